Context: an optimization exercise on an open-source flow, tuned for small area, a short achievable clock period and few clock cycles per item. The choices shown serve that exercise and are no tape-out recipe.
RTL that was checked went through simulation tests only; none was proved equivalent to the original.
Order is by start time. A run may have started before the one above it ended, and the first run may already hold edits.
The series may have gaps, and a smaller design here may also do less where the tests do not look.
For runs 2 to 8, 10 and 11, only the layout was checked, not whether the RTL still works.
Power figures rest on the tool's default switching activity, not on a simulated workload.

File: design/flow/config.mk
export PLATFORM = sky130hd
export DESIGN_NAME = per_channel_min_max_mean
export DESIGN_NICKNAME = per_channel_min_max_mean
export VERILOG_FILES = /design/flow/design.v
export SDC_FILE = /design/flow/constraint.sdc
export NUM_CORES = 4
export LEC_CHECK = 0
export CAP_MARGIN = 20
export CORE_MARGIN = 2
export CORE_UTILIZATION = 40
export PLACE_DENSITY = 0.6
export SLEW_MARGIN = 20
File: design/flow/constraint.sdc
create_clock -name core_clock -period 7.0 [get_ports {clk_i}]
set_input_delay 1.4000 -clock core_clock [delete_from_list [all_inputs] [get_ports {clk_i}]]
set_output_delay 1.4000 -clock core_clock [all_outputs]
set_load 0.01 [all_outputs]
File: design/flow/design.v
package pcmmm_pkg;
  localparam int unsigned ValueW   = 20;
  localparam int unsigned TimeW    = 17;
  localparam int unsigned ChanW    = 4;
  localparam int unsigned SumW     = 36;
  localparam int unsigned CountW   = 16;
  localparam int unsigned DefChannels = 16;
  localparam int unsigned QueueDepth  = 4;
  localparam logic [ValueW-1:0] LowReset  = 20'd9000;
  localparam logic [ValueW-1:0] HighReset = 20'd16000;
  localparam logic [CountW-1:0] CountMax  = '1;
  typedef enum logic {
    OpRecord = 1'b0,
    OpRead   = 1'b1
  } op_e;
  typedef enum logic {
    RegLowLimit  = 1'b0,
    RegHighLimit = 1'b1
  } reg_idx_e;
  typedef struct packed {
    op_e               op;
    logic              in_range;
    logic [ChanW-1:0]  chan;
    logic              win_ok;
    logic [ValueW-1:0] value;
    logic [TimeW-1:0]  stamp;
  } cmd_t;
  typedef struct packed {
    logic [ChanW-1:0]  chan;
    logic              has_data;
    logic [ValueW-1:0] min_value;
    logic [TimeW-1:0]  min_time;
    logic [ValueW-1:0] max_value;
    logic [TimeW-1:0]  max_time;
    logic [SumW-1:0]   sum;
    logic [CountW-1:0] count;
  } snap_t;
  typedef enum logic [1:0] {
    DivIdle,
    DivRun,
    DivDone
  } div_state_e;
endpackage
import pcmmm_pkg::*;
module pcmmm_front #(
  parameter int unsigned Channels = DefChannels
) (
  input  logic              clk_i,
  input  logic              rst_ni,
  input  logic              s_tvalid_i,
  output logic              s_tready_o,
  input  logic              op_i,
  input  logic [ChanW-1:0]  chan_i,
  input  logic [ValueW-1:0] value_i,
  input  logic [TimeW-1:0]  stamp_i,
  input  logic [ValueW-1:0] low_limit_i,
  input  logic [ValueW-1:0] high_limit_i,
  output logic              cmd_valid_o,
  input  logic              cmd_ready_i,
  output pcmmm_pkg::cmd_t              cmd_o
);
  localparam int unsigned PtrW = $clog2(QueueDepth);
  logic [ChanW+ValueW+TimeW+2:0] mem_q [QueueDepth];   
  logic [PtrW-1:0] wr_q, wr_d, rd_q, rd_d;
  logic [PtrW:0]   cnt_q, cnt_d;
  pcmmm_pkg::cmd_t            cmd_in;
  logic            push, pop;
  assign s_tready_o  = (cnt_q != (PtrW+1)'(QueueDepth));
  assign cmd_valid_o = (cnt_q != '0);
  assign cmd_o       = mem_q[rd_q];
  assign push        = s_tvalid_i && s_tready_o;
  assign pop         = cmd_valid_o && cmd_ready_i;
  always_comb begin
    cmd_in.op       = op_i ? OpRead : OpRecord;
    cmd_in.in_range = (32'(chan_i) < Channels);
    cmd_in.chan     = chan_i;
    cmd_in.win_ok   = (value_i >= low_limit_i) && (value_i <= high_limit_i);
    cmd_in.value    = value_i;
    cmd_in.stamp    = stamp_i;
  end
  always_comb begin
    wr_d  = push ? wr_q + 1'b1 : wr_q;
    rd_d  = pop ? rd_q + 1'b1 : rd_q;
    cnt_d = cnt_q + (PtrW+1)'(push) - (PtrW+1)'(pop);
  end
  always_ff @(posedge clk_i or negedge rst_ni) begin
    if (!rst_ni) begin
      wr_q  <= '0;
      rd_q  <= '0;
      cnt_q <= '0;
    end else begin
      wr_q  <= wr_d;
      rd_q  <= rd_d;
      cnt_q <= cnt_d;
    end
  end
  always_ff @(posedge clk_i) begin
    if (push) begin
      mem_q[wr_q] <= cmd_in;
    end
  end
endmodule
import pcmmm_pkg::*;
module pcmmm_back #(
  parameter int unsigned Channels = DefChannels
) (
  input  logic              clk_i,
  input  logic              rst_ni,
  input  logic              cmd_valid_i,
  output logic              cmd_ready_o,
  input  pcmmm_pkg::cmd_t              cmd_i,
  output logic              res_valid_o,
  input  logic              res_ready_i,
  output pcmmm_pkg::snap_t             res_o,
  output logic [ValueW-1:0] mean_o
);
  localparam int unsigned IdxW = (Channels > 1) ? $clog2(Channels) : 1;
  localparam int unsigned StepW = $clog2(SumW + 1);
  logic [ValueW-1:0] minv_q [Channels];
  logic [TimeW-1:0]  mint_q [Channels];
  logic [ValueW-1:0] maxv_q [Channels];
  logic [TimeW-1:0]  maxt_q [Channels];
  logic [SumW-1:0]   sum_q  [Channels];
  logic [CountW-1:0] cnt_q  [Channels];
  logic [IdxW-1:0]   idx;
  logic              take, rec;
  pcmmm_pkg::div_state_e        st_q, st_d;
  pcmmm_pkg::snap_t             snap_q;
  logic [SumW-1:0]   quo_q, quo_d;
  logic [CountW:0]   rem_q, rem_d;
  logic [StepW-1:0]  step_q, step_d;
  logic [CountW:0]   trial;
  logic              load;
  assign idx  = IdxW'(cmd_i.chan);
  assign take = cmd_valid_i && cmd_ready_o;
  assign rec  = take && (cmd_i.op == OpRecord) && cmd_i.in_range && cmd_i.win_ok;
  assign load = take && (cmd_i.op == OpRead);
  assign cmd_ready_o = (st_q == DivIdle);
  always_ff @(posedge clk_i or negedge rst_ni) begin
    if (!rst_ni) begin
      for (int c = 0; c < Channels; c++) begin
        minv_q[c] <= '0;
        mint_q[c] <= '0;
        maxv_q[c] <= '0;
        maxt_q[c] <= '0;
        sum_q[c]  <= '0;
        cnt_q[c]  <= '0;
      end
    end else if (rec) begin
      if (cnt_q[idx] == '0) begin
        minv_q[idx] <= cmd_i.value;
        mint_q[idx] <= cmd_i.stamp;
        maxv_q[idx] <= cmd_i.value;
        maxt_q[idx] <= cmd_i.stamp;
      end else begin
        if (cmd_i.value < minv_q[idx] ||
            (cmd_i.value == minv_q[idx] && cmd_i.stamp < mint_q[idx])) begin
          minv_q[idx] <= cmd_i.value;
          mint_q[idx] <= cmd_i.stamp;
        end
        if (cmd_i.value > maxv_q[idx] ||
            (cmd_i.value == maxv_q[idx] && cmd_i.stamp < maxt_q[idx])) begin
          maxv_q[idx] <= cmd_i.value;
          maxt_q[idx] <= cmd_i.stamp;
        end
      end
      if (cnt_q[idx] != CountMax) begin
        sum_q[idx] <= sum_q[idx] + SumW'(cmd_i.value);
        cnt_q[idx] <= cnt_q[idx] + 1'b1;
      end
    end
  end
  always_comb begin
    st_d = st_q;
    case (st_q)
      DivIdle: if (load) st_d = DivRun;
      DivRun:  if (step_q == StepW'(SumW - 1)) st_d = DivDone;
      DivDone: if (res_ready_i) st_d = DivIdle;
      default: st_d = DivIdle;
    endcase
  end
  assign trial = {rem_q[CountW-1:0], quo_q[SumW-1]};
  always_comb begin
    quo_d  = quo_q;
    rem_d  = rem_q;
    step_d = step_q;
    if (load) begin
      quo_d  = (cmd_i.in_range && cnt_q[idx] != '0) ? sum_q[idx] : '0;
      rem_d  = '0;
      step_d = '0;
    end else if (st_q == DivRun) begin
      step_d = step_q + 1'b1;
      if (trial >= {1'b0, snap_q.count}) begin
        rem_d = trial - {1'b0, snap_q.count};
        quo_d = {quo_q[SumW-2:0], 1'b1};
      end else begin
        rem_d = trial;
        quo_d = {quo_q[SumW-2:0], 1'b0};
      end
    end
  end
  always_ff @(posedge clk_i or negedge rst_ni) begin
    if (!rst_ni) begin
      st_q   <= DivIdle;
      step_q <= '0;
    end else begin
      st_q   <= st_d;
      step_q <= step_d;
    end
  end
  always_ff @(posedge clk_i) begin
    quo_q <= quo_d;
    rem_q <= rem_d;
    if (load) begin
      snap_q.chan     <= cmd_i.chan;
      if (cmd_i.in_range && cnt_q[idx] != '0) begin
        snap_q.has_data  <= 1'b1;
        snap_q.min_value <= minv_q[idx];
        snap_q.min_time  <= mint_q[idx];
        snap_q.max_value <= maxv_q[idx];
        snap_q.max_time  <= maxt_q[idx];
        snap_q.sum       <= sum_q[idx];
        snap_q.count     <= cnt_q[idx];
      end else begin
        snap_q.has_data  <= 1'b0;
        snap_q.min_value <= '0;
        snap_q.min_time  <= '0;
        snap_q.max_value <= '0;
        snap_q.max_time  <= '0;
        snap_q.sum       <= '0;
        snap_q.count     <= '0;
      end
    end
  end
  assign res_valid_o = (st_q == DivDone);
  assign res_o       = snap_q;
  assign mean_o      = snap_q.has_data ? quo_q[ValueW-1:0] : '0;
endmodule
import pcmmm_pkg::*;
module per_channel_min_max_mean #(
  parameter int unsigned Channels = DefChannels
) (
  input  logic        clk_i,
  input  logic        rst_ni,
  input  logic        s_axis_tvalid,
  output logic        s_axis_tready,
  input  logic        s_axis_tuser,   
  input  logic [47:0] s_axis_tdata,   
  output logic        m_axis_tvalid,
  input  logic        m_axis_tready,
  output logic [119:0] m_axis_tdata,  
  input  logic        cfg_valid_i,
  output logic        cfg_ready_o,
  input  logic        cfg_index_i,
  input  logic [ValueW-1:0] cfg_data_i
);
  logic [ValueW-1:0] low_q, high_q;
  logic              cmd_valid, cmd_ready;
  pcmmm_pkg::cmd_t              cmd;
  pcmmm_pkg::snap_t             res;
  logic [ValueW-1:0] mean;
  assign cfg_ready_o = 1'b1;
  always_ff @(posedge clk_i or negedge rst_ni) begin
    if (!rst_ni) begin
      low_q  <= LowReset;
      high_q <= HighReset;
    end else if (cfg_valid_i) begin
      case (cfg_index_i)
        RegLowLimit:  low_q  <= cfg_data_i;
        RegHighLimit: high_q <= cfg_data_i;
        default: ;
      endcase
    end
  end
  pcmmm_front #(.Channels(Channels)) u_front (
    .clk_i,
    .rst_ni,
    .s_tvalid_i   (s_axis_tvalid),
    .s_tready_o   (s_axis_tready),
    .op_i         (s_axis_tuser),
    .chan_i       (s_axis_tdata[3:0]),
    .value_i      (s_axis_tdata[23:4]),
    .stamp_i      (s_axis_tdata[40:24]),
    .low_limit_i  (low_q),
    .high_limit_i (high_q),
    .cmd_valid_o  (cmd_valid),
    .cmd_ready_i  (cmd_ready),
    .cmd_o        (cmd)
  );
  pcmmm_back #(.Channels(Channels)) u_back (
    .clk_i,
    .rst_ni,
    .cmd_valid_i (cmd_valid),
    .cmd_ready_o (cmd_ready),
    .cmd_i       (cmd),
    .res_valid_o (m_axis_tvalid),
    .res_ready_i (m_axis_tready),
    .res_o       (res),
    .mean_o      (mean)
  );
  assign m_axis_tdata = {5'b0, res.count, mean, res.max_time, res.max_value,
                         res.min_time, res.min_value, res.has_data, res.chan};
endmodule
File: design/flow/run.sh
#!/bin/bash
# synth_recipe.tcl (not shown) runs the flow's synth.tcl, then flattens the netlist and writes it again
# the make line also repeats each setting of config.mk as NAME=value (left out here)
make -C /OpenROAD-flow-scripts/flow DESIGN_CONFIG=/design/flow/config.mk WORK_HOME=/design/flow/orfs CLKGATE_MAP_FILE= SYNTH_SCRIPT=/design/flow/synth_recipe.tcl finish
==> impl_metrics.ini, run 1 <==
[clocking]
cts_buffer_depth = 4
cts_root_buf = clkbuf_16
clk_pin_slew_worst_paths_ps = 50
clk_latency_ps = 900
cts_buffers = 276
cts_tree = done
cts.sinks = 2390
ctsHtreeMaxLevel = 5
hold_buffers = 0

[routing]
viasPerCell = 5.97
drt_iter0_drc = 8468
drc = 0
routed_wl_um = 365000
wl_per_cell_um = 28.6
antenna_left = 0
dr.pass1.iters = 6
num_vias = 76200

[sta]
slew_violations = 0
rsz0062_at_grt = no
slew_headroom = 0.241
tightest_slew_ps = 1130
hold-worst-slack_ps = 443
finalHoldViolations = 0
setup_viol = 0
post-route-min-period_ps = 6810
timing.final.crit_share = 0.973
finalSetupTns_ps = 0
fmax_mhz = 147
worst_clock_skew_ps = 93.9

[synthesis]
synth.cell_area_sq_um = 106000
yosysWarnings = 9
synth_cell_type_count = 99
synth_flop_cell = dfrtp_1
seq_area_frac_synth = 0.575
yosysTopAreaCell = dfrtp_1
synthMostInstantiatedCell = dfrtp_1
yosysTopAreaCellShare = 0.484
synth-seq-cells = 2390
synth_edf_count = 303
yosys-top-cells-count = dfrtp_1, nand2_1, o21ai_0
avgSynthCellArea_sq_um = 12.1
synth_cells = 8791
synth_top_cells_by_area = dfrtp_1, edfxtp_1, mux2_2
async_flop_share = 0.867

[flow_run]
drv_cap = 0

[critical_path]
crit_slowest_cell = o22ai_1
setup.worst_path.class = flip-flop to flip-flop
startpoint_type = flip-flop
worst_ep_required_time_ps = 7730
crit_family = compound AO/OA/AOI/OAI gates
critPathCaptureType = flip-flop
worst-path-buf-inv = 6
worst-path-max-fanout = 23
cpPeakStageDelay_ps = 550
r2r_slack_ps = 190
cp.arrival_ps = 7540

[cells_and_area]
fillCellCount = 23600
fin_cells = 12800
drive_above_1_share = 0.207
finish.utilization = 0.469
syn_to_final_growth_pct = 16.7
nets = 9254

[floorplanning]
die_h_um = 520
start_util = 0.402
die_area_sq_um = 270000
coreArea_sq_um = 265000
die_w_um = 520
io_pins = 198
rows = 189

[global_routing]
grt_overflow = 0
grt_usage = 0.265
grt_max_degree = 182
grt_first_pass_wirelength_um = 534000
grt_pass1_vias = 76800
antenna_found_initial = 22

[status]
status = no timing/DRC/antenna violations

[power]
clkPwrFrac = 0.263
powerDensity_nw_per_um2 = 448
swShare = 0.400
p_int_w = 0.0334
leakage_nw = 57.5
vdd_ir_drop_max_mv = 0.322
pwr-share-seq = 0.352
p_sw_w = 0.0223
p_comb_frac = 0.386

[place]
dp_cells = 12300
gp_congestion = 0.888
io_buffers = 184
dp_hpwl_um = 230000

[worst_hold_path]
hold_class = input pin to async pin
## path summary, 6_finish.rpt
path	start	to	cells after the start
max	u_front.rd_q[1]	u_back.maxt_q[8][6]	26
max in group asynchronous	rst_ni	u_back.minv_q[12][13]	3
min reg2reg	u_back.sum_q[4][25]	u_back.sum_q[4][25]	2
min	rst_ni	u_front.cnt_q[0]	1
min in group core_clock	u_back.sum_q[4][25]	u_back.sum_q[4][25]	2
max reg2reg	u_front.rd_q[1]	u_back.maxt_q[8][6]	26
## registers in the layout, summed over array words and instances, names as in the netlist, 36 cells and up
register       flops
u_back.quo_q      36
u_back.maxt_q    272
u_back.sum_q     576
u_front.mem_q    172
u_back.maxv_q    320
u_back.minv_q    320
u_back.snap_q     95
u_back.cnt_q     256
u_back.mint_q    272
## cells by family (layout without fill, tap and decap cells)
logic type,Yosys count,after routing,synth area share
buf+inv,853,1289,0.0389
flops,2390,2390,0.575
other cells,2,13,0.0000705
simple gates,1805,1805,0.0767
mux,1349,1349,0.152
compound gates,2168,2168,0.133
xor+xnor,64,64,0.00527
fa+ha+maj,160,160,0.0190
## stage by stage
step	power [W]	area (sq um)	worst slack, ps
floorplan	0.0309	106000	1030
global placement	0.0401	115000	276
detailed placement	0.0407	115000	192
CTS	0.0554	124000	163
global route	0.0580	124000	11.4
finish	0.0557	124000	191
## cell usage in the layout, fill, tap and decap left out, drive strengths merged, types with 11 or more instances in the layout
cell           count
dfstp             11
nor2             189
o22a              19
a32oi             27
and2              31
a31oi             34
buf              515
bufinv            15
dfrtp           2060
nand2b            25
clkdlybuf4s50    183
clkbuf           404
inv              115
mux4              41
mux2i             64
a22oi            400
a21o              53
o221ai            13
a222oi            28
mux2            1244
o31ai             11
and3              42
xnor2             33
xor2              31
nand2           1109
edfxtp           303
o22ai             71
or3               11
ha               157
a221oi           164
dfxtp             16
nand3            147
a21oi            154
nor3              49
nand3b            18
nand4             86
nor2b             40
o21ai            938
a22o             155
clkinv            54
## timing repair
item	4_1_cts	5_1_grt
setup buffers	0	4
resized for setup	0	1
endpoints found under the setup margin	0	95
## metal layers
metal,global-route usage,share of wire,wire (um),vias up
met3,0.0577,0.086,31400,803
met2,0.414,0.45,165000,3404
met4,0.108,0.044,16000,12
met1,0.359,0.42,153000,39500
li1,-,-,-,32500
met5,0,0.00021,75,-
## worst register-to-register path: stages (launching register included)
cell	delay (ps)
dfrtp_2	500
mux2i_1	170
buf_4	170
mux2_4	300
inv_4	220
or2_1	440
nor2_4	60
buf_12	230
a22o_1	220
a221oi_1	280
nand3_1	140
o22ai_1	550
ha_1	390
a21o_1	160
a21oi_1	190
nor2b_1	70
o21ai_0	150
a21oi_1	110
a211oi_1	240
buf_4	160
a21oi_1	70
o31ai_1	540
a311o_2	320
buf_12	220
nand2_4	190
buf_12	270
mux2_4	370
## power by group through the flow
stage	Clock [W]	Sequential (W)	Combinational [W]
floorplan	0	0.0192	0.0116
global placement	0	0.0195	0.0206
detailed placement	0	0.0197	0.0210
CTS	0.0148	0.0195	0.0211
global route	0.0154	0.0199	0.0227
finish	0.0146	0.0196	0.0215
## area by class of cell
class / instances / area, sq um / share of cell area
flip-flops and latches: 2390 / 61300 / 0.493
multi-input cells: 5552 / 41400 / 0.333
clock buffers: 404 / 8150 / 0.0656
repair buffers: 698 / 7630 / 0.0614
well taps: 3533 / 4420 / 0.0356
clock inverters: 86 / 957 / 0.00770
inverters: 101 / 394 / 0.00317
diodes: 7 / 17.5 / 0.000141
Testbench counts, summed over its fixed seeds: cycles 43,369, reads 909.
==> run 2: changes to the inputs <==
==> design/flow/design.v (replaced) <==
package pcmmm_pkg;
  localparam int unsigned ValueW   = 20;
  localparam int unsigned TimeW    = 17;
  localparam int unsigned ChanW    = 4;
  localparam int unsigned SumW     = 36;
  localparam int unsigned CountW   = 16;
  localparam int unsigned Channels = 16;
  localparam logic [ValueW-1:0] LowReset  = 20'd9000;
  localparam logic [ValueW-1:0] HighReset = 20'd16000;
  localparam logic [CountW-1:0] CountMax  = '1;
endpackage
import pcmmm_pkg::*;
module per_channel_min_max_mean (
  input  logic        clk_i,
  input  logic        rst_ni,
  input  logic        s_axis_tvalid,
  output logic        s_axis_tready,
  input  logic        s_axis_tuser,   
  input  logic [47:0] s_axis_tdata,   
  output logic        m_axis_tvalid,
  input  logic        m_axis_tready,
  output logic [119:0] m_axis_tdata,  
  input  logic        cfg_valid_i,
  output logic        cfg_ready_o,
  input  logic        cfg_index_i,
  input  logic [ValueW-1:0] cfg_data_i
);
  localparam int unsigned DivR   = 3;                          
  localparam int unsigned DivS   = (ValueW + DivR - 1) / DivR;  
  localparam int unsigned DivP   = DivS * DivR;                
  localparam int unsigned NMul   = (1 << DivR) - 1;            
  localparam int unsigned MulW   = CountW + DivR;
  localparam int unsigned StepW  = $clog2(DivS + 1);
  localparam int unsigned QDepth = 1;                          
  localparam int unsigned Cap    = QDepth + 1;                 
  localparam int unsigned CapW   = $clog2(Cap + 1);
  localparam int unsigned SnapW  = ChanW + 1 + 2 * (ValueW + TimeW) + CountW + SumW;
  assign cfg_ready_o = 1'b1;
  logic              cfg_v_q, cfg_i_q;
  logic [ValueW-1:0] cfg_d_q;
  logic [ValueW-1:0] low_q, high_q;
  always_ff @(posedge clk_i or negedge rst_ni) begin
    if (!rst_ni) begin
      cfg_v_q <= 1'b0;
      low_q   <= LowReset;
      high_q  <= HighReset;
    end else begin
      cfg_v_q <= cfg_valid_i;
      if (cfg_v_q) begin
        if (cfg_i_q) high_q <= cfg_d_q;
        else         low_q  <= cfg_d_q;
      end
    end
  end
  always_ff @(posedge clk_i) begin
    cfg_i_q <= cfg_index_i;
    cfg_d_q <= cfg_data_i;
  end
  logic              tready_q;
  logic              take;
  logic              a_vld, a_op;
  logic [ChanW-1:0]  a_ch;
  logic [ValueW-1:0] a_val;
  logic [TimeW-1:0]  a_ts;
  assign s_axis_tready = tready_q;
  assign take = s_axis_tvalid && tready_q;
  always_ff @(posedge clk_i or negedge rst_ni) begin
    if (!rst_ni) a_vld <= 1'b0;
    else         a_vld <= take;
  end
  always_ff @(posedge clk_i) begin
    a_op  <= s_axis_tuser;
    a_ch  <= s_axis_tdata[3:0];
    a_val <= s_axis_tdata[23:4];
    a_ts  <= s_axis_tdata[40:24];
  end
  logic [Channels-1:0] vld_q;
  logic [ValueW-1:0]   minv_q [Channels];
  logic [TimeW-1:0]    mint_q [Channels];
  logic [ValueW-1:0]   maxv_q [Channels];
  logic [TimeW-1:0]    maxt_q [Channels];
  logic [SumW-1:0]     sum_q  [Channels];
  logic [CountW-1:0]   cnt_q  [Channels];
  logic              b_rec, b_rd;
  logic [ChanW-1:0]  b_ch;
  logic [ValueW-1:0] b_val;
  logic [TimeW-1:0]  b_ts;
  logic              e_vld;
  logic [ValueW-1:0] e_minv, e_maxv;
  logic [TimeW-1:0]  e_mint, e_maxt;
  logic [SumW-1:0]   e_sum;
  logic [CountW-1:0] e_cnt;
  logic [ValueW-1:0] n_minv, n_maxv;
  logic [TimeW-1:0]  n_mint, n_maxt;
  logic [SumW-1:0]   n_sum;
  logic [CountW-1:0] n_cnt;
  logic a_win, a_rec, fwd;
  assign a_win = (a_val >= low_q) && (a_val <= high_q);
  assign a_rec = a_vld && !a_op && a_win;
  assign fwd   = b_rec && (a_ch == b_ch);
  always_ff @(posedge clk_i or negedge rst_ni) begin
    if (!rst_ni) begin
      b_rec <= 1'b0;
      b_rd  <= 1'b0;
    end else begin
      b_rec <= a_rec;
      b_rd  <= a_vld && a_op;
    end
  end
  always_ff @(posedge clk_i) begin
    b_ch  <= a_ch;
    b_val <= a_val;
    b_ts  <= a_ts;
    if (fwd) begin
      e_vld  <= 1'b1;
      e_minv <= n_minv;
      e_mint <= n_mint;
      e_maxv <= n_maxv;
      e_maxt <= n_maxt;
      e_sum  <= n_sum;
      e_cnt  <= n_cnt;
    end else begin
      e_vld  <= vld_q[a_ch];
      e_minv <= minv_q[a_ch];
      e_mint <= mint_q[a_ch];
      e_maxv <= maxv_q[a_ch];
      e_maxt <= maxt_q[a_ch];
      e_sum  <= sum_q[a_ch];
      e_cnt  <= cnt_q[a_ch];
    end
  end
  logic lt_min, gt_max, sat;
  assign lt_min = {b_val, b_ts} < {e_minv, e_mint};
  assign gt_max = {b_val, ~b_ts} > {e_maxv, ~e_maxt};
  assign sat    = (e_cnt == CountMax);
  always_comb begin
    if (!e_vld) begin
      n_minv = b_val;
      n_mint = b_ts;
      n_maxv = b_val;
      n_maxt = b_ts;
      n_sum  = SumW'(b_val);
      n_cnt  = CountW'(1);
    end else begin
      n_minv = lt_min ? b_val : e_minv;
      n_mint = lt_min ? b_ts  : e_mint;
      n_maxv = gt_max ? b_val : e_maxv;
      n_maxt = gt_max ? b_ts  : e_maxt;
      n_sum  = sat ? e_sum : e_sum + SumW'(b_val);
      n_cnt  = sat ? e_cnt : e_cnt + 1'b1;
    end
  end
  always_ff @(posedge clk_i or negedge rst_ni) begin
    if (!rst_ni) begin
      vld_q <= '0;
    end else if (b_rec) begin
      vld_q[b_ch] <= 1'b1;
    end
  end
  always_ff @(posedge clk_i) begin
    if (b_rec) begin
      minv_q[b_ch] <= n_minv;
      mint_q[b_ch] <= n_mint;
      maxv_q[b_ch] <= n_maxv;
      maxt_q[b_ch] <= n_maxt;
      sum_q[b_ch]  <= n_sum;
      cnt_q[b_ch]  <= n_cnt;
    end
  end
  logic [SnapW-1:0] snap;
  assign snap = {b_ch, e_vld,
                 {(SnapW-ChanW-1){e_vld}} & {e_minv, e_mint, e_maxv, e_maxt, e_cnt, e_sum}};
  logic [SnapW-1:0] q_d [QDepth];
  logic [QDepth-1:0] q_v;
  logic [QDepth:0]   q_mv;    
  logic              o_free;
  always_comb begin
    q_mv[QDepth] = q_v[QDepth-1] && o_free;
    for (int k = QDepth - 1; k >= 1; k--) begin
      q_mv[k] = q_v[k-1] && (!q_v[k] || q_mv[k+1]);
    end
    q_mv[0] = b_rd;
  end
  always_ff @(posedge clk_i or negedge rst_ni) begin
    if (!rst_ni) begin
      q_v <= '0;
    end else begin
      for (int k = 0; k < QDepth; k++) begin
        if (q_mv[k])        q_v[k] <= 1'b1;
        else if (q_mv[k+1]) q_v[k] <= 1'b0;
      end
    end
  end
  always_ff @(posedge clk_i) begin
    if (q_mv[0]) q_d[0] <= snap;
    for (int k = 1; k < QDepth; k++) begin
      if (q_mv[k]) q_d[k] <= q_d[k-1];
    end
  end
  logic                o_busy, o_done;
  logic [StepW-1:0]    o_step;
  logic [ChanW-1:0]    o_ch;
  logic                o_has;
  logic [ValueW-1:0]   o_minv, o_maxv;
  logic [TimeW-1:0]    o_mint, o_maxt;
  logic [CountW-1:0]   o_cnt;
  logic [CountW-1:0]   o_rem;
  logic [DivP-1:0]     o_qd;       
  logic [MulW-1:0]     o_mul [NMul+1];   
  logic              load;
  logic [SnapW-1:0]  head;
  logic [ChanW-1:0]  h_ch;
  logic              h_has;
  logic [ValueW-1:0] h_minv, h_maxv;
  logic [TimeW-1:0]  h_mint, h_maxt;
  logic [CountW-1:0] h_cnt;
  logic [SumW-1:0]   h_sum;
  assign head = q_d[QDepth-1];
  assign {h_ch, h_has, h_minv, h_mint, h_maxv, h_maxt, h_cnt, h_sum} = head;
  assign o_free = !o_busy || (o_done && m_axis_tready);
  assign load   = q_mv[QDepth];
  logic [MulW-1:0] mul [NMul+1];
  always_comb begin
    mul[0] = '0;
    for (int j = 1; j <= NMul; j++) begin
      if (j == 1)          mul[j] = MulW'(o_cnt);
      else if (j % 2 == 1) mul[j] = o_mul[j];
      else                 mul[j] = mul[j/2] << 1;
    end
  end
  logic [CountW+DivR-1:0] trial;
  logic [DivR-1:0]        qbits;
  logic [CountW-1:0]      rem_n;
  assign trial = {o_rem, o_qd[DivP-1 -: DivR]};
  always_comb begin
    qbits = '0;
    rem_n = trial[CountW-1:0];
    for (int j = 1; j <= NMul; j++) begin
      if (trial >= mul[j]) begin
        qbits = DivR'(j);
        rem_n = CountW'(trial - mul[j]);
      end
    end
    if (!o_has) qbits = '0;
  end
  always_ff @(posedge clk_i or negedge rst_ni) begin
    if (!rst_ni) begin
      o_busy <= 1'b0;
      o_done <= 1'b0;
      o_step <= '0;
    end else if (load) begin
      o_busy <= 1'b1;
      o_done <= 1'b0;
      o_step <= '0;
    end else if (o_busy && !o_done) begin
      o_step <= o_step + 1'b1;
      if (o_step == StepW'(DivS - 1)) o_done <= 1'b1;
    end else if (o_done && m_axis_tready) begin
      o_busy <= 1'b0;
      o_done <= 1'b0;
    end
  end
  always_ff @(posedge clk_i) begin
    if (load) begin
      o_ch   <= h_ch;
      o_has  <= h_has;
      o_minv <= h_minv;
      o_mint <= h_mint;
      o_maxv <= h_maxv;
      o_maxt <= h_maxt;
      o_cnt  <= h_cnt;
      o_rem  <= CountW'(h_sum >> DivP);
      o_qd   <= h_sum[DivP-1:0];
      for (int j = 3; j <= NMul; j += 2) o_mul[j] <= MulW'(j) * MulW'(h_cnt);
    end else if (o_busy && !o_done) begin
      o_rem <= rem_n;
      o_qd  <= {o_qd[DivP-DivR-1:0], qbits};
    end
  end
  assign m_axis_tvalid = o_done;
  assign m_axis_tdata  = {5'b0, o_cnt, o_qd[ValueW-1:0], o_maxt, o_maxv,
                          o_mint, o_minv, o_has, o_ch};
  logic [CapW-1:0] infl_q, infl_d;
  logic            fire;
  assign fire   = o_done && m_axis_tready;
  assign infl_d = infl_q + CapW'(take && s_axis_tuser) - CapW'(fire);
  always_ff @(posedge clk_i or negedge rst_ni) begin
    if (!rst_ni) begin
      infl_q   <= '0;
      tready_q <= 1'b1;
    end else begin
      infl_q   <= infl_d;
      tready_q <= (infl_d < CapW'(Cap)) || (s_axis_tvalid && !take && !s_axis_tuser);
    end
  end
endmodule
==> impl_metrics.ini, run 2 <==
[status]
status = no timing/DRC/antenna violations

[global_routing]
grt_overflow = 0
grt_pass1_vias = 57400
grt_first_pass_wirelength_um = 403000
antenna_found_initial = 6
grt_max_degree = 112
grt_usage = 0.205

[sta]
finalHoldViolations = 0
tightest_slew_ps = 1210
worst_clock_skew_ps = 111
finalSetupTns_ps = 0
hold-worst-slack_ps = 328
slew_headroom = 0.182
rsz0062_at_grt = no
post-route-min-period_ps = 6330
slew_violations = 0
setup_viol = 0
fmax_mhz = 158
timing.final.crit_share = 0.905

[clocking]
clk_pin_slew_worst_paths_ps = 60
cts.sinks = 2504
clk_latency_ps = 950
post-cts-setup-buffer-count = 0
cts_root_buf = clkbuf_16
cts_resized = 0
hold_buffers = 0
cts_buffer_depth = 4
ctsHtreeMaxLevel = 5
cts_tree = done
cts_buffers = 282

[routing]
met2_length_um = 145000
antenna_left = 0
wl_per_cell_um = 28.3
drt_iter0_drc = 5358
top_layer_used = met4
routed_wl_um = 280000
num_vias = 56300
viasPerCell = 5.70
dr.pass1.iters = 5
wl_met1_um = 112000
drc = 0
dr_wl_met3_um = 14600

[synthesis]
yosysTopAreaCellShare = 0.660
synth.cell_area_sq_um = 106000
synth_cell_type_count = 85
yosysTopAreaCell = edfxtp_1
yosysWarnings = 4
synth-seq-cells = 2504
synth_flop_cell = edfxtp_1
synth_cells = 5752
avgSynthCellArea_sq_um = 18.4
seq_area_frac_synth = 0.697
async_flop_share = 0.0276
yosys-top-cells-count = edfxtp_1, mux4_2, ha_1
synth_edf_count = 2329
synthMostInstantiatedCell = edfxtp_1
synth_top_cells_by_area = edfxtp_1, mux4_2, ha_1

[worst_hold_path]
hold_class = flip-flop to flip-flop
worstHoldEndpoint = b_ts[5]
worstHoldPathCells = 0
min_from = a_ts[5]

[cells_and_area]
syn_to_final_growth_pct = 14.7
largest_reg_flops = 576
reg_top3 = sum_q: 576 flops, maxv_q: 320 flops, minv_q: 320 flops
layout_common_cells = edfxtp_1, mux4_2, ha_1
nets = 6576
regMostFlops = sum_q
drive_above_1_share = 0.212
postLayoutCellArea_sq_um = 121000
final_common_cell = edfxtp_1

[critical_path]
crit_path_frequent_cell = buf_12
crit_slowest_cell = dfxtp_4
timing.rr.start = b_ch[0]
worst_ep_required_time_ps = 7570
startpoint_type = flip-flop
r2r_cells = 16
worst-path-buf-inv = 5
crit_family = multiplexers
cpPeakStageDelay_ps = 870
r2r_slack_ps = 670
cp.arrival_ps = 6900
rr_endpoint = mint_q[13][5]
cp_cell_sequence = buf_12, buf_12, mux4_2, mux4_2, inv_1, ha_1, nand3_1, a21oi_1, o31a_1, o21a_1, a2111oi_1, buf_4, nor4_1, o21ai_4, buf_12, mux2i_1
critPathCaptureType = flip-flop
setup.worst_path.class = flip-flop to flip-flop
worst-path-max-fanout = 35

[floorplanning]
coreArea_sq_um = 263000
die_w_um = 519
die_area_sq_um = 269000
start_util = 0.403
die_h_um = 519
rows = 188
io_pins = 198

[power]
powerDensity_nw_per_um2 = 334
leakage_nw = 41.1
vdd_ir_drop_max_mv = 0.243

[place]
dp_hpwl_um = 162000
gp_congestion = 0.885
io_buffers = 184
place_area_sq_um = 113000

[flow_run]
drv_cap = 0
run 2: cell count changes after synthesis, moves of 395 or more:
cell	change
dfrtp_1	-2003
nand2_1	-872
edfxtp_1	+2026
mux2_2	-576
a22oi_1	-395
mux4_2	+594
o21ai_0	-804
mux2_1	-445
run 2: final cells by class:
cell class              count  area [sq um]
fillers                 22200        141000
well taps                3515          4400
repair buffers            359          3640
inverters                 238           903
diodes                      1          2.50
clock buffers             352          7550
clock inverters           123           905
multi-input cells        2773         30200
flip-flops and latches   2504         73800
run 2: kinds of logic after synthesis:
kind of cell    synth area share
compound gates            0.0407
xor+xnor                  0.0130
fa+ha+maj                 0.0422
buf+inv                   0.0205
flops                      0.697
mux                        0.147
other cells            0.0000709
simple gates              0.0396
run 2: worst max-delay path by stage:
stage             from            end  slack, ps  cells past startpoint
2_1_floorplan  b_ch[1]    cnt_q[8][0]      -1350                     14
4_1_cts        b_ch[0]  mint_q[0][16]        410                     16
3_5_place_dp   b_ch[0]  mint_q[7][16]        390                     16
3_3_place_gp   b_ch[0]  mint_q[4][16]        480                     16
5_1_grt        b_ch[0]  mint_q[12][5]        290                     15
6_report       b_ch[0]  mint_q[13][5]        670                     16
run 2: report_power, final:
group / total [W] / switching, W / internal [W]
Clock: 0.0138 / 0.00574 / 0.00801
Sequential: 0.0181 / 0.000604 / 0.0175
Combinational: 0.00871 / 0.00534 / 0.00337
Total: 0.0406 / 0.0117 / 0.0289
run 2: stage by stage:
stage          cells  setup slack, ps  total power (W)  utilization
2_1_floorplan   5756            -1350           0.0240            -
3_3_place_gp    9387              477           0.0269        0.430
3_5_place_dp    9387              391           0.0270        0.430
4_1_cts         9862              411           0.0408        0.462
5_1_grt         9865              288           0.0422        0.462
6_report        9865              668           0.0406        0.462
run 2: per-layer routing:
layer | vias up | global-route usage
li1 | 24000 | -
met1 | 30100 | 0.262
met2 | 1763 | 0.363
met3 | 428 | 0.0261
met4 | 0 | 0.0608
met5 | - | 0
==> run 3: changes to the inputs <==
--- a/design/flow/design.v
+++ b/design/flow/design.v
@@ -31,56 +31,49 @@
   localparam int unsigned NMul   = (1 << DivR) - 1;            
   localparam int unsigned MulW   = CountW + DivR;
   localparam int unsigned StepW  = $clog2(DivS + 1);
-  localparam int unsigned QDepth = 1;                          
+  localparam int unsigned QDepth = 2;                          
   localparam int unsigned Cap    = QDepth + 1;                 
   localparam int unsigned CapW   = $clog2(Cap + 1);
   localparam int unsigned SnapW  = ChanW + 1 + 2 * (ValueW + TimeW) + CountW + SumW;
   assign cfg_ready_o = 1'b1;
-  logic              cfg_v_q, cfg_i_q;
-  logic [ValueW-1:0] cfg_d_q;
   logic [ValueW-1:0] low_q, high_q;
   always_ff @(posedge clk_i or negedge rst_ni) begin
     if (!rst_ni) begin
-      cfg_v_q <= 1'b0;
-      low_q   <= LowReset;
-      high_q  <= HighReset;
-    end else begin
-      cfg_v_q <= cfg_valid_i;
-      if (cfg_v_q) begin
-        if (cfg_i_q) high_q <= cfg_d_q;
-        else         low_q  <= cfg_d_q;
-      end
-    end
-  end
-  always_ff @(posedge clk_i) begin
-    cfg_i_q <= cfg_index_i;
-    cfg_d_q <= cfg_data_i;
+      low_q  <= LowReset;
+      high_q <= HighReset;
+    end else if (cfg_valid_i) begin
+      if (cfg_index_i) high_q <= cfg_data_i;
+      else             low_q  <= cfg_data_i;
+    end
   end
   logic              tready_q;
   logic              take;
-  logic              a_vld, a_op;
-  logic [ChanW-1:0]  a_ch;
-  logic [ValueW-1:0] a_val;
-  logic [TimeW-1:0]  a_ts;
+  logic [ChanW-1:0]  in_ch;
+  logic [ValueW-1:0] in_val;
+  logic [TimeW-1:0]  in_ts;
+  logic [Channels-1:0] in_sel;
   assign s_axis_tready = tready_q;
-  assign take = s_axis_tvalid && tready_q;
-  always_ff @(posedge clk_i or negedge rst_ni) begin
-    if (!rst_ni) a_vld <= 1'b0;
-    else         a_vld <= take;
-  end
-  always_ff @(posedge clk_i) begin
-    a_op  <= s_axis_tuser;
-    a_ch  <= s_axis_tdata[3:0];
-    a_val <= s_axis_tdata[23:4];
-    a_ts  <= s_axis_tdata[40:24];
-  end
-  logic [Channels-1:0] vld_q;
-  logic [ValueW-1:0]   minv_q [Channels];
-  logic [TimeW-1:0]    mint_q [Channels];
-  logic [ValueW-1:0]   maxv_q [Channels];
-  logic [TimeW-1:0]    maxt_q [Channels];
-  logic [SumW-1:0]     sum_q  [Channels];
-  logic [CountW-1:0]   cnt_q  [Channels];
+  assign take   = s_axis_tvalid && tready_q;
+  assign in_ch  = s_axis_tdata[3:0];
+  assign in_val = s_axis_tdata[23:4];
+  assign in_ts  = s_axis_tdata[40:24];
+  always_comb begin
+    for (int c = 0; c < Channels; c++) in_sel[c] = (in_ch == ChanW'(c));
+  end
+  localparam int unsigned StatW = 2 * (ValueW + TimeW) + SumW + CountW;
+  logic [Channels-1:0]            vld_q;
+  logic [Channels-1:0][StatW-1:0] stat_q;    
+  logic [Channels-1:0]            b_sel;   
+  logic                           r_vld;
+  logic [StatW-1:0]               r_stat;
+  always_comb begin
+    r_vld  = 1'b0;
+    r_stat = '0;
+    for (int c = 0; c < Channels; c++) begin
+      r_vld  = r_vld  | (in_sel[c] & vld_q[c]);
+      r_stat = r_stat | ({StatW{in_sel[c]}} & stat_q[c]);
+    end
+  end
   logic              b_rec, b_rd;
   logic [ChanW-1:0]  b_ch;
   logic [ValueW-1:0] b_val;
@@ -94,23 +87,23 @@
   logic [TimeW-1:0]  n_mint, n_maxt;
   logic [SumW-1:0]   n_sum;
   logic [CountW-1:0] n_cnt;
-  logic a_win, a_rec, fwd;
-  assign a_win = (a_val >= low_q) && (a_val <= high_q);
-  assign a_rec = a_vld && !a_op && a_win;
-  assign fwd   = b_rec && (a_ch == b_ch);
+  logic in_win, fwd;
+  assign in_win = (in_val >= low_q) && (in_val <= high_q);
+  assign fwd    = b_rec && (in_ch == b_ch);
   always_ff @(posedge clk_i or negedge rst_ni) begin
     if (!rst_ni) begin
       b_rec <= 1'b0;
       b_rd  <= 1'b0;
     end else begin
-      b_rec <= a_rec;
-      b_rd  <= a_vld && a_op;
-    end
-  end
-  always_ff @(posedge clk_i) begin
-    b_ch  <= a_ch;
-    b_val <= a_val;
-    b_ts  <= a_ts;
+      b_rec <= take && !s_axis_tuser && in_win;
+      b_rd  <= take && s_axis_tuser;
+    end
+  end
+  always_ff @(posedge clk_i) begin
+    b_ch  <= in_ch;
+    b_val <= in_val;
+    b_ts  <= in_ts;
+    b_sel <= in_sel;
     if (fwd) begin
       e_vld  <= 1'b1;
       e_minv <= n_minv;
@@ -120,13 +113,8 @@
       e_sum  <= n_sum;
       e_cnt  <= n_cnt;
     end else begin
-      e_vld  <= vld_q[a_ch];
-      e_minv <= minv_q[a_ch];
-      e_mint <= mint_q[a_ch];
-      e_maxv <= maxv_q[a_ch];
-      e_maxt <= maxt_q[a_ch];
-      e_sum  <= sum_q[a_ch];
-      e_cnt  <= cnt_q[a_ch];
+      e_vld <= r_vld;
+      {e_minv, e_mint, e_maxv, e_maxt, e_sum, e_cnt} <= r_stat;
     end
   end
   logic lt_min, gt_max, sat;
@@ -153,18 +141,15 @@
   always_ff @(posedge clk_i or negedge rst_ni) begin
     if (!rst_ni) begin
       vld_q <= '0;
-    end else if (b_rec) begin
-      vld_q[b_ch] <= 1'b1;
-    end
-  end
-  always_ff @(posedge clk_i) begin
-    if (b_rec) begin
-      minv_q[b_ch] <= n_minv;
-      mint_q[b_ch] <= n_mint;
-      maxv_q[b_ch] <= n_maxv;
-      maxt_q[b_ch] <= n_maxt;
-      sum_q[b_ch]  <= n_sum;
-      cnt_q[b_ch]  <= n_cnt;
+    end else begin
+      for (int c = 0; c < Channels; c++) begin
+        if (b_rec && b_sel[c]) vld_q[c] <= 1'b1;
+      end
+    end
+  end
+  always_ff @(posedge clk_i) begin
+    for (int c = 0; c < Channels; c++) begin
+      if (b_rec && b_sel[c]) stat_q[c] <= {n_minv, n_mint, n_maxv, n_maxt, n_sum, n_cnt};
     end
   end
   logic [SnapW-1:0] snap;
--- a/design/flow/config.mk
+++ b/design/flow/config.mk
@@ -5,8 +5,10 @@
 export SDC_FILE = /design/flow/constraint.sdc
 export NUM_CORES = 4
 export LEC_CHECK = 0
+export ABC_CLOCK_PERIOD_IN_PS = 3000
 export CAP_MARGIN = 20
 export CORE_MARGIN = 2
 export CORE_UTILIZATION = 40
 export PLACE_DENSITY = 0.6
+export SETUP_SLACK_MARGIN = 4.0
 export SLEW_MARGIN = 20
==> impl_metrics.ini, run 3 <==
[synthesis]
yosys-top-cells-count = edfxtp_1, a221oi_1, a22o_1
yosysTopAreaCell = edfxtp_1
synthSimpleGateAreaFrac = 0.0490
synth-adder-area-share = 0.0410
synth_top_cells_by_area = edfxtp_1, ha_1, dfxtp_1
seq_area_frac_synth = 0.734
synth_xor_xnor_area_share = 0.0131
synth_cell_type_count = 101
synth_edf_count = 2460
avgSynthCellArea_sq_um = 16.0
synthMostInstantiatedCell = edfxtp_1
yosysWarnings = 4
synth_cells = 6735
synth_comb_area_leader = compound AO/OA/AOI/OAI gates
synthMuxAreaShare = 0.0186
synth_compound_area_frac = 0.122
async_flop_share = 0.0251
synth-seq-cells = 2713
synth.cell_area_sq_um = 108000
yosysTopAreaCellShare = 0.684
synth_flop_cell = edfxtp_1

[worst_hold_path]
hold_class = flip-flop to flip-flop

[sta]
slew_violations = 0
timing.final.crit_share = 0.546
post-route-min-period_ps = 3820
slew_headroom = 0.199
fmax_mhz = 262
setup_viol = 0
rsz0062_at_grt = yes
finalSetupTns_ps = 0
hold-worst-slack_ps = 415
tightest_slew_ps = 1200
finalHoldViolations = 0
worst_slack_ps = 3180
worst_clock_skew_ps = 65.6

[clocking]
cts_buffers = 288
cts_tree = done
cts_root_buf = clkbuf_16
clk_pin_slew_worst_paths_ps = 60
cts.sinks = 2713
cts_buffer_depth = 4
clk_latency_ps = 880
ctsHtreeMaxLevel = 5

[global_routing]
antenna_found_initial = 14
grt_usage = 0.246
grt_pass1_vias = 67000
grt_first_pass_wirelength_um = 488000
grt_max_degree = 108
grt_overflow = 0

[cells_and_area]
regMostFlops = stat_q
largest_reg_flops = 2016
area.sequential_sq_um = 79400
multiInputGateArea_sq_um = 30500
fillCellCount = 21800
drive_above_1_share = 0.235
syn_to_final_growth_pct = 24.7
final_common_cell = edfxtp_1
nets = 8012
fin_cells = 11400
reg_top3 = stat_q: 2016 flops, q_d: 262 flops, e_sum: 36 flops
layout_common_cells = edfxtp_1, a221oi_1, a22o_1

[power]
p_total_w = 0.0476
powerDensity_nw_per_um2 = 353
vdd_ir_drop_max_mv = 0.222
leakage_nw = 46.8

[floorplanning]
start_util = 0.403
die_w_um = 524
io_pins = 198
die_area_sq_um = 274000
rows = 190
coreArea_sq_um = 268000
die_h_um = 524

[routing]
antenna_left = 0
viasPerCell = 6.09
drt_iter0_drc = 8499
drc = 0
dr.pass1.iters = 8
routed_wl_um = 353000
wl_per_cell_um = 31.0
num_vias = 69300

[critical_path]
worst_ep_required_time_ps = 7590
critPathCaptureType = flip-flop
cp.arrival_ps = 4410
worst-path-max-fanout = 10
setup.worst_path.class = flip-flop to flip-flop
startpoint_type = flip-flop

[place]
io_buffers = 184
dp_cells = 10300
dp_hpwl_um = 173000
gp_congestion = 0.919
post-place-ws_ps = 2100

[flow_run]
drv_cap = 0

[status]
status = no timing/DRC/antenna violations
run 3: changes by cell type after synthesis, moves of 31 or more:
cell,change
a22o_1,+360
a221oi_1,+362
nand4_1,+148
dfxtp_1,+79
a22oi_1,+291
mux2_1,+31
clkbuf_1,+141
edfxtp_1,+131
mux2_2,+60
buf_2,-46
mux4_2,-635
run 3: metrics by stage:
stage | util | instance area [sq um]
6_report | 0.502 | 135000
5_1_grt | 0.502 | 135000
4_1_cts | 0.492 | 132000
3_5_place_dp | 0.429 | 115000
3_3_place_gp | 0.429 | 115000
2_1_floorplan | - | 109000
run 3: what timing repair did:
item / 4_1_cts / 5_1_grt
setup endpoints to repair: 2362 / 1953
gates resized for setup: 833 / 328
pin swaps: 163 / 147
hold buffers: 0 / 0
setup buffers: 405 / 99
hold endpoints to repair: 0 / 0
cloned: 75 / 26
run 3: worst max-delay path, cell delays in order, from the launching register on:
cell and delay, ps:
dfxtp_2 320, inv_4 120, ha_4 220, a21o_1 150, a21o_1 200, a221oi_4 410, nor3_2 110, o41ai_4 610
a211oi_2 190, o21ai_4 210, buf_12 190, buf_12 120, buf_16 140, mux2_4 360, buf_12 150
run 3: worst paths after layout:
check                            start     endpoint  slack (ps)  depth (start not counted)
setup / recovery            e_mint[10]  stat_q[488]        3180                         14
hold / removal             q_d[1][130]      o_ch[3]         410                          0
setup reg to reg            e_mint[10]  stat_q[488]        3180                         14
hold reg to reg            q_d[1][130]      o_ch[3]         410                          0
max in group asynchronous       rst_ni         b_rd        5610                          1
min in group asynchronous       rst_ni   high_q[19]         700                          1
run 3: layout make-up:
class | instances | share of cell area
timing repair buffer | 858 | 0.0754
timing repair inverter | 2 | 0.000130
clock buffer | 399 | 0.0592
tap | 3552 | 0.0330
sequential | 2713 | 0.589
multi-input combinational | 3490 | 0.226
clock inverter | 122 | 0.00916
antenna | 7 | 0.000130
inverter | 245 | 0.00728
run 3: kinds of logic (layout without fill, tap and decap cells):
logic type,count (synthesis),after routing
other cells,2,13
fa+ha+maj,339,339
buf+inv,592,1626
mux,181,225
flops,2713,2713
xor+xnor,161,161
compound gates,1704,1706
simple gates,1043,1053
run 3: power breakdown:
part	switching [W]	internal [W]
combinational	0.00714	0.00574
clock	0.00629	0.00875
sequential	0.000557	0.0191
run 3: metal layers:
metal,vias to the layer above,track usage,routed length (um)
li1,28900,-,-
met1,35800,0.339,140000
met2,3965,0.393,164000
met3,702,0.0393,34000
met4,6,0.0945,15300
met5,-,0,46
==> run 4: changes to the inputs <==
--- a/design/flow/config.mk
+++ b/design/flow/config.mk
@@ -5,10 +5,10 @@
 export SDC_FILE = /design/flow/constraint.sdc
 export NUM_CORES = 4
 export LEC_CHECK = 0
-export ABC_CLOCK_PERIOD_IN_PS = 3000
+export ABC_CLOCK_PERIOD_IN_PS = 3700
 export CAP_MARGIN = 20
 export CORE_MARGIN = 2
 export CORE_UTILIZATION = 40
 export PLACE_DENSITY = 0.6
-export SETUP_SLACK_MARGIN = 4.0
+export SETUP_SLACK_MARGIN = 3.3
 export SLEW_MARGIN = 20
==> impl_metrics.ini, run 4 <==
[status]
status = no timing/DRC/antenna violations

[critical_path]
critPathCaptureType = flip-flop
crit_path_frequent_cell = a221o_1
cp.arrival_ps = 4430
worst-path-buf-inv = 3
worst-path-max-fanout = 5
crit_slowest_cell = edfxtp_1
cp_cell_sequence = buf_6, inv_4, ha_4, inv_1, fa_2, a21o_1, a221o_1, a211o_1, a21oi_2, xor2_1, nor2_1, a31oi_1, nand4_1, a31o_1, a221o_1
worst_ep_required_time_ps = 7650
startpoint_type = flip-flop
crit_family = compound AO/OA/AOI/OAI gates
cpPeakStageDelay_ps = 410
setup.worst_path.class = flip-flop to flip-flop

[synthesis]
avgSynthCellArea_sq_um = 16.0
synthSimpleGateAreaFrac = 0.0490
synth_flop_cell = edfxtp_1
synth.cell_area_sq_um = 108000
synth_compound_area_frac = 0.122
yosys-top-cells-count = edfxtp_1, a221oi_1, a22o_1
synth-adder-area-share = 0.0410
synth_comb_area_leader = compound AO/OA/AOI/OAI gates
synth_edf_count = 2460
synth-seq-cells = 2713
yosysTopAreaCellShare = 0.684
synth_top_cells_by_area = edfxtp_1, ha_1, dfxtp_1
synth_cell_type_count = 101
synthMostInstantiatedCell = edfxtp_1
yosysWarnings = 4
async_flop_share = 0.0251
synthMuxAreaShare = 0.0186
synth_xor_xnor_area_share = 0.0131
yosysTopAreaCell = edfxtp_1
seq_area_frac_synth = 0.734
synth_cells = 6735

[sta]
setup_viol = 0
finalHoldViolations = 0
slew_headroom = 0.257
fmax_mhz = 265
tightest_slew_ps = 1110
finalSetupTns_ps = 0
timing.final.crit_share = 0.539
rsz0062_at_grt = yes
post-route-min-period_ps = 3780
worst_clock_skew_ps = 81.1
slew_violations = 0

[power]
vdd_ir_drop_max_mv = 0.252
leakage_nw = 43.6
powerDensity_nw_per_um2 = 353

[global_routing]
grt_overflow = 0
grt_pass1_vias = 64900
grt_usage = 0.234
grt_max_degree = 132
antenna_found_initial = 11
grt_first_pass_wirelength_um = 465000

[cells_and_area]
reg_top3 = stat_q: 2016 flops, q_d: 262 flops, e_sum: 36 flops
largest_reg_flops = 2016
syn_to_final_growth_pct = 18.1
layout_common_cells = edfxtp_1, a221oi_1, a22o_1
postLayoutCellArea_sq_um = 128000
final_common_cell = edfxtp_1
regMostFlops = stat_q
drive_above_1_share = 0.158
nets = 7634

[place]
gp_congestion = 0.892
place_area_sq_um = 115000
dp_hpwl_um = 177000
io_buffers = 184

[clocking]
cts.sinks = 2713
clk_latency_ps = 950
cts_tree = done
cts_root_buf = clkbuf_16
ctsHtreeMaxLevel = 5
clk_pin_slew_worst_paths_ps = 60
cts_buffer_depth = 4
cts_buffers = 297

[floorplanning]
rows = 190
start_util = 0.403
coreArea_sq_um = 268000
die_h_um = 524
io_pins = 198
die_w_um = 524
die_area_sq_um = 274000

[routing]
viasPerCell = 6.03
num_vias = 66400
wl_per_cell_um = 30.1
drc = 0
dr.pass1.iters = 6
drt_iter0_drc = 8053
antenna_left = 0
routed_wl_um = 331000

[worst_hold_path]
hold_class = flip-flop to flip-flop

[flow_run]
drv_cap = 0
## run 4: worst paths after layout
path                            start          to  slack [ps]  cells after the start
min                        q_d[1][87]  o_maxv[18]         390                      0
max reg2reg                  o_qd[19]   o_rem[11]        3220                     15
max in group asynchronous      rst_ni        b_rd        5630                      1
min in group asynchronous      rst_ni  high_q[14]         630                      1
min reg2reg                q_d[1][87]  o_maxv[18]         390                      0
max                          o_qd[19]   o_rem[11]        3220                     15
## run 4: power breakdown
| group | switching (W) | internal (W) | leakage, nW | total [W] |
|---|---|---|---|---|
| clock | 0.00621 | 0.00909 | 4.60 | 0.0153 |
| combinational | 0.00596 | 0.00407 | 14.4 | 0.0100 |
| sequential | 0.000585 | 0.0191 | 24.6 | 0.0197 |
| total | 0.0128 | 0.0322 | 43.6 | 0.0450 |
## run 4: final cells by class
type | count | area, sq um
Antenna cell | 3 | 7.51
Clock inverter | 118 | 1270
Tap cell | 3552 | 4440
Timing Repair Buffer | 521 | 5650
Clock buffer | 404 | 8170
Multi-Input combinational cell | 3442 | 27700
Fill cell | 22600 | 141000
Inverter | 245 | 955
Sequential cell | 2713 | 79300
## run 4: metrics by stage
step / util / worst slack, ps / power [W] / hold WS (ps) / instances
after CTS: 0.469 / 3120 / 0.0444 / 391 / 10900
after detailed placement: 0.428 / 1800 / 0.0286 / 405 / 10300
after global placement: 0.428 / 1790 / 0.0285 / 401 / 10300
after floorplan: - / 3390 / 0.0258 / 400 / 6739
final: 0.476 / 3220 / 0.0450 / 388 / 11000
after global routing: 0.475 / 3110 / 0.0466 / 404 / 11000
## run 4: metal layers
metal / up-vias / global-route usage / part of all wire
li1: 28000 / - / -
met1: 34400 / 0.326 / 0.41
met2: 3387 / 0.377 / 0.47
met3: 595 / 0.0352 / 0.088
met4: 8 / 0.0789 / 0.034
met5: - / 0 / 0.00016
## run 4: logic make-up after synthesis
kind of cell / count (synthesis)
AOI/OAI and AO/OA: 1704
and+or+nand+nor: 1043
xor gates and xnor gates: 161
muxes: 181
buffers and inverters: 592
adders and majority gates: 339
DFF: 2713
other: 2
## run 4: repair_timing
item / CTS / global route
pin swaps: 27 / 38
endpoints found under the hold margin: 0 / 0
hold buffers: 0 / 0
resized for setup: 218 / 145
cloned: 6 / 14
endpoints found under the setup margin: 1584 / 1178
setup buffers: 75 / 95
## run 4: worst reg2reg max path, cell delays in order (launching register included)
cell	delay [ps]
edfxtp_1	410
buf_6	160
inv_4	80
ha_4	150
inv_1	60
fa_2	360
a21o_1	200
a221o_1	400
a211o_1	340
a21oi_2	140
xor2_1	210
nor2_1	70
a31oi_1	150
nand4_1	200
a31o_1	320
a221o_1	300
==> run 5: changes to the inputs <==
--- a/design/flow/design.v
+++ b/design/flow/design.v
@@ -63,7 +63,6 @@
   localparam int unsigned StatW = 2 * (ValueW + TimeW) + SumW + CountW;
   logic [Channels-1:0]            vld_q;
   logic [Channels-1:0][StatW-1:0] stat_q;    
-  logic [Channels-1:0]            b_sel;   
   logic                           r_vld;
   logic [StatW-1:0]               r_stat;
   always_comb begin
@@ -74,87 +73,124 @@
       r_stat = r_stat | ({StatW{in_sel[c]}} & stat_q[c]);
     end
   end
-  logic              b_rec, b_rd;
-  logic [ChanW-1:0]  b_ch;
-  logic [ValueW-1:0] b_val;
-  logic [TimeW-1:0]  b_ts;
-  logic              e_vld;
-  logic [ValueW-1:0] e_minv, e_maxv;
-  logic [TimeW-1:0]  e_mint, e_maxt;
-  logic [SumW-1:0]   e_sum;
-  logic [CountW-1:0] e_cnt;
-  logic [ValueW-1:0] n_minv, n_maxv;
-  logic [TimeW-1:0]  n_mint, n_maxt;
-  logic [SumW-1:0]   n_sum;
-  logic [CountW-1:0] n_cnt;
-  logic in_win, fwd;
+  logic                y_rec, y_rd, y_fwd;
+  logic [ChanW-1:0]    y_ch;
+  logic [Channels-1:0] y_sel;
+  logic [ValueW-1:0]   y_val;
+  logic [TimeW-1:0]    y_ts;
+  logic                y_evld;
+  logic [StatW-1:0]    y_e;
+  logic                w_rec, w_rd, w_lte, w_gte;
+  logic [ChanW-1:0]    w_ch;
+  logic [Channels-1:0] w_sel;
+  logic [ValueW-1:0]   w_val;
+  logic [TimeW-1:0]    w_ts;
+  logic                w_evld;
+  logic [ValueW-1:0]   e_minv, e_maxv;
+  logic [TimeW-1:0]    e_mint, e_maxt;
+  logic [SumW-1:0]     e_sum;
+  logic [CountW-1:0]   e_cnt;
+  logic [StatW-1:0]    n_stat;    
+  logic in_win, in_fwd;
   assign in_win = (in_val >= low_q) && (in_val <= high_q);
-  assign fwd    = b_rec && (in_ch == b_ch);
+  assign in_fwd = w_rec && (in_ch == w_ch);
   always_ff @(posedge clk_i or negedge rst_ni) begin
     if (!rst_ni) begin
-      b_rec <= 1'b0;
-      b_rd  <= 1'b0;
+      y_rec <= 1'b0;
+      y_rd  <= 1'b0;
     end else begin
-      b_rec <= take && !s_axis_tuser && in_win;
-      b_rd  <= take && s_axis_tuser;
+      y_rec <= take && !s_axis_tuser && in_win;
+      y_rd  <= take && s_axis_tuser;
     end
   end
   always_ff @(posedge clk_i) begin
-    b_ch  <= in_ch;
-    b_val <= in_val;
-    b_ts  <= in_ts;
-    b_sel <= in_sel;
-    if (fwd) begin
-      e_vld  <= 1'b1;
-      e_minv <= n_minv;
-      e_mint <= n_mint;
-      e_maxv <= n_maxv;
-      e_maxt <= n_maxt;
-      e_sum  <= n_sum;
-      e_cnt  <= n_cnt;
-    end else begin
-      e_vld <= r_vld;
-      {e_minv, e_mint, e_maxv, e_maxt, e_sum, e_cnt} <= r_stat;
-    end
-  end
-  logic lt_min, gt_max, sat;
-  assign lt_min = {b_val, b_ts} < {e_minv, e_mint};
-  assign gt_max = {b_val, ~b_ts} > {e_maxv, ~e_maxt};
-  assign sat    = (e_cnt == CountMax);
-  always_comb begin
-    if (!e_vld) begin
-      n_minv = b_val;
-      n_mint = b_ts;
-      n_maxv = b_val;
-      n_maxt = b_ts;
-      n_sum  = SumW'(b_val);
-      n_cnt  = CountW'(1);
-    end else begin
-      n_minv = lt_min ? b_val : e_minv;
-      n_mint = lt_min ? b_ts  : e_mint;
-      n_maxv = gt_max ? b_val : e_maxv;
-      n_maxt = gt_max ? b_ts  : e_maxt;
-      n_sum  = sat ? e_sum : e_sum + SumW'(b_val);
-      n_cnt  = sat ? e_cnt : e_cnt + 1'b1;
+    y_ch  <= in_ch;
+    y_sel <= in_sel;
+    y_val <= in_val;
+    y_ts  <= in_ts;
+    y_fwd <= y_rec && (in_ch == y_ch);
+    if (in_fwd) begin
+      y_evld <= 1'b1;
+      y_e    <= n_stat;
+    end else begin
+      y_evld <= r_vld;
+      y_e    <= r_stat;
     end
   end
+  logic [ValueW-1:0] y_minv, y_maxv;
+  logic [TimeW-1:0]  y_mint, y_maxt;
+  assign {y_minv, y_mint, y_maxv, y_maxt} = y_e[StatW-1 -: 2 * (ValueW + TimeW)];
+  logic c1_lt, c2_lt, c1_gt, c2_gt, y_lt, y_gt;
+  assign c1_lt = (y_val < y_minv) || (y_val == y_minv && y_ts < y_mint);
+  assign c2_lt = (y_val < w_val)  || (y_val == w_val  && y_ts < w_ts);
+  assign c1_gt = (y_val > y_maxv) || (y_val == y_maxv && y_ts < y_maxt);
+  assign c2_gt = (y_val > w_val)  || (y_val == w_val  && y_ts < w_ts);
+  assign y_lt  = (y_fwd && w_lte) ? c2_lt : c1_lt;
+  assign y_gt  = (y_fwd && w_gte) ? c2_gt : c1_gt;
+  always_ff @(posedge clk_i or negedge rst_ni) begin
+    if (!rst_ni) begin
+      w_rec <= 1'b0;
+      w_rd  <= 1'b0;
+    end else begin
+      w_rec <= y_rec;
+      w_rd  <= y_rd;
+    end
+  end
+  always_ff @(posedge clk_i) begin
+    w_ch  <= y_ch;
+    w_sel <= y_sel;
+    w_val <= y_val;
+    w_ts  <= y_ts;
+    if (y_fwd) begin
+      w_evld <= 1'b1;
+      {e_minv, e_mint, e_maxv, e_maxt, e_sum, e_cnt} <= n_stat;
+      w_lte  <= y_lt;
+      w_gte  <= y_gt;
+    end else begin
+      w_evld <= y_evld;
+      {e_minv, e_mint, e_maxv, e_maxt, e_sum, e_cnt} <= y_e;
+      w_lte  <= y_lt || !y_evld;
+      w_gte  <= y_gt || !y_evld;
+    end
+  end
+  logic sat;
+  logic [SumW-1:0]   n_sum;
+  logic [CountW-1:0] n_cnt;
+  assign sat = (e_cnt == CountMax);
+  always_comb begin
+    if (!w_evld) begin
+      n_sum = SumW'(w_val);
+      n_cnt = CountW'(1);
+    end else if (sat) begin
+      n_sum = e_sum;
+      n_cnt = e_cnt;
+    end else begin
+      n_sum = e_sum + SumW'(w_val);
+      n_cnt = e_cnt + 1'b1;
+    end
+  end
+  assign n_stat = {w_lte ? w_val : e_minv, w_lte ? w_ts : e_mint,
+                   w_gte ? w_val : e_maxv, w_gte ? w_ts : e_maxt,
+                   n_sum, n_cnt};
   always_ff @(posedge clk_i or negedge rst_ni) begin
     if (!rst_ni) begin
       vld_q <= '0;
     end else begin
       for (int c = 0; c < Channels; c++) begin
-        if (b_rec && b_sel[c]) vld_q[c] <= 1'b1;
+        if (w_rec && w_sel[c]) vld_q[c] <= 1'b1;
       end
     end
   end
   always_ff @(posedge clk_i) begin
     for (int c = 0; c < Channels; c++) begin
-      if (b_rec && b_sel[c]) stat_q[c] <= {n_minv, n_mint, n_maxv, n_maxt, n_sum, n_cnt};
+      if (w_rec && w_sel[c]) stat_q[c] <= n_stat;
     end
   end
   logic [SnapW-1:0] snap;
-  assign snap = {b_ch, e_vld,
-                 {(SnapW-ChanW-1){e_vld}} & {e_minv, e_mint, e_maxv, e_maxt, e_cnt, e_sum}};
+  logic             b_rd;
+  assign b_rd = w_rd;
+  assign snap = {w_ch, w_evld,
+                 {(SnapW-ChanW-1){w_evld}} & {e_minv, e_mint, e_maxv, e_maxt, e_cnt, e_sum}};
   logic [SnapW-1:0] q_d [QDepth];
   logic [QDepth-1:0] q_v;
   logic [QDepth:0]   q_mv;    
@@ -217,13 +253,24 @@
   logic [DivR-1:0]        qbits;
   logic [CountW-1:0]      rem_n;
   assign trial = {o_rem, o_qd[DivP-1 -: DivR]};
+  logic [NMul+1:0]        ge;
+  logic [CountW+DivR-1:0] diff [NMul+1];
   always_comb begin
-    qbits = '0;
-    rem_n = trial[CountW-1:0];
+    diff[0]    = trial;
+    ge[0]      = 1'b1;
+    ge[NMul+1] = 1'b0;
     for (int j = 1; j <= NMul; j++) begin
-      if (trial >= mul[j]) begin
-        qbits = DivR'(j);
-        rem_n = CountW'(trial - mul[j]);
+      diff[j] = trial - mul[j];
+      ge[j]   = (trial >= mul[j]);
+    end
+  end
+  always_comb begin
+    qbits = '0;
+    rem_n = '0;
+    for (int j = 0; j <= NMul; j++) begin
+      if (ge[j] && !ge[j+1]) begin
+        qbits = qbits | DivR'(j);
+        rem_n = rem_n | diff[j][CountW-1:0];
       end
     end
     if (!o_has) qbits = '0;
--- a/design/flow/config.mk
+++ b/design/flow/config.mk
@@ -5,10 +5,9 @@
 export SDC_FILE = /design/flow/constraint.sdc
 export NUM_CORES = 4
 export LEC_CHECK = 0
-export ABC_CLOCK_PERIOD_IN_PS = 3700
 export CAP_MARGIN = 20
 export CORE_MARGIN = 2
 export CORE_UTILIZATION = 40
 export PLACE_DENSITY = 0.6
-export SETUP_SLACK_MARGIN = 3.3
+export SETUP_SLACK_MARGIN = 4.0
 export SLEW_MARGIN = 20
==> impl_metrics.ini, run 5 <==
[power]
swShare = 0.284
pwr-share-seq = 0.441
p_sw_w = 0.0135
p_comb_frac = 0.233
vdd_ir_drop_max_mv = 0.219
p_int_w = 0.0341
powerDensity_nw_per_um2 = 348
leakage_nw = 48.2
clkPwrFrac = 0.326

[routing]
viasPerCell = 5.93
dr.pass1.iters = 8
antenna_left = 0
num_vias = 71800
drc = 0
wl_per_cell_um = 29.1
routed_wl_um = 352000
drt_iter0_drc = 8913

[place]
place_area_sq_um = 121000
dp_hpwl_um = 180000
gp_congestion = 0.916
post-place-ws_ps = 2090
io_buffers = 184

[status]
status = no timing/DRC/antenna violations

[cells_and_area]
syn_to_final_growth_pct = 20.0
layout_common_cells = edfxtp_1, a22oi_1, dfxtp_1
reg_top3 = stat_q: 2016 flops, q_d: 262 flops, y_e: 126 flops
regMostFlops = stat_q
largest_reg_flops = 2016
fillCellCount = 23500
nets = 8588
postLayoutCellArea_sq_um = 137000
drive_above_1_share = 0.176
finish.utilization = 0.484
final_common_cell = edfxtp_1

[synthesis]
synth_cell_type_count = 104
synthMostInstantiatedCell = edfxtp_1
synth-seq-cells = 2902
async_flop_share = 0.0241
seq_area_frac_synth = 0.729
yosysTopAreaCell = edfxtp_1
synth_flop_cell = edfxtp_1
synth_cells = 7517
yosys-top-cells-count = edfxtp_1, a22oi_1, dfxtp_1
avgSynthCellArea_sq_um = 15.2
synth_top_cells_by_area = edfxtp_1, dfxtp_1, a22oi_1
synth.cell_area_sq_um = 114000
synth_edf_count = 2460
yosysTopAreaCellShare = 0.648
yosysWarnings = 5

[critical_path]
cp.arrival_ps = 3980
crit_family = compound AO/OA/AOI/OAI gates
worst-path-buf-inv = 2
timing.rr.start = o_qd[18]
cpPeakStageDelay_ps = 460
critPathCaptureType = flip-flop
crit_slowest_cell = edfxtp_1
critPathLaunch = o_qd[18]
setup.worst_path.class = flip-flop to flip-flop
crit_path_frequent_cell = nor2_1
startpoint_type = flip-flop
worst_ep_required_time_ps = 7560
worst-path-max-fanout = 3
r2r_slack_ps = 3580
cp_cell_sequence = inv_2, ha_4, inv_4, fa_2, a211oi_2, nor2_1, o41a_1, a41o_1, o41ai_4, xor2_1, nor2_1, a221oi_1, a31oi_1
rr_endpoint = o_rem[12]
r2r_cells = 13

[clocking]
ctsHtreeMaxLevel = 5
clk_latency_ps = 860
cts.sinks = 2902
cts_tree = done
hold_buffers = 0
cts_buffers = 291
cts_root_buf = clkbuf_16
clk_pin_slew_worst_paths_ps = 60
cts_buffer_depth = 4

[sta]
tightest_slew_ps = 1180
slew_headroom = 0.211
finalHoldViolations = 0
post-route-min-period_ps = 3420
rsz0062_at_grt = yes
fmax_mhz = 292
hold-worst-slack_ps = 324
timing.final.crit_share = 0.489
finalSetupTns_ps = 0
slew_violations = 0
worst_clock_skew_ps = 53.5
worst_slack_ps = 3580
setup_viol = 0

[worst_hold_path]
min_from = y_sel[4]
worstHoldEndpoint = w_sel[4]
worstHoldPathCells = 0
hold_class = flip-flop to flip-flop

[global_routing]
grt_overflow = 0
antenna_found_initial = 9
grt_first_pass_wirelength_um = 493000
grt_max_degree = 128
grt_usage = 0.234
grt_pass1_vias = 69000

[floorplanning]
die_w_um = 538
coreArea_sq_um = 283000
die_h_um = 538
io_pins = 198
start_util = 0.403
rows = 195
die_area_sq_um = 289000

[flow_run]
drv_cap = 0
[run 5: what timing repair did]
action                     4_1_cts  5_1_grt
pin swaps                      148      131
setup buffers                  234       87
resized for setup              626      252
gates cloned                    19       15
setup endpoints to repair     1098      743
[run 5: worst reg2reg max path: cells and delay by family (launching register included)]
family,cells,cell delay [ps]
compound gates,6,1600
fa+ha+maj,2,550
flops,1,460
xor+xnor,1,200
buf+inv,2,170
simple gates,2,160
[run 5: area by class of cell]
type | instances | area (sq um) | share of cell area
clock inverters | 130 | 1310 | 0.00955
well taps | 3743 | 4680 | 0.0342
repair inverters | 2 | 22.5 | 0.000165
clock buffers | 396 | 8100 | 0.0592
diodes | 3 | 7.51 | 0.0000549
inverters | 365 | 1430 | 0.0105
flip-flops and latches | 2902 | 83100 | 0.608
multi-input cells | 3912 | 31000 | 0.227
repair buffers | 666 | 7100 | 0.0519
[run 5: cells by family after synthesis]
group                    Yosys count  synth area share
flip-flops                      2902             0.729
XOR/XNOR                         153            0.0118
AO/OA/AOI/OAI                   1885             0.120
other                              2         0.0000659
buffers and inverters            718            0.0243
adder cells (fa/ha/maj)          373            0.0425
multiplexers                     144            0.0134
AND/OR/NAND/NOR                 1340            0.0594
[run 5: worst max path at each step]
stage,cells past startpoint,to,slack [ps]
2_1_floorplan,13,o_mul[7][16],3880
3_3_place_gp,9,y_e[115],2000
3_5_place_dp,9,y_e[42],2090
4_1_cts,13,o_rem[14],3670
5_1_grt,14,o_mul[7][16],3500
6_report,13,o_rem[12],3580
[run 5: metrics by stage]
| stage | power [W] | instances |
|---|---|---|
| floorplan | 0.0269 | 7521 |
| global placement | 0.0295 | 11200 |
| detailed placement | 0.0297 | 11200 |
| CTS | 0.0466 | 12000 |
| global route | 0.0493 | 12100 |
| finish | 0.0476 | 12100 |
[run 5: layer usage]
| metal | vias up | routed length [um] | share of wire | global-route usage |
|---|---|---|---|---|
| li1 | 30700 | - | - | - |
| met1 | 36800 | 142000 | 0.40 | 0.323 |
| met2 | 3764 | 167000 | 0.47 | 0.383 |
| met3 | 617 | 33100 | 0.094 | 0.0360 |
| met4 | 4 | 9900 | 0.028 | 0.0672 |
| met5 | - | 25 | 0.000071 | 0 |
[run 5: power groups by stage]
| stage | registers, W | clock network, W | logic [W] |
|---|---|---|---|
| 6_report | 0.0210 | 0.0155 | 0.0111 |
| 5_1_grt | 0.0211 | 0.0163 | 0.0119 |
| 4_1_cts | 0.0210 | 0.0157 | 0.0100 |
| 3_5_place_dp | 0.0215 | 0 | 0.00822 |
| 3_3_place_gp | 0.0215 | 0 | 0.00805 |
| 2_1_floorplan | 0.0212 | 0 | 0.00570 |
==> run 6: changes to the inputs <==
--- a/design/flow/config.mk
+++ b/design/flow/config.mk
@@ -9,5 +9,5 @@
 export CORE_MARGIN = 2
 export CORE_UTILIZATION = 40
 export PLACE_DENSITY = 0.6
-export SETUP_SLACK_MARGIN = 4.0
+export SETUP_SLACK_MARGIN = 3.6
 export SLEW_MARGIN = 20
==> impl_metrics.ini, run 6 <==
[floorplanning]
start_util = 0.403
io_pins = 198
die_h_um = 538
die_w_um = 538
die_area_sq_um = 289000
coreArea_sq_um = 283000
rows = 195

[global_routing]
grt_first_pass_wirelength_um = 483000
grt_pass1_vias = 68200
grt_max_degree = 114
grt_overflow = 0
antenna_found_initial = 8
grt_usage = 0.228

[critical_path]
startpoint_type = flip-flop
critPathCaptureType = primary output
cpPeakStageDelay_ps = 460
cp_cell_sequence = buf_4, buf_4, clkdlybuf4s50_1
worst_ep_required_time_ps = 5600
crit_slowest_cell = clkdlybuf4s50_1
worst-path-buf-inv = 3
crit_family = buffers and inverters
crit_path_frequent_cell = buf_4
setup.worst_path.class = flip-flop to primary output
cp.arrival_ps = 2020
r2r_slack_ps = 3580
worst-path-max-fanout = 3

[power]
p_sw_w = 0.0128
powerDensity_nw_per_um2 = 345
swShare = 0.279
leakage_nw = 46.3
vdd_ir_drop_max_mv = 0.251
pwr-share-seq = 0.461
p_int_w = 0.0330
p_comb_frac = 0.207
clkPwrFrac = 0.333

[clocking]
cts.sinks = 2902
hold_buffers = 0
clk_pin_slew_worst_paths_ps = 60
cts_tree = done
cts_buffer_depth = 4
cts_buffers = 282
clk_latency_ps = 860
cts_root_buf = clkbuf_16
ctsHtreeMaxLevel = 5

[cells_and_area]
syn_to_final_growth_pct = 16.2
reg_top3 = stat_q: 2016 flops, q_d: 262 flops, y_e: 126 flops
drive_above_1_share = 0.125
postLayoutCellArea_sq_um = 132000
layout_common_cells = edfxtp_1, a22oi_1, dfxtp_1
nets = 8363
largest_reg_flops = 2016
final_common_cell = edfxtp_1
regMostFlops = stat_q
finish.utilization = 0.468

[status]
status = no timing/DRC/antenna violations

[synthesis]
synth_flop_cell = edfxtp_1
async_flop_share = 0.0241
synth_edf_count = 2460
yosysWarnings = 5
yosysTopAreaCell = edfxtp_1
synth_cell_type_count = 104
yosys-top-cells-count = edfxtp_1, a22oi_1, dfxtp_1
avgSynthCellArea_sq_um = 15.2
synth-seq-cells = 2902
synth_top_cells_by_area = edfxtp_1, dfxtp_1, a22oi_1
seq_area_frac_synth = 0.729
synthMostInstantiatedCell = edfxtp_1
synth_cells = 7517
synth.cell_area_sq_um = 114000
yosysTopAreaCellShare = 0.648

[sta]
finalSetupTns_ps = 0
slew_headroom = 0.120
rsz0062_at_grt = yes
post-route-min-period_ps = 3420
timing.final.crit_share = 0.488
slew_violations = 0
fmax_mhz = 293
worst_slack_ps = 3580
finalHoldViolations = 0
tightest_slew_ps = 1320
worst_clock_skew_ps = 62.2
hold-worst-slack_ps = 327
setup_viol = 0

[routing]
wl_per_cell_um = 28.5
routed_wl_um = 339000
dr.pass1.iters = 6
viasPerCell = 5.88
num_vias = 69900
antenna_left = 0
drt_iter0_drc = 7905
drc = 0

[place]
place_area_sq_um = 121000
io_buffers = 184
post-place-ws_ps = 2200
gp_congestion = 0.891
dp_hpwl_um = 175000

[worst_hold_path]
hold_class = flip-flop to flip-flop

[flow_run]
drv_cap = 0
run 6: cell counts after synthesis:
Identical to the previous run, type by type.
run 6: cells by family after synthesis:
| group | Yosys count | share of synthesized area |
|---|---|---|
| DFF | 2902 | 0.729 |
| muxes | 144 | 0.0134 |
| AOI/OAI and AO/OA | 1885 | 0.120 |
| buffers and inverters | 718 | 0.0243 |
| and+or+nand+nor | 1340 | 0.0594 |
| other | 2 | 0.0000659 |
| xor gates and xnor gates | 153 | 0.0118 |
| adders and majority gates | 373 | 0.0425 |
run 6: final timing paths:
path | start | endpoint | depth (start not counted)
min in group asynchronous | rst_ni | o_step[2] | 1
max reg2reg | o_cnt[1] | o_rem[2] | 11
min | y_sel[14] | w_sel[14] | 0
max | o_qd[19] | m_axis_tdata[98] | 3
max in group asynchronous | rst_ni | w_rd | 1
min reg2reg | y_sel[14] | w_sel[14] | 0
run 6: timing repair:
action | 4_1_cts | 5_1_grt
setup endpoints to repair | 694 | 495
resized for setup | 123 | 110
pin swaps | 40 | 35
setup buffers | 104 | 44
cloned | 6 | 3
run 6: area by class of cell:
cell class,count,area [sq um]
fillers,24100,150000
flip-flops and latches,2902,83100
multi-input cells,3902,29200
clock buffers,372,7720
repair buffers,460,4770
well taps,3743,4680
clock inverters,140,1450
inverters,365,1390
repair inverters,2,15.0
diodes,3,7.51
run 6: power groups by stage:
stage	Clock [W]	Combinational (W)	Sequential (W)
2_1_floorplan	0	0.00565	0.0212
3_3_place_gp	0	0.00799	0.0215
3_5_place_dp	0	0.00817	0.0215
4_1_cts	0.0154	0.00888	0.0211
5_1_grt	0.0161	0.0103	0.0211
6_report	0.0152	0.00945	0.0211
run 6: layer usage:
metal  GRT usage  share of wire
met1       0.319           0.41
met2       0.373           0.47
met3      0.0337          0.088
met4      0.0612          0.027
met5           0       0.000044
run 6: per-stage QoR:
step / power, W / cells
4_1_cts: 0.0454 / 11800
3_5_place_dp: 0.0297 / 11200
5_1_grt: 0.0475 / 11900
6_report: 0.0457 / 11900
3_3_place_gp: 0.0295 / 11200
2_1_floorplan: 0.0268 / 7521
==> run 7: changes to the inputs <==
--- a/design/flow/design.v
+++ b/design/flow/design.v
@@ -70,7 +70,7 @@
     r_stat = '0;
     for (int c = 0; c < Channels; c++) begin
       r_vld  = r_vld  | (in_sel[c] & vld_q[c]);
-      r_stat = r_stat | ({StatW{in_sel[c]}} & stat_q[c]);
+      r_stat = r_stat | ({StatW{in_sel[c] & vld_q[c]}} & stat_q[c]);
     end
   end
   logic                y_rec, y_rd, y_fwd;
@@ -88,8 +88,8 @@
   logic                w_evld;
   logic [ValueW-1:0]   e_minv, e_maxv;
   logic [TimeW-1:0]    e_mint, e_maxt;
-  logic [SumW-1:0]     e_sum;
-  logic [CountW-1:0]   e_cnt;
+  logic [SumW-1:0]     w_nsum;    
+  logic [CountW-1:0]   w_ncnt;
   logic [StatW-1:0]    n_stat;    
   logic in_win, in_fwd;
   assign in_win = (in_val >= low_q) && (in_val <= high_q);
@@ -136,42 +136,36 @@
       w_rd  <= y_rd;
     end
   end
+  logic [SumW-1:0]   y_sum, y_nsum;
+  logic [CountW-1:0] y_cnt, y_ncnt;
+  logic              y_add;
+  assign y_sum  = y_fwd ? w_nsum : y_e[CountW +: SumW];
+  assign y_cnt  = y_fwd ? w_ncnt : y_e[0 +: CountW];
+  assign y_add  = y_rec && (y_cnt != CountMax);
+  assign y_nsum = y_add ? y_sum + SumW'(y_val) : y_sum;
+  assign y_ncnt = y_add ? y_cnt + 1'b1 : y_cnt;
   always_ff @(posedge clk_i) begin
-    w_ch  <= y_ch;
-    w_sel <= y_sel;
-    w_val <= y_val;
-    w_ts  <= y_ts;
+    w_ch   <= y_ch;
+    w_sel  <= y_sel;
+    w_val  <= y_val;
+    w_ts   <= y_ts;
+    w_nsum <= y_nsum;
+    w_ncnt <= y_ncnt;
     if (y_fwd) begin
       w_evld <= 1'b1;
-      {e_minv, e_mint, e_maxv, e_maxt, e_sum, e_cnt} <= n_stat;
+      {e_minv, e_mint, e_maxv, e_maxt} <= n_stat[StatW-1 -: 2 * (ValueW + TimeW)];
       w_lte  <= y_lt;
       w_gte  <= y_gt;
     end else begin
       w_evld <= y_evld;
-      {e_minv, e_mint, e_maxv, e_maxt, e_sum, e_cnt} <= y_e;
+      {e_minv, e_mint, e_maxv, e_maxt} <= y_e[StatW-1 -: 2 * (ValueW + TimeW)];
       w_lte  <= y_lt || !y_evld;
       w_gte  <= y_gt || !y_evld;
     end
   end
-  logic sat;
-  logic [SumW-1:0]   n_sum;
-  logic [CountW-1:0] n_cnt;
-  assign sat = (e_cnt == CountMax);
-  always_comb begin
-    if (!w_evld) begin
-      n_sum = SumW'(w_val);
-      n_cnt = CountW'(1);
-    end else if (sat) begin
-      n_sum = e_sum;
-      n_cnt = e_cnt;
-    end else begin
-      n_sum = e_sum + SumW'(w_val);
-      n_cnt = e_cnt + 1'b1;
-    end
-  end
   assign n_stat = {w_lte ? w_val : e_minv, w_lte ? w_ts : e_mint,
                    w_gte ? w_val : e_maxv, w_gte ? w_ts : e_maxt,
-                   n_sum, n_cnt};
+                   w_nsum, w_ncnt};
   always_ff @(posedge clk_i or negedge rst_ni) begin
     if (!rst_ni) begin
       vld_q <= '0;
@@ -189,8 +183,7 @@
   logic [SnapW-1:0] snap;
   logic             b_rd;
   assign b_rd = w_rd;
-  assign snap = {w_ch, w_evld,
-                 {(SnapW-ChanW-1){w_evld}} & {e_minv, e_mint, e_maxv, e_maxt, e_cnt, e_sum}};
+  assign snap = {w_ch, w_evld, e_minv, e_mint, e_maxv, e_maxt, w_ncnt, w_nsum};
   logic [SnapW-1:0] q_d [QDepth];
   logic [QDepth-1:0] q_v;
   logic [QDepth:0]   q_mv;    
@@ -292,23 +285,28 @@
       o_done <= 1'b0;
     end
   end
-  always_ff @(posedge clk_i) begin
-    if (load) begin
-      o_ch   <= h_ch;
-      o_has  <= h_has;
-      o_minv <= h_minv;
-      o_mint <= h_mint;
-      o_maxv <= h_maxv;
-      o_maxt <= h_maxt;
-      o_cnt  <= h_cnt;
-      o_rem  <= CountW'(h_sum >> DivP);
-      o_qd   <= h_sum[DivP-1:0];
+  localparam int unsigned OutW = ChanW + 1 + 2 * (ValueW + TimeW) + CountW;
+  logic [OutW-1:0] o_out, h_out;
+  logic            o_step_en;
+  assign h_out     = {h_ch, h_has, h_minv, h_mint, h_maxv, h_maxt, h_cnt};
+  assign o_step_en = o_busy && !o_done;
+  assign {o_ch, o_has, o_minv, o_mint, o_maxv, o_maxt, o_cnt} = o_out;
+  always_ff @(posedge clk_i or negedge rst_ni) begin
+    if (!rst_ni) begin
+      o_out <= '0;
+      o_qd  <= '0;
+      for (int j = 3; j <= NMul; j += 2) o_mul[j] <= '0;
+    end else if (load) begin
+      o_out <= h_out;
+      o_qd  <= h_sum[DivP-1:0];
       for (int j = 3; j <= NMul; j += 2) o_mul[j] <= MulW'(j) * MulW'(h_cnt);
-    end else if (o_busy && !o_done) begin
-      o_rem <= rem_n;
+    end else if (o_step_en) begin
       o_qd  <= {o_qd[DivP-DivR-1:0], qbits};
     end
   end
+  always_ff @(posedge clk_i) begin
+    o_rem <= load ? CountW'(h_sum >> DivP) : rem_n;
+  end
   assign m_axis_tvalid = o_done;
   assign m_axis_tdata  = {5'b0, o_cnt, o_qd[ValueW-1:0], o_maxt, o_maxv,
                           o_mint, o_minv, o_has, o_ch};
--- a/design/flow/config.mk
+++ b/design/flow/config.mk
@@ -5,9 +5,10 @@
 export SDC_FILE = /design/flow/constraint.sdc
 export NUM_CORES = 4
 export LEC_CHECK = 0
+export ABC_CLOCK_PERIOD_IN_PS = 2800
 export CAP_MARGIN = 20
 export CORE_MARGIN = 2
 export CORE_UTILIZATION = 40
 export PLACE_DENSITY = 0.6
-export SETUP_SLACK_MARGIN = 3.6
+export SETUP_SLACK_MARGIN = 4.2
 export SLEW_MARGIN = 20
==> impl_metrics.ini, run 7 <==
[floorplanning]
coreArea_sq_um = 282000
rows = 195
die_area_sq_um = 288000
die_h_um = 536
start_util = 0.402
die_w_um = 536
io_pins = 198

[sta]
worst_clock_skew_ps = 50.5
slew_headroom = 0.267
finalSetupTns_ps = 0
timing.final.crit_share = 0.467
finalHoldViolations = 0
post-route-min-period_ps = 3270
setup_viol = 0
rsz0062_at_grt = yes
worst_slack_ps = 3730
slew_violations = 0
fmax_mhz = 306
tightest_slew_ps = 1100

[cells_and_area]
fillCellCount = 23600
syn_to_final_growth_pct = 21.2
postLayoutCellArea_sq_um = 137000
regMostFlops = stat_q
largest_reg_flops = 2016
layout_common_cells = edfxtp_1, a22oi_1, nand2_1
reg_top3 = stat_q: 2016 flops, q_d: 262 flops, y_e: 126 flops
finish.utilization = 0.487
drive_above_1_share = 0.208
nets = 8732
final_common_cell = edfxtp_1

[status]
status = no timing/DRC/antenna violations

[routing]
viasPerCell = 6.01
drc = 0
wl_per_cell_um = 30.8
num_vias = 73700
dr.pass1.iters = 6
drt_iter0_drc = 9352
antenna_left = 0
routed_wl_um = 378000

[clocking]
cts.sinks = 2902
cts_buffer_depth = 4
cts_buffers = 286
hold_buffers = 0
ctsHtreeMaxLevel = 5
clk_latency_ps = 850
clk_pin_slew_worst_paths_ps = 60
cts_tree = done
cts_root_buf = clkbuf_16

[synthesis]
avgSynthCellArea_sq_um = 14.9
synthMostInstantiatedCell = edfxtp_1
synthMuxAreaShare = 0.0135
synth-seq-cells = 2902
synth_cells = 7630
synth_edf_count = 2278
synthSimpleGateAreaFrac = 0.0587
synth_comb_area_leader = compound AO/OA/AOI/OAI gates
yosys-top-cells-count = edfxtp_1, a22oi_1, nand2_1
synth_top_cells_by_area = edfxtp_1, dfxtp_1, dfrtp_1
synth_cell_type_count = 85
synth-adder-area-share = 0.0428
async_flop_share = 0.0817
yosysWarnings = 5
synth.cell_area_sq_um = 113000
synth_flop_cell = edfxtp_1
synth_compound_area_frac = 0.122
yosysTopAreaCell = edfxtp_1
synth_xor_xnor_area_share = 0.0139
yosysTopAreaCellShare = 0.604
seq_area_frac_synth = 0.724

[place]
dp_hpwl_um = 184000
place_area_sq_um = 121000
gp_congestion = 0.885
post-place-ws_ps = 2080
io_buffers = 184

[global_routing]
met1_usage = 0.351
grt_max_degree = 134
grt_overflow = 0
grt_pass1_vias = 70600
grtUsageMet2 = 0.406
grt_usage = 0.253
top_usage_layer = met2
met3_usage = 0.0410
antenna_found_initial = 16
grt_first_pass_wirelength_um = 525000

[critical_path]
setup.worst_path.class = flip-flop to flip-flop
startpoint_type = flip-flop
r2r_cells = 12
rr_endpoint = o_mul[5][17]
setup.worst_path.end = o_mul[5][17]
worst-path-max-fanout = 2
critPathCaptureType = flip-flop
timing.rr.start = q_d[1][39]
r2r_slack_ps = 3730
cp.arrival_ps = 3950
worst_ep_required_time_ps = 7680
critPathLaunch = q_d[1][39]

[power]
p_int_w = 0.0350
swShare = 0.306
vdd_ir_drop_max_mv = 0.247
p_comb_frac = 0.269
powerDensity_nw_per_um2 = 367
p_sw_w = 0.0154
leakage_nw = 48.8
clkPwrFrac = 0.305
pwr-share-seq = 0.426

[flow_run]
drv_cap = 0

[worst_hold_path]
hold_class = flip-flop to flip-flop
[run 7: cell types whose count changed after synthesis, moves of 41 or more]
cell / change
o21ai_0: +42
a221oi_1: +41
dfrtp_1: +167
edfxtp_1: -182
a22o_1: +43
a41oi_1: +49
nand3_1: -54
and2_1: -119
a22oi_1: -69
nand2_1: +251
and3_1: +54
[run 7: cells by family (layout without fill, tap and decap cells)]
| family | after synthesis | in the layout |
|---|---|---|
| compound gates | 1918 | 1919 |
| xor+xnor | 180 | 180 |
| fa+ha+maj | 373 | 373 |
| buf+inv | 708 | 1559 |
| flops | 2902 | 2902 |
| mux | 147 | 147 |
| other cells | 2 | 15 |
| simple gates | 1400 | 1428 |
[run 7: metrics by stage]
step	total power [W]	instances	hold slack, ps
3_5_place_dp	0.0322	11300	312
6_report	0.0504	12300	326
5_1_grt	0.0523	12300	332
3_3_place_gp	0.0319	11300	311
4_1_cts	0.0490	12200	328
2_1_floorplan	0.0284	7634	310
[run 7: critical path, stage by stage (launching register included)]
cell and delay [ps]:
edfxtp_1 430, ha_1 320, ha_2 210, fa_2 350, a21o_1 170, a21oi_2 160, o21bai_2 120, a2111oi_4 360
nor3_2 100, or4b_1 480, a31oi_1 190, xor2_1 170, o21ai_1 80
[run 7: metal layers]
| layer | up-vias | share of wire |
|---|---|---|
| met5 | - | 0.00016 |
| met4 | 10 | 0.035 |
| met3 | 688 | 0.099 |
| met2 | 4007 | 0.46 |
| met1 | 37900 | 0.40 |
| li1 | 31100 | - |
[run 7: worst min path at each step]
stage | to | cells past startpoint | slack, ps | start
2_1_floorplan | w_sel[0] | 0 | 310 | y_sel[0]
4_1_cts | w_sel[11] | 0 | 330 | y_sel[11]
6_report | w_sel[12] | 0 | 330 | y_sel[12]
3_3_place_gp | w_sel[0] | 0 | 310 | y_sel[0]
3_5_place_dp | w_sel[2] | 0 | 310 | y_sel[2]
5_1_grt | w_sel[12] | 0 | 330 | y_sel[12]
[run 7: cell type report]
type	instances	area (sq um)	share of cell area
antenna	9	22.5	0.000164
tap	3743	4680	0.0341
timing repair buffer	703	7520	0.0548
sequential	2902	82200	0.598
inverter	338	1270	0.00928
clock buffer	411	8190	0.0597
clock inverter	107	1070	0.00776
multi-input combinational	4053	32400	0.236
[run 7: power groups by stage]
stage | logic [W] | registers, W | clock network (W)
floorplan | 0.00711 | 0.0213 | 0
global placement | 0.0103 | 0.0217 | 0
detailed placement | 0.0105 | 0.0217 | 0
CTS | 0.0121 | 0.0214 | 0.0155
global route | 0.0146 | 0.0215 | 0.0162
finish | 0.0136 | 0.0214 | 0.0154
[run 7: repair_timing]
action,CTS,global route
pin swaps,163,147
setup buffers,284,91
endpoints found under the setup margin,1098,486
gates resized for setup,1005,239
gates cloned,47,7
==> run 8: changes to the inputs <==
--- a/design/flow/design.v
+++ b/design/flow/design.v
@@ -35,6 +35,7 @@
   localparam int unsigned Cap    = QDepth + 1;                 
   localparam int unsigned CapW   = $clog2(Cap + 1);
   localparam int unsigned SnapW  = ChanW + 1 + 2 * (ValueW + TimeW) + CountW + SumW;
+  localparam int unsigned OutW   = SnapW - SumW;                  
   assign cfg_ready_o = 1'b1;
   logic [ValueW-1:0] low_q, high_q;
   always_ff @(posedge clk_i or negedge rst_ni) begin
@@ -142,7 +143,10 @@
   assign y_sum  = y_fwd ? w_nsum : y_e[CountW +: SumW];
   assign y_cnt  = y_fwd ? w_ncnt : y_e[0 +: CountW];
   assign y_add  = y_rec && (y_cnt != CountMax);
-  assign y_nsum = y_add ? y_sum + SumW'(y_val) : y_sum;
+  logic [SumW-1:0] y_sum_r, y_sum_w;
+  assign y_sum_r = y_e[CountW +: SumW] + SumW'(y_val);
+  assign y_sum_w = w_nsum + SumW'(y_val);
+  assign y_nsum  = !y_add ? y_sum : y_fwd ? y_sum_w : y_sum_r;
   assign y_ncnt = y_add ? y_cnt + 1'b1 : y_cnt;
   always_ff @(posedge clk_i) begin
     w_ch   <= y_ch;
@@ -205,12 +209,17 @@
       end
     end
   end
+  logic [CountW-1:0] hq_cnt;
   always_ff @(posedge clk_i) begin
     if (q_mv[0]) q_d[0] <= snap;
     for (int k = 1; k < QDepth; k++) begin
       if (q_mv[k]) q_d[k] <= q_d[k-1];
     end
   end
+  always_ff @(posedge clk_i or negedge rst_ni) begin
+    if (!rst_ni)              hq_cnt <= '0;
+    else if (q_mv[QDepth-1])  hq_cnt <= q_d[QDepth-2][SumW +: CountW];    
+  end
   logic                o_busy, o_done;
   logic [StepW-1:0]    o_step;
   logic [ChanW-1:0]    o_ch;
@@ -219,7 +228,8 @@
   logic [TimeW-1:0]    o_mint, o_maxt;
   logic [CountW-1:0]   o_cnt;
   logic [CountW-1:0]   o_rem;
-  logic [DivP-1:0]     o_qd;       
+  logic [DivP-1:0]     o_dv;       
+  logic [ValueW-1:0]   o_q;        
   logic [MulW-1:0]     o_mul [NMul+1];   
   logic              load;
   logic [SnapW-1:0]  head;
@@ -230,7 +240,9 @@
   logic [CountW-1:0] h_cnt;
   logic [SumW-1:0]   h_sum;
   assign head = q_d[QDepth-1];
-  assign {h_ch, h_has, h_minv, h_mint, h_maxv, h_maxt, h_cnt, h_sum} = head;
+  assign {h_ch, h_has, h_minv, h_mint, h_maxv, h_maxt} = head[SnapW-1 -: OutW - CountW];
+  assign h_sum = head[SumW-1:0];
+  assign h_cnt = hq_cnt;
   assign o_free = !o_busy || (o_done && m_axis_tready);
   assign load   = q_mv[QDepth];
   logic [MulW-1:0] mul [NMul+1];
@@ -245,7 +257,7 @@
   logic [CountW+DivR-1:0] trial;
   logic [DivR-1:0]        qbits;
   logic [CountW-1:0]      rem_n;
-  assign trial = {o_rem, o_qd[DivP-1 -: DivR]};
+  assign trial = {o_rem, o_dv[DivP-1 -: DivR]};
   logic [NMul+1:0]        ge;
   logic [CountW+DivR-1:0] diff [NMul+1];
   always_comb begin
@@ -285,7 +297,6 @@
       o_done <= 1'b0;
     end
   end
-  localparam int unsigned OutW = ChanW + 1 + 2 * (ValueW + TimeW) + CountW;
   logic [OutW-1:0] o_out, h_out;
   logic            o_step_en;
   assign h_out     = {h_ch, h_has, h_minv, h_mint, h_maxv, h_maxt, h_cnt};
@@ -294,21 +305,21 @@
   always_ff @(posedge clk_i or negedge rst_ni) begin
     if (!rst_ni) begin
       o_out <= '0;
-      o_qd  <= '0;
+      o_q   <= '0;
       for (int j = 3; j <= NMul; j += 2) o_mul[j] <= '0;
     end else if (load) begin
       o_out <= h_out;
-      o_qd  <= h_sum[DivP-1:0];
       for (int j = 3; j <= NMul; j += 2) o_mul[j] <= MulW'(j) * MulW'(h_cnt);
     end else if (o_step_en) begin
-      o_qd  <= {o_qd[DivP-DivR-1:0], qbits};
+      o_q   <= ValueW'({o_q, qbits});
     end
   end
   always_ff @(posedge clk_i) begin
     o_rem <= load ? CountW'(h_sum >> DivP) : rem_n;
+    o_dv  <= load ? h_sum[DivP-1:0] : o_dv << DivR;
   end
   assign m_axis_tvalid = o_done;
-  assign m_axis_tdata  = {5'b0, o_cnt, o_qd[ValueW-1:0], o_maxt, o_maxv,
+  assign m_axis_tdata  = {5'b0, o_cnt, o_q, o_maxt, o_maxv,
                           o_mint, o_minv, o_has, o_ch};
   logic [CapW-1:0] infl_q, infl_d;
   logic            fire;
--- a/design/flow/config.mk
+++ b/design/flow/config.mk
@@ -5,10 +5,11 @@
 export SDC_FILE = /design/flow/constraint.sdc
 export NUM_CORES = 4
 export LEC_CHECK = 0
-export ABC_CLOCK_PERIOD_IN_PS = 2800
 export CAP_MARGIN = 20
 export CORE_MARGIN = 2
 export CORE_UTILIZATION = 40
+export CTS_BUF_LIST = sky130_fd_sc_hd__clkbuf_8
+export CTS_CLUSTER_SIZE = 24
 export PLACE_DENSITY = 0.6
 export SETUP_SLACK_MARGIN = 4.2
 export SLEW_MARGIN = 20
==> impl_metrics.ini, run 8 <==
[status]
status = no timing/DRC/antenna violations

[synthesis]
synth_cells = 7793
async_flop_share = 0.0862
yosys-top-cells-count = edfxtp_1, nand2_1, a22oi_1
synth_top_cells_by_area = edfxtp_1, dfxtp_1, dfrtp_1
avgSynthCellArea_sq_um = 14.7
synthMostInstantiatedCell = edfxtp_1
synth_flop_cell = edfxtp_1
seq_area_frac_synth = 0.722
synth_edf_count = 2298
yosysTopAreaCellShare = 0.601
synth_cell_type_count = 81
yosysWarnings = 5
synth.cell_area_sq_um = 115000
yosysTopAreaCell = edfxtp_1
synth-seq-cells = 2922

[critical_path]
cp.arrival_ps = 4230
crit_path_frequent_cell = buf_12
cpPeakStageDelay_ps = 440
r2r_cells = 13
cp_cell_sequence = buf_12, buf_4, buf_12, buf_12, inv_4, a31oi_1, a221oi_4, nand4_1, or2_2, o21bai_1, a21oi_4, mux2i_1, o211ai_1
worst-path-max-fanout = 10
r2r_slack_ps = 3540
crit_slowest_cell = or2_2
setup.worst_path.class = flip-flop to flip-flop
startpoint_type = flip-flop
worst_ep_required_time_ps = 7770
critPathCaptureType = flip-flop

[power]
powerDensity_nw_per_um2 = 369
leakage_nw = 50.8
vdd_ir_drop_max_mv = 0.230

[routing]
dr.pass1.iters = 6
wl_met1_um = 155000
viasPerCell = 5.93
num_vias = 75900
drt_iter0_drc = 9366
wl_per_cell_um = 30.5
top_layer_used = met5
met2_length_um = 180000
routed_wl_um = 390000
antenna_left = 0
drc = 0
dr_wl_met3_um = 40300

[cells_and_area]
drive_above_1_share = 0.225
regMostFlops = stat_q
syn_to_final_growth_pct = 21.0
final_common_cell = edfxtp_1
fillCellCount = 24200
fin_cells = 12800
postLayoutCellArea_sq_um = 139000
nets = 9091
layout_common_cells = edfxtp_1, nand2_1, inv_1, clkbuf_8, a22oi_1
largest_reg_flops = 2016
reg_top3 = stat_q: 2016 flops, q_d: 246 flops, y_e: 126 flops

[floorplanning]
die_h_um = 540
rows = 196
coreArea_sq_um = 285000
io_pins = 198
start_util = 0.402
die_w_um = 540
die_area_sq_um = 291000

[sta]
fmax_mhz = 289
timing.final.crit_share = 0.494
slew_violations = 0
finalSetupTns_ps = 0
tightest_slew_ps = 1020
finalHoldViolations = 0
worst_slack_ps = 3540
hold-worst-slack_ps = 329
worst_clock_skew_ps = 104
post-route-min-period_ps = 3460
slew_headroom = 0.322
rsz0062_at_grt = yes
setup_viol = 0

[global_routing]
grt_max_degree = 114
grt_first_pass_wirelength_um = 540000
grt_usage = 0.257
grt_pass1_vias = 73100
antenna_found_initial = 18
grt_overflow = 0

[clocking]
cts_root_buf = clkbuf_8
ctsHtreeMaxLevel = 5
cts.sinks = 2922
clk_latency_ps = 1090
cts_buffers = 441
cts_buffer_depth = 4
cts_tree = done
hold_buffers = 0
clk_pin_slew_worst_paths_ps = 70

[worst_hold_path]
hold_class = flip-flop to flip-flop
worstHoldPathCells = 0

[flow_run]
drv_cap = 0

[place]
io_buffers = 184
post-place-ws_ps = 2090
dp_cells = 11500
place_area_sq_um = 123000
dp_hpwl_um = 189000
gp_congestion = 0.882
==> run 8: cell families after synthesis <==
kind of cell	synth area share
AO/OA/AOI/OAI	0.122
XOR/XNOR	0.0132
adder cells (fa/ha/maj)	0.0424
buffers and inverters	0.0242
flip-flops	0.722
multiplexers	0.0148
other	0.0000655
AND/OR/NAND/NOR	0.0614
==> run 8: final cells by class <==
class / instances / area, sq um / share of cell area
Antenna cell: 7 / 17.5 / 0.000126
Clock buffer: 499 / 6870 / 0.0495
Clock inverter: 325 / 1730 / 0.0125
Inverter: 338 / 1280 / 0.00926
Multi-Input combinational cell: 4189 / 33200 / 0.239
Sequential cell: 2922 / 82900 / 0.597
Tap cell: 3762 / 4710 / 0.0339
Timing Repair Buffer: 750 / 8100 / 0.0583
==> run 8: through the flow <==
| step | power (W) | util |
|---|---|---|
| detailed placement | 0.0342 | 0.433 |
| CTS | 0.0497 | 0.479 |
| floorplan | 0.0301 | - |
| global placement | 0.0340 | 0.432 |
| finish | 0.0513 | 0.487 |
| global route | 0.0535 | 0.487 |
==> run 8: what timing repair did <==
item / 4_1_cts / 5_1_grt
endpoints found under the setup margin: 830 / 461
setup buffers: 285 / 112
cloned: 49 / 15
pin swaps: 147 / 137
gates resized for setup: 893 / 217
==> run 8: power by group <==
group          internal [W]  total (W)  switching, W
clock               0.00698     0.0137       0.00669
sequential           0.0205     0.0219       0.00143
combinational       0.00693     0.0156       0.00870
==> run 8: routing by layer <==
metal	up-vias	global-route usage
met2	4301	0.408
met3	724	0.0483
met5	-	0
li1	32100	-
met4	8	0.0887
met1	38800	0.352
==> run 8: worst max-delay path: cells and delay by family, from the launching register on <==
| family | cells | cell delay [ps] |
|---|---|---|
| AOI/OAI and AO/OA | 5 | 1140 |
| buffers and inverters | 5 | 800 |
| DFF | 1 | 350 |
| muxes | 1 | 210 |
| and+or+nand+nor | 2 | 690 |
==> run 8: worst paths after layout <==
path                           start          end
max                            y_fwd   w_nsum[34]
min                        y_sel[13]    w_sel[13]
max reg2reg                    y_fwd   w_nsum[34]
min reg2reg                y_sel[13]    w_sel[13]
max in group asynchronous     rst_ni  o_mul[7][0]
min in group asynchronous     rst_ni    o_out[17]
==> run 9: changes to the inputs <==
--- a/design/flow/design.v
+++ b/design/flow/design.v
@@ -35,7 +35,6 @@
   localparam int unsigned Cap    = QDepth + 1;                 
   localparam int unsigned CapW   = $clog2(Cap + 1);
   localparam int unsigned SnapW  = ChanW + 1 + 2 * (ValueW + TimeW) + CountW + SumW;
-  localparam int unsigned OutW   = SnapW - SumW;                  
   assign cfg_ready_o = 1'b1;
   logic [ValueW-1:0] low_q, high_q;
   always_ff @(posedge clk_i or negedge rst_ni) begin
@@ -47,14 +46,14 @@
       else             low_q  <= cfg_data_i;
     end
   end
-  logic              tready_q;
   logic              take;
   logic [ChanW-1:0]  in_ch;
   logic [ValueW-1:0] in_val;
   logic [TimeW-1:0]  in_ts;
   logic [Channels-1:0] in_sel;
-  assign s_axis_tready = tready_q;
-  assign take   = s_axis_tvalid && tready_q;
+  logic full_q;
+  assign s_axis_tready = !full_q || !s_axis_tuser;
+  assign take   = s_axis_tvalid && s_axis_tready;
   assign in_ch  = s_axis_tdata[3:0];
   assign in_val = s_axis_tdata[23:4];
   assign in_ts  = s_axis_tdata[40:24];
@@ -143,10 +142,7 @@
   assign y_sum  = y_fwd ? w_nsum : y_e[CountW +: SumW];
   assign y_cnt  = y_fwd ? w_ncnt : y_e[0 +: CountW];
   assign y_add  = y_rec && (y_cnt != CountMax);
-  logic [SumW-1:0] y_sum_r, y_sum_w;
-  assign y_sum_r = y_e[CountW +: SumW] + SumW'(y_val);
-  assign y_sum_w = w_nsum + SumW'(y_val);
-  assign y_nsum  = !y_add ? y_sum : y_fwd ? y_sum_w : y_sum_r;
+  assign y_nsum = y_add ? y_sum + SumW'(y_val) : y_sum;
   assign y_ncnt = y_add ? y_cnt + 1'b1 : y_cnt;
   always_ff @(posedge clk_i) begin
     w_ch   <= y_ch;
@@ -209,17 +205,12 @@
       end
     end
   end
-  logic [CountW-1:0] hq_cnt;
   always_ff @(posedge clk_i) begin
     if (q_mv[0]) q_d[0] <= snap;
     for (int k = 1; k < QDepth; k++) begin
       if (q_mv[k]) q_d[k] <= q_d[k-1];
     end
   end
-  always_ff @(posedge clk_i or negedge rst_ni) begin
-    if (!rst_ni)              hq_cnt <= '0;
-    else if (q_mv[QDepth-1])  hq_cnt <= q_d[QDepth-2][SumW +: CountW];    
-  end
   logic                o_busy, o_done;
   logic [StepW-1:0]    o_step;
   logic [ChanW-1:0]    o_ch;
@@ -228,8 +219,7 @@
   logic [TimeW-1:0]    o_mint, o_maxt;
   logic [CountW-1:0]   o_cnt;
   logic [CountW-1:0]   o_rem;
-  logic [DivP-1:0]     o_dv;       
-  logic [ValueW-1:0]   o_q;        
+  logic [DivP-1:0]     o_qd;       
   logic [MulW-1:0]     o_mul [NMul+1];   
   logic              load;
   logic [SnapW-1:0]  head;
@@ -240,9 +230,7 @@
   logic [CountW-1:0] h_cnt;
   logic [SumW-1:0]   h_sum;
   assign head = q_d[QDepth-1];
-  assign {h_ch, h_has, h_minv, h_mint, h_maxv, h_maxt} = head[SnapW-1 -: OutW - CountW];
-  assign h_sum = head[SumW-1:0];
-  assign h_cnt = hq_cnt;
+  assign {h_ch, h_has, h_minv, h_mint, h_maxv, h_maxt, h_cnt, h_sum} = head;
   assign o_free = !o_busy || (o_done && m_axis_tready);
   assign load   = q_mv[QDepth];
   logic [MulW-1:0] mul [NMul+1];
@@ -257,7 +245,7 @@
   logic [CountW+DivR-1:0] trial;
   logic [DivR-1:0]        qbits;
   logic [CountW-1:0]      rem_n;
-  assign trial = {o_rem, o_dv[DivP-1 -: DivR]};
+  assign trial = {o_rem, o_qd[DivP-1 -: DivR]};
   logic [NMul+1:0]        ge;
   logic [CountW+DivR-1:0] diff [NMul+1];
   always_comb begin
@@ -297,6 +285,7 @@
       o_done <= 1'b0;
     end
   end
+  localparam int unsigned OutW = ChanW + 1 + 2 * (ValueW + TimeW) + CountW;
   logic [OutW-1:0] o_out, h_out;
   logic            o_step_en;
   assign h_out     = {h_ch, h_has, h_minv, h_mint, h_maxv, h_maxt, h_cnt};
@@ -305,21 +294,21 @@
   always_ff @(posedge clk_i or negedge rst_ni) begin
     if (!rst_ni) begin
       o_out <= '0;
-      o_q   <= '0;
+      o_qd  <= '0;
       for (int j = 3; j <= NMul; j += 2) o_mul[j] <= '0;
     end else if (load) begin
       o_out <= h_out;
+      o_qd  <= h_sum[DivP-1:0];
       for (int j = 3; j <= NMul; j += 2) o_mul[j] <= MulW'(j) * MulW'(h_cnt);
     end else if (o_step_en) begin
-      o_q   <= ValueW'({o_q, qbits});
+      o_qd  <= {o_qd[DivP-DivR-1:0], qbits};
     end
   end
   always_ff @(posedge clk_i) begin
     o_rem <= load ? CountW'(h_sum >> DivP) : rem_n;
-    o_dv  <= load ? h_sum[DivP-1:0] : o_dv << DivR;
   end
   assign m_axis_tvalid = o_done;
-  assign m_axis_tdata  = {5'b0, o_cnt, o_q, o_maxt, o_maxv,
+  assign m_axis_tdata  = {5'b0, o_cnt, o_qd[ValueW-1:0], o_maxt, o_maxv,
                           o_mint, o_minv, o_has, o_ch};
   logic [CapW-1:0] infl_q, infl_d;
   logic            fire;
@@ -327,11 +316,11 @@
   assign infl_d = infl_q + CapW'(take && s_axis_tuser) - CapW'(fire);
   always_ff @(posedge clk_i or negedge rst_ni) begin
     if (!rst_ni) begin
-      infl_q   <= '0;
-      tready_q <= 1'b1;
+      infl_q <= '0;
+      full_q <= 1'b0;
     end else begin
-      infl_q   <= infl_d;
-      tready_q <= (infl_d < CapW'(Cap)) || (s_axis_tvalid && !take && !s_axis_tuser);
+      infl_q <= infl_d;
+      full_q <= (infl_d >= CapW'(Cap));
     end
   end
 endmodule
--- a/design/flow/config.mk
+++ b/design/flow/config.mk
@@ -8,8 +8,6 @@
 export CAP_MARGIN = 20
 export CORE_MARGIN = 2
 export CORE_UTILIZATION = 40
-export CTS_BUF_LIST = sky130_fd_sc_hd__clkbuf_8
-export CTS_CLUSTER_SIZE = 24
 export PLACE_DENSITY = 0.6
 export SETUP_SLACK_MARGIN = 4.2
 export SLEW_MARGIN = 20
==> impl_metrics.ini, run 9 <==
[critical_path]
critPathCaptureType = flip-flop
setup.worst_path.end = w_nsum[28]
cp.arrival_ps = 4070
rr_endpoint = w_nsum[28]
startpoint_type = flip-flop
r2r_cells = 17
worst_ep_required_time_ps = 7770
worst-path-max-fanout = 5
setup.worst_path.class = flip-flop to flip-flop
timing.rr.start = y_fwd
critPathLaunch = y_fwd
r2r_slack_ps = 3700

[power]
p_comb_frac = 0.257
clkPwrFrac = 0.311
p_sw_w = 0.0150
leakage_nw = 48.5
vdd_ir_drop_max_mv = 0.260
p_int_w = 0.0346
swShare = 0.302
powerDensity_nw_per_um2 = 366
pwr-share-seq = 0.432

[sta]
fmax_mhz = 303
setup_viol = 0
worst_clock_skew_ps = 53.1
slew_violations = 0
worst_slack_ps = 3700
rsz0062_at_grt = yes
finalSetupTns_ps = 0
tightest_slew_ps = 1160
finalHoldViolations = 0
timing.final.crit_share = 0.471
post-route-min-period_ps = 3300
slew_headroom = 0.224

[global_routing]
grt_max_degree = 135
antenna_found_initial = 18
grt_usage = 0.246
grt_overflow = 0
grt_pass1_vias = 69600
grt_first_pass_wirelength_um = 512000

[routing]
wl_per_cell_um = 30.0
drt_iter0_drc = 8570
antenna_left = 0
num_vias = 72900
drc = 0
dr.pass1.iters = 6
viasPerCell = 5.98
routed_wl_um = 366000

[worst_hold_path]
hold_class = flip-flop to flip-flop

[clocking]
cts_root_buf = clkbuf_16
cts_buffer_depth = 4
ctsHtreeMaxLevel = 5
clk_latency_ps = 860
cts_buffers = 284
cts_tree = done
cts.sinks = 2902
clk_pin_slew_worst_paths_ps = 60

[cells_and_area]
syn_to_final_growth_pct = 19.5
layout_common_cells = edfxtp_1, a22oi_1, nand2_1
postLayoutCellArea_sq_um = 136000
drive_above_1_share = 0.191
regMostFlops = stat_q
largest_reg_flops = 2016
nets = 8659
reg_top3 = stat_q: 2016 flops, q_d: 262 flops, y_e: 126 flops
fillCellCount = 23800
final_common_cell = edfxtp_1

[flow_run]
drv_cap = 0

[floorplanning]
io_pins = 198
die_area_sq_um = 288000
rows = 195
start_util = 0.402
die_h_um = 536
die_w_um = 536
coreArea_sq_um = 282000

[synthesis]
yosysWarnings = 5
yosys-top-cells-count = edfxtp_1, a22oi_1, nand2_1
synth_flop_cell = edfxtp_1
async_flop_share = 0.0817
synth_edf_count = 2278
synth_cells = 7632
avgSynthCellArea_sq_um = 14.9
synth_top_cells_by_area = edfxtp_1, dfxtp_1, dfrtp_1
synth.cell_area_sq_um = 113000
yosysTopAreaCell = edfxtp_1
seq_area_frac_synth = 0.724
synth-seq-cells = 2902
yosysTopAreaCellShare = 0.603
synthMostInstantiatedCell = edfxtp_1
synth_cell_type_count = 82

[place]
dp_hpwl_um = 187000
gp_congestion = 0.897
post-place-ws_ps = 2040
io_buffers = 184
place_area_sq_um = 122000

[status]
status = no timing/DRC/antenna violations
==> run 9: cell types whose count changed in the layout (fill, tap and decap cells not counted), sizes merged, moves of 18 or more <==
cell    previous run  this run
clkbuf           508       391
inv              519       356
clkinv           123        83
a22oi            564       585
edfxtp          2298      2278
nand2            601       465
buf              665       565
nor2             253       271
==> run 9: worst min path at each step <==
stage / startpoint / cells after the start / to / slack, ps
3_3_place_gp: y_sel[1] / 0 / w_sel[1] / 310
5_1_grt: y_sel[4] / 0 / w_sel[4] / 330
3_5_place_dp: y_sel[12] / 0 / w_sel[12] / 310
2_1_floorplan: y_sel[0] / 0 / w_sel[0] / 310
6_report: y_sel[13] / 0 / w_sel[13] / 310
4_1_cts: y_sel[12] / 0 / w_sel[12] / 330
==> run 9: power groups by stage <==
stage	Sequential, W	Clock (W)	Combinational [W]
floorplan	0.0213	0	0.00722
global placement	0.0217	0	0.0102
detailed placement	0.0217	0	0.0104
CTS	0.0214	0.0156	0.0119
global route	0.0216	0.0163	0.0138
finish	0.0214	0.0155	0.0127
==> run 9: repair_timing <==
action / CTS / global route
setup endpoints to repair: 1108 / 424
pin swaps: 163 / 107
cloned: 30 / 3
resized for setup: 864 / 117
setup buffers: 253 / 45
hold buffers: 0 / 0
endpoints found under the hold margin: 0 / 0
==> run 9: critical path: stages (launching register included) <==
cell	delay [ps]
dfxtp_4	360
buf_4	140
buf_12	140
mux2_4	220
ha_4	150
inv_2	40
fa_2	380
nor2b_4	150
o31ai_4	90
a211oi_4	340
or2_4	190
o211ai_1	90
buf_4	170
a31oi_4	230
nor2_4	60
buf_6	150
nor4_4	140
xor2_1	180
==> run 9: per-stage QoR <==
stage	cells	util	power [W]	hold slack, ps
after floorplan	7636	-	0.0285	310
after global placement	11300	0.432	0.0319	311
after detailed placement	11300	0.432	0.0322	312
after CTS	12100	0.477	0.0490	326
after global routing	12200	0.480	0.0516	334
final	12200	0.481	0.0496	314
==> run 9: final cells by class <==
cell class | instances | area, sq um | area share
Timing Repair Buffer | 628 | 6220 | 0.0459
Antenna cell | 11 | 27.5 | 0.000203
Clock buffer | 387 | 7960 | 0.0587
Tap cell | 3743 | 4680 | 0.0346
Inverter | 350 | 1330 | 0.00982
Sequential cell | 2902 | 82200 | 0.606
Clock inverter | 126 | 1360 | 0.0100
Multi-Input combinational cell | 4045 | 31800 | 0.235
==> run 9: kinds of logic after synthesis <==
| group | count (synthesis) | share of synthesized area |
|---|---|---|
| flip-flops | 2902 | 0.724 |
| AO/OA/AOI/OAI | 1939 | 0.124 |
| AND/OR/NAND/NOR | 1381 | 0.0580 |
| buffers and inverters | 717 | 0.0243 |
| adder cells (fa/ha/maj) | 373 | 0.0427 |
| XOR/XNOR | 173 | 0.0134 |
| multiplexers | 145 | 0.0133 |
| other | 2 | 0.0000662 |
==> run 9: layer usage <==
metal	wire length [um]	vias up	part of all wire	track usage
met2	170000	3896	0.47	0.397
met5	70	-	0.00019	0
met4	12400	10	0.034	0.0748
met3	33700	619	0.092	0.0359
met1	149000	37400	0.41	0.344
li1	-	30900	-	-
Testbench counts for the RTL of run 9, summed over its fixed seeds: cycles 11,047, reads 909.
==> run 10: changes to the inputs <==
--- a/design/flow/design.v
+++ b/design/flow/design.v
@@ -142,7 +142,13 @@
   assign y_sum  = y_fwd ? w_nsum : y_e[CountW +: SumW];
   assign y_cnt  = y_fwd ? w_ncnt : y_e[0 +: CountW];
   assign y_add  = y_rec && (y_cnt != CountMax);
-  assign y_nsum = y_add ? y_sum + SumW'(y_val) : y_sum;
+  localparam int unsigned HiW = SumW - ValueW;
+  logic [ValueW:0]  y_lo;
+  logic [HiW-1:0]   y_hi, y_hi1;
+  assign y_lo   = {1'b0, y_sum[ValueW-1:0]} + {1'b0, y_val};
+  assign y_hi   = y_sum[SumW-1:ValueW];
+  assign y_hi1  = y_hi + 1'b1;
+  assign y_nsum = !y_add ? y_sum : {y_lo[ValueW] ? y_hi1 : y_hi, y_lo[ValueW-1:0]};
   assign y_ncnt = y_add ? y_cnt + 1'b1 : y_cnt;
   always_ff @(posedge clk_i) begin
     w_ch   <= y_ch;
@@ -259,10 +265,12 @@
   end
   always_comb begin
     qbits = '0;
-    rem_n = '0;
+    rem_n = {CountW{load}} & CountW'(h_sum >> DivP);
     for (int j = 0; j <= NMul; j++) begin
       if (ge[j] && !ge[j+1]) begin
         qbits = qbits | DivR'(j);
+      end
+      if (ge[j] && !ge[j+1] && !load) begin
         rem_n = rem_n | diff[j][CountW-1:0];
       end
     end
@@ -305,7 +313,7 @@
     end
   end
   always_ff @(posedge clk_i) begin
-    o_rem <= load ? CountW'(h_sum >> DivP) : rem_n;
+    o_rem <= rem_n;
   end
   assign m_axis_tvalid = o_done;
   assign m_axis_tdata  = {5'b0, o_cnt, o_qd[ValueW-1:0], o_maxt, o_maxv,
==> impl_metrics.ini, run 10 <==
[critical_path]
critPathCaptureType = flip-flop
r2r_slack_ps = 3510
cp.arrival_ps = 4200
cpPeakStageDelay_ps = 510
cp_cell_sequence = mux2_4, ha_4, inv_2, fa_2, and2b_1, o31a_1, o221ai_4, o31a_1, buf_6, o21ai_4, buf_6, o21ai_4, nor4b_4, xnor2_1, mux2i_1
worst-path-max-fanout = 6
worst_ep_required_time_ps = 7710
timing.rr.start = y_fwd
rr_endpoint = w_nsum[32]
setup.worst_path.end = w_nsum[32]
r2r_cells = 15
startpoint_type = flip-flop
crit_slowest_cell = dfxtp_4
critPathLaunch = y_fwd
setup.worst_path.class = flip-flop to flip-flop

[floorplanning]
io_pins = 198
die_w_um = 537
die_area_sq_um = 288000
rows = 195
die_h_um = 537
coreArea_sq_um = 282000
start_util = 0.402

[place]
gp_congestion = 0.912
io_buffers = 184
dp_hpwl_um = 188000
post-place-ws_ps = 2130

[sta]
worst_clock_skew_ps = 51.2
finalHoldViolations = 0
slew_headroom = 0.285
slew_violations = 0
worst_slack_ps = 3510
rsz0062_at_grt = yes
timing.final.crit_share = 0.498
post-route-min-period_ps = 3490
tightest_slew_ps = 1070
setup_viol = 0
finalSetupTns_ps = 0
fmax_mhz = 287

[global_routing]
grt_pass1_vias = 69800
grt_usage = 0.247
grt_overflow = 0
grt_first_pass_wirelength_um = 514000
grt_max_degree = 132
antenna_found_initial = 14

[clocking]
cts_root_buf = clkbuf_16
cts.sinks = 2902
ctsHtreeMaxLevel = 5
clk_latency_ps = 870
clk_pin_slew_worst_paths_ps = 60
cts_buffers = 287
cts_tree = done
cts_buffer_depth = 4
hold_buffers = 0

[status]
status = no timing/DRC/antenna violations

[cells_and_area]
final_common_cell = edfxtp_1
drive_above_1_share = 0.203
layout_common_cells = edfxtp_1, a22oi_1, nand2_1
reg_top3 = stat_q: 2016 flops, q_d: 262 flops, y_e: 126 flops
regMostFlops = stat_q
largest_reg_flops = 2016
nets = 8703
syn_to_final_growth_pct = 20.1

[synthesis]
yosysTopAreaCell = edfxtp_1
synthMostInstantiatedCell = edfxtp_1
async_flop_share = 0.0817
synth_cell_type_count = 99
yosysWarnings = 5
avgSynthCellArea_sq_um = 14.8
yosys-top-cells-count = edfxtp_1, a22oi_1, nand2_1
yosysTopAreaCellShare = 0.602
synth_cells = 7650
synth_flop_cell = edfxtp_1
seq_area_frac_synth = 0.723
synth_top_cells_by_area = edfxtp_1, dfxtp_1, dfrtp_1
synth_edf_count = 2278
synth-seq-cells = 2902
synth.cell_area_sq_um = 114000

[routing]
wl_per_cell_um = 30.2
antenna_left = 0
viasPerCell = 5.97
num_vias = 73000
drc = 0
drt_iter0_drc = 8906
dr.pass1.iters = 6
routed_wl_um = 370000

[worst_hold_path]
hold_class = flip-flop to flip-flop
worstHoldPathCells = 0

[power]
leakage_nw = 48.8
vdd_ir_drop_max_mv = 0.281
powerDensity_nw_per_um2 = 368

[flow_run]
drv_cap = 0
## run 10: cell count changes after synthesis, moves of 18 or more
cell	previous run	this run
a21o_1	105	86
buf_2	7	40
a21oi_1	316	298
clkbuf_1	267	218
nand2_1	465	502
nor2_1	271	251
## run 10: logic make-up after synthesis
logic type               share of synthesized area
flip-flops                                   0.723
AO/OA/AOI/OAI                                0.122
AND/OR/NAND/NOR                             0.0617
buffers and inverters                       0.0245
adder cells (fa/ha/maj)                     0.0428
XOR/XNOR                                    0.0132
multiplexers                                0.0136
other                                    0.0000661
## run 10: power breakdown
part / switching, W / internal (W) / leakage [nW] / total, W
clock network: 0.00648 / 0.00872 / 4.47 / 0.0152
registers: 0.00135 / 0.0203 / 26.9 / 0.0217
logic: 0.00759 / 0.00577 / 17.5 / 0.0134
total: 0.0154 / 0.0348 / 48.8 / 0.0502
## run 10: metal layers
metal  share of wire  vias up  GRT usage
li1                -    31000          -
met1            0.41    37600      0.343
met2            0.46     3707      0.396
met3           0.099      623     0.0453
met4           0.032        6     0.0717
met5         0.00011        -          0
## run 10: final cells by class
type | instances | area [sq um]
antenna | 6 | 15.0
clock buffer | 378 | 7920
timing repair buffer | 650 | 6650
tap | 3743 | 4680
fill | 23500 | 146000
sequential | 2902 | 82200
inverter | 345 | 1310
multi-input combinational | 4068 | 32500
clock inverter | 133 | 1180
## run 10: worst min path at each step
| stage | endpoint | slack [ps] | startpoint |
|---|---|---|---|
| 2_1_floorplan | w_sel[0] | 310 | y_sel[0] |
| 3_3_place_gp | w_sel[15] | 310 | y_sel[15] |
| 3_5_place_dp | w_sel[13] | 310 | y_sel[13] |
| 4_1_cts | w_sel[4] | 320 | y_sel[4] |
| 5_1_grt | w_sel[0] | 330 | y_sel[0] |
| 6_report | w_sel[4] | 330 | y_sel[4] |
## run 10: metrics by stage
stage          utilization  cell area, sq um  total power, W  hold slack [ps]  cells
2_1_floorplan            -            117000          0.0287              310   7654
3_3_place_gp         0.432            122000          0.0322              311  11300
3_5_place_dp         0.432            122000          0.0325              312  11300
4_1_cts              0.478            135000          0.0491              324  12100
5_1_grt              0.483            136000          0.0522              333  12200
6_report             0.483            136000          0.0502              326  12200
## run 10: worst max-delay path, delay by kind of cell, from the launching register on
family / cells / cell delay, ps
buf+inv: 3 / 330
flops: 1 / 510
fa+ha+maj: 2 / 480
simple gates: 2 / 530
xor+xnor: 1 / 160
compound gates: 5 / 1010
mux: 2 / 320
## run 10: what timing repair did
item	in CTS	in global routing
pin swaps	129	127
resized for setup	909	204
setup buffers	257	72
cloned	28	5
setup endpoints to repair	814	329
==> run 11: changes to the inputs <==
--- a/design/flow/config.mk
+++ b/design/flow/config.mk
@@ -8,6 +8,8 @@
 export CAP_MARGIN = 20
 export CORE_MARGIN = 2
 export CORE_UTILIZATION = 40
+export CTS_CLUSTER_DIAMETER = 100
+export CTS_CLUSTER_SIZE = 20
 export PLACE_DENSITY = 0.6
 export SETUP_SLACK_MARGIN = 4.2
 export SLEW_MARGIN = 20
==> impl_metrics.ini, run 11 <==
[sta]
worst_slack_ps = 3480
slew_headroom = 0.272
rsz0062_at_grt = yes
worst_clock_skew_ps = 45.4
fmax_mhz = 284
timing.final.crit_share = 0.503
hold-worst-slack_ps = 331
slew_violations = 0
tightest_slew_ps = 1090
post-route-min-period_ps = 3520
finalSetupTns_ps = 0
setup_viol = 0
finalHoldViolations = 0

[cells_and_area]
largest_reg_flops = 2016
fillCellCount = 24000
regMostFlops = stat_q
nets = 8604
drive_above_1_share = 0.182
final_common_cell = edfxtp_1
layout_common_cells = edfxtp_1, a22oi_1, nand2_1
reg_top3 = stat_q: 2016 flops, q_d: 262 flops, y_e: 126 flops
syn_to_final_growth_pct = 16.7

[routing]
wl_per_cell_um = 30.6
dr_wl_met3_um = 34600
viasPerCell = 6.03
num_vias = 72700
routed_wl_um = 369000
dr.pass1.iters = 6
met2_length_um = 170000
wl_met1_um = 151000
antenna_left = 0
drt_iter0_drc = 9189
top_layer_used = met5
drc = 0

[clocking]
ctsHtreeMaxLevel = 4
cts_buffer_depth = 4
cts_root_buf = clkbuf_16
clk_pin_slew_worst_paths_ps = 90
cts.sinks = 2902
cts_tree = done
clk_latency_ps = 890
cts_buffers = 172

[synthesis]
synth-seq-cells = 2902
async_flop_share = 0.0817
yosysTopAreaCellShare = 0.602
synth_cell_type_count = 99
yosysTopAreaCell = edfxtp_1
seq_area_frac_synth = 0.723
synth.cell_area_sq_um = 114000
synth_cells = 7650
synth_edf_count = 2278
avgSynthCellArea_sq_um = 14.8
synth_flop_cell = edfxtp_1
yosys-top-cells-count = edfxtp_1, a22oi_1, nand2_1
yosysWarnings = 5
synthMostInstantiatedCell = edfxtp_1
synth_top_cells_by_area = edfxtp_1, dfxtp_1, dfrtp_1

[place]
dp_hpwl_um = 188000
post-place-ws_ps = 2130
io_buffers = 184
gp_congestion = 0.912

[flow_run]
drv_cap = 0

[power]
leakage_nw = 46.8
p_sw_w = 0.0145
powerDensity_nw_per_um2 = 342
p_comb_frac = 0.295
vdd_ir_drop_max_mv = 0.228
clkPwrFrac = 0.228
pwr-share-seq = 0.477
p_int_w = 0.0308
swShare = 0.320

[floorplanning]
die_w_um = 537
start_util = 0.402
rows = 195
die_area_sq_um = 288000
die_h_um = 537
coreArea_sq_um = 282000
io_pins = 198

[critical_path]
cp_cell_sequence = mux2_4, ha_4, inv_2, fa_2, and2b_1, o31a_1, o221ai_4, o31a_1, o21ai_4, buf_6, o21ai_4, nor4b_4, xnor2_1, mux2i_1
critPathCaptureType = flip-flop
crit_slowest_cell = dfxtp_4
cpPeakStageDelay_ps = 500
cp.arrival_ps = 4250
crit_family = compound AO/OA/AOI/OAI gates
worst-path-buf-inv = 2
critPathLaunch = y_fwd
startpoint_type = flip-flop
setup.worst_path.class = flip-flop to flip-flop
worst-path-max-fanout = 5
r2r_cells = 14
worst_ep_required_time_ps = 7730
rr_endpoint = w_nsum[32]
timing.rr.start = y_fwd
r2r_slack_ps = 3480

[worst_hold_path]
hold_class = flip-flop to flip-flop
min_from = y_sel[2]
worstHoldEndpoint = w_sel[2]
worstHoldPathCells = 0

[status]
status = no timing/DRC/antenna violations

[global_routing]
grt_max_degree = 132
grt_pass1_vias = 68600
grt_first_pass_wirelength_um = 514000
antenna_found_initial = 15
grt_usage = 0.247
grt_overflow = 0
run 11: per-stage QoR:
step | cells | util | power [W] | cell area, sq um
3_5_place_dp | 11300 | 0.432 | 0.0325 | 122000
4_1_cts | 12000 | 0.464 | 0.0444 | 131000
6_report | 12000 | 0.470 | 0.0454 | 133000
3_3_place_gp | 11300 | 0.432 | 0.0322 | 122000
5_1_grt | 12000 | 0.470 | 0.0472 | 133000
2_1_floorplan | 7654 | - | 0.0287 | 117000
run 11: per-layer routing:
metal	up-vias	global-route usage
met5	-	0
met2	3703	0.395
li1	30700	-
met4	8	0.0757
met1	37600	0.348
met3	620	0.0392
run 11: cell type report:
class	instances	area, sq um	share of cell area
antenna	13	32.5	0.000245
clock buffer	302	4890	0.0369
clock inverter	5	65.1	0.000491
inverter	345	1310	0.00991
multi-input combinational	4067	32500	0.245
sequential	2902	82200	0.620
tap	3743	4680	0.0353
timing repair buffer	667	6900	0.0520
run 11: what timing repair did:
item                                    CTS  global route
endpoints found under the setup margin  816           379
resized for setup                       923           204
hold buffers                              0             0
setup buffers                           270            72
pin swaps                               130           112
cloned                                   31             5
run 11: logic make-up after synthesis:
logic type	Yosys count	share of synthesized area
AO/OA/AOI/OAI	1893	0.122
multiplexers	148	0.0136
buffers and inverters	710	0.0245
flip-flops	2902	0.723
XOR/XNOR	171	0.0132
AND/OR/NAND/NOR	1450	0.0617
other	2	0.0000661
adder cells (fa/ha/maj)	374	0.0428
run 11: power groups by stage:
stage / registers (W) / clock network [W] / logic (W)
6_report: 0.0216 / 0.0103 / 0.0134
2_1_floorplan: 0.0215 / 0 / 0.00720
4_1_cts: 0.0216 / 0.0105 / 0.0124
3_5_place_dp: 0.0220 / 0 / 0.0105
5_1_grt: 0.0218 / 0.0110 / 0.0144
3_3_place_gp: 0.0219 / 0 / 0.0103
run 11: worst reg2reg max path, cell delays in order, from the launching register on:
cell and delay (ps):
dfxtp_4 500, mux2_4 240, ha_4 130, inv_2 40
fa_2 360, and2b_1 230, o31a_1 280, o221ai_4 160
o31a_1 370, o21ai_4 290, buf_6 150, o21ai_4 70
nor4b_4 300, xnor2_1 150, mux2i_1 90
run 11: worst max-delay path by stage:
stage	endpoint	cells after the start
global placement	y_e[68]	8
floorplan	w_nsum[27]	18
finish	w_nsum[32]	14
global route	w_nsum[32]	14
CTS	w_nsum[32]	13
detailed placement	y_e[68]	8
==> run 12: changes to the inputs <==
--- a/design/flow/design.v
+++ b/design/flow/design.v
@@ -142,13 +142,7 @@
   assign y_sum  = y_fwd ? w_nsum : y_e[CountW +: SumW];
   assign y_cnt  = y_fwd ? w_ncnt : y_e[0 +: CountW];
   assign y_add  = y_rec && (y_cnt != CountMax);
-  localparam int unsigned HiW = SumW - ValueW;
-  logic [ValueW:0]  y_lo;
-  logic [HiW-1:0]   y_hi, y_hi1;
-  assign y_lo   = {1'b0, y_sum[ValueW-1:0]} + {1'b0, y_val};
-  assign y_hi   = y_sum[SumW-1:ValueW];
-  assign y_hi1  = y_hi + 1'b1;
-  assign y_nsum = !y_add ? y_sum : {y_lo[ValueW] ? y_hi1 : y_hi, y_lo[ValueW-1:0]};
+  assign y_nsum = y_add ? y_sum + SumW'(y_val) : y_sum;
   assign y_ncnt = y_add ? y_cnt + 1'b1 : y_cnt;
   always_ff @(posedge clk_i) begin
     w_ch   <= y_ch;
@@ -265,12 +259,10 @@
   end
   always_comb begin
     qbits = '0;
-    rem_n = {CountW{load}} & CountW'(h_sum >> DivP);
+    rem_n = '0;
     for (int j = 0; j <= NMul; j++) begin
       if (ge[j] && !ge[j+1]) begin
         qbits = qbits | DivR'(j);
-      end
-      if (ge[j] && !ge[j+1] && !load) begin
         rem_n = rem_n | diff[j][CountW-1:0];
       end
     end
@@ -313,7 +305,7 @@
     end
   end
   always_ff @(posedge clk_i) begin
-    o_rem <= rem_n;
+    o_rem <= load ? CountW'(h_sum >> DivP) : rem_n;
   end
   assign m_axis_tvalid = o_done;
   assign m_axis_tdata  = {5'b0, o_cnt, o_qd[ValueW-1:0], o_maxt, o_maxv,
==> impl_metrics.ini, run 12 <==
[synthesis]
synth_cell_type_count = 82
synth_flop_cell = edfxtp_1
yosysTopAreaCellShare = 0.603
synth.cell_area_sq_um = 113000
yosysWarnings = 5
synthMostInstantiatedCell = edfxtp_1
yosys-top-cells-count = edfxtp_1, a22oi_1, nand2_1
synth_edf_count = 2278
seq_area_frac_synth = 0.724
synth_top_cells_by_area = edfxtp_1, dfxtp_1, dfrtp_1
synth-seq-cells = 2902
yosysTopAreaCell = edfxtp_1
synth_cells = 7632
avgSynthCellArea_sq_um = 14.9
async_flop_share = 0.0817

[clocking]
cts_buffer_depth = 4
cts_tree = done
ctsHtreeMaxLevel = 4
clk_pin_slew_worst_paths_ps = 90
cts_buffers = 172
cts.sinks = 2902
hold_buffers = 0
cts_root_buf = clkbuf_16
clk_latency_ps = 870

[sta]
worst_slack_ps = 3630
worst_clock_skew_ps = 48.3
finalHoldViolations = 0
slew_violations = 0
finalSetupTns_ps = 0
timing.final.crit_share = 0.482
post-route-min-period_ps = 3370
fmax_mhz = 296
setup_viol = 0
slew_headroom = 0.282
tightest_slew_ps = 1050
rsz0062_at_grt = yes

[floorplanning]
rows = 195
die_area_sq_um = 288000
die_w_um = 536
io_pins = 198
coreArea_sq_um = 282000
start_util = 0.402
die_h_um = 536

[critical_path]
r2r_slack_ps = 3630
cp.arrival_ps = 4110
startpoint_type = flip-flop
setup.worst_path.class = flip-flop to flip-flop
critPathCaptureType = flip-flop
critPathLaunch = y_fwd
worst_ep_required_time_ps = 7740
timing.rr.start = y_fwd
worst-path-max-fanout = 5

[cells_and_area]
largest_reg_flops = 2016
layout_common_cells = edfxtp_1, a22oi_1, nand2_1
nets = 8623
finish.utilization = 0.470
syn_to_final_growth_pct = 16.8
reg_top3 = stat_q: 2016 flops, q_d: 262 flops, y_e: 126 flops
fin_cells = 12100
drive_above_1_share = 0.181
regMostFlops = stat_q
final_common_cell = edfxtp_1

[global_routing]
grt_overflow = 0
antenna_found_initial = 13
grt_usage = 0.246
grt_max_degree = 135
grt_pass1_vias = 68400
grt_first_pass_wirelength_um = 510000

[routing]
wl_per_cell_um = 30.4
dr.pass1.iters = 7
viasPerCell = 6.00
routed_wl_um = 367000
drt_iter0_drc = 8815
antenna_left = 0
drc = 0
num_vias = 72300

[power]
leakage_nw = 46.8
powerDensity_nw_per_um2 = 341
vdd_ir_drop_max_mv = 0.287

[worst_hold_path]
min_from = y_sel[13]
hold_class = flip-flop to flip-flop

[place]
post-place-ws_ps = 2040
dp_cells = 11300
io_buffers = 184
dp_hpwl_um = 187000
gp_congestion = 0.897

[status]
status = no timing/DRC/antenna violations

[flow_run]
drv_cap = 0
run 12: worst max-delay path, cell delays in order, from the launching register on:
cell	delay, ps
dfxtp_4	400
buf_12	160
mux2i_4	300
inv_2	90
ha_4	290
a211oi_4	70
o21ai_2	190
a311oi_2	130
o31a_1	400
o211ai_1	200
buf_4	170
nand4b_1	160
buf_6	200
a211oi_4	240
xnor2_1	140
mux2i_1	80
run 12: layer usage:
| layer | share of wire | vias up | global-route usage |
|---|---|---|---|
| li1 | - | 30700 | - |
| met1 | 0.41 | 37400 | 0.348 |
| met2 | 0.47 | 3667 | 0.398 |
| met3 | 0.089 | 539 | 0.0310 |
| met4 | 0.035 | 4 | 0.0710 |
| met5 | 0.000082 | - | 0 |
run 12: cell type report:
cell class	count	area [sq um]
Antenna cell	7	17.5
Clock buffer	295	4840
Clock inverter	7	87.6
Fill cell	24100	150000
Inverter	350	1330
Multi-Input combinational cell	4047	32200
Sequential cell	2902	82200
Tap cell	3743	4680
Timing Repair Buffer	702	7200
run 12: logic make-up (layout without fill, tap and decap cells):
group	Yosys count	in the layout	synth area share
xor+xnor	173	173	0.0134
compound gates	1939	1939	0.124
other cells	2	13	0.0000662
buf+inv	717	1354	0.0243
fa+ha+maj	373	373	0.0427
flops	2902	2902	0.724
simple gates	1381	1411	0.0580
mux	145	145	0.0133
run 12: final timing paths:
check,endpoint,depth (start not counted)
min reg2reg,w_sel[13],0
max reg2reg,w_nsum[31],15
max in group asynchronous,o_mul[7][0],2
max,w_nsum[31],15
min in group asynchronous,o_out[67],1
min,w_sel[13],0
run 12: report_power, final:
group          internal, W  leakage, nW  switching (W)
clock              0.00475         2.34        0.00555
sequential          0.0202         26.8        0.00128
combinational      0.00599         17.6        0.00741
total               0.0309         46.8         0.0142
run 12: what timing repair did:
item                                    4_1_cts  5_1_grt
setup buffers                               277       88
gates resized for setup                     885      234
gates cloned                                 35        7
endpoints found under the setup margin     1098      482
pin swaps                                   158      141
run 12: metrics by stage:
step	power (W)	area [sq um]	hold slack [ps]
global route	0.0470	132000	330
global placement	0.0319	122000	311
floorplan	0.0285	117000	310
detailed placement	0.0322	122000	312
finish	0.0451	132000	312
CTS	0.0440	131000	326
Testbench counts for the RTL of run 12, summed over its fixed seeds: cycles 11,047, reads 909.
==> run 13: changes to the inputs <==
--- a/design/flow/config.mk
+++ b/design/flow/config.mk
@@ -11,5 +11,5 @@
 export CTS_CLUSTER_DIAMETER = 100
 export CTS_CLUSTER_SIZE = 20
 export PLACE_DENSITY = 0.6
-export SETUP_SLACK_MARGIN = 4.2
+export SETUP_SLACK_MARGIN = 3.7
 export SLEW_MARGIN = 20
==> impl_metrics.ini, run 13 <==
[status]
status = no timing/DRC/antenna violations

[sta]
fmax_mhz = 289
worst_clock_skew_ps = 61.2
finalSetupTns_ps = 0
hold-worst-slack_ps = 326
post-route-min-period_ps = 3460
tightest_slew_ps = 1120
timing.final.crit_share = 0.495
finalHoldViolations = 0
slew_headroom = 0.235
rsz0062_at_grt = yes
slew_violations = 0
setup_viol = 0

[cells_and_area]
final_common_cell = edfxtp_1
fin_cells = 11800
regMostFlops = stat_q
layout_common_cells = edfxtp_1, a22oi_1, nand2_1
syn_to_final_growth_pct = 13.2
nets = 8396
largest_reg_flops = 2016
postLayoutCellArea_sq_um = 128000
reg_top3 = stat_q: 2016 flops, q_d: 262 flops, y_e: 126 flops
drive_above_1_share = 0.105

[critical_path]
setup.worst_path.class = input pin to flip-flop
critPathCaptureType = flip-flop
worst-path-max-fanout = 102
cp.arrival_ps = 4210
worst_ep_required_time_ps = 7750
startpoint_type = input pin

[global_routing]
grt_pass1_vias = 66900
grt_max_degree = 133
antenna_found_initial = 10
grt_first_pass_wirelength_um = 488000
grt_overflow = 0
grt_usage = 0.233

[floorplanning]
die_area_sq_um = 288000
io_pins = 198
die_h_um = 536
coreArea_sq_um = 282000
start_util = 0.402
die_w_um = 536
rows = 195

[clocking]
clk_pin_slew_worst_paths_ps = 80
cts_buffers = 173
ctsHtreeMaxLevel = 4
cts.sinks = 2902
cts_buffer_depth = 4
cts_root_buf = clkbuf_16
cts_tree = done
clk_latency_ps = 880

[synthesis]
synth_top_cells_by_area = edfxtp_1, dfxtp_1, dfrtp_1
synth_edf_count = 2278
async_flop_share = 0.0817
synth_flop_cell = edfxtp_1
synth_cell_type_count = 82
avgSynthCellArea_sq_um = 14.9
yosys-top-cells-count = edfxtp_1, a22oi_1, nand2_1
synthMostInstantiatedCell = edfxtp_1
synth.cell_area_sq_um = 113000
yosysTopAreaCell = edfxtp_1
yosysTopAreaCellShare = 0.603
yosysWarnings = 5
synth_cells = 7632
synth-seq-cells = 2902
seq_area_frac_synth = 0.724

[power]
leakage_nw = 44.8
vdd_ir_drop_max_mv = 0.239
powerDensity_nw_per_um2 = 340

[routing]
drc = 0
num_vias = 70700
dr.pass1.iters = 6
routed_wl_um = 350000
wl_per_cell_um = 29.6
viasPerCell = 5.97
drt_iter0_drc = 8545
antenna_left = 0

[place]
gp_congestion = 0.901
io_buffers = 184
dp_hpwl_um = 182000
dp_cells = 11300
place_area_sq_um = 120000

[worst_hold_path]
hold_class = flip-flop to flip-flop

[flow_run]
drv_cap = 0
run 13: cell type report:
cell class	count	area, sq um
Clock inverter	8	118
Timing Repair Buffer	479	5070
Fill cell	24600	154000
Multi-Input combinational cell	4042	30100
Inverter	350	1320
Tap cell	3743	4680
Antenna cell	8	20.0
Clock buffer	302	4880
Sequential cell	2902	82200
run 13: cell families after synthesis:
family | Yosys count | synth area share
AND/OR/NAND/NOR | 1381 | 0.0580
other | 2 | 0.0000662
buffers and inverters | 717 | 0.0243
XOR/XNOR | 173 | 0.0134
AO/OA/AOI/OAI | 1939 | 0.124
flip-flops | 2902 | 0.724
adder cells (fa/ha/maj) | 373 | 0.0427
multiplexers | 145 | 0.0133
run 13: stage by stage:
stage | worst slack [ps] | util | total power, W
2_1_floorplan | 3670 | - | 0.0282
3_3_place_gp | 2230 | 0.427 | 0.0316
3_5_place_dp | 2240 | 0.427 | 0.0319
4_1_cts | 3660 | 0.451 | 0.0429
5_1_grt | 3450 | 0.455 | 0.0454
6_report | 3540 | 0.455 | 0.0436
run 13: repair_timing:
item	4_1_cts	5_1_grt
pin swaps	65	68
endpoints found under the setup margin	210	133
hold buffers	0	0
cloned	18	8
resized for setup	195	128
setup buffers	95	74
run 13: worst max-delay path, stage by stage:
cell and delay, ps:
clkdlybuf4s15_2 530, xnor2_1 200, nand3_1 440, nor4_4 370
buf_4 230, buf_12 460, nor3_1 150, a21oi_1 300
run 13: worst paths after layout:
| kind | endpoint | slack, ps | start | depth (start not counted) |
|---|---|---|---|---|
| min reg2reg | w_sel[3] | 330 | y_sel[3] | 0 |
| max reg2reg | w_nsum[25] | 3600 | y_fwd | 15 |
| min in group asynchronous | o_out[33] | 520 | rst_ni | 1 |
| max | y_e[64] | 3540 | s_axis_tdata[2] | 8 |
| min | w_sel[3] | 330 | y_sel[3] | 0 |
| max in group asynchronous | o_mul[5][1] | 5060 | rst_ni | 2 |
run 13: metal layers:
metal	global-route usage	wire, um
met3	0.0332	31800
met2	0.384	164000
met1	0.326	144000
met5	0	33
met4	0.0599	10300
run 13: where the power goes:
group / internal [W] / switching, W / total [W]
registers: 0.0202 / 0.00130 / 0.0214
logic: 0.00509 / 0.00672 / 0.0118
clock network: 0.00478 / 0.00554 / 0.0103
==> run 14: changes to the inputs <==
--- a/design/flow/design.v
+++ b/design/flow/design.v
@@ -211,6 +211,11 @@
       if (q_mv[k]) q_d[k] <= q_d[k-1];
     end
   end
+  logic [CountW-1:0] hq_cnt;
+  always_ff @(posedge clk_i or negedge rst_ni) begin
+    if (!rst_ni)             hq_cnt <= '0;
+    else if (q_mv[QDepth-1]) hq_cnt <= q_d[QDepth-2][SumW +: CountW];
+  end
   logic                o_busy, o_done;
   logic [StepW-1:0]    o_step;
   logic [ChanW-1:0]    o_ch;
@@ -230,7 +235,9 @@
   logic [CountW-1:0] h_cnt;
   logic [SumW-1:0]   h_sum;
   assign head = q_d[QDepth-1];
-  assign {h_ch, h_has, h_minv, h_mint, h_maxv, h_maxt, h_cnt, h_sum} = head;
+  logic [CountW-1:0] h_cnt_q;    
+  assign {h_ch, h_has, h_minv, h_mint, h_maxv, h_maxt, h_cnt_q, h_sum} = head;
+  assign h_cnt = hq_cnt;
   assign o_free = !o_busy || (o_done && m_axis_tready);
   assign load   = q_mv[QDepth];
   logic [MulW-1:0] mul [NMul+1];
@@ -259,10 +266,12 @@
   end
   always_comb begin
     qbits = '0;
-    rem_n = '0;
+    rem_n = {CountW{load}} & CountW'(h_sum >> DivP);
     for (int j = 0; j <= NMul; j++) begin
       if (ge[j] && !ge[j+1]) begin
         qbits = qbits | DivR'(j);
+      end
+      if (ge[j] && !ge[j+1] && !load) begin
         rem_n = rem_n | diff[j][CountW-1:0];
       end
     end
@@ -305,7 +314,7 @@
     end
   end
   always_ff @(posedge clk_i) begin
-    o_rem <= load ? CountW'(h_sum >> DivP) : rem_n;
+    o_rem <= rem_n;
   end
   assign m_axis_tvalid = o_done;
   assign m_axis_tdata  = {5'b0, o_cnt, o_qd[ValueW-1:0], o_maxt, o_maxv,
==> impl_metrics.ini, run 14 <==
[power]
p_comb_frac = 0.289
powerDensity_nw_per_um2 = 351
leakage_nw = 44.5
p_sw_w = 0.0145
swShare = 0.323
p_total_w = 0.0449
p_int_w = 0.0304
pwr-share-seq = 0.480
vdd_ir_drop_max_mv = 0.218
clkPwrFrac = 0.231

[clocking]
cts_tree = done
clk_latency_ps = 870
cts_root_buf = clkbuf_16
hold_buffers = 0
clk_pin_slew_worst_paths_ps = 90
ctsHtreeMaxLevel = 4
cts.sinks = 2902
cts_buffers = 172
cts_buffer_depth = 4

[synthesis]
synth_top_cells_by_area = edfxtp_1, dfxtp_1, dfrtp_1
synth.cell_area_sq_um = 114000
yosysWarnings = 5
synthMostInstantiatedCell = edfxtp_1
synth-seq-cells = 2902
synth_edf_count = 2262
yosysTopAreaCellShare = 0.597
async_flop_share = 0.0872
synth_cells = 7679
synth_flop_cell = edfxtp_1
yosysTopAreaCell = edfxtp_1
synth_cell_type_count = 95
yosys-top-cells-count = edfxtp_1, a22oi_1, nand2_1
seq_area_frac_synth = 0.721
avgSynthCellArea_sq_um = 14.8

[worst_hold_path]
worstHoldPathCells = 0
hold_class = flip-flop to flip-flop
min_from = y_sel[11]
worstHoldEndpoint = w_sel[11]

[routing]
antenna_left = 0
wl_per_cell_um = 30.3
viasPerCell = 6.02
drt_iter0_drc = 8751
num_vias = 71200
routed_wl_um = 358000
drc = 0
dr.pass1.iters = 7

[floorplanning]
coreArea_sq_um = 283000
io_pins = 198
rows = 195
die_w_um = 537
die_area_sq_um = 288000
start_util = 0.402
die_h_um = 537

[cells_and_area]
nets = 8393
largest_reg_flops = 2016
final_common_cell = edfxtp_1
finish.utilization = 0.453
reg_top3 = stat_q: 2016 flops, q_d: 246 flops, y_e: 126 flops
layout_common_cells = edfxtp_1, a22oi_1, nand2_1
regMostFlops = stat_q
syn_to_final_growth_pct = 12.5
drive_above_1_share = 0.0971

[global_routing]
grt_first_pass_wirelength_um = 501000
antenna_found_initial = 19
grt_max_degree = 153
grt_overflow = 0
grt_usage = 0.240
grt_pass1_vias = 67400

[flow_run]
drv_cap = 0

[place]
dp_hpwl_um = 185000
io_buffers = 184
gp_congestion = 0.897

[critical_path]
timing.rr.start = o_qd[19]
startpoint_type = flip-flop
worst_ep_required_time_ps = 7710
setup.worst_path.class = flip-flop to flip-flop
rr_endpoint = o_rem[5]
critPathLaunch = o_qd[19]
cp.arrival_ps = 4060
critPathCaptureType = flip-flop
r2r_slack_ps = 3660
r2r_cells = 11
worst-path-max-fanout = 5

[sta]
setup_viol = 0
worst_clock_skew_ps = 86.4
tightest_slew_ps = 1110
rsz0062_at_grt = yes
timing.final.crit_share = 0.478
post-route-min-period_ps = 3340
finalHoldViolations = 0
slew_headroom = 0.258
fmax_mhz = 299
slew_violations = 0
finalSetupTns_ps = 0
hold-worst-slack_ps = 334

[status]
status = no timing/DRC/antenna violations
run 14: power groups by stage:
| stage | Sequential, W | Combinational [W] | Clock (W) |
|---|---|---|---|
| 2_1_floorplan | 0.0214 | 0.00811 | 0 |
| 3_3_place_gp | 0.0218 | 0.0114 | 0 |
| 5_1_grt | 0.0217 | 0.0142 | 0.0110 |
| 3_5_place_dp | 0.0219 | 0.0117 | 0 |
| 4_1_cts | 0.0215 | 0.0124 | 0.0105 |
| 6_report | 0.0215 | 0.0130 | 0.0104 |
run 14: cell families after synthesis:
logic type	Yosys count	synth area share
multiplexers	157	0.0145
other	2	0.0000661
XOR/XNOR	173	0.0133
AND/OR/NAND/NOR	1434	0.0603
buffers and inverters	720	0.0248
AO/OA/AOI/OAI	1918	0.123
flip-flops	2902	0.721
adder cells (fa/ha/maj)	373	0.0426
run 14: worst max path at each step:
| stage | depth (start not counted) | slack [ps] | to |
|---|---|---|---|
| 4_1_cts | 11 | 3620 | o_rem[5] |
| 5_1_grt | 13 | 3590 | o_mul[5][17] |
| 2_1_floorplan | 17 | 3700 | w_nsum[23] |
| 6_report | 11 | 3660 | o_rem[5] |
| 3_3_place_gp | 8 | 2020 | y_e[3] |
| 3_5_place_dp | 8 | 2010 | y_e[18] |
run 14: stage by stage:
step                instances  area [sq um]  setup WS (ps)
floorplan                7683        114000           3700
global placement        11400        120000           2020
detailed placement      11400        121000           2010
CTS                     11800        127000           3620
global route            11800        128000           3590
finish                  11800        128000           3660
run 14: area by class of cell:
| cell class | instances | area (sq um) |
|---|---|---|
| sequential | 2902 | 82100 |
| multi-input combinational | 4088 | 30200 |
| clock inverter | 5 | 53.8 |
| antenna | 9 | 22.5 |
| tap | 3743 | 4680 |
| inverter | 352 | 1330 |
| fill | 24600 | 155000 |
| timing repair buffer | 429 | 4650 |
| clock buffer | 302 | 4900 |
run 14: layer usage:
metal  GRT usage  up-vias  routed length (um)
met1       0.339    36700              147000
met4      0.0652        8               11100
met3      0.0357      590               33700
li1            -    30300                   -
met2       0.389     3651              166000
met5           0        -                  56
run 14: critical path, stage by stage, from the launching register on:
cell and delay, ps:
dfrtp_2 500, buf_4 190, ha_1 380, nand2b_4 130, a21oi_2 80, o41a_1 410
o2111ai_2 270, a31oi_4 210, a22oi_2 300, o221ai_1 170, a221o_1 290, a211o_1 270
run 14: timing repair:
item	in CTS	in global routing
hold endpoints to repair	0	0
setup endpoints to repair	252	144
gates cloned	26	3
pin swaps	44	27
setup buffers	96	28
resized for setup	181	75
Testbench counts for the RTL of run 14, summed over its fixed seeds: cycles 11,047, reads 909.
==> run 15: changes to the inputs <==
--- a/design/flow/config.mk
+++ b/design/flow/config.mk
@@ -11,5 +11,5 @@
 export CTS_CLUSTER_DIAMETER = 100
 export CTS_CLUSTER_SIZE = 20
 export PLACE_DENSITY = 0.6
-export SETUP_SLACK_MARGIN = 3.7
+export SETUP_SLACK_MARGIN = 4.0
 export SLEW_MARGIN = 20
==> impl_metrics.ini, run 15 <==
[critical_path]
crit_family = compound AO/OA/AOI/OAI gates
worst_ep_required_time_ps = 7710
startpoint_type = flip-flop
cp.arrival_ps = 4020
crit_slowest_cell = a21oi_1
critPathCaptureType = flip-flop
cp_cell_sequence = buf_12, buf_4, mux2_2, ha_1, a21oi_1, a311oi_4, buf_6, nor2_4, nor3b_2, xnor2_1
cpPeakStageDelay_ps = 790
worst-path-buf-inv = 3
setup.worst_path.class = flip-flop to flip-flop
worst-path-max-fanout = 5

[sta]
finalSetupTns_ps = 0
rsz0062_at_grt = yes
post-route-min-period_ps = 3320
finalHoldViolations = 0
timing.final.crit_share = 0.474
worst_clock_skew_ps = 60.4
slew_headroom = 0.148
setup_viol = 0
slew_violations = 0
tightest_slew_ps = 1280
fmax_mhz = 302

[cells_and_area]
regMostFlops = stat_q
fin_cells = 11900
syn_to_final_growth_pct = 14.0
largest_reg_flops = 2016
drive_above_1_share = 0.124
nets = 8499
final_common_cell = edfxtp_1
reg_top3 = stat_q: 2016 flops, q_d: 246 flops, y_e: 126 flops
layout_common_cells = edfxtp_1, a22oi_1, nand2_1

[clocking]
clk_pin_slew_worst_paths_ps = 80
cts_tree = done
cts_buffer_depth = 4
cts_buffers = 172
clk_latency_ps = 870
hold_buffers = 0
cts.sinks = 2902
ctsHtreeMaxLevel = 4
cts_root_buf = clkbuf_16

[global_routing]
grt_pass1_vias = 68400
grt_overflow = 0
grt_max_degree = 152
antenna_found_initial = 19
grt_first_pass_wirelength_um = 508000
grt_usage = 0.244

[flow_run]
drv_cap = 0

[worst_hold_path]
hold_class = flip-flop to flip-flop

[synthesis]
yosysTopAreaCellShare = 0.597
synth_cell_type_count = 95
synth.cell_area_sq_um = 114000
synth_top_cells_by_area = edfxtp_1, dfxtp_1, dfrtp_1
yosysWarnings = 5
synth_edf_count = 2262
synth-seq-cells = 2902
avgSynthCellArea_sq_um = 14.8
yosysTopAreaCell = edfxtp_1
synth_flop_cell = edfxtp_1
synth_cells = 7679
yosys-top-cells-count = edfxtp_1, a22oi_1, nand2_1
seq_area_frac_synth = 0.721
synthMostInstantiatedCell = edfxtp_1
async_flop_share = 0.0872

[floorplanning]
start_util = 0.402
die_h_um = 537
coreArea_sq_um = 283000
die_area_sq_um = 288000
io_pins = 198
rows = 195
die_w_um = 537

[power]
vdd_ir_drop_max_mv = 0.357
powerDensity_nw_per_um2 = 356
clkPwrFrac = 0.223
p_sw_w = 0.0150
p_comb_frac = 0.310
swShare = 0.325
pwr-share-seq = 0.467
leakage_nw = 45.4
p_int_w = 0.0311

[routing]
wl_per_cell_um = 30.4
routed_wl_um = 364000
dr.pass1.iters = 6
drc = 0
viasPerCell = 6.02
antenna_left = 0
num_vias = 71900
drt_iter0_drc = 9197

[place]
gp_congestion = 0.902
dp_cells = 11400
io_buffers = 184
dp_hpwl_um = 186000

[status]
status = no timing/DRC/antenna violations
-- run 15: timing repair --
action / in CTS / in global routing
setup buffers: 187 / 49
gates cloned: 30 / 3
resized for setup: 436 / 142
setup endpoints to repair: 545 / 988
pin swaps: 92 / 95
-- run 15: power groups by stage --
stage                     clock network [W]  logic (W)  registers [W]
final                                0.0103     0.0143         0.0215
after detailed placement                  0     0.0117         0.0219
after floorplan                           0    0.00815         0.0214
after CTS                            0.0104     0.0134         0.0215
after global placement                    0     0.0115         0.0218
after global routing                 0.0110     0.0155         0.0216
-- run 15: kinds of logic after synthesis --
kind of cell             synth area share
other                           0.0000661
AO/OA/AOI/OAI                       0.123
XOR/XNOR                           0.0133
adder cells (fa/ha/maj)            0.0426
multiplexers                       0.0145
AND/OR/NAND/NOR                    0.0603
buffers and inverters              0.0248
flip-flops                          0.721
-- run 15: layout make-up --
| type | count | area (sq um) |
|---|---|---|
| clock buffer | 300 | 4830 |
| timing repair buffer | 535 | 5560 |
| antenna | 11 | 27.5 |
| inverter | 352 | 1330 |
| fill | 24500 | 153000 |
| clock inverter | 9 | 134 |
| multi-input combinational | 4088 | 30900 |
| sequential | 2902 | 82100 |
| tap | 3743 | 4680 |
-- run 15: path summary, 6_finish.rpt --
path / start / end / cells past startpoint / slack (ps)
max: y_fwd / w_nsum[30] / 10 / 3680
max reg2reg: y_fwd / w_nsum[30] / 10 / 3680
min: y_sel[8] / w_sel[8] / 0 / 330
min in group asynchronous: rst_ni / o_step[0] / 1 / 540
min reg2reg: y_sel[8] / w_sel[8] / 0 / 330
max in group asynchronous: rst_ni / hq_cnt[8] / 2 / 5100
-- run 15: metal layers --
metal / global-route usage / up-vias / share of wire
met1: 0.346 / 37100 / 0.41
li1: - / 30600 / -
met2: 0.388 / 3675 / 0.46
met5: 0 / - / 0.00020
met4: 0.0716 / 12 / 0.033
met3: 0.0389 / 574 / 0.094
-- run 15: metrics by stage --
| stage | hold slack [ps] | setup slack (ps) | total power [W] | utilization | cell area [sq um] |
|---|---|---|---|---|---|
| global placement | 311 | 2190 | 0.0333 | 0.427 | 121000 |
| CTS | 332 | 3600 | 0.0453 | 0.455 | 129000 |
| finish | 332 | 3680 | 0.0461 | 0.459 | 130000 |
| detailed placement | 312 | 2150 | 0.0336 | 0.427 | 121000 |
| floorplan | 310 | 3720 | 0.0295 | - | 114000 |
| global route | 335 | 3550 | 0.0482 | 0.459 | 130000 |
==> run 16: changes to the inputs <==
--- a/design/flow/config.mk
+++ b/design/flow/config.mk
@@ -7,9 +7,9 @@
 export LEC_CHECK = 0
 export CAP_MARGIN = 20
 export CORE_MARGIN = 2
-export CORE_UTILIZATION = 40
+export CORE_UTILIZATION = 50
 export CTS_CLUSTER_DIAMETER = 100
 export CTS_CLUSTER_SIZE = 20
-export PLACE_DENSITY = 0.6
-export SETUP_SLACK_MARGIN = 4.0
+export PLACE_DENSITY = 0.62
+export SETUP_SLACK_MARGIN = 3.8
 export SLEW_MARGIN = 20
==> impl_metrics.ini, run 16 <==
[worst_hold_path]
hold_class = flip-flop to flip-flop
worstHoldPathCells = 0

[critical_path]
cp.arrival_ps = 3950
critPathCaptureType = flip-flop
setup.worst_path.class = flip-flop to flip-flop
worst-path-max-fanout = 83
startpoint_type = flip-flop
r2r_cells = 2
worst_ep_required_time_ps = 7490

[sta]
finalSetupTns_ps = 0
finalHoldViolations = 0
worst_slack_ps = 3540
slew_violations = 0
setup_viol = 0
slew_headroom = 0.199
rsz0062_at_grt = yes
fmax_mhz = 289
tightest_slew_ps = 1200
timing.final.crit_share = 0.495
worst_clock_skew_ps = 57.7
post-route-min-period_ps = 3460

[routing]
drc = 0
drt_iter0_drc = 9330
dr.pass1.iters = 6
num_vias = 71800
wl_per_cell_um = 32.1
antenna_left = 0
routed_wl_um = 357000
viasPerCell = 6.47

[synthesis]
yosysTopAreaCellShare = 0.597
synth_edf_count = 2262
synthMostInstantiatedCell = edfxtp_1
synth-seq-cells = 2902
synth_flop_cell = edfxtp_1
yosysWarnings = 5
async_flop_share = 0.0872
yosysTopAreaCell = edfxtp_1
synth_cells = 7679
synth_cell_type_count = 95
seq_area_frac_synth = 0.721
avgSynthCellArea_sq_um = 14.8
synth_top_cells_by_area = edfxtp_1, dfxtp_1, dfrtp_1
synth.cell_area_sq_um = 114000
yosys-top-cells-count = edfxtp_1, a22oi_1, nand2_1

[flow_run]
drv_cap = 0

[power]
p_sw_w = 0.0150
p_total_w = 0.0454
p_int_w = 0.0304
clkPwrFrac = 0.224
vdd_ir_drop_max_mv = 0.334
p_comb_frac = 0.301
leakage_nw = 44.9
swShare = 0.330
pwr-share-seq = 0.475
powerDensity_nw_per_um2 = 357

[place]
gp_congestion = 0.910
dp_hpwl_um = 182000
io_buffers = 184
post-place-ws_ps = 2110

[cells_and_area]
largest_reg_flops = 2016
drive_above_1_share = 0.103
regMostFlops = stat_q
nets = 8392
final_common_cell = edfxtp_1
syn_to_final_growth_pct = 12.0
finish.utilization = 0.562
reg_top3 = stat_q: 2016 flops, q_d: 246 flops, y_e: 126 flops
layout_common_cells = edfxtp_1, a22oi_1, nand2_1
fillCellCount = 17800

[global_routing]
grt_pass1_vias = 67200
grt_first_pass_wirelength_um = 496000
grt_overflow = 0
grt_max_degree = 148
antenna_found_initial = 12
grt_usage = 0.299

[clocking]
ctsHtreeMaxLevel = 4
cts_tree = done
cts_root_buf = clkbuf_16
clk_pin_slew_worst_paths_ps = 90
clk_latency_ps = 880
cts_buffers = 164
cts_buffer_depth = 3
hold_buffers = 0
cts.sinks = 2902

[floorplanning]
die_area_sq_um = 231000
rows = 175
die_h_um = 481
start_util = 0.502
die_w_um = 481
coreArea_sq_um = 227000
io_pins = 198

[status]
status = no timing/DRC/antenna violations
run 16: critical path, cell delays in order (launching register included):
cell,delay [ps]
dfrtp_1,1080
and2_4,1010
buf_12,720
run 16: metrics by stage:
stage          hold WS [ps]  cell area [sq um]  cells
6_report                326             127000  11100
5_1_grt                 340             127000  11100
4_1_cts                 327             126000  11000
3_5_place_dp            312             120000  10600
3_3_place_gp            310             120000  10600
2_1_floorplan           310             114000   7683
run 16: cell families (layout without fill, tap and decap cells):
group           Yosys count  count (layout)  synth area share
simple gates           1434            1461            0.0603
compound gates         1918            1918             0.123
other cells               2              17         0.0000661
mux                     157             157            0.0145
flops                  2902            2902             0.721
xor+xnor                173             173            0.0133
fa+ha+maj               373             373            0.0426
buf+inv                 720            1097            0.0248
run 16: cell type report:
type,instances,area (sq um),area share
timing repair buffer,436,4740,0.0372
tap,3009,3760,0.0296
clock buffer,288,4570,0.0359
inverter,352,1330,0.0104
multi-input combinational,4088,30500,0.239
clock inverter,21,368,0.00289
antenna,11,27.5,0.000216
sequential,2902,82100,0.645
run 16: path summary, 6_finish.rpt:
kind | from | end | slack (ps)
worst min register to register | y_sel[5] | w_sel[5] | 330
worst max register to register | w_rec | stat_q[158] | 3540
max in group asynchronous | rst_ni | o_out[17] | 5210
min in group asynchronous | rst_ni | y_rd | 490
worst max-delay path | w_rec | stat_q[158] | 3540
worst min-delay path | y_sel[5] | w_sel[5] | 330
run 16: layer usage:
| metal | track usage | share of wire | routed length, um | vias up |
|---|---|---|---|---|
| met5 | 0 | 0.000093 | 33 | - |
| met1 | 0.443 | 0.41 | 148000 | 36900 |
| li1 | - | - | - | 30300 |
| met4 | 0.0814 | 0.029 | 10200 | 6 |
| met3 | 0.0576 | 0.11 | 40000 | 548 |
| met2 | 0.453 | 0.44 | 159000 | 4059 |
run 16: power groups by stage:
stage | registers, W | logic [W] | clock network [W]
after floorplan | 0.0214 | 0.00812 | 0
after global placement | 0.0218 | 0.0115 | 0
after CTS | 0.0215 | 0.0127 | 0.0103
after global routing | 0.0217 | 0.0148 | 0.0109
final | 0.0216 | 0.0137 | 0.0102
after detailed placement | 0.0219 | 0.0117 | 0
run 16: repair_timing:
action                                  4_1_cts  5_1_grt
gates resized for setup                     310      125
pin swaps                                    78       65
setup buffers                               102       43
endpoints found under the setup margin      392      138
gates cloned                                 28        5

[separate check: timing with driven ports]
The results above use ideal ports. As a check the final layouts listed here were re-extracted and re-timed, cells and wires unchanged.
Step 1: set_driving_cell puts a clkbuf_16 on clk_i and a buf_2 on each other input, an assumption about the parent block.
Step 2 moves the port delays by t, midway between the first and last clock arrival at a register: inputs arrive t later, outputs are due t later. That takes back most of the time a late clock gives input paths.
Slacks: ideal ports / drivers / drivers and shift; pairs: ideal ports / drivers.
run | shift t [ns] | slack for setup (ns) | worst register clock-pin slew, ns | worst slew at a driven data input, ns
run 1 | 0.958 | 0.191 / 0.191 / 0.191 | 0.06 / 0.06 | 0.11
run 2 | 0.989 | 0.668 / 0.668 / 0.668 | 0.06 / 0.06 | 0.07
run 3 | 0.931 | 3.179 / 3.179 / 2.924 | 0.07 / 0.07 | 0.08
run 4 | 1.009 | 3.224 / 3.224 / 2.311 | 0.07 / 0.07 | 0.11
run 5 | 0.922 | 3.577 / 3.577 / 2.938 | 0.07 / 0.07 | 0.10
run 6 | 0.926 | 3.583 / 3.483 / 2.792 | 0.07 / 0.07 | 0.14
run 7 | 0.936 | 3.732 / 3.685 / 3.317 | 0.07 / 0.07 | 0.13
run 8 | 1.136 | 3.540 / 3.540 / 3.086 | 0.08 / 0.08 | 0.09
run 9 | 0.933 | 3.702 / 3.698 / 3.216 | 0.07 / 0.07 | 0.08
run 10 | 0.931 | 3.511 / 3.511 / 3.037 | 0.07 / 0.07 | 0.07
run 11 | 0.972 | 3.479 / 3.479 / 3.060 | 0.10 / 0.10 | 0.08
run 12 | 0.944 | 3.627 / 3.627 / 3.126 | 0.10 / 0.10 | 0.08
run 13 | 0.951 | 3.538 / 3.550 / 2.659 | 0.10 / 0.10 | 0.06
run 14 | 0.933 | 3.657 / 3.657 / 2.849 | 0.10 / 0.10 | 0.13
run 15 | 0.942 | 3.685 / 3.685 / 3.050 | 0.09 / 0.09 | 0.15
run 16 | 0.959 | 3.536 / 3.536 / 2.786 | 0.09 / 0.09 | 0.11
After both steps every run listed still meets setup and hold. The setup slack of run 4, which loses most, moves by 0.000 ns with the drivers and by -0.913 ns with both steps.
